This design comes from an exercise in tuning for small area and a short achievable clock period on the open sky130 flow, not from production work.
The RTL was checked by simulation tests, not by an equivalence proof against the original design.
Runs are listed by start time; runs that overlapped did not see each other's results, and the first one shown may already differ from the original design.
The series may have gaps, and a smaller design here may also do less where the tests do not look.

**design/flow/run.sh**
```bash
#!/bin/bash
# synth_recipe.tcl (not shown) runs the flow's synth.tcl, then flattens the netlist and writes it again
# the make line also repeats each setting of config.mk as NAME=value (left out here)
make -C /OpenROAD-flow-scripts/flow DESIGN_CONFIG=/design/flow/config.mk WORK_HOME=/design/flow/orfs CLKGATE_MAP_FILE= SYNTH_SCRIPT=/design/flow/synth_recipe.tcl finish
```
**design/flow/config.mk**
```make
export PLATFORM = sky130hd
export DESIGN_NAME = frame_buffer_top
export DESIGN_NICKNAME = frame_buffer_top
export VERILOG_FILES = /design/flow/design.v
export SDC_FILE = /design/flow/constraint.sdc
export NUM_CORES = 4
export LEC_CHECK = 0
export CAP_MARGIN = 20
export CORE_MARGIN = 2
export CORE_UTILIZATION = 40
export SLEW_MARGIN = 20
```
**design/flow/constraint.sdc**
```tcl
create_clock -name core_clock -period 4.0 [get_ports {sram_clock}]
set_input_delay 0.8000 -clock core_clock [delete_from_list [all_inputs] [get_ports {sram_clock}]]
set_output_delay 0.8000 -clock core_clock [all_outputs]
set_load 0.01 [all_outputs]
```
**design/flow/design.v**
```verilog
package mem_pkg;
   typedef logic [6-1:0] sram_addr_t;
   function automatic sram_addr_t ptr_next(input sram_addr_t ptr);
      ptr_next = ptr + 1'b1;
   endfunction
endpackage
package stream_pkg;
   typedef logic [16-1:0] sample_t;
   typedef struct packed
   {
      logic    last;    
      sample_t data;
   } buffer_word_t;
endpackage
`timescale 1ns/1ns
module sram_dual_port
#(
   parameter int address_width = 6
)
(
   input  logic                       sram_clock,
   input  logic                       wr_select,
   input  mem_pkg::sram_addr_t        wr_address,
   input  stream_pkg::buffer_word_t   wr_word,
   input  logic                       rd_select,
   input  mem_pkg::sram_addr_t        rd_address,
   output stream_pkg::buffer_word_t   rd_word      
);
   localparam int depth = 1 << address_width;
   logic [16:0] ram [0:depth-1];
   logic [address_width-1:0] wr_index;
   logic [address_width-1:0] rd_index;
   assign wr_index = wr_address[address_width-1:0];
   assign rd_index = rd_address[address_width-1:0];
   always_ff @(posedge sram_clock)
   begin
      if (wr_select)
      begin
         ram[wr_index] <= wr_word;
      end
   end
   always_ff @(posedge sram_clock)
   begin
      if (rd_select)
      begin
         rd_word <= ram[rd_index];  
      end
   end
endmodule
`timescale 1ns/1ns
module frame_writer
(
   input  logic                 sram_clock,
   input  logic                 rst,
   input  logic                 in_valid,
   input  logic                 in_last,
   input  stream_pkg::sample_t  in_data,
   input  mem_pkg::sram_addr_t  read_ptr,
   output mem_pkg::sram_addr_t  commit_ptr,
   output logic                 frame_dropped,
   output logic                     mem_wr_select,
   output mem_pkg::sram_addr_t      mem_wr_address,
   output stream_pkg::buffer_word_t mem_wr_word
);
   mem_pkg::sram_addr_t   wr_ptr;      
   mem_pkg::sram_addr_t   next_ptr;
   logic         discarding;  
   logic         full;
   logic         accept;
   stream_pkg::buffer_word_t in_word;
   assign next_ptr = mem_pkg::ptr_next(wr_ptr);
   assign full = (next_ptr == read_ptr);
   assign accept = in_valid && !discarding && !full;
   assign in_word.last = in_last;
   assign in_word.data = in_data;
   assign mem_wr_select  = accept;
   assign mem_wr_address = wr_ptr;
   assign mem_wr_word    = in_word;
   always_ff @(posedge sram_clock)
   begin
      if (rst)
      begin
         wr_ptr        <= '0;
         commit_ptr    <= '0;
         discarding    <= 1'b0;
         frame_dropped <= 1'b0;
      end
      else
      begin
         frame_dropped <= 1'b0;
         if (in_valid)
         begin
            if (discarding)
            begin
               if (in_last)
               begin
                  discarding <= 1'b0;  
               end
            end
            else if (full)
            begin
               wr_ptr        <= commit_ptr;
               frame_dropped <= 1'b1;
               discarding    <= !in_last;
            end
            else
            begin
               wr_ptr <= next_ptr;
               if (in_last)
               begin
                  commit_ptr <= next_ptr;  
               end
            end
         end
      end
   end
endmodule
`timescale 1ns/1ns
module frame_reader
(
   input  logic                 sram_clock,
   input  logic                 rst,
   input  logic                 hold,
   input  mem_pkg::sram_addr_t  commit_ptr,
   output mem_pkg::sram_addr_t  read_ptr,
   output logic                 out_valid,
   output logic                 out_last,
   output stream_pkg::sample_t  out_data,
   output logic                     mem_rd_select,
   output mem_pkg::sram_addr_t      mem_rd_address,
   input  stream_pkg::buffer_word_t mem_rd_word
);
   logic fetch;
   logic pending;
   assign pending = (read_ptr != commit_ptr);
   assign fetch = pending && !hold;
   assign mem_rd_select  = fetch;
   assign mem_rd_address = read_ptr;
   always_ff @(posedge sram_clock)
   begin
      if (rst)
      begin
         read_ptr  <= '0;
         out_valid <= 1'b0;
      end
      else
      begin
         out_valid <= fetch;  
         if (fetch)
         begin
            read_ptr <= mem_pkg::ptr_next(read_ptr);
         end
      end
   end
   assign out_data = mem_rd_word.data;
   assign out_last = mem_rd_word.last;
endmodule
`timescale 1ns/1ns
module frame_buffer_top
(
   input  logic                 sram_clock,
   input  logic                 rst,
   input  logic                 in_valid,
   input  logic                 in_last,
   input  logic                 hold,
   input  stream_pkg::sample_t  in_data,
   output logic                 out_valid,
   output logic                 out_last,
   output logic                 frame_dropped,
   output stream_pkg::sample_t  out_data
);
   mem_pkg::sram_addr_t commit_ptr;  
   mem_pkg::sram_addr_t read_ptr;
   logic                     wr_select;
   mem_pkg::sram_addr_t               wr_address;
   stream_pkg::buffer_word_t wr_word;
   logic                     rd_select;
   mem_pkg::sram_addr_t               rd_address;
   stream_pkg::buffer_word_t rd_word;
   frame_writer frame_writer_i
   (
      .sram_clock    (sram_clock),
      .rst           (rst),
      .in_valid      (in_valid),
      .in_last       (in_last),
      .in_data       (in_data),
      .read_ptr      (read_ptr),
      .commit_ptr    (commit_ptr),
      .frame_dropped (frame_dropped),
      .mem_wr_select  (wr_select),
      .mem_wr_address (wr_address),
      .mem_wr_word    (wr_word)
   );
   sram_dual_port
   #(
      .address_width (6)
   )
   sram_dual_port_i
   (
      .sram_clock (sram_clock),
      .wr_select  (wr_select),
      .wr_address (wr_address),
      .wr_word    (wr_word),
      .rd_select  (rd_select),
      .rd_address (rd_address),
      .rd_word    (rd_word)
   );
   frame_reader frame_reader_i
   (
      .sram_clock (sram_clock),
      .rst        (rst),
      .hold       (hold),
      .commit_ptr (commit_ptr),
      .read_ptr   (read_ptr),
      .out_valid  (out_valid),
      .out_last   (out_last),
      .out_data   (out_data),
      .mem_rd_select  (rd_select),
      .mem_rd_address (rd_address),
      .mem_rd_word    (rd_word)
   );
endmodule
```
==> impl_metrics.toml, run 1 <==
[run_status]
outcome = "timing/DRC/antenna clean"

[sta]
fin_setup_tns_ns = 0
hold_viol = 0
slew_violations = 0
grt_setup_unrepaired = "false"
min_period_ns = 3.76
setup_viol = 0
worstMarginPinSlew_ns = 1.15
relSlewSlack_pct = 22.8
fin_crit_sh_pct = 94.1
fmax_mhz = 266
skew_ns = 0.0331

[die]
num_rows = 120
fp.dieW_microns = 333
die_h_microns = 333
die_area_sq_um = 111000
design.core.area_sq_um = 107000
io_pins = 40
initial_core_util_pct = 40.4

[setup_path]
r2r_cells = 8
crit_end = "sram_dual_port_i.ram[53][12]$_DFFE_PP_"
cp_slowest_cell = "o21ai_4"
reg2reg_slack_ns = 0.24
startpoint = "frame_writer_i.wr_ptr[0]$_SDFFE_PP0P_"
worstSetupEndpointType = "flip-flop"
reg2reg_from = "frame_writer_i.wr_ptr[0]$_SDFFE_PP0P_"
cp_cell_sequence = "ha_1 > xor3_1 > nor3_2 > nand3_2 > o21ai_4 > buf_4 > nor4_2 > buf_4"
cp-start-kind = "flip-flop"
reg2reg_to = "sram_dual_port_i.ram[53][12]$_DFFE_PP_"
crit_top_cell = "buf_4"
worstPathRequired_ns = 4.41
crit_path_max_incr_delay_ns = 0.92
arrival_ns = 4.17
path_max_fanout = 26
critical_path_class = "flip-flop to flip-flop"

[global_route]
grt_pass1_wl_microns = 159000
grt_remaining_overflow = 0
grt_pass1_vias = 21100
antenna_found_initial = 4
grt_start_max_net_pins = 123
grt_usage_pct = 20.2

[synth]
synth.cell_area_sq_um = 43300
synth-async-reset-ratio_pct = 0
synth-seq-cells = 1126
synth_top_area_share_pct = 76.6
ys_seq_area_share_pct = 77.6
synth_area_leaders = "edfxtp_1, mux4_2, a22oi_1"
synth.avg_cell_area_sq_um = 21.9
synth-edff-count = 1105
synthFlopType = "edfxtp_1"
ys_types = 57
synth_area_leader_cell = "edfxtp_1"
yosys_warnings = 3
syn_inst = 1982

[finish]
final.fill_count = 8888
layout.nets = 2176
syn_to_final_growth_pct = 14.6
layout-drive-gt1-share_pct = 29.4
n_antenna_cell = 0
fin_cells = 3649

[placed_design]
gp_congestion = 0.956
placed_cells = 3442
portBuffers = 39
place_hpwl_microns = 71900

[cts]
cts_tree = "done"
cts_hold_buf = 0
max-clock-path-buffers = 3
root_buffer = "clkbuf_16"
cts_resized = 0
clk-insertion-delay-late_ns = 0.70
cts_setup_buffers = 0
cts.reportedPaths.clkPinSlew_ns = 0.06
cts_buffers = 111
cts_sinks = 1126
htreeDepth = 3

[routing]
dr.pass1.iters = 8
num_vias = 21500
first_iter_violations = 2858
route.detailed.drc = 0
drt-total-wl_microns = 112000
wl_per_cell_microns = 30.8
ant_nets = 0
via_per_inst = 5.88

[flow_run]
max_cap_violations = 0

[worst_hold_path]
worstHoldPathType = "input port to flip-flop"
-- sequential cells by signal, indices dropped and copies added (netlist names) --
signal and count:
frame_reader_i.read_ptr 6, frame_writer_i.wr_ptr 6, frame_writer_i.commit_ptr 6, frame_writer_i.frame_dropped 1
frame_reader_i.out_valid 1, sram_dual_port_i.ram 1088, frame_writer_i.discarding 1, sram_dual_port_i.rd_word 17
-- metrics by stage --
stage	worst slack, ns	hold slack [ns]	area (sq um)	util, %
floorplan	0.308	0.459	43300	-
global placement	0.428	0.478	46200	43.1
detailed placement	0.340	0.486	46200	43.1
CTS	0.302	0.387	49600	46.3
global route	0.0927	0.418	49600	46.3
finish	0.237	0.419	49600	46.3
-- critical path: cells and delay by family (launching register included) --
family	cells	cell delay, ns
AO/OA/AOI/OAI	1	0.92
buffers and inverters	2	0.81
AND/OR/NAND/NOR	3	0.59
flip-flops	1	0.58
adder cells (fa/ha/maj)	1	0.30
XOR/XNOR	1	0.25
-- Yosys cell counts, drive strengths merged, types with 9 or more instances --
master  number
edfxtp    1105
mux4       267
buf         92
nor3        61
a22oi       57
o22ai       50
nand3       38
nor2        34
clkbuf      33
nand2       26
mux2i       23
dfxtp       21
nor4        21
nor2b       12
o21ai       11
xnor2       10
a31oi        9
-- per-layer routing --
layer,GRT usage (%),routed length [microns],vias to the layer above
met5,0,0,-
li1,-,-,8803
met4,7.02,3880,0
met3,4.49,10000,169
met2,30.3,51200,1035
met1,29.2,47100,11500
-- cell families after synthesis --
group / after synthesis / synth area share, %
multiplexers: 291 / 14.4
adder cells (fa/ha/maj): 2 / 0.0578
XOR/XNOR: 20 / 0.503
buffers and inverters: 133 / 1.60
flip-flops: 1126 / 77.6
AO/OA/AOI/OAI: 178 / 2.99
AND/OR/NAND/NOR: 232 / 2.85
-- worst min path at each step --
stage	startpoint	endpoint	slack, ns	depth (start not counted)
detailed placement	frame_writer_i.commit_ptr[3]$_SDFFE_PP0P_	frame_writer_i.commit_ptr[3]$_SDFFE_PP0P_	0.49	2
global route	in_data[12]	sram_dual_port_i.ram[12][12]$_DFFE_PP_	0.42	1
floorplan	frame_writer_i.commit_ptr[2]$_SDFFE_PP0P_	frame_writer_i.commit_ptr[2]$_SDFFE_PP0P_	0.46	2
CTS	in_data[12]	sram_dual_port_i.ram[15][12]$_DFFE_PP_	0.39	1
global placement	frame_writer_i.commit_ptr[3]$_SDFFE_PP0P_	frame_writer_i.commit_ptr[3]$_SDFFE_PP0P_	0.48	2
finish	in_data[12]	sram_dual_port_i.ram[15][12]$_DFFE_PP_	0.42	1
-- area by class of cell --
cell class / instances / area, sq um / area share (%)
repair buffers: 183 / 1460 / 2.94
multi-input cells: 723 / 9380 / 18.9
clock inverters: 65 / 499 / 1.01
flip-flops and latches: 1126 / 33600 / 67.7
well taps: 1403 / 1760 / 3.54
clock buffers: 141 / 2910 / 5.86
inverters: 8 / 30.0 / 0.0605
-- cell usage in the layout, fill, tap and decap left out, types with 9 or more instances in the layout --
| cell type | synthesis | layout |
|---|---|---|
| clkinv_2 | 0 | 23 |
| a31oi_1 | 9 | 9 |
| buf_4 | 25 | 138 |
| mux4_2 | 267 | 267 |
| a22oi_1 | 57 | 57 |
| clkbuf_1 | 32 | 29 |
| nor2_1 | 34 | 34 |
| nor3_2 | 1 | 54 |
| o21ai_0 | 10 | 10 |
| buf_2 | 45 | 17 |
| clkinv_1 | 0 | 29 |
| nand2_1 | 26 | 26 |
| nand3_1 | 37 | 37 |
| dfxtp_1 | 21 | 18 |
| mux2i_1 | 23 | 23 |
| clkdlybuf4s50_1 | 0 | 22 |
| nor4_1 | 20 | 9 |
| clkbuf_16 | 0 | 112 |
| edfxtp_1 | 1105 | 1105 |
| o22ai_1 | 50 | 50 |
| xnor2_1 | 10 | 10 |
| nor2b_1 | 12 | 11 |
| nor4_2 | 0 | 11 |
Power of run 1 is not shown: the default activity estimate is doubtful for this run.
==> inputs of run 2 (changes only) <==
--- a/design/flow/design.v
+++ b/design/flow/design.v
@@ -19,32 +19,20 @@
 )
 (
    input  logic                       sram_clock,
-   input  logic                       wr_select,
    input  mem_pkg::sram_addr_t        wr_address,
    input  stream_pkg::buffer_word_t   wr_word,
-   input  logic                       rd_select,
    input  mem_pkg::sram_addr_t        rd_address,
-   output stream_pkg::buffer_word_t   rd_word      
+   output stream_pkg::buffer_word_t   rd_word
 );
    localparam int depth = 1 << address_width;
    logic [16:0] ram [0:depth-1];
-   logic [address_width-1:0] wr_index;
-   logic [address_width-1:0] rd_index;
-   assign wr_index = wr_address[address_width-1:0];
-   assign rd_index = rd_address[address_width-1:0];
    always_ff @(posedge sram_clock)
    begin
-      if (wr_select)
-      begin
-         ram[wr_index] <= wr_word;
-      end
+      ram[wr_address] <= wr_word;
    end
    always_ff @(posedge sram_clock)
    begin
-      if (rd_select)
-      begin
-         rd_word <= ram[rd_index];  
-      end
+      rd_word <= ram[rd_address];
    end
 endmodule
 `timescale 1ns/1ns
@@ -58,7 +46,6 @@
    input  mem_pkg::sram_addr_t  read_ptr,
    output mem_pkg::sram_addr_t  commit_ptr,
    output logic                 frame_dropped,
-   output logic                     mem_wr_select,
    output mem_pkg::sram_addr_t      mem_wr_address,
    output stream_pkg::buffer_word_t mem_wr_word
 );
@@ -66,14 +53,11 @@
    mem_pkg::sram_addr_t   next_ptr;
    logic         discarding;  
    logic         full;
-   logic         accept;
    stream_pkg::buffer_word_t in_word;
    assign next_ptr = mem_pkg::ptr_next(wr_ptr);
    assign full = (next_ptr == read_ptr);
-   assign accept = in_valid && !discarding && !full;
    assign in_word.last = in_last;
    assign in_word.data = in_data;
-   assign mem_wr_select  = accept;
    assign mem_wr_address = wr_ptr;
    assign mem_wr_word    = in_word;
    always_ff @(posedge sram_clock)
@@ -126,7 +110,6 @@
    output logic                 out_valid,
    output logic                 out_last,
    output stream_pkg::sample_t  out_data,
-   output logic                     mem_rd_select,
    output mem_pkg::sram_addr_t      mem_rd_address,
    input  stream_pkg::buffer_word_t mem_rd_word
 );
@@ -134,7 +117,6 @@
    logic pending;
    assign pending = (read_ptr != commit_ptr);
    assign fetch = pending && !hold;
-   assign mem_rd_select  = fetch;
    assign mem_rd_address = read_ptr;
    always_ff @(posedge sram_clock)
    begin
@@ -171,10 +153,8 @@
 );
    mem_pkg::sram_addr_t commit_ptr;  
    mem_pkg::sram_addr_t read_ptr;
-   logic                     wr_select;
    mem_pkg::sram_addr_t               wr_address;
    stream_pkg::buffer_word_t wr_word;
-   logic                     rd_select;
    mem_pkg::sram_addr_t               rd_address;
    stream_pkg::buffer_word_t rd_word;
    frame_writer frame_writer_i
@@ -187,7 +167,6 @@
       .read_ptr      (read_ptr),
       .commit_ptr    (commit_ptr),
       .frame_dropped (frame_dropped),
-      .mem_wr_select  (wr_select),
       .mem_wr_address (wr_address),
       .mem_wr_word    (wr_word)
    );
@@ -198,10 +177,8 @@
    sram_dual_port_i
    (
       .sram_clock (sram_clock),
-      .wr_select  (wr_select),
       .wr_address (wr_address),
       .wr_word    (wr_word),
-      .rd_select  (rd_select),
       .rd_address (rd_address),
       .rd_word    (rd_word)
    );
@@ -215,7 +192,6 @@
       .out_valid  (out_valid),
       .out_last   (out_last),
       .out_data   (out_data),
-      .mem_rd_select  (rd_select),
       .mem_rd_address (rd_address),
       .mem_rd_word    (rd_word)
    );
==> run 2 against run 1 <==
  * Hold slack better by 0.080 ns
  * Cell count is 1.9% higher
  * First-iteration DRC count is 9.5% lower
  * Clock-buffer cell count stayed put
  * Still clean
  * Critical endpoint is now sram_dual_port_i.rd_word[14]$_DFF_P_
  * Non-clock buffer count is 8 lower
  * Area after synthesis is 0.31% higher
  * Die area is 0.31% higher
  * Wire length is 0.81% higher
  * Highest routed layer is now met5
  * Core utilization is 0.16 points higher
  * Clock skew is 0.013 ns lower
  * Critical path depth is 2 lower
==> impl_metrics.toml, run 2 <==
[run_status]
outcome = "timing/DRC/antenna clean"

[setup_path]
worstSetupEndpointType = "flip-flop"
cp_slowest_cell = "a221oi_1"
critical_path_class = "flip-flop to flip-flop"
cp-start-kind = "flip-flop"
worstPathRequired_ns = 4.63
crit_path_max_incr_delay_ns = 0.71
arrival_ns = 3.85
path_max_fanout = 26
cp_cell_sequence = "buf_4 > mux4_2 > nor2_1 > a221oi_1 > a2bb2oi_1 > a32o_1"

[synth]
synth-async-reset-ratio_pct = 0
synth_top_area_share_pct = 75.2
synth-seq-cells = 1126
synth_area_leaders = "edfxtp_1, mux4_2, mux2i_1"
yosys-top-cells-count = "edfxtp_1, mux4_2, nor2_1"
synth-edff-count = 1088
synth_most_common_cell = "edfxtp_1"
ys_types = 58
synth_area_leader_cell = "edfxtp_1"
synth.avg_cell_area_sq_um = 21.2
synthFlopType = "edfxtp_1"
yosys_warnings = 3
ys_seq_area_share_pct = 76.9
syn_inst = 2051
synth.cell_area_sq_um = 43500

[routing]
ant_nets = 0
dr.pass1.iters = 5
num_vias = 21800
via_per_inst = 5.85
first_iter_violations = 2587
drt-total-wl_microns = 113000
wl_per_cell_microns = 30.4
route.detailed.drc = 0

[die]
die_h_microns = 334
die_area_sq_um = 111000
initial_core_util_pct = 40.5
num_rows = 120
design.core.area_sq_um = 107000
io_pins = 40
fp.dieW_microns = 334

[cts]
cts.reportedPaths.clkPinSlew_ns = 0.06
clk-insertion-delay-late_ns = 0.70
cts_hold_buf = 0
root_buffer = "clkbuf_16"
cts_tree = "done"
cts_resized = 0
max-clock-path-buffers = 3
cts_setup_buffers = 0
cts_sinks = 1126
cts_buffers = 113
htreeDepth = 3

[global_route]
grt_remaining_overflow = 0
grt_usage_pct = 20.4
grt_start_max_net_pins = 65
grt_pass1_vias = 21900
antenna_found_initial = 1
grt_pass1_wl_microns = 163000

[finish]
layout_common_cells = "edfxtp_1, mux4_2, buf_4, clkbuf_16, mux2i_1"
register_area_sq_um = 33400
top_regs = "sram_dual_port_i.ram x1088, sram_dual_port_i.rd_word x17"
n_antenna_cell = 0
final.fill_count = 8794
top_register = "sram_dual_port_i.ram"
multi_input_area_sq_um = 9460
fin_cells = 3718
layout-drive-gt1-share_pct = 27.7
layout.nets = 2242
syn_to_final_growth_pct = 14.8
largest_reg_flops = 1088
final_common_cell = "edfxtp_1"

[sta]
fin_setup_tns_ns = 0
setup_viol = 0
relSlewSlack_pct = 30.9
slew_violations = 0
skew_ns = 0.0198
hold_viol = 0
fmax_mhz = 311
grt_setup_unrepaired = "false"
whs_ns = 0.500
worstMarginPinSlew_ns = 1.04
min_period_ns = 3.22
fin_crit_sh_pct = 80.4

[flow_run]
max_cap_violations = 0

[worst_hold_path]
worstHoldPathType = "flip-flop to flip-flop"

[placed_design]
placed_cells = 3507
gp_congestion = 0.859
portBuffers = 39
place_hpwl_microns = 70400
-- run 2: cell count changes after synthesis, sizes merged, moves of 16 or more --
cell	change
mux4	-19
o22ai	-22
a22oi	-42
nor2	+63
nor3	-48
dfxtp	+17
a211oi	+17
mux2i	+56
nand3	-29
a221oi	+32
a21oi	+19
edfxtp	-17
nand2	+16
nor4	-18
-- run 2: cells by family after synthesis --
logic type | after synthesis | share of synthesized area, %
compound gates | 190 | 3.21
xor+xnor | 23 | 0.544
fa+ha+maj | 2 | 0.0576
buf+inv | 128 | 1.53
flops | 1126 | 76.9
mux | 340 | 15.0
simple gates | 242 | 2.72
-- run 2: area by class of cell --
cell class | count | area share [%]
clock inverters | 70 | 1.30
multi-input cells | 797 | 19.0
clock buffers | 141 | 6.13
flip-flops and latches | 1126 | 67.0
inverters | 6 | 0.0451
repair buffers | 175 | 3.01
well taps | 1403 | 3.52
-- run 2: through the flow --
stage / utilization, % / setup slack, ns / instance area [sq um]
CTS: 46.5 / 0.825 / 49900
finish: 46.5 / 0.783 / 49900
detailed placement: 43.0 / 0.858 / 46200
global placement: 43.0 / 0.849 / 46200
global route: 46.5 / 0.694 / 49900
floorplan: - / 1.59 / 43500
-- run 2: layer usage --
| layer | GRT usage (%) | share of wire (%) |
|---|---|---|
| met1 | 29.7 | 42 |
| met2 | 32.3 | 48 |
| met3 | 3.55 | 7.8 |
| met4 | 4.71 | 2.1 |
| met5 | 0 | 0.011 |
-- run 2: worst paths after layout --
check / startpoint / end / slack, ns / depth (start not counted)
worst max register to register: frame_reader_i.read_ptr[3]$_SDFFE_PP0P_ / sram_dual_port_i.rd_word[14]$_DFF_P_ / 0.78 / 6
worst min-delay path: frame_writer_i.commit_ptr[3]$_SDFFE_PP0P_ / frame_writer_i.commit_ptr[3]$_SDFFE_PP0P_ / 0.50 / 2
worst max-delay path: frame_reader_i.read_ptr[3]$_SDFFE_PP0P_ / sram_dual_port_i.rd_word[14]$_DFF_P_ / 0.78 / 6
worst min register to register: frame_writer_i.commit_ptr[3]$_SDFFE_PP0P_ / frame_writer_i.commit_ptr[3]$_SDFFE_PP0P_ / 0.50 / 2
-- run 2: critical path, delay by kind of cell, from the launching register on --
kind | cells | cell delay, ns
buffers and inverters | 1 | 0.53
and+or+nand+nor | 1 | 0.06
muxes | 1 | 0.30
DFF | 1 | 0.68
AOI/OAI and AO/OA | 3 | 1.57
Power of run 2 is not shown: the default activity estimate is doubtful for this run.
==> inputs of run 3 (changes only) <==
--- a/design/flow/config.mk
+++ b/design/flow/config.mk
@@ -5,7 +5,9 @@
 export SDC_FILE = /design/flow/constraint.sdc
 export NUM_CORES = 4
 export LEC_CHECK = 0
+export ABC_AREA = 1
 export CAP_MARGIN = 20
 export CORE_MARGIN = 2
-export CORE_UTILIZATION = 40
+export CORE_UTILIZATION = 55
+export SETUP_SLACK_MARGIN = 2.0
 export SLEW_MARGIN = 20
==> run 3 against run 2 <==
  * Highest routed layer unchanged
  * First-iteration DRC count up 64%
  * Clock-buffer cell count increased by 13
  * Setup slack gained 1.0 ns
  * Clock skew increased by 0.0062 ns
==> impl_metrics.toml, run 3 <==
[finish]
layout-drive-gt1-share_pct = 15.9
final_common_cell = "edfxtp_1"
top_regs = "sram_dual_port_i.ram x1088, sram_dual_port_i.rd_word x17"
layout_common_cells = "edfxtp_1, nor2_1, o21ai_0, nand2_1, nand3_1"
largest_reg_flops = 1088
syn_to_final_growth_pct = 17.7
post-route-util_pct = 65.2
n_antenna_cell = 0
layout.nets = 3670
top_register = "sram_dual_port_i.ram"

[global_route]
antenna_found_initial = 2
grtUsageMet3_pct = 6.33
grt_use_met1_pct = 47.5
grt_pass1_wl_microns = 197000
busiest_layer = "met2"
grt_pass1_vias = 28100
use_met2_pct = 51.2
grt_usage_pct = 33.1
grt_start_max_net_pins = 88
grt_remaining_overflow = 0

[run_status]
outcome = "timing/DRC/antenna clean"

[routing]
via_per_inst = 6.30
route.detailed.drc = 0
first_iter_violations = 4241
wl_per_cell_microns = 29.0
drt-total-wl_microns = 139000
ant_nets = 0
dr.pass1.iters = 6
num_vias = 30300

[sta]
fin_setup_tns_ns = 0
fin_crit_sh_pct = 54.9
fmax_mhz = 455
hold_viol = 0
min_period_ns = 2.20
setup_viol = 0
skew_ns = 0.0260
slew_violations = 0
worstMarginPinSlew_ns = 1.07
relSlewSlack_pct = 28.5
grt_setup_unrepaired = "true"

[worst_hold_path]
worstHoldPathType = "flip-flop to flip-flop"

[synth]
yosys-top-cells-count = "edfxtp_1, nor2_1, o21ai_0"
ys_types = 35
synth-edff-count = 1088
yosys_warnings = 3
synth.avg_cell_area_sq_um = 12.8
synth.cell_area_sq_um = 44500
synth-async-reset-ratio_pct = 0
synth_most_common_cell = "edfxtp_1"
ys_seq_area_share_pct = 75.2
synth_area_leader_cell = "edfxtp_1"
synthFlopType = "edfxtp_1"
syn_inst = 3482
synth-seq-cells = 1126
synth_area_leaders = "edfxtp_1, nor2_1, o21ai_0"
synth_top_area_share_pct = 73.4

[die]
initial_core_util_pct = 55.4
fp.dieW_microns = 288
io_pins = 40
num_rows = 104
die_h_microns = 288
die_area_sq_um = 83200
design.core.area_sq_um = 80300

[setup_path]
path_max_fanout = 14
critical_path_class = "flip-flop to flip-flop"
worstSetupEndpointType = "flip-flop"
worstPathRequired_ns = 4.55
arrival_ns = 2.75
cp-start-kind = "flip-flop"
reg2reg_slack_ns = 1.80

[cts]
clk-insertion-delay-late_ns = 0.69
cts_buffers = 113
cts_sinks = 1126
cts_tree = "done"
htreeDepth = 3
root_buffer = "clkbuf_16"
cts.reportedPaths.clkPinSlew_ns = 0.06
max-clock-path-buffers = 3
cts_hold_buf = 0

[placed_design]
place_hpwl_microns = 74400
portBuffers = 39
gp_congestion = 0.866

[flow_run]
max_cap_violations = 0
==> run 3: cell count changes in the layout (fill, tap and decap cells not counted), moves of 77 or more <==
| cell | before | now |
|---|---|---|
| mux2i_1 | 79 | 0 |
| mux4_2 | 248 | 0 |
| nand2_1 | 42 | 303 |
| nand3_1 | 7 | 184 |
| nor2_1 | 60 | 642 |
| o211ai_1 | 11 | 116 |
| o21ai_0 | 14 | 474 |
| o22ai_1 | 28 | 105 |
==> run 3: cell type report <==
cell class | count | area (sq um)
Timing Repair inverter | 4 | 45.0
Sequential cell | 1126 | 33500
Inverter | 34 | 168
Fill cell | 5899 | 27900
Timing Repair Buffer | 281 | 3310
Multi-Input combinational cell | 2087 | 10300
Clock inverter | 57 | 503
Tap cell | 1060 | 1330
Clock buffer | 154 | 3140
==> run 3: worst paths after layout <==
| check | cells past startpoint | startpoint | to |
|---|---|---|---|
| hold / removal | 2 | frame_writer_i.commit_ptr[0]$_SDFFE_PP0P_ | frame_writer_i.commit_ptr[0]$_SDFFE_PP0P_ |
| setup / recovery | 11 | frame_reader_i.read_ptr[0]$_SDFFE_PP0P_ | sram_dual_port_i.rd_word[4]$_DFF_P_ |
| setup reg to reg | 11 | frame_reader_i.read_ptr[0]$_SDFFE_PP0P_ | sram_dual_port_i.rd_word[4]$_DFF_P_ |
| hold reg to reg | 2 | frame_writer_i.commit_ptr[0]$_SDFFE_PP0P_ | frame_writer_i.commit_ptr[0]$_SDFFE_PP0P_ |
==> run 3: worst max-delay path, cell delays in order (launching register included) <==
cell	delay (ns)
dfxtp_4	0.37
buf_4	0.17
buf_16	0.16
buf_8	0.16
nor2_2	0.16
nor2_4	0.04
o21ai_2	0.04
o211ai_1	0.16
nand3_1	0.16
nand4_1	0.28
nand3_2	0.26
nand2_1	0.09
==> run 3: repair_timing <==
item	in CTS	in global routing
cloned	22	10
gates resized for setup	234	98
setup endpoints to repair	291	341
setup buffers	41	20
pin swaps	39	59
==> run 3: cell families (layout without fill, tap and decap cells) <==
logic type | Yosys count | after routing | share of synthesized area [%]
AOI/OAI and AO/OA | 812 | 812 | 10.3
xor gates and xnor gates | 6 | 6 | 0.118
adders and majority gates | 2 | 2 | 0.0562
buffers and inverters | 270 | 530 | 2.70
DFF | 1126 | 1126 | 75.2
and+or+nand+nor | 1266 | 1267 | 11.7
==> run 3: routing by layer <==
metal / vias up / wire (microns)
met5: - / 25
met4: 4 / 4970
met3: 249 / 14400
met2: 1713 / 64400
met1: 15200 / 55600
li1: 13200 / -
==> run 3: stage by stage <==
step / setup slack, ns / hold WS [ns] / area [sq um] / std cells
6_report: 1.80 / 0.478 / 52300 / 4803
4_1_cts: 1.85 / 0.484 / 51600 / 4773
2_1_floorplan: 2.05 / 0.454 / 44500 / 3482
5_1_grt: 1.76 / 0.508 / 52300 / 4803
3_5_place_dp: 1.30 / 0.476 / 46500 / 4499
3_3_place_gp: 1.33 / 0.468 / 46500 / 4499
Power of run 3 is not shown: the default activity estimate is doubtful for this run.
==> inputs of run 4 (changes only) <==
--- a/design/flow/config.mk
+++ b/design/flow/config.mk
@@ -5,7 +5,6 @@
 export SDC_FILE = /design/flow/constraint.sdc
 export NUM_CORES = 4
 export LEC_CHECK = 0
-export ABC_AREA = 1
 export CAP_MARGIN = 20
 export CORE_MARGIN = 2
 export CORE_UTILIZATION = 55
==> run 4 against run 3 <==
  * Area after synthesis is 2.3% lower
  * Critical path type unchanged
  * Wire length is 14% lower
  * Largest cell class unchanged
  * Sequential cell count stayed put
  * First-iteration DRC count is 36% lower
  * Die area is 2.3% lower
  * Critical endpoint is now sram_dual_port_i.rd_word[15]$_DFF_P_
  * Clock skew is 0.010 ns lower
  * Critical path depth is 4 lower
==> impl_metrics.toml, run 4 <==
[run_status]
outcome = "timing/DRC/antenna clean"

[sta]
hold_viol = 0
skew_ns = 0.0160
worstMarginPinSlew_ns = 1.07
fmax_mhz = 436
fin_setup_tns_ns = 0
min_period_ns = 2.29
grt_setup_unrepaired = "true"
fin_ws_ns = 1.71
setup_viol = 0
relSlewSlack_pct = 28.9
fin_crit_sh_pct = 57.3
slew_violations = 0

[finish]
design_area_sq_um = 53400
n_antenna_cell = 0
layout_common_cells = "edfxtp_1, mux4_2, buf_4, clkbuf_16, mux2i_1"
syn_to_final_growth_pct = 22.8
top_regs = "sram_dual_port_i.ram x1088, sram_dual_port_i.rd_word x17"
layout-drive-gt1-share_pct = 39.8
top_register = "sram_dual_port_i.ram"
final_common_cell = "edfxtp_1"
layout.nets = 2408
largest_reg_flops = 1088

[routing]
wl_per_cell_microns = 34.2
route.detailed.drc = 0
ant_nets = 0
first_iter_violations = 2734
drt-total-wl_microns = 121000
num_vias = 22800
dr.pass1.iters = 6
via_per_inst = 6.45

[setup_path]
path_max_fanout = 6
arrival_ns = 2.83
cp_slowest_cell = "mux4_2"
worstPathRequired_ns = 4.54
worstSetupEndpointType = "flip-flop"
crit_top_cell = "buf_12"
critical-path-top-delay-family = "compound AO/OA/AOI/OAI gates"
critical_path_class = "flip-flop to flip-flop"
crit_buf_inv = 4
cp-start-kind = "flip-flop"
crit_path_max_incr_delay_ns = 0.54
cp_cell_sequence = "buf_12 > buf_12 > buf_12 > buf_16 > mux4_2 > a211oi_2 > o21ai_1"

[synth]
synth.cell_area_sq_um = 43500
yosys-top-cells-count = "edfxtp_1, mux4_2, nor2_1"
syn_inst = 2051
synth_most_common_cell = "edfxtp_1"
synth.avg_cell_area_sq_um = 21.2
synth_area_leaders = "edfxtp_1, mux4_2, mux2i_1"
synth-edff-count = 1088
synth-async-reset-ratio_pct = 0
synthFlopType = "edfxtp_1"
ys_seq_area_share_pct = 76.9
synth_area_leader_cell = "edfxtp_1"
synth_top_area_share_pct = 75.2
yosys_warnings = 3
synth-seq-cells = 1126
ys_types = 58

[cts]
clk-insertion-delay-late_ns = 0.68
cts_tree = "done"
htreeDepth = 3
cts_hold_buf = 0
root_buffer = "clkbuf_16"
cts.reportedPaths.clkPinSlew_ns = 0.06
max-clock-path-buffers = 3
cts_sinks = 1126
cts_buffers = 113

[die]
design.core.area_sq_um = 78600
initial_core_util_pct = 55.3
fp.dieW_microns = 285
num_rows = 103
io_pins = 40
die_h_microns = 285
die_area_sq_um = 81300

[flow_run]
max_cap_violations = 0

[global_route]
antenna_found_initial = 2
grt_remaining_overflow = 0
grt_usage_pct = 29.3
grt_pass1_wl_microns = 167000
grt_start_max_net_pins = 65
grt_pass1_vias = 22300

[placed_design]
placed_area_sq_um = 45600
gp_congestion = 0.803
dpl_worst_slack_ns = 0.563
portBuffers = 39
place_hpwl_microns = 64700

[worst_hold_path]
worstHoldPathType = "flip-flop to flip-flop"
-- run 4: cell types whose count changed after synthesis, sizes merged, moves of 105 or more --
cell,previous run,this run
nand3,211,9
nor2,682,97
mux4,0,248
o21ai,513,14
o211ai,116,11
nand2,320,42
-- run 4: cells by family (layout without fill, tap and decap cells) --
kind of cell,after synthesis,count (layout),share of synthesized area [%]
flops,1126,1126,76.9
simple gates,242,242,2.72
xor+xnor,23,24,0.544
mux,340,340,15.0
buf+inv,128,557,1.53
fa+ha+maj,2,2,0.0576
compound gates,190,190,3.21
-- run 4: path summary, 6_finish.rpt --
kind	from	to	cells after the start	slack, ns
setup / recovery	frame_reader_i.read_ptr[1]$_SDFFE_PP0P_	sram_dual_port_i.rd_word[15]$_DFF_P_	7	1.71
hold / removal	frame_writer_i.commit_ptr[4]$_SDFFE_PP0P_	frame_writer_i.commit_ptr[4]$_SDFFE_PP0P_	2	0.51
setup reg to reg	frame_reader_i.read_ptr[1]$_SDFFE_PP0P_	sram_dual_port_i.rd_word[15]$_DFF_P_	7	1.71
hold reg to reg	frame_writer_i.commit_ptr[4]$_SDFFE_PP0P_	frame_writer_i.commit_ptr[4]$_SDFFE_PP0P_	2	0.51
-- run 4: routing by layer --
metal / share of wire (%) / vias up / track usage, %
li1: - / 9284 / -
met1: 39 / 12300 / 41.2
met2: 51 / 1012 / 48.6
met3: 7.3 / 155 / 4.03
met4: 2.9 / 0 / 8.86
met5: 0 / - / 0
-- run 4: what timing repair did --
action                                  in CTS  in global routing
pin swaps                                   50                 37
cloned                                      26                 11
endpoints found under the setup margin    1080                126
setup buffers                              101                 52
gates resized for setup                    313                124
-- run 4: tightest hold or removal path, stage by stage (launching register included) --
cell and delay, ns:
dfxtp_1 0.33, inv_1 0.06, a211oi_1 0.06
-- run 4: final cells by class --
cell class,count,area (sq um)
Timing Repair Buffer,340,4350
Inverter,6,26.3
Tap cell,1050,1310
Clock inverter,77,541
Fill cell,4986,25200
Multi-Input combinational cell,798,10700
Clock buffer,134,2970
Sequential cell,1126,33500
-- run 4: through the flow --
stage | hold slack, ns | cells | util, %
2_1_floorplan | 0.459 | 2051 | -
3_5_place_dp | 0.493 | 3130 | 58.0
4_1_cts | 0.503 | 3468 | 66.2
5_1_grt | 0.527 | 3531 | 67.9
6_report | 0.513 | 3531 | 67.9
3_3_place_gp | 0.490 | 3130 | 58.0
Power of run 4 is not shown: the default activity estimate is doubtful for this run.
==> inputs of run 5 (changes only) <==
--- a/design/flow/design.v
+++ b/design/flow/design.v
@@ -30,9 +30,20 @@
    begin
       ram[wr_address] <= wr_word;
    end
-   always_ff @(posedge sram_clock)
-   begin
-      rd_word <= ram[rd_address];
+   logic [depth-1:0]        rd_sel;
+   logic [16:0] rd_next;
+   always_comb
+   begin
+      rd_next = '0;
+      for (int i = 0; i < depth; i++)
+      begin
+         rd_sel[i] = (rd_address == i[address_width-1:0]);
+         rd_next   = rd_next | (ram[i] & {(16+1){rd_sel[i]}});
+      end
+   end
+   always_ff @(posedge sram_clock)
+   begin
+      rd_word <= rd_next;
    end
 endmodule
 `timescale 1ns/1ns
--- a/design/flow/config.mk
+++ b/design/flow/config.mk
@@ -8,5 +8,7 @@
 export CAP_MARGIN = 20
 export CORE_MARGIN = 2
 export CORE_UTILIZATION = 55
+export CTS_CLUSTER_DIAMETER = 60
+export CTS_CLUSTER_SIZE = 30
 export SETUP_SLACK_MARGIN = 2.0
 export SLEW_MARGIN = 20
==> run 5 against run 4 <==
  * Wire length grew 52%
  * Synthesized cell count grew 17%
  * Area after synthesis shrank 4.7%
  * Core utilization grew 0.78 points
  * Sequential cell count is the same
  * Clock skew grew 0.019 ns
  * Clock-buffer cell count shrank 55
  * Largest cell class unchanged
==> impl_metrics.toml, run 5 <==
[sta]
fmax_mhz = 356
min_period_ns = 2.81
fin_setup_tns_ns = 0
worstMarginPinSlew_ns = 1.17
setup_viol = 0
relSlewSlack_pct = 21.9
skew_ns = 0.0347
slew_violations = 0
grt_setup_unrepaired = "true"
fin_crit_sh_pct = 70.3
hold_viol = 0

[global_route]
grt_pass1_wl_microns = 237000
grt_start_max_net_pins = 66
grt_remaining_overflow = 0
grt_pass1_vias = 26300
grt_usage_pct = 47.0
antenna_found_initial = 8

[routing]
wl_per_cell_microns = 47.6
dr.pass1.iters = 6
first_iter_violations = 6303
num_vias = 28800
ant_nets = 0
via_per_inst = 7.49
drt-total-wl_microns = 183000
route.detailed.drc = 0

[setup_path]
arrival_ns = 3.36
reg2reg_slack_ns = 1.19
path_max_fanout = 8
critical_path_class = "flip-flop to flip-flop"
reg2reg_from = "frame_reader_i.read_ptr[1]$_SDFFE_PP0P_"
cp-start-kind = "flip-flop"
worstSetupEndpointType = "flip-flop"
r2r_cells = 10
reg2reg_to = "sram_dual_port_i.rd_word[12]$_DFF_P_"
worstPathRequired_ns = 4.55

[placed_design]
gp_congestion = 1.01
place_hpwl_microns = 109000
portBuffers = 39

[worst_hold_path]
hold_depth = 2
min_to = "frame_writer_i.wr_ptr[0]$_SDFFE_PP0P_"
worstHoldPathType = "flip-flop to flip-flop"
worstHoldStart = "frame_writer_i.commit_ptr[0]$_SDFFE_PP0P_"

[cts]
cts_tree = "done"
clk-insertion-delay-late_ns = 0.67
max-clock-path-buffers = 3
root_buffer = "clkbuf_16"
cts.reportedPaths.clkPinSlew_ns = 0.10
cts_sinks = 1126
cts_buffers = 71
htreeDepth = 3

[finish]
largest_reg_flops = 1088
layout_common_cells = "edfxtp_1, a22oi_1, buf_4, nand2_1, buf_6"
syn_to_final_growth_pct = 23.4
layout-drive-gt1-share_pct = 31.8
layout.nets = 2836
top_regs = "sram_dual_port_i.ram x1088, sram_dual_port_i.rd_word x17"
top_register = "sram_dual_port_i.ram"
final_common_cell = "edfxtp_1"

[synth]
synth_top_area_share_pct = 78.9
synth_most_common_cell = "edfxtp_1"
synth.cell_area_sq_um = 41400
synth_area_leaders = "edfxtp_1, a22oi_1, dfxtp_1"
syn_inst = 2401
synth-async-reset-ratio_pct = 0
yosys_warnings = 3
ys_seq_area_share_pct = 80.7
ys_types = 67
synthFlopType = "edfxtp_1"
synth-seq-cells = 1126
synth.avg_cell_area_sq_um = 17.3
synth_area_leader_cell = "edfxtp_1"
yosys-top-cells-count = "edfxtp_1, a22oi_1, nor2_1"
synth-edff-count = 1088

[flow_run]
max_cap_violations = 0

[die]
die_h_microns = 278
fp.dieW_microns = 278
io_pins = 40
initial_core_util_pct = 55.6
design.core.area_sq_um = 74400
die_area_sq_um = 77500
num_rows = 100

[run_status]
outcome = "timing/DRC/antenna clean"
## run 5: cell count changes after synthesis, moves of 36 or more
cell	delta
a22o_1	+38
nand2_1	+83
mux2i_1	-68
clkbuf_1	+49
nand4_1	+64
a22oi_1	+401
nor2_1	+59
mux4_2	-248
nand3_1	+36
## run 5: cell families (layout without fill, tap and decap cells)
logic type | Yosys count | count (layout) | synth area share, %
buffers and inverters | 123 | 590 | 1.24
DFF | 1126 | 1126 | 80.7
adders and majority gates | 5 | 5 | 0.151
xor gates and xnor gates | 21 | 21 | 0.477
other | 0 | 7 | 0
and+or+nand+nor | 545 | 545 | 6.53
AOI/OAI and AO/OA | 565 | 566 | 10.5
muxes | 16 | 16 | 0.402
## run 5: cell type report
type / instances / area (sq um)
fill: 4864 / 23300
clock buffer: 79 / 1920
multi-input combinational: 1153 / 9320
timing repair buffer: 453 / 4380
tap: 969 / 1210
antenna: 7 / 17.5
inverter: 5 / 27.5
sequential: 1126 / 33500
clock inverter: 53 / 732
## run 5: worst max-delay path by stage
| stage | slack [ns] | cells after the start | to | start |
|---|---|---|---|---|
| final | 1.19 | 10 | sram_dual_port_i.rd_word[12]$_DFF_P_ | frame_reader_i.read_ptr[1]$_SDFFE_PP0P_ |
| after global routing | 1.24 | 8 | sram_dual_port_i.rd_word[7]$_DFF_P_ | frame_reader_i.read_ptr[2]$_SDFFE_PP0P_ |
| after CTS | 1.28 | 10 | sram_dual_port_i.rd_word[12]$_DFF_P_ | frame_reader_i.read_ptr[0]$_SDFFE_PP0P_ |
| after detailed placement | 0.70 | 7 | sram_dual_port_i.rd_word[4]$_DFF_P_ | frame_reader_i.read_ptr[5]$_SDFFE_PP0P_ |
| after global placement | 0.69 | 8 | sram_dual_port_i.rd_word[7]$_DFF_P_ | frame_reader_i.read_ptr[1]$_SDFFE_PP0P_ |
| after floorplan | 1.53 | 9 | sram_dual_port_i.rd_word[7]$_DFF_P_ | frame_reader_i.read_ptr[1]$_SDFFE_PP0P_ |
## run 5: metal layers
layer  GRT usage, %  vias to the layer above  routed length, microns
li1               -                    10700                       -
met3           18.5                      623                   32100
met5              0                        -                      41
met1           62.5                    14500                   61000
met2           67.1                     3028                   77000
met4           25.0                        6                   13100
## run 5: what timing repair did
| action | CTS | global route |
|---|---|---|
| setup buffers | 149 | 55 |
| gates resized for setup | 366 | 117 |
| cloned | 3 | 0 |
| setup endpoints to repair | 1138 | 385 |
| hold buffers | 0 | 0 |
| pin swaps | 80 | 72 |
## run 5: metrics by stage
step | util [%] | setup slack, ns | instances | hold slack [ns] | instance area, sq um
final | 68.7 | 1.19 | 3845 | 0.543 | 51100
after global placement | 60.0 | 0.694 | 3498 | 0.504 | 44700
after global routing | 68.6 | 1.24 | 3838 | 0.572 | 51100
after floorplan | - | 1.53 | 2401 | 0.448 | 41900
after CTS | 67.3 | 1.28 | 3783 | 0.524 | 50100
after detailed placement | 60.0 | 0.695 | 3499 | 0.527 | 44700
## run 5: worst max-delay path: stages (launching register included)
cell      delay, ns
dfxtp_4        0.39
inv_4          0.06
ha_4           0.20
buf_4          0.17
buf_6          0.16
a22oi_2        0.15
o22ai_1        0.10
nand3b_1       0.33
nand4_1        0.18
or4_4          0.57
or4_1          0.42
Power of run 5 is not shown: the default activity estimate is doubtful for this run.
==> inputs of run 6 (changes only) <==
--- a/design/flow/config.mk
+++ b/design/flow/config.mk
@@ -8,7 +8,5 @@
 export CAP_MARGIN = 20
 export CORE_MARGIN = 2
 export CORE_UTILIZATION = 55
-export CTS_CLUSTER_DIAMETER = 60
-export CTS_CLUSTER_SIZE = 30
 export SETUP_SLACK_MARGIN = 2.0
 export SLEW_MARGIN = 20
==> run 6 against run 5 <==
  * Global-route usage rose by 0.35 points
  * Clock skew fell by 0.0068 ns
  * Hold slack worse by 0.0090 ns
  * First-iteration DRC count increased by 8.3%
  * Highest routed layer unchanged
  * Clock-buffer cell count increased by 69
  * Largest cell class unchanged
  * Critical endpoint unchanged
  * Maximum frequency grew 1.5%
  * Non-clock buffer count down 17
  * Core utilization increased by 0.75 points
  * Sequential cell count stayed put
  * Critical path depth decreased by 2
==> impl_metrics.toml, run 6 <==
[setup_path]
arrival_ns = 3.34
worstSetupEndpointType = "flip-flop"
path_max_fanout = 15
worstPathRequired_ns = 4.57
cp-start-kind = "flip-flop"
critical_path_class = "flip-flop to flip-flop"

[sta]
worstMarginPinSlew_ns = 1.19
min_period_ns = 2.77
fin_crit_sh_pct = 69.2
slew_violations = 0
skew_ns = 0.0279
fmax_mhz = 361
relSlewSlack_pct = 20.4
grt_setup_unrepaired = "true"
fin_setup_tns_ns = 0
setup_viol = 0
hold_viol = 0

[global_route]
use_met2_pct = 67.8
grt_usage_pct = 47.4
grt_pass1_vias = 26700
busiest_layer = "met2"
antenna_found_initial = 7
grt_start_max_net_pins = 66
grt_use_met1_pct = 63.5
grtUsageMet3_pct = 17.8
grt_remaining_overflow = 0
grt_pass1_wl_microns = 239000

[synth]
synth.avg_cell_area_sq_um = 17.3
synth-edff-count = 1088
synthFlopType = "edfxtp_1"
yosys_warnings = 3
synth_area_leaders = "edfxtp_1, a22oi_1, dfxtp_1"
synth_most_common_cell = "edfxtp_1"
ys_seq_area_share_pct = 80.7
synth_area_leader_cell = "edfxtp_1"
synth-async-reset-ratio_pct = 0
syn_inst = 2401
synth_top_area_share_pct = 78.9
ys_types = 67
synth-seq-cells = 1126
yosys-top-cells-count = "edfxtp_1, a22oi_1, nor2_1"
synth.cell_area_sq_um = 41400

[routing]
via_per_inst = 7.51
ant_nets = 0
first_iter_violations = 6826
wl_per_cell_microns = 47.3
route.detailed.drc = 0
drt-total-wl_microns = 184000
dr.pass1.iters = 8
num_vias = 29300

[cts]
cts_sinks = 1126
cts_buffers = 111
cts.reportedPaths.clkPinSlew_ns = 0.06
cts_tree = "done"
clk-insertion-delay-late_ns = 0.71
cts_hold_buf = 0
htreeDepth = 3
root_buffer = "clkbuf_16"
max-clock-path-buffers = 3

[finish]
layout.nets = 2859
final_common_cell = "edfxtp_1"
fin_cells = 3903
layout-drive-gt1-share_pct = 30.2
layout_common_cells = "edfxtp_1, a22oi_1, buf_4, nand2_1, clkbuf_16"
top_regs = "sram_dual_port_i.ram x1088, sram_dual_port_i.rd_word x17"
top_register = "sram_dual_port_i.ram"
syn_to_final_growth_pct = 24.8
largest_reg_flops = 1088

[die]
num_rows = 100
die_h_microns = 278
die_area_sq_um = 77500
io_pins = 40
fp.dieW_microns = 278
initial_core_util_pct = 55.6
design.core.area_sq_um = 74400

[placed_design]
portBuffers = 39
gp_congestion = 1.01
placed_cells = 3499
place_hpwl_microns = 109000

[run_status]
outcome = "timing/DRC/antenna clean"

[flow_run]
max_cap_violations = 0

[worst_hold_path]
worstHoldPathType = "flip-flop to flip-flop"
[run 6: cell counts after synthesis]
Identical to the previous run, type by type.
[run 6: cell type report]
type	instances	area [sq um]
antenna	8	20.0
clock buffer	148	3000
timing repair buffer	436	4140
inverter	5	27.5
fill	4832	22800
clock inverter	58	718
sequential	1126	33500
tap	969	1210
multi-input combinational	1153	9060
[run 6: timing repair]
item / CTS / global route
setup buffers: 160 / 26
pin swaps: 93 / 35
endpoints found under the setup margin: 1138 / 415
endpoints found under the hold margin: 0 / 0
gates resized for setup: 383 / 41
gates cloned: 3 / 1
[run 6: kinds of logic after synthesis]
kind of cell | synth area share (%)
compound gates | 10.5
buf+inv | 1.24
fa+ha+maj | 0.151
mux | 0.402
simple gates | 6.53
flops | 80.7
xor+xnor | 0.477
[run 6: path summary, 6_finish.rpt]
kind	from	to	slack, ns	depth (start not counted)
worst min-delay path	frame_writer_i.commit_ptr[3]$_SDFFE_PP0P_	frame_writer_i.commit_ptr[3]$_SDFFE_PP0P_	0.53	2
worst max-delay path	frame_reader_i.read_ptr[1]$_SDFFE_PP0P_	sram_dual_port_i.rd_word[12]$_DFF_P_	1.23	8
worst max register to register	frame_reader_i.read_ptr[1]$_SDFFE_PP0P_	sram_dual_port_i.rd_word[12]$_DFF_P_	1.23	8
worst min register to register	frame_writer_i.commit_ptr[3]$_SDFFE_PP0P_	frame_writer_i.commit_ptr[3]$_SDFFE_PP0P_	0.53	2
[run 6: worst max-delay path, stage by stage, from the launching register on]
cell	delay (ns)
dfxtp_4	0.38
ha_4	0.22
nand3_1	0.27
nor2_2	0.13
buf_6	0.25
a22oi_1	0.19
nand4_1	0.22
or4_4	0.54
or4_1	0.42
[run 6: layer usage]
| layer | up-vias | part of all wire (%) |
|---|---|---|
| met5 | - | 0.020 |
| met4 | 6 | 7.3 |
| met3 | 670 | 17 |
| met2 | 3206 | 42 |
| met1 | 14700 | 34 |
| li1 | 10800 | - |
[run 6: through the flow]
stage / utilization [%] / hold slack (ns) / setup WS (ns) / cell area (sq um)
floorplan: - / 0.448 / 1.53 / 41900
global placement: 60.0 / 0.504 / 0.694 / 44700
detailed placement: 60.0 / 0.527 / 0.695 / 44700
CTS: 68.8 / 0.523 / 1.31 / 51200
global route: 69.4 / 0.559 / 1.24 / 51700
finish: 69.4 / 0.534 / 1.23 / 51700
Power of run 6 is not shown: the default activity estimate is doubtful for this run.
==> inputs of run 7 (changes only) <==
--- a/design/flow/design.v
+++ b/design/flow/design.v
@@ -30,20 +30,9 @@
    begin
       ram[wr_address] <= wr_word;
    end
-   logic [depth-1:0]        rd_sel;
-   logic [16:0] rd_next;
-   always_comb
-   begin
-      rd_next = '0;
-      for (int i = 0; i < depth; i++)
-      begin
-         rd_sel[i] = (rd_address == i[address_width-1:0]);
-         rd_next   = rd_next | (ram[i] & {(16+1){rd_sel[i]}});
-      end
-   end
    always_ff @(posedge sram_clock)
    begin
-      rd_word <= rd_next;
+      rd_word <= ram[rd_address];
    end
 endmodule
 `timescale 1ns/1ns
--- a/design/flow/config.mk
+++ b/design/flow/config.mk
@@ -5,8 +5,11 @@
 export SDC_FILE = /design/flow/constraint.sdc
 export NUM_CORES = 4
 export LEC_CHECK = 0
+export ABC_AREA = 1
 export CAP_MARGIN = 20
 export CORE_MARGIN = 2
 export CORE_UTILIZATION = 55
+export CTS_CLUSTER_DIAMETER = 60
+export CTS_CLUSTER_SIZE = 30
 export SETUP_SLACK_MARGIN = 2.0
 export SLEW_MARGIN = 20
==> run 7 against run 6 <==
  * Still clean on timing, DRC and antenna
  * Cell count grew 21%
  * Clock-buffer cell count shrank 69
  * Hold slack lost 0.050 ns
  * Die area is 7.3% higher
  * Clock skew is 0.0056 ns higher
  * Largest cell class unchanged
==> impl_metrics.toml, run 7 <==
[run_status]
outcome = "timing/DRC/antenna clean"

[global_route]
antenna_found_initial = 2
grt_remaining_overflow = 0
grt_pass1_vias = 27900
grt_start_max_net_pins = 88
grt_pass1_wl_microns = 198000
grt_usage_pct = 33.3

[synth]
synth_area_leader_cell = "edfxtp_1"
ys_types = 35
synth-seq-cells = 1126
synth.cell_area_sq_um = 44500
syn_inst = 3482
synthFlopType = "edfxtp_1"
synth_most_common_cell = "edfxtp_1"
synth-async-reset-ratio_pct = 0
ys_seq_area_share_pct = 75.2
yosys-top-cells-count = "edfxtp_1, nor2_1, o21ai_0"
synth.avg_cell_area_sq_um = 12.8
yosys_warnings = 3
synth-edff-count = 1088
synth_top_area_share_pct = 73.4
synth_area_leaders = "edfxtp_1, nor2_1, o21ai_0"

[sta]
slew_violations = 0
setup_viol = 0
whs_ns = 0.484
hold_viol = 0
fin_setup_tns_ns = 0
skew_ns = 0.0335
grt_setup_unrepaired = "true"
min_period_ns = 2.23
fmax_mhz = 448
worstMarginPinSlew_ns = 1.04
relSlewSlack_pct = 30.9
fin_crit_sh_pct = 55.8

[placed_design]
gp_congestion = 0.866
portBuffers = 39
placed_cells = 4499
place_hpwl_microns = 74400

[cts]
htreeDepth = 3
clk-insertion-delay-late_ns = 0.67
cts_sinks = 1126
cts_tree = "done"
max-clock-path-buffers = 3
cts_buffers = 74
cts_hold_buf = 0
cts.reportedPaths.clkPinSlew_ns = 0.09
root_buffer = "clkbuf_16"

[die]
io_pins = 40
num_rows = 104
design.core.area_sq_um = 80300
fp.dieW_microns = 288
die_h_microns = 288
die_area_sq_um = 83200
initial_core_util_pct = 55.4

[finish]
top_register = "sram_dual_port_i.ram"
multi_input_area_sq_um = 10400
final_common_cell = "edfxtp_1"
register_area_sq_um = 33500
largest_reg_flops = 1088
layout-drive-gt1-share_pct = 16.0
syn_to_final_growth_pct = 16.4
layout_common_cells = "edfxtp_1, nor2_1, o21ai_0, nand2_1, nand3_1"
fin_cells = 4737
layout.nets = 3638
top_regs = "sram_dual_port_i.ram x1088, sram_dual_port_i.rd_word x17"
final.fill_count = 5957

[setup_path]
path_max_fanout = 14
reg2reg_slack_ns = 1.77
cp-start-kind = "flip-flop"
critical_path_class = "flip-flop to flip-flop"
r2r_cells = 10
worstSetupEndpointType = "flip-flop"
crit_end = "sram_dual_port_i.rd_word[7]$_DFF_P_"
worstPathRequired_ns = 4.53
startpoint = "frame_reader_i.read_ptr[0]$_SDFFE_PP0P_"
reg2reg_to = "sram_dual_port_i.rd_word[7]$_DFF_P_"
reg2reg_from = "frame_reader_i.read_ptr[0]$_SDFFE_PP0P_"
arrival_ns = 2.76

[routing]
via_per_inst = 6.38
dr.pass1.iters = 6
num_vias = 30200
ant_nets = 0
route.detailed.drc = 0
first_iter_violations = 4338
drt-total-wl_microns = 141000
wl_per_cell_microns = 29.7

[worst_hold_path]
worstHoldStart = "frame_writer_i.commit_ptr[0]$_SDFFE_PP0P_"
worstHoldPathType = "flip-flop to flip-flop"

[flow_run]
max_cap_violations = 0
## run 7: cell types whose count changed in the layout (fill, tap and decap cells not counted), sizes merged, moves of 35 or more
| cell | delta |
|---|---|
| nor2 | +525 |
| o21ai | +503 |
| a22oi | -416 |
| nand2 | +194 |
| buf | -169 |
| nand3 | +169 |
| o211ai | +114 |
| o22ai | +108 |
| clkbuf | -57 |
| inv | +50 |
| a21oi | +39 |
| a22o | -38 |
| nand4 | -35 |
## run 7: cell families (layout without fill, tap and decap cells)
family,after synthesis,in the layout,synth area share (%)
simple gates,1266,1267,11.7
compound gates,812,812,10.3
fa+ha+maj,2,2,0.0562
flops,1126,1126,75.2
xor+xnor,6,6,0.118
other cells,0,2,0
buf+inv,270,462,2.70
## run 7: area by class of cell
class,count,area share (%)
flip-flops and latches,1126,64.7
multi-input cells,2087,20.2
repair buffers,287,6.94
clock buffers,79,3.70
well taps,1060,2.56
clock inverters,57,1.44
inverters,34,0.336
repair inverters,5,0.131
diodes,2,0.00967
## run 7: worst min-delay path by stage
stage	to	cells after the start
after CTS	frame_writer_i.commit_ptr[0]$_SDFFE_PP0P_	2
after global routing	frame_writer_i.commit_ptr[3]$_SDFFE_PP0P_	2
after detailed placement	frame_writer_i.commit_ptr[0]$_SDFFE_PP0P_	2
after floorplan	frame_writer_i.commit_ptr[0]$_SDFFE_PP0P_	2
after global placement	frame_writer_i.commit_ptr[0]$_SDFFE_PP0P_	2
final	frame_writer_i.commit_ptr[0]$_SDFFE_PP0P_	2
## run 7: repair_timing
action / CTS / global route
cloned: 31 / 13
gates resized for setup: 269 / 135
setup endpoints to repair: 289 / 550
setup buffers: 32 / 24
endpoints found under the hold margin: 0 / 0
pin swaps: 46 / 78
## run 7: critical path: stages (launching register included)
cell and delay, ns:
dfxtp_4 0.38, buf_12 0.14, buf_12 0.13, inv_16 0.05, buf_16 0.17, o21ai_1 0.14
o21ai_1 0.09, o211ai_1 0.53, nand2_1 0.23, nand3_1 0.12, nand2_1 0.06
## run 7: per-layer routing
layer / routed length (microns) / track usage (%) / vias up
met2: 65100 / 51.2 / 1787
met4: 4740 / 11.5 / 4
met1: 56500 / 48.6 / 15200
met5: 26 / 0 / -
li1: - / - / 13100
met3: 14500 / 5.54 / 227
## run 7: metrics by stage
stage | setup slack [ns] | utilization (%) | area, sq um
3_3_place_gp | 1.33 | 57.9 | 46500
6_report | 1.77 | 64.5 | 51800
5_1_grt | 1.75 | 64.5 | 51800
4_1_cts | 1.86 | 63.3 | 50800
3_5_place_dp | 1.30 | 57.9 | 46500
2_1_floorplan | 2.05 | - | 44500
Power of run 7 is not shown: the default activity estimate is doubtful for this run.
==> inputs of run 8 (changes only) <==
--- a/design/flow/design.v
+++ b/design/flow/design.v
@@ -21,7 +21,8 @@
    input  logic                       sram_clock,
    input  mem_pkg::sram_addr_t        wr_address,
    input  stream_pkg::buffer_word_t   wr_word,
-   input  mem_pkg::sram_addr_t        rd_address,
+   input  logic [7:0]                 rd_lo,    
+   input  logic [7:0]                 rd_hi,    
    output stream_pkg::buffer_word_t   rd_word
 );
    localparam int depth = 1 << address_width;
@@ -30,9 +31,18 @@
    begin
       ram[wr_address] <= wr_word;
    end
-   always_ff @(posedge sram_clock)
-   begin
-      rd_word <= ram[rd_address];
+   logic [16:0] rd_next;
+   always_comb
+   begin
+      rd_next = '0;
+      for (int i = 0; i < depth; i++)
+      begin
+         rd_next = rd_next | (ram[i] & {(16+1){rd_hi[i/8] & rd_lo[i%8]}});
+      end
+   end
+   always_ff @(posedge sram_clock)
+   begin
+      rd_word <= rd_next;
    end
 endmodule
 `timescale 1ns/1ns
@@ -110,19 +120,21 @@
    output logic                 out_valid,
    output logic                 out_last,
    output stream_pkg::sample_t  out_data,
-   output mem_pkg::sram_addr_t      mem_rd_address,
+   output logic [7:0]           mem_rd_lo,
+   output logic [7:0]           mem_rd_hi,
    input  stream_pkg::buffer_word_t mem_rd_word
 );
    logic fetch;
    logic pending;
    assign pending = (read_ptr != commit_ptr);
    assign fetch = pending && !hold;
-   assign mem_rd_address = read_ptr;
    always_ff @(posedge sram_clock)
    begin
       if (rst)
       begin
          read_ptr  <= '0;
+         mem_rd_lo <= 8'b0000_0001;
+         mem_rd_hi <= 8'b0000_0001;
          out_valid <= 1'b0;
       end
       else
@@ -130,7 +142,12 @@
          out_valid <= fetch;  
          if (fetch)
          begin
-            read_ptr <= mem_pkg::ptr_next(read_ptr);
+            read_ptr  <= mem_pkg::ptr_next(read_ptr);
+            mem_rd_lo <= {mem_rd_lo[6:0], mem_rd_lo[7]};
+            if (mem_rd_lo[7])
+            begin
+               mem_rd_hi <= {mem_rd_hi[6:0], mem_rd_hi[7]};
+            end
          end
       end
    end
@@ -155,7 +172,8 @@
    mem_pkg::sram_addr_t read_ptr;
    mem_pkg::sram_addr_t               wr_address;
    stream_pkg::buffer_word_t wr_word;
-   mem_pkg::sram_addr_t               rd_address;
+   logic [7:0]               rd_lo;
+   logic [7:0]               rd_hi;
    stream_pkg::buffer_word_t rd_word;
    frame_writer frame_writer_i
    (
@@ -179,7 +197,8 @@
       .sram_clock (sram_clock),
       .wr_address (wr_address),
       .wr_word    (wr_word),
-      .rd_address (rd_address),
+      .rd_lo      (rd_lo),
+      .rd_hi      (rd_hi),
       .rd_word    (rd_word)
    );
    frame_reader frame_reader_i
@@ -192,7 +211,8 @@
       .out_valid  (out_valid),
       .out_last   (out_last),
       .out_data   (out_data),
-      .mem_rd_address (rd_address),
+      .mem_rd_lo      (rd_lo),
+      .mem_rd_hi      (rd_hi),
       .mem_rd_word    (rd_word)
    );
 endmodule
==> run 8 against run 7 <==
  * Still clean
  * Setup slack improved by 0.084 ns
  * Critical path depth decreased by 3
  * Sequential cell count increased by 16
  * Non-clock buffer count increased by 14
  * Synthesized cell count decreased by 13%
  * Largest cell class unchanged
==> impl_metrics.toml, run 8 <==
[run_status]
outcome = "timing/DRC/antenna clean"

[finish]
top_register = "sram_dual_port_i.ram"
largest_reg_flops = 1088
top_regs = "sram_dual_port_i.ram x1088, sram_dual_port_i.rd_word x17"
layout_common_cells = "edfxtp_1, nand2_1, nand4_1, buf_4, a22o_1"
layout-drive-gt1-share_pct = 20.4
final.fill_count = 5530
design_area_sq_um = 50000
layout.nets = 3339
final_common_cell = "edfxtp_1"
syn_to_final_growth_pct = 17.5

[die]
fp.dieW_microns = 282
io_pins = 40
initial_core_util_pct = 55.8
design.core.area_sq_um = 76200
die_area_sq_um = 79500
die_h_microns = 282
num_rows = 101

[cts]
root_buffer = "clkbuf_16"
clk-insertion-delay-late_ns = 0.66
cts_tree = "done"
cts_buffers = 73
max-clock-path-buffers = 3
htreeDepth = 3
cts_sinks = 1142
cts.reportedPaths.clkPinSlew_ns = 0.09

[synth]
synth_area_leaders = "edfxtp_1, nand2_1, nand4_1"
synth.mux.area_fraction_pct = 0
synth.cell_area_sq_um = 42500
synthAdderAreaFrac_pct = 0.0589
synth-async-reset-ratio_pct = 0
synthXorXnorAreaFrac_pct = 0.124
synth-edff-count = 1088
synth_area_leader_cell = "edfxtp_1"
yosys-top-cells-count = "edfxtp_1, nand2_1, nand4_1"
yosys.area_share.simple_pct = 15.9
ys_types = 33
syn_inst = 3030
synthFlopType = "edfxtp_1"
synth-seq-cells = 1142
synth_compound_area_share_pct = 2.60
synth_most_common_cell = "edfxtp_1"
ys_seq_area_share_pct = 79.4
synth_top_area_share_pct = 76.9
synth.avg_cell_area_sq_um = 14.0
yosys_warnings = 3
synth_comb_area_leader = "simple AND/OR/NAND/NOR gates"

[setup_path]
cp-start-kind = "flip-flop"
critical_path_class = "flip-flop to flip-flop"
worstPathRequired_ns = 4.54
crit_path_max_incr_delay_ns = 0.41
cp_cell_sequence = "nand2_2 > inv_8 > a22o_1 > nor3_2 > buf_6 > nand4_1 > or2_1"
arrival_ns = 2.68
path_max_fanout = 14
cp_slowest_cell = "dfxtp_4"
startpoint = "frame_reader_i.mem_rd_lo[7]$_SDFFE_PP0P_"
reg2reg_from = "frame_reader_i.mem_rd_lo[7]$_SDFFE_PP0P_"
r2r_cells = 7
worstSetupEndpointType = "flip-flop"

[routing]
drt-total-wl_microns = 174000
route.detailed.drc = 0
ant_nets = 0
via_per_inst = 6.67
wl_per_cell_microns = 39.4
num_vias = 29400
first_iter_violations = 5969
dr.pass1.iters = 6

[placed_design]
gp_congestion = 0.961
place_hpwl_microns = 105000
placed_area_sq_um = 45200
portBuffers = 39

[sta]
min_period_ns = 2.15
setup_viol = 0
fmax_mhz = 466
skew_ns = 0.0319
slew_violations = 0
relSlewSlack_pct = 22.3
worstMarginPinSlew_ns = 1.17
fin_crit_sh_pct = 53.7
grt_setup_unrepaired = "true"
fin_setup_tns_ns = 0
hold_viol = 0

[global_route]
grtUsageMet3_pct = 13.1
antenna_found_initial = 5
grt_usage_pct = 44.1
grt_use_met1_pct = 60.5
grt_start_max_net_pins = 65
grt_pass1_vias = 26300
grt_pass1_wl_microns = 228000
grt_remaining_overflow = 0
busiest_layer = "met2"
use_met2_pct = 63.2

[flow_run]
max_cap_violations = 0

[worst_hold_path]
worstHoldPathType = "flip-flop to flip-flop"
hold_depth = 2
worstHoldStart = "frame_writer_i.commit_ptr[1]$_SDFFE_PP0P_"
-- run 8: cell types whose count changed in the layout (fill, tap and decap cells not counted), moves of 116 or more --
cell	delta
nand2_1	+702
nor2_1	-559
o21ai_0	-453
nand4_1	+203
nand3_1	-155
o211ai_1	-116
-- run 8: final timing paths --
kind / end / slack, ns
max: sram_dual_port_i.rd_word[6]$_DFF_P_ / 1.85
min: frame_writer_i.commit_ptr[1]$_SDFFE_PP0P_ / 0.52
max reg2reg: sram_dual_port_i.rd_word[6]$_DFF_P_ / 1.85
min reg2reg: frame_writer_i.commit_ptr[1]$_SDFFE_PP0P_ / 0.52
-- run 8: cells by family after synthesis --
| logic type | count (synthesis) |
|---|---|
| compound gates | 138 |
| flops | 1142 |
| buf+inv | 187 |
| fa+ha+maj | 2 |
| xor+xnor | 6 |
| simple gates | 1555 |
-- run 8: layout make-up --
class | count | area, sq um | share of cell area, %
Antenna cell | 2 | 5.00 | 0.0100
Clock buffer | 82 | 1950 | 3.90
Clock inverter | 52 | 737 | 1.48
Inverter | 96 | 621 | 1.24
Multi-Input combinational cell | 1702 | 8740 | 17.5
Sequential cell | 1142 | 33900 | 67.8
Tap cell | 1030 | 1290 | 2.58
Timing Repair Buffer | 301 | 2750 | 5.50
-- run 8: what timing repair did --
action	4_1_cts	5_1_grt
hold buffers	0	0
gates cloned	0	1
gates resized for setup	344	99
setup buffers	55	39
endpoints found under the setup margin	1098	238
pin swaps	30	36
-- run 8: critical path, delay by kind of cell, from the launching register on --
kind	cells	cell delay, ns
AND/OR/NAND/NOR	4	1.04
buffers and inverters	2	0.30
AO/OA/AOI/OAI	1	0.25
flip-flops	1	0.41
-- run 8: routing by layer --
layer,vias to the layer above,share of wire (%)
li1,11600,-
met5,-,0.029
met2,2642,42
met4,6,7.3
met1,14700,35
met3,532,15
-- run 8: through the flow --
step / worst slack [ns] / std cells / util, % / hold slack, ns
2_1_floorplan: 2.04 / 3030 / - / 0.460
3_3_place_gp: 0.704 / 4171 / 59.2 / 0.473
3_5_place_dp: 0.987 / 4174 / 59.3 / 0.503
4_1_cts: 1.91 / 4363 / 64.6 / 0.520
5_1_grt: 1.88 / 4405 / 65.5 / 0.548
6_report: 1.85 / 4407 / 65.6 / 0.523
Power of run 8 is not shown: the default activity estimate is doubtful for this run.
==> inputs of run 9 (changes only) <==
--- a/design/flow/design.v
+++ b/design/flow/design.v
@@ -19,7 +19,8 @@
 )
 (
    input  logic                       sram_clock,
-   input  mem_pkg::sram_addr_t        wr_address,
+   input  logic [7:0]                 wr_lo,    
+   input  logic [7:0]                 wr_hi,    
    input  stream_pkg::buffer_word_t   wr_word,
    input  logic [7:0]                 rd_lo,    
    input  logic [7:0]                 rd_hi,    
@@ -29,7 +30,13 @@
    logic [16:0] ram [0:depth-1];
    always_ff @(posedge sram_clock)
    begin
-      ram[wr_address] <= wr_word;
+      for (int i = 0; i < depth; i++)
+      begin
+         if (wr_hi[i/8] & wr_lo[i%8])
+         begin
+            ram[i] <= wr_word;
+         end
+      end
    end
    logic [16:0] rd_next;
    always_comb
@@ -56,7 +63,8 @@
    input  mem_pkg::sram_addr_t  read_ptr,
    output mem_pkg::sram_addr_t  commit_ptr,
    output logic                 frame_dropped,
-   output mem_pkg::sram_addr_t      mem_wr_address,
+   output logic [7:0]               mem_wr_lo,
+   output logic [7:0]               mem_wr_hi,
    output stream_pkg::buffer_word_t mem_wr_word
 );
    mem_pkg::sram_addr_t   wr_ptr;      
@@ -68,13 +76,14 @@
    assign full = (next_ptr == read_ptr);
    assign in_word.last = in_last;
    assign in_word.data = in_data;
-   assign mem_wr_address = wr_ptr;
-   assign mem_wr_word    = in_word;
+   assign mem_wr_word = in_word;
    always_ff @(posedge sram_clock)
    begin
       if (rst)
       begin
          wr_ptr        <= '0;
+         mem_wr_lo     <= 8'b0000_0001;
+         mem_wr_hi     <= 8'b0000_0001;
          commit_ptr    <= '0;
          discarding    <= 1'b0;
          frame_dropped <= 1'b0;
@@ -94,12 +103,19 @@
             else if (full)
             begin
                wr_ptr        <= commit_ptr;
+               mem_wr_lo     <= 8'b0000_0001 << commit_ptr[2:0];
+               mem_wr_hi     <= 8'b0000_0001 << commit_ptr[5:3];
                frame_dropped <= 1'b1;
                discarding    <= !in_last;
             end
             else
             begin
-               wr_ptr <= next_ptr;
+               wr_ptr    <= next_ptr;
+               mem_wr_lo <= {mem_wr_lo[6:0], mem_wr_lo[7]};
+               if (mem_wr_lo[7])
+               begin
+                  mem_wr_hi <= {mem_wr_hi[6:0], mem_wr_hi[7]};
+               end
                if (in_last)
                begin
                   commit_ptr <= next_ptr;  
@@ -170,7 +186,8 @@
 );
    mem_pkg::sram_addr_t commit_ptr;  
    mem_pkg::sram_addr_t read_ptr;
-   mem_pkg::sram_addr_t               wr_address;
+   logic [7:0]               wr_lo;
+   logic [7:0]               wr_hi;
    stream_pkg::buffer_word_t wr_word;
    logic [7:0]               rd_lo;
    logic [7:0]               rd_hi;
@@ -185,7 +202,8 @@
       .read_ptr      (read_ptr),
       .commit_ptr    (commit_ptr),
       .frame_dropped (frame_dropped),
-      .mem_wr_address (wr_address),
+      .mem_wr_lo      (wr_lo),
+      .mem_wr_hi      (wr_hi),
       .mem_wr_word    (wr_word)
    );
    sram_dual_port
@@ -195,7 +213,8 @@
    sram_dual_port_i
    (
       .sram_clock (sram_clock),
-      .wr_address (wr_address),
+      .wr_lo      (wr_lo),
+      .wr_hi      (wr_hi),
       .wr_word    (wr_word),
       .rd_lo      (rd_lo),
       .rd_hi      (rd_hi),
==> run 9 against run 8 <==
  * Non-clock buffer count rose by 5
  * Still clean
  * Global-route usage shrank 1.2 points
  * Core utilization fell by 1.3 points
  * Sequential share of layout area fell by 0.17 points
  * Hold slack better by 0.0058 ns
  * Wire length up 1.3%
  * Sequential cell count rose by 16
  * Cell count grew 4.7%
  * Register-to-register slack improved by 0.08 ns
  * Final area is 1.1% higher
  * Setup slack better by 0.082 ns
  * Die area grew 2.2%
==> impl_metrics.toml, run 9 <==
[setup_path]
cp_slowest_cell = "dfxtp_4"
reg2reg_slack_ns = 1.93
path_max_fanout = 10
crit_path_max_incr_delay_ns = 0.39
crit_buf_inv = 2
reg2reg_from = "frame_reader_i.mem_rd_hi[1]$_SDFFE_PP0P_"
cp-start-kind = "flip-flop"
worstPathRequired_ns = 4.55
cp_cell_sequence = "nand2_2 > clkinv_4 > buf_6 > nand2_1 > nand4_1 > nor3_4 > nand4_1 > or2_4"
startpoint = "frame_reader_i.mem_rd_hi[1]$_SDFFE_PP0P_"
worstSetupEndpointType = "flip-flop"
arrival_ns = 2.62
crit_top_cell = "nand4_1"
critical_path_class = "flip-flop to flip-flop"
critical-path-top-delay-family = "simple AND/OR/NAND/NOR gates"
r2r_cells = 8
reg2reg_to = "sram_dual_port_i.rd_word[15]$_DFF_P_"

[routing]
route.detailed.drc = 0
drt-total-wl_microns = 176000
num_vias = 30700
wl_per_cell_microns = 38.1
first_iter_violations = 5621
ant_nets = 0
dr.pass1.iters = 5
via_per_inst = 6.65

[synth]
yosys_warnings = 4
synthFlopType = "edfxtp_1"
synth_comb_area_leader = "simple AND/OR/NAND/NOR gates"
synth.avg_cell_area_sq_um = 13.5
synth_area_leaders = "edfxtp_1, nand2_1, nand4_1"
synthAdderAreaFrac_pct = 0.0576
synth-async-reset-ratio_pct = 0
yosys.area_share.simple_pct = 16.0
synth-edff-count = 1088
yosys-top-cells-count = "nand2_1, edfxtp_1, nand4_1"
synth_area_leader_cell = "edfxtp_1"
synth_compound_area_share_pct = 2.91
synth_top_area_share_pct = 75.2
synth.mux.area_fraction_pct = 0
synth_most_common_cell = "nand2_1"
synthXorXnorAreaFrac_pct = 0.0806
ys_types = 35
synth-seq-cells = 1158
syn_inst = 3222
synth.cell_area_sq_um = 43500
ys_seq_area_share_pct = 78.4

[finish]
final_common_cell = "edfxtp_1"
layout_common_cells = "edfxtp_1, nand2_1, nand4_1, buf_4, a22o_1"
layout-drive-gt1-share_pct = 18.7
layout.nets = 3522
syn_to_final_growth_pct = 16.3
top_register = "sram_dual_port_i.ram"
top_regs = "sram_dual_port_i.ram x1088, sram_dual_port_i.rd_word x17"
largest_reg_flops = 1088

[cts]
root_buffer = "clkbuf_16"
cts_tree = "done"
cts.reportedPaths.clkPinSlew_ns = 0.09
clk-insertion-delay-late_ns = 0.68
cts_sinks = 1158
max-clock-path-buffers = 3
htreeDepth = 3
cts_buffers = 74

[worst_hold_path]
hold_depth = 2
min_to = "frame_writer_i.wr_ptr[2]$_SDFFE_PP0P_"
worstHoldPathType = "flip-flop to flip-flop"
worstHoldStart = "frame_writer_i.commit_ptr[2]$_SDFFE_PP0P_"

[placed_design]
portBuffers = 39
place_hpwl_microns = 103000
gp_congestion = 0.972

[sta]
slew_violations = 0
relSlewSlack_pct = 19.6
min_period_ns = 2.07
skew_ns = 0.0404
setup_viol = 0
hold_viol = 0
grt_setup_unrepaired = "true"
worstMarginPinSlew_ns = 1.21
fin_setup_tns_ns = 0
fin_crit_sh_pct = 51.6
fmax_mhz = 484

[run_status]
outcome = "timing/DRC/antenna clean"

[global_route]
grt_remaining_overflow = 0
grt_usage_pct = 43.0
grt_start_max_net_pins = 65
grt_pass1_wl_microns = 233000
antenna_found_initial = 4
grt_pass1_vias = 27900

[die]
initial_core_util_pct = 55.3
die_h_microns = 285
die_area_sq_um = 81300
fp.dieW_microns = 285
io_pins = 40
design.core.area_sq_um = 78600
num_rows = 103

[flow_run]
max_cap_violations = 0
-- run 9: cell count changes in the layout (fill, tap and decap cells not counted), sizes merged, moves of 7 or more --
| cell | previous run | this run |
|---|---|---|
| nand2 | 1033 | 1132 |
| inv | 78 | 131 |
| nor2 | 160 | 108 |
| clkinv | 63 | 87 |
| dfxtp | 54 | 70 |
| a21oi | 14 | 25 |
| nand3 | 39 | 48 |
| clkinvlp | 2 | 10 |
| a22o | 107 | 114 |
| buf | 296 | 303 |
-- run 9: cells by family (layout without fill, tap and decap cells) --
kind of cell	after synthesis	in the layout
flip-flops	1158	1158
AND/OR/NAND/NOR	1613	1617
XOR/XNOR	4	4
buffers and inverters	281	616
adder cells (fa/ha/maj)	2	2
other	0	3
AO/OA/AOI/OAI	164	164
-- run 9: final cells by class --
type | instances | area, sq um
sequential | 1158 | 34200
fill | 5874 | 28100
multi-input combinational | 1787 | 8830
timing repair buffer | 306 | 2700
clock buffer | 80 | 1930
tap | 1050 | 1310
inverter | 169 | 835
clock inverter | 58 | 724
timing repair inverter | 3 | 16.3
antenna | 3 | 7.51
-- run 9: per-stage QoR --
| stage | setup WS, ns | cell area [sq um] | instances | utilization, % | hold slack [ns] |
|---|---|---|---|---|---|
| after floorplan | 2.12 | 43500 | 3222 | - | 0.471 |
| after global placement | 0.793 | 45800 | 4361 | 58.3 | 0.502 |
| after detailed placement | 0.906 | 45800 | 4361 | 58.3 | 0.515 |
| after CTS | 1.97 | 49500 | 4545 | 62.9 | 0.527 |
| after global routing | 1.92 | 50500 | 4611 | 64.3 | 0.558 |
| final | 1.93 | 50500 | 4614 | 64.3 | 0.529 |
-- run 9: worst max-delay path by stage --
stage / to / cells after the start
2_1_floorplan: frame_writer_i.wr_ptr[5]$_SDFFE_PP0P_ / 14
3_3_place_gp: sram_dual_port_i.rd_word[9]$_DFF_P_ / 6
3_5_place_dp: sram_dual_port_i.rd_word[12]$_DFF_P_ / 8
4_1_cts: sram_dual_port_i.rd_word[12]$_DFF_P_ / 7
5_1_grt: frame_writer_i.mem_wr_hi[2]$_SDFFE_PP0P_ / 13
6_report: sram_dual_port_i.rd_word[15]$_DFF_P_ / 8
-- run 9: worst reg2reg max path: cells and delay by family (launching register included) --
family | cells | cell delay (ns)
buffers and inverters | 2 | 0.24
and+or+nand+nor | 6 | 1.32
DFF | 1 | 0.39
-- run 9: timing repair --
item,in CTS,in global routing
endpoints found under the setup margin,114,63
cloned,2,6
hold buffers,0,0
setup buffers,44,60
gates resized for setup,286,145
pin swaps,22,54
-- run 9: per-layer routing --
metal / vias to the layer above / track usage (%) / wire [microns] / part of all wire [%]
met4: 8 / 24.2 / 12500 / 7.1
li1: 12100 / - / - / -
met5: - / 0.814 / 134 / 0.076
met2: 2699 / 62.5 / 75300 / 43
met3: 576 / 12.6 / 26900 / 15
met1: 15300 / 58.3 / 61100 / 35
Power of run 9 is not shown: the default activity estimate is doubtful for this run.
==> inputs of run 10 (changes only) <==
==> design/flow/design.v (replaced) <==
package mem_pkg;
   localparam int PTR_LO = 7;
   localparam int PTR_HI = 9;
   localparam int SLOTS  = PTR_LO * PTR_HI;
   typedef logic [PTR_HI+PTR_LO:0] sram_addr_t;
   localparam sram_addr_t PTR_ZERO = {1'b0, {(PTR_HI-1){1'b0}}, 1'b1, {(PTR_LO-1){1'b0}}, 1'b1};
   function automatic sram_addr_t ptr_next(input sram_addr_t ptr);
      logic [PTR_LO-1:0] lo;
      logic [PTR_HI-1:0] hi;
      lo = ptr[PTR_LO-1:0];
      hi = ptr[PTR_HI+PTR_LO-1:PTR_LO];
      ptr_next[PTR_LO-1:0] = {lo[PTR_LO-2:0], lo[PTR_LO-1]};
      ptr_next[PTR_HI+PTR_LO-1:PTR_LO] = lo[PTR_LO-1] ? {hi[PTR_HI-2:0], hi[PTR_HI-1]} : hi;
      ptr_next[PTR_HI+PTR_LO] = ptr[PTR_HI+PTR_LO] ^ (lo[PTR_LO-1] & hi[PTR_HI-1]);
   endfunction
   function automatic logic ptr_same_slot(input sram_addr_t a, input sram_addr_t b);
      ptr_same_slot = (|(a[PTR_LO-1:0] & b[PTR_LO-1:0])) &&
                      (|(a[PTR_HI+PTR_LO-1:PTR_LO] & b[PTR_HI+PTR_LO-1:PTR_LO]));
   endfunction
   function automatic logic ptr_equal(input sram_addr_t a, input sram_addr_t b);
      ptr_equal = ptr_same_slot(a, b) && (a[PTR_HI+PTR_LO] == b[PTR_HI+PTR_LO]);
   endfunction
   function automatic logic ptr_lap_apart(input sram_addr_t a, input sram_addr_t b);
      ptr_lap_apart = ptr_same_slot(a, b) && (a[PTR_HI+PTR_LO] != b[PTR_HI+PTR_LO]);
   endfunction
endpackage
package stream_pkg;
   typedef logic [16-1:0] sample_t;
   typedef struct packed
   {
      logic    last;    
      sample_t data;
   } buffer_word_t;
endpackage
`timescale 1ns/1ns
module sram_dual_port
#(
   parameter int address_width = 6
)
(
   input  logic                       sram_clock,
   input  logic                       wr_free,
   input  mem_pkg::sram_addr_t        wr_address,
   input  stream_pkg::buffer_word_t   wr_word,
   input  mem_pkg::sram_addr_t        rd_address,
   output stream_pkg::buffer_word_t   rd_word
);
   localparam int depth = mem_pkg::SLOTS;
   localparam int LO    = mem_pkg::PTR_LO;
   logic [16:0] ram [0:depth-1];
   function automatic logic row_sel(input mem_pkg::sram_addr_t a, input int i);
      row_sel = a[LO + i / LO] & a[i % LO];
   endfunction
   always_ff @(posedge sram_clock)
   begin
      for (int i = 0; i < depth; i++)
      begin
         if (wr_free && row_sel(wr_address, i))
         begin
            ram[i] <= wr_word;
         end
      end
   end
   logic [16:0] rd_next;
   always_comb
   begin
      rd_next = '0;
      for (int i = 0; i < depth; i++)
      begin
         rd_next = rd_next | (ram[i] & {(16+1){row_sel(rd_address, i)}});
      end
   end
   always_ff @(posedge sram_clock)
   begin
      rd_word <= rd_next;
   end
endmodule
`timescale 1ns/1ns
module frame_writer
(
   input  logic                 sram_clock,
   input  logic                 rst,
   input  logic                 in_valid,
   input  logic                 in_last,
   input  stream_pkg::sample_t  in_data,
   input  mem_pkg::sram_addr_t  read_ptr_next,  
   output mem_pkg::sram_addr_t  commit_ptr,
   output logic                 frame_dropped,
   output logic                     mem_wr_free,
   output mem_pkg::sram_addr_t      mem_wr_address,
   output stream_pkg::buffer_word_t mem_wr_word
);
   mem_pkg::sram_addr_t   wr_ptr;      
   mem_pkg::sram_addr_t   next_ptr;
   mem_pkg::sram_addr_t   wr_ptr_next;
   logic         discarding;  
   logic         full;        
   stream_pkg::buffer_word_t in_word;
   assign next_ptr = mem_pkg::ptr_next(wr_ptr);
   assign in_word.last = in_last;
   assign in_word.data = in_data;
   assign mem_wr_free    = !full;
   assign mem_wr_address = wr_ptr;
   assign mem_wr_word    = in_word;
   always_comb
   begin
      wr_ptr_next = wr_ptr;
      if (in_valid && !discarding)
      begin
         wr_ptr_next = full ? commit_ptr : next_ptr;
      end
   end
   always_ff @(posedge sram_clock)
   begin
      if (rst)
      begin
         wr_ptr        <= mem_pkg::PTR_ZERO;
         commit_ptr    <= mem_pkg::PTR_ZERO;
         discarding    <= 1'b0;
         frame_dropped <= 1'b0;
         full          <= 1'b0;
      end
      else
      begin
         wr_ptr        <= wr_ptr_next;
         full          <= mem_pkg::ptr_lap_apart(wr_ptr_next, read_ptr_next);
         frame_dropped <= 1'b0;
         if (in_valid)
         begin
            if (discarding)
            begin
               if (in_last)
               begin
                  discarding <= 1'b0;  
               end
            end
            else if (full)
            begin
               frame_dropped <= 1'b1;
               discarding    <= !in_last;
            end
            else if (in_last)
            begin
               commit_ptr <= next_ptr;  
            end
         end
      end
   end
endmodule
`timescale 1ns/1ns
module frame_reader
(
   input  logic                 sram_clock,
   input  logic                 rst,
   input  logic                 hold,
   input  mem_pkg::sram_addr_t  commit_ptr,
   output mem_pkg::sram_addr_t  read_ptr,
   output mem_pkg::sram_addr_t  read_ptr_next,  
   output logic                 out_valid,
   output logic                 out_last,
   output stream_pkg::sample_t  out_data,
   output mem_pkg::sram_addr_t      mem_rd_address,
   input  stream_pkg::buffer_word_t mem_rd_word
);
   logic fetch;
   logic pending;
   assign pending = !mem_pkg::ptr_equal(read_ptr, commit_ptr);
   assign fetch = pending && !hold;
   assign read_ptr_next = fetch ? mem_pkg::ptr_next(read_ptr) : read_ptr;
   assign mem_rd_address = read_ptr;
   always_ff @(posedge sram_clock)
   begin
      if (rst)
      begin
         read_ptr  <= mem_pkg::PTR_ZERO;
         out_valid <= 1'b0;
      end
      else
      begin
         out_valid <= fetch;  
         if (fetch)
         begin
            read_ptr <= read_ptr_next;
         end
      end
   end
   assign out_data = mem_rd_word.data;
   assign out_last = mem_rd_word.last;
endmodule
`timescale 1ns/1ns
module frame_buffer_top
(
   input  logic                 sram_clock,
   input  logic                 rst,
   input  logic                 in_valid,
   input  logic                 in_last,
   input  logic                 hold,
   input  stream_pkg::sample_t  in_data,
   output logic                 out_valid,
   output logic                 out_last,
   output logic                 frame_dropped,
   output stream_pkg::sample_t  out_data
);
   mem_pkg::sram_addr_t commit_ptr;  
   mem_pkg::sram_addr_t read_ptr;
   mem_pkg::sram_addr_t read_ptr_next;
   logic                     wr_free;
   mem_pkg::sram_addr_t               wr_address;
   stream_pkg::buffer_word_t wr_word;
   mem_pkg::sram_addr_t               rd_address;
   stream_pkg::buffer_word_t rd_word;
   frame_writer frame_writer_i
   (
      .sram_clock    (sram_clock),
      .rst           (rst),
      .in_valid      (in_valid),
      .in_last       (in_last),
      .in_data       (in_data),
      .read_ptr_next (read_ptr_next),
      .commit_ptr    (commit_ptr),
      .frame_dropped (frame_dropped),
      .mem_wr_free    (wr_free),
      .mem_wr_address (wr_address),
      .mem_wr_word    (wr_word)
   );
   sram_dual_port
   #(
      .address_width (6)
   )
   sram_dual_port_i
   (
      .sram_clock (sram_clock),
      .wr_free    (wr_free),
      .wr_address (wr_address),
      .wr_word    (wr_word),
      .rd_address (rd_address),
      .rd_word    (rd_word)
   );
   frame_reader frame_reader_i
   (
      .sram_clock (sram_clock),
      .rst        (rst),
      .hold       (hold),
      .commit_ptr (commit_ptr),
      .read_ptr   (read_ptr),
      .read_ptr_next (read_ptr_next),
      .out_valid  (out_valid),
      .out_last   (out_last),
      .out_data   (out_data),
      .mem_rd_address (rd_address),
      .mem_rd_word    (rd_word)
   );
endmodule
==> run 10 against run 9 <==
  * Sequential share of layout area shrank 2.3 points
  * Clock-buffer cell count up 7
  * First-iteration DRC count is 6.5% higher
  * Global-route usage increased by 2.4 points
  * Maximum frequency fell by 11%
  * Area after synthesis is 1.8% lower
  * Hold slack lost 0.054 ns
  * Via count grew 0.12%
  * Setup slack got worse by 0.25 ns
  * Synthesized cell count down 1.9%
  * Sequential cell count is 15 lower
  * Cell count grew 0.72%
  * Largest cell class unchanged
==> impl_metrics.toml, run 10 <==
[sta]
fin_crit_sh_pct = 57.8
fmax_mhz = 433
min_period_ns = 2.31
worstMarginPinSlew_ns = 1.21
hold_viol = 0
slew_violations = 0
relSlewSlack_pct = 19.5
skew_ns = 0.0415
grt_setup_unrepaired = "true"
fin_setup_tns_ns = 0
setup_viol = 0

[die]
die_h_microns = 283
io_pins = 40
num_rows = 102
design.core.area_sq_um = 77100
initial_core_util_pct = 55.4
die_area_sq_um = 79800
fp.dieW_microns = 283

[synth]
synth-edff-count = 1071
syn_inst = 3161
synth-seq-cells = 1143
synth_top_area_share_pct = 75.4
synthFlopType = "edfxtp_1"
synth_area_leaders = "edfxtp_1, nand2_1, nand4_1"
synth.avg_cell_area_sq_um = 13.5
synth-async-reset-ratio_pct = 0
yosys_warnings = 4
yosys-top-cells-count = "nand2_1, edfxtp_1, nand4_1"
ys_seq_area_share_pct = 78.7
synth.cell_area_sq_um = 42700
synth_most_common_cell = "nand2_1"
ys_types = 41
synth_area_leader_cell = "edfxtp_1"

[setup_path]
worstPathRequired_ns = 4.53
path_max_fanout = 10
critical_path_class = "flip-flop to flip-flop"
reg2reg_to = "sram_dual_port_i.rd_word[2]$_DFF_P_"
arrival_ns = 2.84
r2r_cells = 10
worstSetupEndpointType = "flip-flop"
reg2reg_slack_ns = 1.69
reg2reg_from = "frame_reader_i.read_ptr[13]$_SDFFE_PP0P_"
cp-start-kind = "flip-flop"

[finish]
register_area_sq_um = 33700
multi_input_area_sq_um = 9180
final_common_cell = "nand2_1"
layout.nets = 3566
largest_reg_flops = 1071
final.fill_count = 5577
top_register = "sram_dual_port_i.ram"
layout-drive-gt1-share_pct = 22.6
layout_common_cells = "nand2_1, edfxtp_1, buf_4, nand4_1, clkbuf_16"
syn_to_final_growth_pct = 20.8

[routing]
via_per_inst = 6.61
drt-total-wl_microns = 180000
dr.pass1.iters = 7
num_vias = 30700
ant_nets = 0
wl_per_cell_microns = 38.8
route.detailed.drc = 0
first_iter_violations = 5987

[cts]
cts_sinks = 1143
cts_buffers = 76
cts_tree = "done"
clk-insertion-delay-late_ns = 0.68
cts.reportedPaths.clkPinSlew_ns = 0.09
root_buffer = "clkbuf_16"
cts_hold_buf = 0
max-clock-path-buffers = 3
htreeDepth = 3

[run_status]
outcome = "timing/DRC/antenna clean"

[worst_hold_path]
worstHoldStart = "in_last"
min_to = "frame_writer_i.discarding$_SDFFE_PP0P_"
worstHoldPathType = "input port to flip-flop"
hold_depth = 4

[global_route]
grt_remaining_overflow = 0
antenna_found_initial = 7
grt_pass1_vias = 28100
grt_usage_pct = 45.3
grt_pass1_wl_microns = 236000
grt_start_max_net_pins = 64

[flow_run]
max_cap_violations = 0

[placed_design]
gp_congestion = 0.972
portBuffers = 39
place_hpwl_microns = 109000
## run 10: worst max-delay path by stage
stage                                       endpoint                                     start
2_1_floorplan  sram_dual_port_i.ram[15][0]$_DFFE_PP_            frame_writer_i.full$_SDFF_PP0_
3_3_place_gp     sram_dual_port_i.rd_word[8]$_DFF_P_  frame_reader_i.read_ptr[11]$_SDFFE_PP0P_
3_5_place_dp     sram_dual_port_i.rd_word[8]$_DFF_P_   frame_reader_i.read_ptr[5]$_SDFFE_PP0P_
4_1_cts          sram_dual_port_i.rd_word[8]$_DFF_P_   frame_reader_i.read_ptr[0]$_SDFFE_PP1P_
5_1_grt          sram_dual_port_i.rd_word[8]$_DFF_P_   frame_reader_i.read_ptr[1]$_SDFFE_PP0P_
6_report         sram_dual_port_i.rd_word[2]$_DFF_P_  frame_reader_i.read_ptr[13]$_SDFFE_PP0P_
## run 10: final cells by class
| cell class | count | share of cell area, % |
|---|---|---|
| flip-flops and latches | 1143 | 65.4 |
| multi-input cells | 1805 | 17.8 |
| repair buffers | 406 | 7.83 |
| clock buffers | 87 | 3.94 |
| well taps | 1040 | 2.52 |
| inverters | 113 | 1.31 |
| clock inverters | 51 | 1.21 |
| diodes | 2 | 0.00971 |
## run 10: timing repair
item	CTS	global route
setup buffers	92	70
resized for setup	360	148
endpoints found under the setup margin	568	111
pin swaps	70	60
gates cloned	0	1
## run 10: metrics by stage
stage / cells / instance area [sq um] / hold slack, ns / util [%] / setup slack (ns)
final: 4647 / 51500 / 0.475 / 66.9 / 1.69
after CTS: 4574 / 50400 / 0.458 / 65.3 / 1.65
after global placement: 4343 / 45700 / 0.462 / 59.3 / 0.510
after detailed placement: 4344 / 45700 / 0.466 / 59.3 / 0.470
after floorplan: 3161 / 42700 / 0.439 / - / 2.04
after global routing: 4645 / 51500 / 0.450 / 66.9 / 1.75
## run 10: worst max-delay path: stages (launching register included)
cell	delay [ns]
dfxtp_2	0.40
nand2_1	0.12
clkinv_1	0.12
buf_4	0.22
nand2_1	0.07
nand4_1	0.08
a21oi_1	0.13
nand4_1	0.39
nor4_2	0.34
buf_4	0.23
nand4_1	0.09
## run 10: metal layers
metal  vias up  part of all wire, %  global-route usage, %
met5         -                0.046                  0.794
met4        12                  8.1                   28.9
met2      2803                   41                   63.3
li1      12100                    -                      -
met3       706                   17                   15.0
met1     15100                   34                   61.2
## run 10: logic make-up after synthesis
group / after synthesis / synth area share [%]
buffers and inverters: 213 / 2.28
xor gates and xnor gates: 3 / 0.0616
DFF: 1143 / 78.7
AOI/OAI and AO/OA: 117 / 1.82
and+or+nand+nor: 1685 / 17.1
Power of run 10 is not shown: the default activity estimate is doubtful for this run.
==> inputs of run 11 (changes only) <==
--- a/design/flow/config.mk
+++ b/design/flow/config.mk
@@ -5,7 +5,6 @@
 export SDC_FILE = /design/flow/constraint.sdc
 export NUM_CORES = 4
 export LEC_CHECK = 0
-export ABC_AREA = 1
 export CAP_MARGIN = 20
 export CORE_MARGIN = 2
 export CORE_UTILIZATION = 55
==> run 11 against run 10 <==
  * Sequential share of layout area grew 2.1 points
  * Global-route usage shrank 2.2 points
  * Register-to-register slack lost 0.13 ns
  * Setup slack lost 0.13 ns
  * Area after synthesis shrank 2.5%
  * Core utilization shrank 0.063 points
  * Largest cell class unchanged
  * Non-clock buffer count shrank 4
  * Die area shrank 2.4%
==> impl_metrics.toml, run 11 <==
[run_status]
outcome = "timing/DRC/antenna clean"

[routing]
ant_nets = 0
num_vias = 28200
dr.pass1.iters = 12
via_per_inst = 7.63
route.detailed.drc = 0
drt-total-wl_microns = 171000
wl_per_cell_microns = 46.1
first_iter_violations = 5804

[synth]
synth.cell_area_sq_um = 41600
synthFlopType = "edfxtp_1"
syn_inst = 2362
synth-async-reset-ratio_pct = 0
synth.avg_cell_area_sq_um = 17.6
synth-seq-cells = 1143
yosys-top-cells-count = "edfxtp_1, a22oi_1, clkbuf_1"
synth_most_common_cell = "edfxtp_1"
synth_top_area_share_pct = 77.3
synth_area_leader_cell = "edfxtp_1"
synth_area_leaders = "edfxtp_1, a22oi_1, dfxtp_1"
ys_seq_area_share_pct = 80.7
ys_types = 43
yosys_warnings = 4
synth-edff-count = 1071

[global_route]
grt_usage_pct = 43.1
antenna_found_initial = 5
grt_remaining_overflow = 0
grt_start_max_net_pins = 65
grt_pass1_wl_microns = 221000
grt_pass1_vias = 25000

[sta]
worstMarginPinSlew_ns = 1.14
hold_viol = 0
setup_viol = 0
fmax_mhz = 409
whs_ns = 0.477
skew_ns = 0.0320
grt_setup_unrepaired = "true"
relSlewSlack_pct = 24.3
slew_violations = 0
min_period_ns = 2.44
fin_setup_tns_ns = 0
fin_crit_sh_pct = 61.1

[setup_path]
cp_cell_sequence = "and2_4 > a22oi_1 > nand4_1 > nor4_4 > nand2_1"
cp_slowest_cell = "nor4_4"
cp-start-kind = "flip-flop"
arrival_ns = 2.98
path_max_fanout = 14
worstSetupEndpointType = "flip-flop"
critical-path-top-delay-family = "simple AND/OR/NAND/NOR gates"
critical_path_class = "flip-flop to flip-flop"
crit_buf_inv = 0
crit_path_max_incr_delay_ns = 0.72
path_depth = 5
worstPathRequired_ns = 4.53
r2r_cells = 5

[worst_hold_path]
worstHoldPathType = "flip-flop to flip-flop"
hold_depth = 2

[placed_design]
gp_congestion = 0.909
portBuffers = 39
place_hpwl_microns = 93800

[cts]
cts_hold_buf = 0
max-clock-path-buffers = 3
cts_tree = "done"
root_buffer = "clkbuf_16"
htreeDepth = 3
cts_buffers = 69
cts.reportedPaths.clkPinSlew_ns = 0.10
clk-insertion-delay-late_ns = 0.66
cts_sinks = 1143

[die]
design.core.area_sq_um = 74700
io_pins = 40
fp.dieW_microns = 279
die_h_microns = 279
num_rows = 100
initial_core_util_pct = 55.7
die_area_sq_um = 77900

[finish]
post-route-util_pct = 66.8
layout-drive-gt1-share_pct = 28.4
top_register = "sram_dual_port_i.ram"
syn_to_final_growth_pct = 19.9
final_common_cell = "edfxtp_1"
largest_reg_flops = 1071
layout.nets = 2694
layout_common_cells = "edfxtp_1, buf_4, a22oi_1, a22o_1, nand4_1"

[flow_run]
max_cap_violations = 0
-- run 11: cell families (layout without fill, tap and decap cells) --
logic type	count (synthesis)	count (layout)	synth area share, %
XOR/XNOR	4	4	0.0842
buffers and inverters	176	536	1.61
flip-flops	1143	1143	80.7
AO/OA/AOI/OAI	630	630	12.1
AND/OR/NAND/NOR	398	404	5.26
multiplexers	11	11	0.265
other	0	5	0
-- run 11: final timing paths --
| kind | startpoint | end | slack (ns) |
|---|---|---|---|
| setup / recovery | frame_reader_i.read_ptr[5]$_SDFFE_PP0P_ | sram_dual_port_i.rd_word[7]$_DFF_P_ | 1.56 |
| setup reg to reg | frame_reader_i.read_ptr[5]$_SDFFE_PP0P_ | sram_dual_port_i.rd_word[7]$_DFF_P_ | 1.56 |
| hold reg to reg | frame_writer_i.wr_ptr[5]$_SDFF_PP0_ | frame_writer_i.commit_ptr[6]$_SDFFE_PP0P_ | 0.48 |
| hold / removal | frame_writer_i.wr_ptr[5]$_SDFF_PP0_ | frame_writer_i.commit_ptr[6]$_SDFFE_PP0P_ | 0.48 |
-- run 11: repair_timing --
item | CTS | global route
gates cloned | 5 | 2
setup endpoints to repair | 1120 | 59
setup buffers | 135 | 88
resized for setup | 401 | 112
pin swaps | 90 | 103
-- run 11: metal layers --
layer	global-route usage, %	vias up	part of all wire (%)
met5	1.56	-	0.13
met4	21.8	10	6.5
met3	13.8	604	16
met2	63.1	2931	43
met1	58.3	14300	34
li1	-	10400	-
-- run 11: worst min-delay path, stage by stage, from the launching register on --
cell and delay, ns:
dfxtp_1 0.33, nand2_1 0.06, a21oi_1 0.05
-- run 11: per-stage QoR --
step                instance area (sq um)  worst slack, ns  cells
finish                              49900             1.56   3702
global route                        49900             1.62   3699
CTS                                 48400             1.83   3604
detailed placement                  43800            0.836   3338
global placement                    43800            0.832   3337
floorplan                           41700             1.86   2362
-- run 11: area by class of cell --
type	count	area, sq um
Sequential cell	1143	33700
Fill cell	4942	24800
Multi-Input combinational cell	1049	8660
Timing Repair Buffer	402	3870
Clock buffer	75	1790
Tap cell	969	1210
Clock inverter	51	627
Inverter	8	36.3
Antenna cell	5	12.5
Power of run 11 is not shown: the default activity estimate is doubtful for this run.
==> inputs of run 12 (changes only) <==
==> design/flow/flow/run.sh (new file) <==
#!/bin/bash
# Standard layout, except that the combinational logic of the standard
# synthesis netlist is re-mapped by flow/remap.tcl before floorplanning.
# Registers (cells and names) are left exactly as the standard synthesis
# made them. Each tool's output goes to a log file in this folder.
set -euo pipefail
R=orfs/results/${FLOW_PLATFORM}/frame_buffer_top/base
LIB=${FLOW_HOME}/platforms/${FLOW_PLATFORM}/lib/sky130_fd_sc_hd__tt_025C_1v80.lib

bash standard.sh synth > synth.log 2>&1

cp ${R}/1_2_yosys.v ${R}/1_2_yosys_standard.v
IN=${R}/1_2_yosys_standard.v OUT=${R}/1_2_yosys.v STAT=remap_stat.txt LIB=${LIB} \
   yosys -c flow/remap.tcl > remap.log 2>&1
mv ${R}/1_2_yosys.v.tmp ${R}/1_2_yosys.v
rm -f ${R}/1_synth.odb ${R}/1_synth.sdc

bash standard.sh finish > layout.log 2>&1
==> design/flow/flow/remap.tcl (new file) <==
# Re-map the combinational logic of the standard synthesis netlist with
# Yosys's default ABC script (which uses the AOI222 cells for the read
# AND-OR tree). Registers stay the same cell instances with the same names.
# usage: yosys -c remap.tcl   (env IN, OUT, LIB)
yosys read_liberty -ignore_miss_func $::env(LIB)
yosys read_verilog $::env(IN)
yosys hierarchy -top frame_buffer_top
# Keep every sequential or function-less cell as it is.
yosys setattr -mod -set keep_hierarchy 1 {sky130_fd_sc_hd__*df*} {sky130_fd_sc_hd__*dl*} sky130_fd_sc_hd__conb_1
yosys flatten
yosys delete {t:$scopeinfo}
set dont_use {}
foreach c {*probe* *lpflow*} { lappend dont_use -dont_use $c }
yosys abc -liberty $::env(LIB) {*}$dont_use
yosys splitnets
yosys opt_clean -purge
yosys hilomap -singleton -hicell sky130_fd_sc_hd__conb_1 HI -locell sky130_fd_sc_hd__conb_1 LO
yosys insbuf -buf sky130_fd_sc_hd__buf_4 A X
yosys select -module frame_buffer_top
yosys tee -o $::env(STAT) stat -liberty $::env(LIB)
yosys select -clear
yosys cd
yosys delete {sky130_fd_sc_hd__*}
yosys write_verilog -noattr -nohex -nodec -selected $::env(OUT).tmp
==> design/flow/standard.sh (new file) <==
#!/bin/bash
# synth_recipe.tcl (not shown) runs the flow's synth.tcl, then flattens the netlist and writes it again
# the make line also repeats each setting of config.mk as NAME=value (left out here)
make -C /OpenROAD-flow-scripts/flow DESIGN_CONFIG=/design/flow/config.mk WORK_HOME=/design/flow/orfs CLKGATE_MAP_FILE= SYNTH_SCRIPT=/design/flow/synth_recipe.tcl "${@:-finish}"
--- a/design/flow/config.mk
+++ b/design/flow/config.mk
@@ -5,6 +5,7 @@
 export SDC_FILE = /design/flow/constraint.sdc
 export NUM_CORES = 4
 export LEC_CHECK = 0
+export ABC_AREA = 1
 export CAP_MARGIN = 20
 export CORE_MARGIN = 2
 export CORE_UTILIZATION = 55
removed: design/flow/run.sh
==> run 12 against run 11 <==
  * Cell count decreased by 6.9%
  * Non-clock buffer count is 85 lower
  * Hold slack better by 0.0017 ns
  * Core utilization is 1.1 points lower
  * Critical path depth grew 2
  * Critical endpoint is now sram_dual_port_i.rd_word[10]$_DFF_P_
  * Sequential share of layout area is 3.1 points higher
  * Global-route usage up 1.1 points
  * Highest routed layer unchanged
==> impl_metrics.toml, run 12 <==
[run_status]
outcome = "timing/DRC/antenna clean"

[setup_path]
crit_path_max_incr_delay_ns = 0.66
reg2reg_from = "frame_reader_i.read_ptr[15]$_SDFFE_PP0P_"
reg2reg_to = "sram_dual_port_i.rd_word[10]$_DFF_P_"
cp_slowest_cell = "a222oi_1"
worstPathRequired_ns = 4.51
crit_buf_inv = 2
r2r_cells = 7
path_depth = 7
critical-path-top-delay-family = "simple AND/OR/NAND/NOR gates"
cp-start-kind = "flip-flop"
critical_path_class = "flip-flop to flip-flop"
arrival_ns = 2.99
reg2reg_slack_ns = 1.52
cp_cell_sequence = "buf_12 > and2_4 > buf_12 > a222oi_1 > nand4_1 > nor3b_2 > nand4_1"
path_max_fanout = 6
worstSetupEndpointType = "flip-flop"

[global_route]
grt_start_max_net_pins = 64
use_met2_pct = 63.2
grt_pass1_wl_microns = 216000
antenna_found_initial = 11
grt_usage_pct = 44.1
busiest_layer = "met2"
grt_pass1_vias = 24200
grt_use_met1_pct = 58.2
grtUsageMet3_pct = 15.3
grt_remaining_overflow = 0

[cts]
clk-insertion-delay-late_ns = 0.68
cts_hold_buf = 0
max-clock-path-buffers = 3
root_buffer = "clkbuf_16"
cts_sinks = 1143
cts_buffers = 70
htreeDepth = 3
cts_tree = "done"
cts.reportedPaths.clkPinSlew_ns = 0.09

[sta]
grt_setup_unrepaired = "true"
worstMarginPinSlew_ns = 1.21
fin_ws_ns = 1.52
min_period_ns = 2.48
fin_crit_sh_pct = 62.1
slew_violations = 0
relSlewSlack_pct = 19.6
setup_viol = 0
hold_viol = 0
skew_ns = 0.0446
fmax_mhz = 403
fin_setup_tns_ns = 0

[finish]
layout-drive-gt1-share_pct = 24.3
post-route-util_pct = 65.7
top_register = "sram_dual_port_i.ram"
final_common_cell = "edfxtp_1"
design_area_sq_um = 47700
layout_common_cells = "edfxtp_1, a222oi_1, buf_4, nand2_1, clkbuf_16"
layout.nets = 2447
final.fill_count = 4963
syn_to_final_growth_pct = 18.7
largest_reg_flops = 1071

[routing]
ant_nets = 0
via_per_inst = 7.83
first_iter_violations = 6824
drt-total-wl_microns = 167000
num_vias = 27000
dr.pass1.iters = 11
wl_per_cell_microns = 48.4
route.detailed.drc = 0

[worst_hold_path]
min_to = "sram_dual_port_i.rd_word[7]$_DFF_P_"
worstHoldStart = "sram_dual_port_i.ram[13][7]$_DFFE_PP_"
worstHoldPathType = "flip-flop to flip-flop"
hold_depth = 2

[placed_design]
gp_congestion = 0.906
place_hpwl_microns = 94200
portBuffers = 39
placed_area_sq_um = 43000
dpl_worst_slack_ns = 0.690

[synth]
syn_inst = 2037
yosys_warnings = 4
synth.cell_area_sq_um = 40200
synth.avg_cell_area_sq_um = 19.7

[die]
num_rows = 99
die_h_microns = 274
die_area_sq_um = 75200
fp.dieW_microns = 274
design.core.area_sq_um = 72600
initial_core_util_pct = 55.3
io_pins = 40

[flow_run]
max_cap_violations = 0
==> run 12: worst reg2reg max path, stage by stage (launching register included) <==
cell      delay, ns
dfxtp_4        0.37
buf_12         0.13
and2_4         0.14
buf_12         0.15
a222oi_1       0.67
nand4_1        0.41
nor3b_2        0.28
nand4_1        0.18
==> run 12: metal layers <==
layer  vias up  part of all wire [%]
met5         -                  0.10
met4        14                   8.1
met3       695                    18
met2      2946                    42
met1     13500                    32
li1       9822                     -
==> run 12: cell type report <==
| class | count | area [sq um] | share of cell area [%] |
|---|---|---|---|
| clock inverter | 52 | 656 | 1.37 |
| antenna | 5 | 12.5 | 0.0262 |
| multi-input combinational | 891 | 7250 | 15.2 |
| timing repair buffer | 317 | 3040 | 6.37 |
| tap | 959 | 1200 | 2.52 |
| clock buffer | 77 | 1860 | 3.91 |
| inverter | 3 | 12.5 | 0.0262 |
| sequential | 1143 | 33700 | 70.6 |
==> run 12: worst max-delay path by stage <==
stage                                                        start                                    to  slack (ns)
after floorplan            frame_reader_i.read_ptr[3]$_SDFFE_PP0P_  sram_dual_port_i.rd_word[15]$_DFF_P_        2.00
after global placement     frame_reader_i.read_ptr[5]$_SDFFE_PP0P_  sram_dual_port_i.rd_word[11]$_DFF_P_        0.66
after detailed placement   frame_reader_i.read_ptr[5]$_SDFFE_PP0P_  sram_dual_port_i.rd_word[11]$_DFF_P_        0.69
after CTS                 frame_reader_i.read_ptr[13]$_SDFFE_PP0P_   sram_dual_port_i.rd_word[7]$_DFF_P_        1.66
after global routing      frame_reader_i.read_ptr[15]$_SDFFE_PP0P_        frame_writer_i.full$_SDFF_PP0_        1.56
final                     frame_reader_i.read_ptr[15]$_SDFFE_PP0P_  sram_dual_port_i.rd_word[10]$_DFF_P_        1.52
==> run 12: stage by stage <==
stage | std cells | hold slack (ns)
final | 3447 | 0.479
after global routing | 3442 | 0.493
after CTS | 3378 | 0.479
after detailed placement | 3186 | 0.443
after global placement | 3186 | 0.446
after floorplan | 2037 | 0.418
==> run 12: repair_timing <==
action | 4_1_cts | 5_1_grt
setup buffers | 63 | 60
gates resized for setup | 351 | 95
setup endpoints to repair | 1089 | 106
cloned | 0 | 3
pin swaps | 96 | 98
Power of run 12 is not shown: the default activity estimate is doubtful for this run.
==> inputs of run 13 (changes only) <==
==> design/flow/design.v (replaced) <==
package mem_pkg;
   localparam int PTR_LO = 8;
   localparam int PTR_HI = (1 << 6) / PTR_LO;
   typedef logic [PTR_HI+PTR_LO-1:0] sram_addr_t;
   localparam sram_addr_t PTR_ZERO = {{(PTR_HI-1){1'b0}}, 1'b1, {(PTR_LO-1){1'b0}}, 1'b1};
   function automatic sram_addr_t ptr_next(input sram_addr_t ptr);
      logic [PTR_LO-1:0] lo;
      logic [PTR_HI-1:0] hi;
      lo = ptr[PTR_LO-1:0];
      hi = ptr[PTR_HI+PTR_LO-1:PTR_LO];
      ptr_next[PTR_LO-1:0] = {lo[PTR_LO-2:0], lo[PTR_LO-1]};
      ptr_next[PTR_HI+PTR_LO-1:PTR_LO] = lo[PTR_LO-1] ? {hi[PTR_HI-2:0], hi[PTR_HI-1]} : hi;
   endfunction
   function automatic logic ptr_equal(input sram_addr_t a, input sram_addr_t b);
      ptr_equal = (|(a[PTR_LO-1:0] & b[PTR_LO-1:0])) &&
                  (|(a[PTR_HI+PTR_LO-1:PTR_LO] & b[PTR_HI+PTR_LO-1:PTR_LO]));
   endfunction
endpackage
package stream_pkg;
   typedef logic [16-1:0] sample_t;
   typedef struct packed
   {
      logic    last;    
      sample_t data;
   } buffer_word_t;
endpackage
`timescale 1ns/1ns
module sram_dual_port
#(
   parameter int address_width = 6
)
(
   input  logic                       sram_clock,
   input  mem_pkg::sram_addr_t        wr_address,
   input  stream_pkg::buffer_word_t   wr_word,
   input  mem_pkg::sram_addr_t        rd_address,
   output stream_pkg::buffer_word_t   rd_word
);
   localparam int depth = 1 << address_width;
   localparam int LO    = mem_pkg::PTR_LO;
   logic [16:0] ram [0:depth-1];
   function automatic logic row_sel(input mem_pkg::sram_addr_t a, input int i);
      row_sel = a[LO + i / LO] & a[i % LO];
   endfunction
   always_ff @(posedge sram_clock)
   begin
      for (int i = 0; i < depth; i++)
      begin
         if (row_sel(wr_address, i))
         begin
            ram[i] <= wr_word;
         end
      end
   end
   logic [16:0] rd_next;
   always_comb
   begin
      rd_next = '0;
      for (int i = 0; i < depth; i++)
      begin
         rd_next = rd_next | (ram[i] & {(16+1){row_sel(rd_address, i)}});
      end
   end
   always_ff @(posedge sram_clock)
   begin
      rd_word <= rd_next;
   end
endmodule
`timescale 1ns/1ns
module frame_writer
(
   input  logic                 sram_clock,
   input  logic                 rst,
   input  logic                 in_valid,
   input  logic                 in_last,
   input  stream_pkg::sample_t  in_data,
   input  mem_pkg::sram_addr_t  read_ptr,
   output mem_pkg::sram_addr_t  commit_ptr,
   output logic                 frame_dropped,
   output mem_pkg::sram_addr_t      mem_wr_address,
   output stream_pkg::buffer_word_t mem_wr_word
);
   mem_pkg::sram_addr_t   wr_ptr;      
   mem_pkg::sram_addr_t   next_ptr;
   logic         discarding;  
   logic         full;
   stream_pkg::buffer_word_t in_word;
   assign next_ptr = mem_pkg::ptr_next(wr_ptr);
   assign full = mem_pkg::ptr_equal(next_ptr, read_ptr);
   assign in_word.last = in_last;
   assign in_word.data = in_data;
   assign mem_wr_address = wr_ptr;
   assign mem_wr_word    = in_word;
   always_ff @(posedge sram_clock)
   begin
      if (rst)
      begin
         wr_ptr        <= mem_pkg::PTR_ZERO;
         commit_ptr    <= mem_pkg::PTR_ZERO;
         discarding    <= 1'b0;
         frame_dropped <= 1'b0;
      end
      else
      begin
         frame_dropped <= 1'b0;
         if (in_valid)
         begin
            if (discarding)
            begin
               if (in_last)
               begin
                  discarding <= 1'b0;  
               end
            end
            else if (full)
            begin
               wr_ptr        <= commit_ptr;
               frame_dropped <= 1'b1;
               discarding    <= !in_last;
            end
            else
            begin
               wr_ptr <= next_ptr;
               if (in_last)
               begin
                  commit_ptr <= next_ptr;  
               end
            end
         end
      end
   end
endmodule
`timescale 1ns/1ns
module frame_reader
(
   input  logic                 sram_clock,
   input  logic                 rst,
   input  logic                 hold,
   input  mem_pkg::sram_addr_t  commit_ptr,
   output mem_pkg::sram_addr_t  read_ptr,
   output logic                 out_valid,
   output logic                 out_last,
   output stream_pkg::sample_t  out_data,
   output mem_pkg::sram_addr_t      mem_rd_address,
   input  stream_pkg::buffer_word_t mem_rd_word
);
   logic fetch;
   logic pending;
   assign pending = !mem_pkg::ptr_equal(read_ptr, commit_ptr);
   assign fetch = pending && !hold;
   assign mem_rd_address = read_ptr;
   always_ff @(posedge sram_clock)
   begin
      if (rst)
      begin
         read_ptr  <= mem_pkg::PTR_ZERO;
         out_valid <= 1'b0;
      end
      else
      begin
         out_valid <= fetch;  
         if (fetch)
         begin
            read_ptr <= mem_pkg::ptr_next(read_ptr);
         end
      end
   end
   assign out_data = mem_rd_word.data;
   assign out_last = mem_rd_word.last;
endmodule
`timescale 1ns/1ns
module frame_buffer_top
(
   input  logic                 sram_clock,
   input  logic                 rst,
   input  logic                 in_valid,
   input  logic                 in_last,
   input  logic                 hold,
   input  stream_pkg::sample_t  in_data,
   output logic                 out_valid,
   output logic                 out_last,
   output logic                 frame_dropped,
   output stream_pkg::sample_t  out_data
);
   mem_pkg::sram_addr_t commit_ptr;  
   mem_pkg::sram_addr_t read_ptr;
   mem_pkg::sram_addr_t               wr_address;
   stream_pkg::buffer_word_t wr_word;
   mem_pkg::sram_addr_t               rd_address;
   stream_pkg::buffer_word_t rd_word;
   frame_writer frame_writer_i
   (
      .sram_clock    (sram_clock),
      .rst           (rst),
      .in_valid      (in_valid),
      .in_last       (in_last),
      .in_data       (in_data),
      .read_ptr      (read_ptr),
      .commit_ptr    (commit_ptr),
      .frame_dropped (frame_dropped),
      .mem_wr_address (wr_address),
      .mem_wr_word    (wr_word)
   );
   sram_dual_port
   #(
      .address_width (6)
   )
   sram_dual_port_i
   (
      .sram_clock (sram_clock),
      .wr_address (wr_address),
      .wr_word    (wr_word),
      .rd_address (rd_address),
      .rd_word    (rd_word)
   );
   frame_reader frame_reader_i
   (
      .sram_clock (sram_clock),
      .rst        (rst),
      .hold       (hold),
      .commit_ptr (commit_ptr),
      .read_ptr   (read_ptr),
      .out_valid  (out_valid),
      .out_last   (out_last),
      .out_data   (out_data),
      .mem_rd_address (rd_address),
      .mem_rd_word    (rd_word)
   );
endmodule
==> design/flow/run.sh (new file) <==
#!/bin/bash
# synth_recipe.tcl (not shown) runs the flow's synth.tcl, then flattens the netlist and writes it again
# the make line also repeats each setting of config.mk as NAME=value (left out here)
make -C /OpenROAD-flow-scripts/flow DESIGN_CONFIG=/design/flow/config.mk WORK_HOME=/design/flow/orfs CLKGATE_MAP_FILE= SYNTH_SCRIPT=/design/flow/synth_recipe.tcl finish
removed: design/flow/flow/run.sh
removed: design/flow/flow/remap.tcl
removed: design/flow/standard.sh
==> run 13 against run 12 <==
  * Core utilization down 1.1 points
  * Die area up 7.9%
  * Critical endpoint unchanged
  * Sequential cell count up 13
  * Area after synthesis up 8.1%
  * Clock-buffer cell count up 8
  * Final area up 6.4%
  * Maximum frequency up 7.6%
  * Synthesized cell count up 63%
  * Cell count up 37%
  * Via count up 15%
  * Critical path type unchanged
==> impl_metrics.toml, run 13 <==
[cts]
cts_buffers = 75
cts_hold_buf = 0
cts_sinks = 1156
cts.reportedPaths.clkPinSlew_ns = 0.10
clk-insertion-delay-late_ns = 0.68
htreeDepth = 3
root_buffer = "clkbuf_16"
cts_tree = "done"
max-clock-path-buffers = 3

[placed_design]
place_hpwl_microns = 113000
portBuffers = 39
gp_congestion = 0.993
dpl_worst_slack_ns = 0.896

[finish]
layout_common_cells = "nand2_1, edfxtp_1, nand4_1, buf_4, nor2_1"
largest_reg_flops = 1088
syn_to_final_growth_pct = 16.9
final.fill_count = 5933
layout-drive-gt1-share_pct = 19.1
top_regs = "sram_dual_port_i.ram x1088, sram_dual_port_i.rd_word x17"
final_common_cell = "nand2_1"
layout.nets = 3615
top_register = "sram_dual_port_i.ram"

[synth]
yosys_warnings = 4
synth_area_leaders = "edfxtp_1, nand2_1, nand4_1"
synth.cell_area_sq_um = 43400
synth.avg_cell_area_sq_um = 13.1
synth_area_leader_cell = "edfxtp_1"
synth-seq-cells = 1156
syn_inst = 3316
synth-edff-count = 1088
ys_seq_area_share_pct = 78.4
synthFlopType = "edfxtp_1"
synth-async-reset-ratio_pct = 0
synth_top_area_share_pct = 75.3
synth_most_common_cell = "nand2_1"
yosys-top-cells-count = "nand2_1, edfxtp_1, nand4_1"
ys_types = 29

[routing]
dr.pass1.iters = 6
first_iter_violations = 5940
route.detailed.drc = 0
wl_per_cell_microns = 38.9
via_per_inst = 6.58
drt-total-wl_microns = 183000
ant_nets = 0
num_vias = 31000

[flow_run]
max_cap_violations = 0

[sta]
fin_setup_tns_ns = 0
min_period_ns = 2.31
slew_violations = 0
grt_setup_unrepaired = "true"
relSlewSlack_pct = 19.8
skew_ns = 0.0414
fmax_mhz = 433
fin_ws_ns = 1.69
whs_ns = 0.454
hold_viol = 0
fin_crit_sh_pct = 57.7
worstMarginPinSlew_ns = 1.20
setup_viol = 0

[die]
design.core.area_sq_um = 78600
io_pins = 40
fp.dieW_microns = 285
die_area_sq_um = 81200
die_h_microns = 285
initial_core_util_pct = 55.2
num_rows = 103

[worst_hold_path]
worstHoldPathType = "input port to flip-flop"

[setup_path]
crit_buf_inv = 3
worstPathRequired_ns = 4.57
path_max_fanout = 8
critical-path-top-delay-family = "simple AND/OR/NAND/NOR gates"
critical_path_class = "flip-flop to flip-flop"
cp_slowest_cell = "nand4_1"
cp-start-kind = "flip-flop"
arrival_ns = 2.88
cp_cell_sequence = "buf_8 > nand2_8 > clkinvlp_4 > buf_12 > nand2_2 > nand4_1 > nor2_1 > nand4_1 > or2_4"
worstSetupEndpointType = "flip-flop"
crit_top_cell = "nand4_1"
crit_path_max_incr_delay_ns = 0.52

[run_status]
outcome = "timing/DRC/antenna clean"

[global_route]
grt_remaining_overflow = 0
grt_pass1_vias = 27900
grt_pass1_wl_microns = 241000
grt_start_max_net_pins = 65
grt_usage_pct = 44.9
antenna_found_initial = 11
==> run 13: routing by layer <==
metal	vias to the layer above	GRT usage (%)	share of wire, %
met4	4	29.6	7.8
li1	12200	-	-
met5	-	0	0.015
met1	15400	61.4	35
met2	2792	63.3	42
met3	553	12.9	15
==> run 13: logic make-up (layout without fill, tap and decap cells) <==
family                 Yosys count  count (layout)  synth area share, %
AOI/OAI and AO/OA              135             135                 2.15
buffers and inverters          295             635                 2.73
DFF                           1156            1156                 78.4
other                            0               6                    0
and+or+nand+nor               1730            1731                 16.7
==> run 13: worst register-to-register path: cells and delay by family, from the launching register on <==
family,cells,cell delay [ns]
DFF,1,0.36
buffers and inverters,3,0.47
and+or+nand+nor,6,1.41
==> run 13: layout make-up <==
type,count,area [sq um],share of cell area (%)
repair inverters,1,7.51,0.0148
flip-flops and latches,1156,34100,67.3
diodes,6,15.0,0.0296
clock inverters,55,617,1.22
clock buffers,85,2010,3.96
repair buffers,309,2790,5.50
inverters,185,951,1.87
well taps,1050,1310,2.59
multi-input cells,1866,8900,17.5
==> run 13: what timing repair did <==
item	CTS	global route
setup buffers	80	32
pin swaps	48	64
resized for setup	390	105
endpoints found under the hold margin	0	0
cloned	1	1
endpoints found under the setup margin	282	102
==> run 13: per-stage QoR <==
step	instances	cell area, sq um	utilization [%]
floorplan	3316	43400	-
global placement	4452	45700	58.2
detailed placement	4453	45800	58.2
CTS	4674	50100	63.7
global route	4707	50700	64.6
finish	4713	50800	64.6
==> run 13: path summary, 6_finish.rpt <==
path                                           start                                     end  slack (ns)  depth (start not counted)
max          frame_reader_i.read_ptr[1]$_SDFFE_PP0P_    sram_dual_port_i.rd_word[10]$_DFF_P_        1.69                          9
min                                          in_last  sram_dual_port_i.ram[14][16]$_DFFE_PP_        0.45                          1
max reg2reg  frame_reader_i.read_ptr[1]$_SDFFE_PP0P_    sram_dual_port_i.rd_word[10]$_DFF_P_        1.69                          9
min reg2reg   frame_writer_i.discarding$_SDFFE_PP0P_  frame_writer_i.discarding$_SDFFE_PP0P_        0.47                          2
Power of run 13 is not shown: the default activity estimate is doubtful for this run.
==> inputs of run 14 (changes only) <==
==> design/flow/design.v: back to that of run 9 <==
--- a/design/flow/config.mk
+++ b/design/flow/config.mk
@@ -11,5 +11,5 @@
 export CORE_UTILIZATION = 55
 export CTS_CLUSTER_DIAMETER = 60
 export CTS_CLUSTER_SIZE = 30
-export SETUP_SLACK_MARGIN = 2.0
+export SETUP_SLACK_MARGIN = 1.8
 export SLEW_MARGIN = 20
==> run 14 against run 13 <==
  * Still clean
  * Cell count down 4.0%
  * Setup slack improved by 0.085 ns
  * Final area fell by 3.3%
  * Clock skew about the same
  * Via count is 3.1% lower
  * Sequential cell count increased by 2
  * Non-clock buffer count is 89 lower
  * Critical path depth shrank 2
  * Sequential share of layout area rose by 2.2 points
  * Area after synthesis is 0.10% higher
  * Maximum frequency increased by 3.8%
  * Wire length fell by 5.7%
  * Critical path type unchanged
  * Highest routed layer unchanged
==> impl_metrics.toml, run 14 <==
[run_status]
outcome = "timing/DRC/antenna clean"

[sta]
grt_setup_unrepaired = "true"
relSlewSlack_pct = 20.1
fmax_mhz = 450
fin_ws_ns = 1.78
setup_viol = 0
hold_viol = 0
min_period_ns = 2.22
worstMarginPinSlew_ns = 1.20
skew_ns = 0.0419
slew_violations = 0
fin_setup_tns_ns = 0
fin_crit_sh_pct = 55.6
whs_ns = 0.527

[cts]
cts_sinks = 1158
max-clock-path-buffers = 3
cts_tree = "done"
clk-insertion-delay-late_ns = 0.68
cts.reportedPaths.clkPinSlew_ns = 0.09
cts_hold_buf = 0
root_buffer = "clkbuf_16"
cts_buffers = 74
htreeDepth = 3

[placed_design]
gp_congestion = 0.972
dpl_worst_slack_ns = 0.906
portBuffers = 39
place_hpwl_microns = 103000

[worst_hold_path]
min_to = "frame_writer_i.wr_ptr[1]$_SDFFE_PP0P_"
worstHoldPathType = "flip-flop to flip-flop"
worstHoldStart = "frame_writer_i.wr_ptr[1]$_SDFFE_PP0P_"
hold_depth = 2

[synth]
synth-async-reset-ratio_pct = 0
synthAdderAreaFrac_pct = 0.0576
synth.avg_cell_area_sq_um = 13.5
yosys.area_share.simple_pct = 16.0
synth_comb_area_leader = "simple AND/OR/NAND/NOR gates"
synth_compound_area_share_pct = 2.91
ys_types = 35
synth_most_common_cell = "nand2_1"
synthFlopType = "edfxtp_1"
synth_area_leaders = "edfxtp_1, nand2_1, nand4_1"
yosys_warnings = 4
synth-seq-cells = 1158
yosys-top-cells-count = "nand2_1, edfxtp_1, nand4_1"
synthXorXnorAreaFrac_pct = 0.0806
synth_area_leader_cell = "edfxtp_1"
synth-edff-count = 1088
ys_seq_area_share_pct = 78.4
syn_inst = 3222
synth_top_area_share_pct = 75.2
synth.cell_area_sq_um = 43500
synth.mux.area_fraction_pct = 0

[setup_path]
critical_path_class = "flip-flop to flip-flop"
r2r_cells = 7
reg2reg_to = "sram_dual_port_i.rd_word[4]$_DFF_P_"
worstSetupEndpointType = "flip-flop"
path_max_fanout = 9
cp-start-kind = "flip-flop"
reg2reg_from = "frame_reader_i.mem_rd_hi[7]$_SDFFE_PP0P_"
arrival_ns = 2.77
worstPathRequired_ns = 4.55
reg2reg_slack_ns = 1.78

[global_route]
grt_usage_pct = 42.7
grt_remaining_overflow = 0
antenna_found_initial = 8
grt_start_max_net_pins = 65
grt_pass1_wl_microns = 232000
grt_pass1_vias = 27600

[die]
design.core.area_sq_um = 78600
initial_core_util_pct = 55.3
die_area_sq_um = 81300
io_pins = 40
num_rows = 103
fp.dieW_microns = 285
die_h_microns = 285

[routing]
dr.pass1.iters = 6
first_iter_violations = 5532
route.detailed.drc = 0
via_per_inst = 6.64
wl_per_cell_microns = 38.2
drt-total-wl_microns = 173000
ant_nets = 0
num_vias = 30100

[finish]
multi_input_area_sq_um = 8490
post-route-util_pct = 62.4
register_area_sq_um = 34100
top_register = "sram_dual_port_i.ram"
final_common_cell = "nand2_1"
layout_common_cells = "nand2_1, edfxtp_1, nand4_1, buf_4, a22o_1"
layout.nets = 3431
syn_to_final_growth_pct = 12.9
final.fill_count = 6017
top_regs = "sram_dual_port_i.ram x1088, sram_dual_port_i.rd_word x17"
largest_reg_flops = 1088
layout-drive-gt1-share_pct = 13.3

[flow_run]
max_cap_violations = 0
[run 14: cell count changes in the layout (fill, tap and decap cells not counted), sizes merged, moves of 13 or more]
| cell | delta |
|---|---|
| inv | -13 |
| clkinv | +22 |
| nor4 | +22 |
| nor2 | -39 |
| buf | -106 |
| nand2 | -104 |
| dlygate4sd2 | +18 |
| a22o | +50 |
| clkinvlp | -24 |
| o21ai | -31 |
[run 14: worst max-delay path, stage by stage (launching register included)]
cell	delay [ns]
dfxtp_1	0.42
nand2_1	0.20
clkinv_4	0.22
buf_4	0.23
a22o_1	0.20
nor3_2	0.21
nand4_1	0.27
or2_2	0.35
[run 14: cells by family (layout without fill, tap and decap cells)]
kind of cell / count (synthesis) / count (layout)
buf+inv: 281 / 527
simple gates: 1613 / 1615
xor+xnor: 4 / 4
flops: 1158 / 1158
other cells: 0 / 4
fa+ha+maj: 2 / 2
compound gates: 164 / 164
[run 14: area by class of cell]
class | count | share of cell area [%]
well taps | 1050 | 2.68
clock buffers | 80 | 3.93
diodes | 4 | 0.0204
inverters | 169 | 1.57
clock inverters | 58 | 1.48
multi-input cells | 1785 | 17.3
flip-flops and latches | 1158 | 69.5
repair buffers | 220 | 3.56
[run 14: worst max path at each step]
stage	startpoint	endpoint	slack (ns)
after floorplan	frame_writer_i.wr_ptr[0]$_SDFFE_PP0P_	frame_writer_i.wr_ptr[5]$_SDFFE_PP0P_	2.12
after global placement	frame_reader_i.mem_rd_lo[1]$_SDFFE_PP0P_	sram_dual_port_i.rd_word[9]$_DFF_P_	0.79
after detailed placement	frame_reader_i.mem_rd_lo[2]$_SDFFE_PP0P_	sram_dual_port_i.rd_word[12]$_DFF_P_	0.91
after CTS	frame_reader_i.mem_rd_hi[5]$_SDFFE_PP0P_	sram_dual_port_i.rd_word[12]$_DFF_P_	1.59
after global routing	frame_reader_i.mem_rd_lo[3]$_SDFFE_PP0P_	sram_dual_port_i.rd_word[12]$_DFF_P_	1.71
final	frame_reader_i.mem_rd_hi[7]$_SDFFE_PP0P_	sram_dual_port_i.rd_word[4]$_DFF_P_	1.78
[run 14: repair_timing]
item	4_1_cts	5_1_grt
gates cloned	1	1
resized for setup	117	48
pin swaps	7	13
setup buffers	5	14
setup endpoints to repair	84	62
[run 14: layer usage]
metal | part of all wire [%] | global-route usage (%) | vias to the layer above
met4 | 6.4 | 24.0 | 8
met2 | 43 | 62.2 | 2709
met1 | 35 | 58.1 | 14900
met5 | 0.054 | 0 | -
li1 | - | - | 11900
met3 | 15 | 12.3 | 495
[run 14: metrics by stage]
stage,cells,instance area [sq um]
finish,4524,49100
global route,4520,49100
CTS,4505,48800
detailed placement,4361,45800
global placement,4361,45800
floorplan,3222,43500
Power of run 14 is not shown: the default activity estimate is doubtful for this run.
==> inputs of run 15 (changes only) <==
--- a/design/flow/design.v
+++ b/design/flow/design.v
@@ -38,18 +38,51 @@
          end
       end
    end
-   logic [16:0] rd_next;
+   localparam int W = 16 + 1;
+   logic [W-1:0]        grp [0:depth/8-1];
+   logic [W-1:0]        rd_next;
+   for (genvar k = 0; k < depth/8; k++)
+   begin : g_rd
+      logic [8*W-1:0] slots;
+      for (genvar j = 0; j < 8; j++)
+      begin : g_slot
+         assign slots[j*W +: W] = ram[k*8 + j];
+      end
+      sram_read_group read_group_i
+      (
+         .hi    (rd_hi[k]),
+         .lo    (rd_lo),
+         .slots (slots),
+         .word  (grp[k])
+      );
+   end
    always_comb
    begin
       rd_next = '0;
-      for (int i = 0; i < depth; i++)
-      begin
-         rd_next = rd_next | (ram[i] & {(16+1){rd_hi[i/8] & rd_lo[i%8]}});
+      for (int k = 0; k < depth/8; k++)
+      begin
+         rd_next = rd_next | grp[k];
       end
    end
    always_ff @(posedge sram_clock)
    begin
       rd_word <= rd_next;
+   end
+endmodule
+module sram_read_group
+(
+   input  logic                          hi,
+   input  logic [7:0]                    lo,
+   input  logic [8*(16+1)-1:0] slots,
+   output logic [16:0]       word
+);
+   always_comb
+   begin
+      word = '0;
+      for (int j = 0; j < 8; j++)
+      begin
+         word = word | (slots[j*(16+1) +: (16+1)] & {(16+1){hi & lo[j]}});
+      end
    end
 endmodule
 `timescale 1ns/1ns
--- a/design/flow/config.mk
+++ b/design/flow/config.mk
@@ -5,11 +5,11 @@
 export SDC_FILE = /design/flow/constraint.sdc
 export NUM_CORES = 4
 export LEC_CHECK = 0
-export ABC_AREA = 1
 export CAP_MARGIN = 20
 export CORE_MARGIN = 2
 export CORE_UTILIZATION = 55
 export CTS_CLUSTER_DIAMETER = 60
 export CTS_CLUSTER_SIZE = 30
-export SETUP_SLACK_MARGIN = 1.8
+export SETUP_SLACK_MARGIN = 2.0
 export SLEW_MARGIN = 20
+export SYNTH_HIERARCHICAL = 1
==> run 15 against run 14 <==
  * Cell count down 21%
  * Non-clock buffer count down 37
  * Hold slack better by 0.0058 ns
  * Largest cell class unchanged
  * Clock-buffer cell count down 1
  * Critical path depth unchanged
==> impl_metrics.toml, run 15 <==
[run_status]
outcome = "timing/DRC/antenna clean"

[global_route]
antenna_found_initial = 2
grt_start_max_net_pins = 66
grt_remaining_overflow = 0
grt_pass1_wl_microns = 172000
grt_pass1_vias = 23200
grt_usage_pct = 29.6

[routing]
drt-total-wl_microns = 122000
route.detailed.drc = 0
first_iter_violations = 2704
via_per_inst = 6.74
num_vias = 24000
wl_per_cell_microns = 34.3
dr.pass1.iters = 6
ant_nets = 0

[synth]
synth_most_common_cell = "edfxtp_1"
synth_top_area_share_pct = 74.8
synth-async-reset-ratio_pct = 0
synth.cell_area_sq_um = 43700
synth_area_leader_cell = "edfxtp_1"
yosys-top-cells-count = "edfxtp_1, a22oi_1, a41oi_1"
synth.avg_cell_area_sq_um = 18.5
synth-seq-cells = 1158
synth-edff-count = 1088
synthFlopType = "edfxtp_1"
yosys_warnings = 13
ys_types = 56
synth_area_leaders = "edfxtp_1, a22oi_1, dfxtp_1"
ys_seq_area_share_pct = 78.0
syn_inst = 2365

[worst_hold_path]
worstHoldPathType = "flip-flop to flip-flop"

[placed_design]
place_hpwl_microns = 65800
gp_congestion = 0.812
portBuffers = 39

[cts]
htreeDepth = 3
max-clock-path-buffers = 3
cts_hold_buf = 0
cts.reportedPaths.clkPinSlew_ns = 0.09
clk-insertion-delay-late_ns = 0.66
cts_sinks = 1158
cts_tree = "done"
root_buffer = "clkbuf_16"
cts_buffers = 76

[sta]
fin_crit_sh_pct = 52.1
worstMarginPinSlew_ns = 1.11
setup_viol = 0
slew_violations = 0
fmax_mhz = 480
hold_viol = 0
whs_ns = 0.533
skew_ns = 0.0301
min_period_ns = 2.08
fin_setup_tns_ns = 0
relSlewSlack_pct = 26.2
grt_setup_unrepaired = "true"

[setup_path]
arrival_ns = 2.66
worstPathRequired_ns = 4.57
cp-start-kind = "flip-flop"
worstSetupEndpointType = "flip-flop"
path_max_fanout = 7
critical_path_class = "flip-flop to flip-flop"

[finish]
syn_to_final_growth_pct = 12.0
layout-drive-gt1-share_pct = 24.1
final_common_cell = "edfxtp_1"
layout_common_cells = "edfxtp_1, a22oi_1, buf_4, a22oi_2, a41oi_1"
largest_reg_flops = 1088
layout.nets = 2465
final.fill_count = 5618
post-route-util_pct = 62.0
top_regs = "sram_dual_port_i.ram x1088, sram_dual_port_i.rd_word x17"
top_register = "sram_dual_port_i.ram"

[die]
die_h_microns = 286
initial_core_util_pct = 55.4
fp.dieW_microns = 286
die_area_sq_um = 81700
design.core.area_sq_um = 78900
io_pins = 40
num_rows = 103

[flow_run]
max_cap_violations = 0
## run 15: changes by cell type after synthesis, moves of 96 or more
cell,previous run,this run
a22o_1,114,0
a41oi_1,0,129
a22oi_1,0,496
nand4_1,236,1
inv_1,102,6
nand2_1,1120,50
## run 15: routing by layer
layer / share of wire [%] / vias up / GRT usage [%] / wire length [microns]
met5: 0 / - / 0 / 0
met4: 4.2 / 0 / 11.9 / 5090
met3: 6.7 / 216 / 3.40 / 8180
met2: 50 / 1040 / 49.4 / 60500
met1: 40 / 12700 / 40.2 / 48300
li1: - / 10000 / - / -
## run 15: stage by stage
step,std cells,instance area (sq um),setup slack (ns)
finish,3559,48900,1.92
global route,3556,48900,1.85
CTS,3531,48200,1.88
detailed placement,3333,44100,1.16
global placement,3332,44100,1.02
floorplan,2365,43700,2.02
## run 15: path summary, 6_finish.rpt
check	start	end	slack, ns	depth (start not counted)
worst min-delay path	frame_reader_i.mem_rd_hi[2]$_SDFFE_PP0P_	frame_reader_i.mem_rd_hi[3]$_SDFFE_PP0P_	0.53	2
worst max register to register	frame_writer_i.wr_ptr[0]$_SDFFE_PP0P_	frame_writer_i.mem_wr_hi[1]$_SDFFE_PP0P_	1.92	7
worst min register to register	frame_reader_i.mem_rd_hi[2]$_SDFFE_PP0P_	frame_reader_i.mem_rd_hi[3]$_SDFFE_PP0P_	0.53	2
worst max-delay path	frame_writer_i.wr_ptr[0]$_SDFFE_PP0P_	frame_writer_i.mem_wr_hi[1]$_SDFFE_PP0P_	1.92	7
## run 15: layout make-up
cell class                      count  area, sq um  share of cell area [%]
Timing Repair Buffer              183         1940                    3.97
Clock buffer                       79         1930                    3.95
Inverter                           14         61.3                   0.125
Sequential cell                  1158        34100                    69.8
Multi-Input combinational cell   1009         8720                    17.8
Clock inverter                     63          806                    1.65
Antenna cell                        3         7.51                  0.0153
Tap cell                         1050         1310                    2.69
## run 15: kinds of logic after synthesis
family                     after synthesis  synth area share (%)
DFF                                   1158                  78.0
buffers and inverters                  203                  4.45
AOI/OAI and AO/OA                      741                  13.6
adders and majority gates                2                0.0573
muxes                                   29                 0.684
and+or+nand+nor                        215                  2.81
xor gates and xnor gates                17                 0.407
## run 15: repair_timing
| action | in CTS | in global routing |
|---|---|---|
| gates cloned | 5 | 3 |
| setup buffers | 51 | 21 |
| setup endpoints to repair | 1118 | 71 |
| resized for setup | 253 | 91 |
| pin swaps | 28 | 61 |
## run 15: per-module statistics from Yosys, one instance, submodules excluded, a selection
module	times used	cells inside	area, sq um	flip-flops and latches
frame_writer	1	199	1710	30
frame_reader	1	122	1160	23
sram_read_group	8	103	892	0
## run 15: critical path: stages (launching register included)
cell	delay, ns
dfxtp_4	0.36
ha_4	0.18
xnor2_4	0.15
xor2_1	0.20
and4_4	0.33
nand2_8	0.08
or4b_1	0.52
a31oi_1	0.18
Power of run 15 is not shown: the default activity estimate is doubtful for this run.
==> inputs of run 16 (changes only) <==
--- a/design/flow/config.mk
+++ b/design/flow/config.mk
@@ -10,6 +10,6 @@
 export CORE_UTILIZATION = 55
 export CTS_CLUSTER_DIAMETER = 60
 export CTS_CLUSTER_SIZE = 30
-export SETUP_SLACK_MARGIN = 2.0
+export SETUP_SLACK_MARGIN = 2.3
 export SLEW_MARGIN = 20
 export SYNTH_HIERARCHICAL = 1
==> run 16 against run 15 <==
  * Still clean
  * Hold slack lost 0.027 ns
  * Non-clock buffer count grew 71
  * Final area grew 6.6%
  * Clock-buffer cell count grew 2
  * Cell count grew 1.9%
  * Sequential cell count is the same
  * Clock skew grew 0.0033 ns
  * Die area is the same
  * Core utilization grew 4.1 points
  * Setup slack gained 0.039 ns
  * First-iteration DRC count grew 28%
  * Via count grew 6.1%
  * Critical path type unchanged
==> impl_metrics.toml, run 16 <==
[run_status]
outcome = "timing/DRC/antenna clean"

[die]
die_h_microns = 286
num_rows = 103
io_pins = 40
fp.dieW_microns = 286
initial_core_util_pct = 55.4
die_area_sq_um = 81700
design.core.area_sq_um = 78900

[global_route]
grt_usage_pct = 33.7
grt_remaining_overflow = 0
antenna_found_initial = 5
grt_pass1_vias = 24500
grt_pass1_wl_microns = 192000
grt_start_max_net_pins = 65

[sta]
relSlewSlack_pct = 19.2
skew_ns = 0.0333
worstMarginPinSlew_ns = 1.21
grt_setup_unrepaired = "true"
setup_viol = 0
fin_setup_tns_ns = 0
whs_ns = 0.506
fmax_mhz = 489
hold_viol = 0
min_period_ns = 2.04
slew_violations = 0
fin_crit_sh_pct = 51.1

[cts]
cts_tree = "done"
htreeDepth = 3
cts_hold_buf = 0
clk-insertion-delay-late_ns = 0.68
root_buffer = "clkbuf_16"
cts_sinks = 1158
max-clock-path-buffers = 3
cts_buffers = 76
cts.reportedPaths.clkPinSlew_ns = 0.11

[synth]
ys_seq_area_share_pct = 78.0
synth-edff-count = 1088
ys_types = 56
synth_most_common_cell = "edfxtp_1"
yosys_warnings = 13
synth_area_leaders = "edfxtp_1, a22oi_1, dfxtp_1"
yosys-top-cells-count = "edfxtp_1, a22oi_1, a41oi_1"
synth.avg_cell_area_sq_um = 18.5
synth_area_leader_cell = "edfxtp_1"
syn_inst = 2365
synth-async-reset-ratio_pct = 0
synth_top_area_share_pct = 74.8
synth-seq-cells = 1158
synthFlopType = "edfxtp_1"
synth.cell_area_sq_um = 43700

[setup_path]
critical_path_class = "flip-flop to flip-flop"
cp_slowest_cell = "nor4_4"
cp-start-kind = "flip-flop"
crit_end = "sram_dual_port_i.rd_word[5]$_DFF_P_"
reg2reg_from = "frame_reader_i.mem_rd_lo[2]$_SDFFE_PP0P_"
crit_path_max_incr_delay_ns = 0.52
r2r_cells = 7
startpoint = "frame_reader_i.mem_rd_lo[2]$_SDFFE_PP0P_"
reg2reg_slack_ns = 1.96
worstPathRequired_ns = 4.56
arrival_ns = 2.61
path_max_fanout = 5
cp_cell_sequence = "buf_12 > buf_6 > buf_16 > a22oi_2 > a41oi_2 > nor4_4 > nand2_1"
reg2reg_to = "sram_dual_port_i.rd_word[5]$_DFF_P_"
worstSetupEndpointType = "flip-flop"

[worst_hold_path]
hold_depth = 2
worstHoldPathType = "flip-flop to flip-flop"

[finish]
final_common_cell = "edfxtp_1"
top_regs = "sram_dual_port_i.ram x1088, sram_dual_port_i.rd_word x17"
layout-drive-gt1-share_pct = 36.0
layout.nets = 2537
top_register = "sram_dual_port_i.ram"
largest_reg_flops = 1088
post-route-util_pct = 66.1
syn_to_final_growth_pct = 19.3
layout_common_cells = "edfxtp_1, a22oi_1, a22oi_2, buf_4, a41oi_2"
final.fill_count = 5210

[routing]
num_vias = 25400
first_iter_violations = 3449
wl_per_cell_microns = 38.2
ant_nets = 0
drt-total-wl_microns = 139000
via_per_inst = 7.01
route.detailed.drc = 0
dr.pass1.iters = 6

[placed_design]
gp_congestion = 0.815
portBuffers = 39
place_hpwl_microns = 65000

[flow_run]
max_cap_violations = 0
run 16: timing repair:
action                      CTS  global route
pin swaps                   181            74
setup endpoints to repair  1177            86
setup buffers               107            12
resized for setup           639            90
cloned                       37             4
run 16: cells by family (layout without fill, tap and decap cells):
group,after synthesis,in the layout,share of synthesized area (%)
flops,1158,1158,78.0
mux,29,29,0.684
simple gates,215,217,2.81
other cells,0,1,0
compound gates,741,743,13.6
buf+inv,203,410,4.45
xor+xnor,17,18,0.407
fa+ha+maj,2,2,0.0573
run 16: metrics by stage:
stage                     worst slack, ns  cell area (sq um)  std cells
after global routing                 1.91              52100       3627
after global placement               1.03              44100       3325
after CTS                            1.96              51500       3611
after detailed placement             1.05              44100       3326
after floorplan                      2.04              43800       2365
final                                1.96              52100       3628
run 16: cell type report:
type | instances | area [sq um] | share of cell area [%]
clock buffers | 81 | 1930 | 3.70
repair buffers | 254 | 3580 | 6.87
well taps | 1050 | 1310 | 2.52
repair inverters | 1 | 5.00 | 0.00960
multi-input cells | 1009 | 10300 | 19.7
clock inverters | 60 | 790 | 1.51
inverters | 14 | 68.8 | 0.132
diodes | 1 | 2.50 | 0.00480
flip-flops and latches | 1158 | 34200 | 65.6
run 16: how the worst min path moves through the flow:
stage	slack, ns	startpoint	endpoint
2_1_floorplan	0.45	frame_reader_i.mem_rd_hi[7]$_SDFFE_PP0P_	frame_reader_i.mem_rd_hi[7]$_SDFFE_PP0P_
3_3_place_gp	0.48	frame_reader_i.mem_rd_hi[4]$_SDFFE_PP0P_	frame_reader_i.mem_rd_hi[4]$_SDFFE_PP0P_
3_5_place_dp	0.49	frame_reader_i.mem_rd_hi[1]$_SDFFE_PP0P_	frame_reader_i.mem_rd_hi[1]$_SDFFE_PP0P_
4_1_cts	0.50	frame_reader_i.mem_rd_hi[2]$_SDFFE_PP0P_	frame_reader_i.mem_rd_hi[3]$_SDFFE_PP0P_
5_1_grt	0.53	frame_reader_i.mem_rd_hi[2]$_SDFFE_PP0P_	frame_reader_i.mem_rd_hi[3]$_SDFFE_PP0P_
6_report	0.51	frame_reader_i.mem_rd_hi[2]$_SDFFE_PP0P_	frame_reader_i.mem_rd_hi[3]$_SDFFE_PP0P_
run 16: worst max-delay path: cells and delay by family (launching register included):
kind            cells  cell delay, ns
simple gates        2            0.63
compound gates      2            0.46
buf+inv             3            0.44
flops               1            0.40
run 16: metal layers:
| metal | GRT usage (%) | wire length, microns | vias to the layer above |
|---|---|---|---|
| met5 | 0 | 23 | - |
| li1 | - | - | 10200 |
| met2 | 54.1 | 66300 | 1501 |
| met4 | 15.0 | 7250 | 4 |
| met3 | 6.44 | 12300 | 293 |
| met1 | 45.4 | 52800 | 13400 |
run 16: modules after synthesis (local to each module, per instance), excerpt:
module	area, sq um	times used	flops+latches	cells
sram_read_group	892	8	0	103
frame_writer	1710	1	30	199
frame_reader	1160	1	23	122
Power of run 16 is not shown: the default activity estimate is doubtful for this run.
==> inputs of run 17 (changes only) <==
--- a/design/flow/design.v
+++ b/design/flow/design.v
@@ -101,11 +101,10 @@
    output stream_pkg::buffer_word_t mem_wr_word
 );
    mem_pkg::sram_addr_t   wr_ptr;      
-   mem_pkg::sram_addr_t   next_ptr;
+   mem_pkg::sram_addr_t   next_ptr;    
    logic         discarding;  
    logic         full;
    stream_pkg::buffer_word_t in_word;
-   assign next_ptr = mem_pkg::ptr_next(wr_ptr);
    assign full = (next_ptr == read_ptr);
    assign in_word.last = in_last;
    assign in_word.data = in_data;
@@ -115,6 +114,7 @@
       if (rst)
       begin
          wr_ptr        <= '0;
+         next_ptr      <= mem_pkg::ptr_next('0);
          mem_wr_lo     <= 8'b0000_0001;
          mem_wr_hi     <= 8'b0000_0001;
          commit_ptr    <= '0;
@@ -136,6 +136,7 @@
             else if (full)
             begin
                wr_ptr        <= commit_ptr;
+               next_ptr      <= mem_pkg::ptr_next(commit_ptr);
                mem_wr_lo     <= 8'b0000_0001 << commit_ptr[2:0];
                mem_wr_hi     <= 8'b0000_0001 << commit_ptr[5:3];
                frame_dropped <= 1'b1;
@@ -144,6 +145,7 @@
             else
             begin
                wr_ptr    <= next_ptr;
+               next_ptr  <= mem_pkg::ptr_next(next_ptr);
                mem_wr_lo <= {mem_wr_lo[6:0], mem_wr_lo[7]};
                if (mem_wr_lo[7])
                begin
--- a/design/flow/config.mk
+++ b/design/flow/config.mk
@@ -10,6 +10,6 @@
 export CORE_UTILIZATION = 55
 export CTS_CLUSTER_DIAMETER = 60
 export CTS_CLUSTER_SIZE = 30
-export SETUP_SLACK_MARGIN = 2.3
+export SETUP_SLACK_MARGIN = 2.0
 export SLEW_MARGIN = 20
 export SYNTH_HIERARCHICAL = 1
==> run 17 against run 16 <==
  * Sequential cell count stayed put
  * Die area is 0.17% higher
  * Core utilization is 3.5 points lower
  * Register-to-register slack worse by 0.09 ns
  * Wire length is 7.9% lower
  * Critical path depth is 1 lower
  * Area after synthesis is 0.17% higher
  * Global-route usage is 3.5 points lower
  * Setup slack worse by 0.091 ns
  * Critical path type unchanged
  * Critical endpoint is now sram_dual_port_i.rd_word[3]$_DFF_P_
==> impl_metrics.toml, run 17 <==
[die]
num_rows = 103
die_area_sq_um = 81900
initial_core_util_pct = 55.5
fp.dieW_microns = 286
die_h_microns = 286
design.core.area_sq_um = 78900
io_pins = 40

[synth]
synthFlopType = "edfxtp_1"
syn_inst = 2388
synth-async-reset-ratio_pct = 0
synth.cell_area_sq_um = 43800
synth_area_leaders = "edfxtp_1, a22oi_1, dfxtp_1"
synth_area_leader_cell = "edfxtp_1"
ys_types = 56
synth_most_common_cell = "edfxtp_1"
synth_top_area_share_pct = 74.6
yosys-top-cells-count = "edfxtp_1, a22oi_1, a41oi_1"
synth-edff-count = 1088
ys_seq_area_share_pct = 77.8
synth.avg_cell_area_sq_um = 18.3
yosys_warnings = 13
synth-seq-cells = 1158

[setup_path]
arrival_ns = 2.64
cp_slowest_cell = "nor4_4"
cp-start-kind = "flip-flop"
critical-path-top-delay-family = "simple AND/OR/NAND/NOR gates"
path_max_fanout = 16
reg2reg_slack_ns = 1.87
startpoint = "frame_reader_i.mem_rd_lo[6]$_SDFFE_PP0P_"
crit_path_max_incr_delay_ns = 0.57
worstPathRequired_ns = 4.51
critical_path_class = "flip-flop to flip-flop"
worstSetupEndpointType = "flip-flop"
cp_cell_sequence = "buf_4 > buf_12 > a22oi_1 > a41oi_1 > nor4_4 > nand2_1"
reg2reg_from = "frame_reader_i.mem_rd_lo[6]$_SDFFE_PP0P_"
crit_buf_inv = 2

[global_route]
antenna_found_initial = 2
grt_remaining_overflow = 0
grt_usage_pct = 30.2
grt_start_max_net_pins = 66
grt_pass1_wl_microns = 175000
grt_pass1_vias = 23400

[placed_design]
portBuffers = 39
gp_congestion = 0.821
place_hpwl_microns = 65400

[cts]
cts.reportedPaths.clkPinSlew_ns = 0.11
clk-insertion-delay-late_ns = 0.65
root_buffer = "clkbuf_16"
cts_tree = "done"
cts_sinks = 1158
max-clock-path-buffers = 3
htreeDepth = 3
cts_hold_buf = 0
cts_buffers = 72

[routing]
ant_nets = 0
drt-total-wl_microns = 128000
wl_per_cell_microns = 35.5
via_per_inst = 6.88
dr.pass1.iters = 6
num_vias = 24700
route.detailed.drc = 0
first_iter_violations = 3532

[sta]
fin_crit_sh_pct = 53.4
relSlewSlack_pct = 24.1
hold_viol = 0
setup_viol = 0
skew_ns = 0.0342
min_period_ns = 2.13
fin_setup_tns_ns = 0
fmax_mhz = 468
slew_violations = 0
worstMarginPinSlew_ns = 1.14
grt_setup_unrepaired = "true"

[finish]
top_regs = "sram_dual_port_i.ram x1088, sram_dual_port_i.rd_word x17"
syn_to_final_growth_pct = 12.7
top_register = "sram_dual_port_i.ram"
register_area_sq_um = 34200
layout.nets = 2505
largest_reg_flops = 1088
final_common_cell = "edfxtp_1"
layout-drive-gt1-share_pct = 25.9
final.fill_count = 5522
layout_common_cells = "edfxtp_1, a22oi_1, buf_4, a22oi_2, clkbuf_16"
multi_input_area_sq_um = 8900

[worst_hold_path]
worstHoldStart = "frame_reader_i.mem_rd_hi[5]$_SDFFE_PP0P_"
worstHoldPathType = "flip-flop to flip-flop"

[run_status]
outcome = "timing/DRC/antenna clean"

[flow_run]
max_cap_violations = 0
run 17: final cells by class:
cell class              count  area share, %
diodes                      2         0.0101
clock buffers              83           3.97
clock inverters            51           1.33
inverters                  12          0.119
multi-input cells        1025           18.0
flip-flops and latches   1158           69.2
well taps                1050           2.66
repair buffers            213           4.64
run 17: worst register-to-register path, stage by stage, from the launching register on:
cell and delay [ns]:
dfxtp_4 0.42, buf_4 0.16, buf_12 0.17, a22oi_1 0.23, a41oi_1 0.36, nor4_4 0.57, nand2_1 0.11
run 17: logic make-up (layout without fill, tap and decap cells):
logic type / count (synthesis) / count (layout) / synth area share, %
mux: 30 / 30 / 0.706
compound gates: 734 / 734 / 13.6
buf+inv: 206 / 359 / 4.45
other cells: 0 / 2 / 0
simple gates: 244 / 245 / 3.05
xor+xnor: 14 / 14 / 0.297
flops: 1158 / 1158 / 77.8
fa+ha+maj: 2 / 2 / 0.0572
run 17: worst paths after layout:
check | to | depth (start not counted)
worst max-delay path | sram_dual_port_i.rd_word[3]$_DFF_P_ | 6
worst min-delay path | frame_reader_i.mem_rd_hi[6]$_SDFFE_PP0P_ | 2
worst max register to register | sram_dual_port_i.rd_word[3]$_DFF_P_ | 6
worst min register to register | frame_reader_i.mem_rd_hi[6]$_SDFFE_PP0P_ | 2
run 17: layer usage:
layer | up-vias | wire length (microns) | global-route usage (%)
met5 | - | 13 | 0
met4 | 2 | 4580 | 10.7
met3 | 206 | 10000 | 3.63
met2 | 1310 | 62900 | 49.9
met1 | 13100 | 50100 | 42.0
li1 | 10100 | - | -
run 17: per-module statistics from Yosys (local to each module, per instance), a selection:
module,cell area (sq um),flip-flops and latches,times used,cells
frame_writer,1790,30,1,222
sram_read_group,892,0,8,103
frame_reader,1160,23,1,122
run 17: metrics by stage:
stage	hold slack, ns	setup slack, ns	util, %	instance area, sq um	cells
floorplan	0.452	1.85	-	43800	2388
global placement	0.481	0.981	56.1	44200	3357
detailed placement	0.492	1.26	56.1	44300	3357
CTS	0.510	1.89	60.9	48000	3548
global route	0.528	1.85	62.6	49300	3592
finish	0.519	1.87	62.6	49300	3594
run 17: what timing repair did:
action | in CTS | in global routing
endpoints found under the setup margin | 979 | 64
pin swaps | 19 | 65
resized for setup | 208 | 154
cloned | 3 | 6
setup buffers | 54 | 38
Power of run 17 is not shown: the default activity estimate is doubtful for this run.
==> inputs of run 18 (changes only) <==
--- a/design/flow/design.v
+++ b/design/flow/design.v
@@ -1,7 +1,24 @@
 package mem_pkg;
-   typedef logic [6-1:0] sram_addr_t;
+   localparam int SLOTS = (1 << 6) - 1;
+   typedef logic [6:0] sram_addr_t;
    function automatic sram_addr_t ptr_next(input sram_addr_t ptr);
-      ptr_next = ptr + 1'b1;
+      if (ptr[6-1:0] == SLOTS - 1)
+         ptr_next = {~ptr[6], {6{1'b0}}};
+      else
+         ptr_next = ptr + 1'b1;
+   endfunction
+   function automatic logic [15:0] onehot_next(input logic [15:0] hl);
+      logic [7:0] lo;
+      logic [7:0] hi;
+      lo = hl[7:0];
+      hi = hl[15:8];
+      if (lo[(SLOTS-1)%8] && hi[(SLOTS-1)/8])
+         onehot_next = {8'b0000_0001, 8'b0000_0001};
+      else
+         onehot_next = {lo[7] ? {hi[6:0], hi[7]} : hi, {lo[6:0], lo[7]}};
+   endfunction
+   function automatic logic [15:0] onehot_of(input sram_addr_t ptr);
+      onehot_of = {8'b0000_0001 << ptr[5:3], 8'b0000_0001 << ptr[2:0]};
    endfunction
 endpackage
 package stream_pkg;
@@ -19,6 +36,7 @@
 )
 (
    input  logic                       sram_clock,
+   input  logic                       wr_free,
    input  logic [7:0]                 wr_lo,    
    input  logic [7:0]                 wr_hi,    
    input  stream_pkg::buffer_word_t   wr_word,
@@ -26,27 +44,34 @@
    input  logic [7:0]                 rd_hi,    
    output stream_pkg::buffer_word_t   rd_word
 );
-   localparam int depth = 1 << address_width;
+   localparam int depth = mem_pkg::SLOTS;   
    logic [16:0] ram [0:depth-1];
    always_ff @(posedge sram_clock)
    begin
       for (int i = 0; i < depth; i++)
       begin
-         if (wr_hi[i/8] & wr_lo[i%8])
+         if (wr_free & wr_hi[i/8] & wr_lo[i%8])
          begin
             ram[i] <= wr_word;
          end
       end
    end
    localparam int W = 16 + 1;
-   logic [W-1:0]        grp [0:depth/8-1];
+   logic [W-1:0]        grp [0:(depth+7)/8-1];
    logic [W-1:0]        rd_next;
-   for (genvar k = 0; k < depth/8; k++)
+   for (genvar k = 0; k < (depth+7)/8; k++)
    begin : g_rd
       logic [8*W-1:0] slots;
       for (genvar j = 0; j < 8; j++)
       begin : g_slot
-         assign slots[j*W +: W] = ram[k*8 + j];
+         if (k*8 + j < depth)
+         begin : g_used
+            assign slots[j*W +: W] = ram[k*8 + j];
+         end
+         else
+         begin : g_none
+            assign slots[j*W +: W] = '0;
+         end
       end
       sram_read_group read_group_i
       (
@@ -59,7 +84,7 @@
    always_comb
    begin
       rd_next = '0;
-      for (int k = 0; k < depth/8; k++)
+      for (int k = 0; k < (depth+7)/8; k++)
       begin
          rd_next = rd_next | grp[k];
       end
@@ -93,22 +118,27 @@
    input  logic                 in_valid,
    input  logic                 in_last,
    input  stream_pkg::sample_t  in_data,
-   input  mem_pkg::sram_addr_t  read_ptr,
+   input  mem_pkg::sram_addr_t  read_ptr_next,  
    output mem_pkg::sram_addr_t  commit_ptr,
    output logic                 frame_dropped,
+   output logic                     mem_wr_free,
    output logic [7:0]               mem_wr_lo,
    output logic [7:0]               mem_wr_hi,
    output stream_pkg::buffer_word_t mem_wr_word
 );
-   mem_pkg::sram_addr_t   wr_ptr;      
-   mem_pkg::sram_addr_t   next_ptr;    
+   mem_pkg::sram_addr_t   wr_ptr;       
+   mem_pkg::sram_addr_t   next_ptr;     
+   mem_pkg::sram_addr_t   wr_ptr_next;  
    logic         discarding;  
-   logic         full;
+   logic         full;        
+   logic         take;        
    stream_pkg::buffer_word_t in_word;
-   assign full = (next_ptr == read_ptr);
    assign in_word.last = in_last;
    assign in_word.data = in_data;
+   assign mem_wr_free = !full;
    assign mem_wr_word = in_word;
+   assign take        = in_valid && !discarding;
+   assign wr_ptr_next = !take ? wr_ptr : (full ? commit_ptr : next_ptr);
    always_ff @(posedge sram_clock)
    begin
       if (rst)
@@ -120,9 +150,12 @@
          commit_ptr    <= '0;
          discarding    <= 1'b0;
          frame_dropped <= 1'b0;
+         full          <= 1'b0;
       end
       else
       begin
+         full          <= (wr_ptr_next[6-1:0] == read_ptr_next[6-1:0]) &&
+                          (wr_ptr_next[6] != read_ptr_next[6]);
          frame_dropped <= 1'b0;
          if (in_valid)
          begin
@@ -135,22 +168,17 @@
             end
             else if (full)
             begin
-               wr_ptr        <= commit_ptr;
-               next_ptr      <= mem_pkg::ptr_next(commit_ptr);
-               mem_wr_lo     <= 8'b0000_0001 << commit_ptr[2:0];
-               mem_wr_hi     <= 8'b0000_0001 << commit_ptr[5:3];
-               frame_dropped <= 1'b1;
-               discarding    <= !in_last;
+               wr_ptr                 <= commit_ptr;
+               next_ptr               <= mem_pkg::ptr_next(commit_ptr);
+               {mem_wr_hi, mem_wr_lo} <= mem_pkg::onehot_of(commit_ptr);
+               frame_dropped          <= 1'b1;
+               discarding             <= !in_last;
             end
             else
             begin
-               wr_ptr    <= next_ptr;
-               next_ptr  <= mem_pkg::ptr_next(next_ptr);
-               mem_wr_lo <= {mem_wr_lo[6:0], mem_wr_lo[7]};
-               if (mem_wr_lo[7])
-               begin
-                  mem_wr_hi <= {mem_wr_hi[6:0], mem_wr_hi[7]};
-               end
+               wr_ptr                 <= next_ptr;
+               next_ptr               <= mem_pkg::ptr_next(next_ptr);
+               {mem_wr_hi, mem_wr_lo} <= mem_pkg::onehot_next({mem_wr_hi, mem_wr_lo});
                if (in_last)
                begin
                   commit_ptr <= next_ptr;  
@@ -168,6 +196,7 @@
    input  logic                 hold,
    input  mem_pkg::sram_addr_t  commit_ptr,
    output mem_pkg::sram_addr_t  read_ptr,
+   output mem_pkg::sram_addr_t  read_ptr_next,  
    output logic                 out_valid,
    output logic                 out_last,
    output stream_pkg::sample_t  out_data,
@@ -179,6 +208,7 @@
    logic pending;
    assign pending = (read_ptr != commit_ptr);
    assign fetch = pending && !hold;
+   assign read_ptr_next = fetch ? mem_pkg::ptr_next(read_ptr) : read_ptr;
    always_ff @(posedge sram_clock)
    begin
       if (rst)
@@ -193,12 +223,8 @@
          out_valid <= fetch;  
          if (fetch)
          begin
-            read_ptr  <= mem_pkg::ptr_next(read_ptr);
-            mem_rd_lo <= {mem_rd_lo[6:0], mem_rd_lo[7]};
-            if (mem_rd_lo[7])
-            begin
-               mem_rd_hi <= {mem_rd_hi[6:0], mem_rd_hi[7]};
-            end
+            read_ptr               <= read_ptr_next;
+            {mem_rd_hi, mem_rd_lo} <= mem_pkg::onehot_next({mem_rd_hi, mem_rd_lo});
          end
       end
    end
@@ -221,6 +247,8 @@
 );
    mem_pkg::sram_addr_t commit_ptr;  
    mem_pkg::sram_addr_t read_ptr;
+   mem_pkg::sram_addr_t read_ptr_next;
+   logic                     wr_free;
    logic [7:0]               wr_lo;
    logic [7:0]               wr_hi;
    stream_pkg::buffer_word_t wr_word;
@@ -234,9 +262,10 @@
       .in_valid      (in_valid),
       .in_last       (in_last),
       .in_data       (in_data),
-      .read_ptr      (read_ptr),
+      .read_ptr_next (read_ptr_next),
       .commit_ptr    (commit_ptr),
       .frame_dropped (frame_dropped),
+      .mem_wr_free    (wr_free),
       .mem_wr_lo      (wr_lo),
       .mem_wr_hi      (wr_hi),
       .mem_wr_word    (wr_word)
@@ -248,6 +277,7 @@
    sram_dual_port_i
    (
       .sram_clock (sram_clock),
+      .wr_free    (wr_free),
       .wr_lo      (wr_lo),
       .wr_hi      (wr_hi),
       .wr_word    (wr_word),
@@ -262,6 +292,7 @@
       .hold       (hold),
       .commit_ptr (commit_ptr),
       .read_ptr   (read_ptr),
+      .read_ptr_next (read_ptr_next),
       .out_valid  (out_valid),
       .out_last   (out_last),
       .out_data   (out_data),
==> run 18 against run 17 <==
  * Critical path depth is 3 higher
  * Die area is 0.99% higher
  * Sequential cell count is 6 lower
  * Via count is 2.4% higher
  * Maximum frequency is 7.5% lower
  * Critical path type unchanged
  * Highest routed layer is now met4
==> impl_metrics.toml, run 18 <==
[routing]
ant_nets = 0
via_per_inst = 6.87
dr.pass1.iters = 5
drt-total-wl_microns = 128000
wl_per_cell_microns = 34.8
num_vias = 25300
first_iter_violations = 3148
route.detailed.drc = 0

[die]
fp.dieW_microns = 288
die_h_microns = 288
io_pins = 40
initial_core_util_pct = 55.8
die_area_sq_um = 82700
design.core.area_sq_um = 79300
num_rows = 103

[synth]
synth-seq-cells = 1152
synth-edff-count = 1071
synth_area_leaders = "edfxtp_1, a22oi_1, dfxtp_1"
ys_seq_area_share_pct = 76.4
syn_inst = 2482
ys_types = 69
yosys_warnings = 13
yosys-top-cells-count = "edfxtp_1, a22oi_1, a41oi_1"
synthFlopType = "edfxtp_1"
synth_top_area_share_pct = 72.7
synth_area_leader_cell = "edfxtp_1"
synth-async-reset-ratio_pct = 0
synth.cell_area_sq_um = 44200
synth.avg_cell_area_sq_um = 17.8
synth_most_common_cell = "edfxtp_1"

[cts]
clk-insertion-delay-late_ns = 0.65
max-clock-path-buffers = 3
cts.reportedPaths.clkPinSlew_ns = 0.08
cts_hold_buf = 0
cts_tree = "done"
htreeDepth = 3
root_buffer = "clkbuf_16"
cts_buffers = 72
cts_sinks = 1152

[setup_path]
critical-path-top-delay-family = "simple AND/OR/NAND/NOR gates"
worstSetupEndpointType = "flip-flop"
worstPathRequired_ns = 4.53
cp-start-kind = "flip-flop"
reg2reg_from = "frame_writer_i.commit_ptr[4]$_SDFFE_PP0P_"
path_max_fanout = 11
cp_cell_sequence = "xnor2_2 > and4_2 > a211o_1 > a21oi_2 > xnor2_1 > nand4_1 > a2111oi_2 > nor2_1 > nor4_2"
critical_path_class = "flip-flop to flip-flop"
crit_buf_inv = 0
cp_slowest_cell = "dfxtp_4"
arrival_ns = 2.84
crit_path_max_incr_delay_ns = 0.41
startpoint = "frame_writer_i.commit_ptr[4]$_SDFFE_PP0P_"

[flow_run]
max_cap_violations = 0

[finish]
final_common_cell = "edfxtp_1"
largest_reg_flops = 1071
layout_common_cells = "edfxtp_1, a22oi_1, buf_4, a22oi_2, clkbuf_16"
layout.nets = 2603
design_area_sq_um = 49900
fin_cells = 3682
top_regs = "sram_dual_port_i.ram x1071, sram_dual_port_i.rd_word x17"
final.fill_count = 5598
layout-drive-gt1-share_pct = 25.2
top_register = "sram_dual_port_i.ram"
syn_to_final_growth_pct = 12.8

[run_status]
outcome = "timing/DRC/antenna clean"

[placed_design]
placed_area_sq_um = 44800
gp_congestion = 0.844
place_hpwl_microns = 67700
placed_cells = 3483
portBuffers = 39

[sta]
fin_crit_sh_pct = 57.7
min_period_ns = 2.31
setup_viol = 0
grt_setup_unrepaired = "true"
hold_viol = 0
fin_setup_tns_ns = 0
worstMarginPinSlew_ns = 1.10
skew_ns = 0.0386
fmax_mhz = 434
relSlewSlack_pct = 26.8
slew_violations = 0

[global_route]
antenna_found_initial = 2
grt_remaining_overflow = 0
grt_start_max_net_pins = 65
grt_pass1_vias = 24000
grt_usage_pct = 30.7
grt_pass1_wl_microns = 179000

[worst_hold_path]
worstHoldStart = "frame_writer_i.discarding$_SDFFE_PP0P_"
worstHoldPathType = "flip-flop to flip-flop"
==> run 18: cell count changes after synthesis, sizes merged, moves of 17 or more <==
cell,before,now
and3,1,67
and2,65,2
nand2,66,31
a211oi,3,26
edfxtp,1088,1071
inv,4,21
nor2,32,49
==> run 18: final timing paths <==
kind,end,slack (ns),cells past startpoint
worst max-delay path,frame_writer_i.full$_SDFF_PP0_,1.69,9
worst min-delay path,frame_writer_i.frame_dropped$_SDFF_PP0_,0.50,1
worst max register to register,frame_writer_i.full$_SDFF_PP0_,1.69,9
worst min register to register,frame_writer_i.frame_dropped$_SDFF_PP0_,0.50,1
==> run 18: cell type report <==
type | count | area [sq um] | area share (%)
clock buffers | 78 | 1890 | 3.79
diodes | 2 | 5.00 | 0.0100
repair buffers | 211 | 2140 | 4.29
well taps | 1050 | 1310 | 2.63
inverters | 29 | 128 | 0.256
multi-input cells | 1106 | 9860 | 19.8
flip-flops and latches | 1152 | 33900 | 67.9
clock inverters | 54 | 664 | 1.33
==> run 18: Yosys stat by module (local to each module, per instance), a selection <==
module / area (sq um) / copies in the design / cells inside
frame_writer: 2330 / 1 / 276
frame_reader: 1530 / 1 / 173
sram_read_group: 892 / 8 / 103
==> run 18: kinds of logic (layout without fill, tap and decap cells) <==
| logic type | after synthesis | count (layout) | share of synthesized area (%) |
|---|---|---|---|
| AO/OA/AOI/OAI | 789 | 789 | 14.5 |
| XOR/XNOR | 20 | 20 | 0.396 |
| adder cells (fa/ha/maj) | 10 | 10 | 0.283 |
| buffers and inverters | 241 | 372 | 4.81 |
| flip-flops | 1152 | 1152 | 76.4 |
| multiplexers | 24 | 24 | 0.611 |
| other | 1 | 19 | 0.00848 |
| AND/OR/NAND/NOR | 245 | 246 | 3.03 |
==> run 18: through the flow <==
step	hold WS [ns]	utilization, %	setup WS, ns
after floorplan	0.434	-	1.72
after global placement	0.473	56.6	0.725
after detailed placement	0.490	56.6	0.705
after CTS	0.504	62.1	1.70
after global routing	0.518	62.9	1.49
final	0.503	62.9	1.69
==> run 18: repair_timing <==
action	in CTS	in global routing
cloned	4	1
setup buffers	53	6
endpoints found under the setup margin	609	116
pin swaps	61	53
resized for setup	267	106
==> run 18: routing by layer <==
metal / global-route usage (%) / part of all wire, % / up-vias
li1: - / - / 10500
met1: 43.6 / 39 / 13200
met2: 48.4 / 47 / 1349
met3: 5.57 / 10 / 216
met4: 10.1 / 3.6 / 0
met5: 0 / 0 / -
Power of run 18 is not shown: the default activity estimate is doubtful for this run.
==> inputs of run 19 (changes only) <==
==> design/flow/design.v: back to that of run 15 <==
--- a/design/flow/config.mk
+++ b/design/flow/config.mk
@@ -7,7 +7,7 @@
 export LEC_CHECK = 0
 export CAP_MARGIN = 20
 export CORE_MARGIN = 2
-export CORE_UTILIZATION = 55
+export CORE_UTILIZATION = 62
 export CTS_CLUSTER_DIAMETER = 60
 export CTS_CLUSTER_SIZE = 30
 export SETUP_SLACK_MARGIN = 2.0
==> run 19 against run 18 <==
  * Still clean on timing, DRC and antenna
  * Global-route usage grew 2.6 points
  * Final area shrank 3.0%
  * Hold slack lost 0.0026 ns
  * Non-clock buffer count shrank 21
  * Register-to-register slack gained 0.18 ns
  * Setup slack gained 0.18 ns
  * Cell count shrank 6.6%
  * Maximum frequency grew 8.6%
  * Sequential cell count grew 6
  * Via count shrank 5.0%
  * Clock skew shrank 0.0045 ns
  * Core utilization grew 6.3 points
==> impl_metrics.toml, run 19 <==
[run_status]
outcome = "timing/DRC/antenna clean"

[synth]
synth_area_leader_cell = "edfxtp_1"
yosys-top-cells-count = "edfxtp_1, a22oi_1, a41oi_1"
syn_inst = 2365
synth.cell_area_sq_um = 43700
synth-seq-cells = 1158
synth_area_leaders = "edfxtp_1, a22oi_1, dfxtp_1"
ys_seq_area_share_pct = 78.0
ys_types = 56
synth-edff-count = 1088
synthFlopType = "edfxtp_1"
yosys_warnings = 13
synth-async-reset-ratio_pct = 0
synth.avg_cell_area_sq_um = 18.5
synth_most_common_cell = "edfxtp_1"
synth_top_area_share_pct = 74.8

[die]
die_area_sq_um = 72600
io_pins = 40
design.core.area_sq_um = 69900
initial_core_util_pct = 62.5
num_rows = 97
fp.dieW_microns = 269
die_h_microns = 269

[sta]
grt_setup_unrepaired = "true"
fmax_mhz = 471
fin_crit_sh_pct = 53.1
skew_ns = 0.0340
min_period_ns = 2.12
hold_viol = 0
worstMarginPinSlew_ns = 1.17
fin_setup_tns_ns = 0
slew_violations = 0
setup_viol = 0
relSlewSlack_pct = 21.8

[cts]
cts_tree = "done"
max-clock-path-buffers = 3
cts_buffers = 69
cts.reportedPaths.clkPinSlew_ns = 0.10
cts_hold_buf = 0
root_buffer = "clkbuf_16"
cts_sinks = 1158
clk-insertion-delay-late_ns = 0.65
htreeDepth = 3

[routing]
route.detailed.drc = 0
drt-total-wl_microns = 122000
first_iter_violations = 3200
wl_per_cell_microns = 35.5
num_vias = 24000
via_per_inst = 6.99
dr.pass1.iters = 5
ant_nets = 0

[setup_path]
reg2reg_to = "frame_writer_i.mem_wr_hi[4]$_SDFFE_PP0P_"
reg2reg_slack_ns = 1.88
worstSetupEndpointType = "flip-flop"
arrival_ns = 2.69
r2r_cells = 7
reg2reg_from = "frame_writer_i.wr_ptr[2]$_SDFFE_PP0P_"
critical_path_class = "flip-flop to flip-flop"
worstPathRequired_ns = 4.56
cp-start-kind = "flip-flop"
path_max_fanout = 8

[global_route]
grt_pass1_wl_microns = 171000
grt_usage_pct = 33.3
grt_remaining_overflow = 0
grt_start_max_net_pins = 66
grt_pass1_vias = 23200
antenna_found_initial = 5

[finish]
layout-drive-gt1-share_pct = 22.9
top_regs = "sram_dual_port_i.ram x1088, sram_dual_port_i.rd_word x17"
layout.nets = 2465
syn_to_final_growth_pct = 10.7
layout_common_cells = "edfxtp_1, a22oi_1, buf_4, a41oi_1, a22oi_2"
top_register = "sram_dual_port_i.ram"
post-route-util_pct = 69.2
final_common_cell = "edfxtp_1"
final.fill_count = 4545
largest_reg_flops = 1088

[placed_design]
gp_congestion = 0.806
portBuffers = 39
place_hpwl_microns = 63800

[worst_hold_path]
worstHoldStart = "frame_reader_i.mem_rd_hi[1]$_SDFFE_PP0P_"
min_to = "frame_reader_i.mem_rd_hi[2]$_SDFFE_PP0P_"
hold_depth = 2
worstHoldPathType = "flip-flop to flip-flop"

[flow_run]
max_cap_violations = 0
run 19: repair_timing:
action / CTS / global route
resized for setup: 214 / 97
endpoints found under the setup margin: 1071 / 51
setup buffers: 55 / 23
cloned: 2 / 3
pin swaps: 19 / 40
run 19: how the worst max path moves through the flow:
stage | depth (start not counted) | to | startpoint | slack (ns)
6_report | 7 | frame_writer_i.mem_wr_hi[4]$_SDFFE_PP0P_ | frame_writer_i.wr_ptr[2]$_SDFFE_PP0P_ | 1.88
5_1_grt | 7 | frame_writer_i.mem_wr_hi[4]$_SDFFE_PP0P_ | frame_writer_i.wr_ptr[2]$_SDFFE_PP0P_ | 1.85
4_1_cts | 4 | sram_dual_port_i.rd_word[16]$_DFF_P_ | frame_reader_i.mem_rd_hi[6]$_SDFFE_PP0P_ | 1.85
3_5_place_dp | 5 | sram_dual_port_i.rd_word[16]$_DFF_P_ | frame_reader_i.mem_rd_lo[6]$_SDFFE_PP0P_ | 1.13
3_3_place_gp | 5 | sram_dual_port_i.rd_word[5]$_DFF_P_ | frame_reader_i.mem_rd_lo[7]$_SDFFE_PP0P_ | 1.07
2_1_floorplan | 8 | frame_writer_i.wr_ptr[4]$_SDFFE_PP0P_ | frame_writer_i.wr_ptr[2]$_SDFFE_PP0P_ | 2.02
run 19: per-module statistics from Yosys, one instance, submodules excluded, a selection:
module	cells inside	times used	flops+latches	cell area (sq um)
frame_writer	199	1	30	1710
sram_read_group	103	8	0	892
frame_reader	122	1	23	1160
run 19: area by class of cell:
cell class                 instances  area (sq um)  area share, %
sequential                      1158         34100           70.6
multi-input combinational       1008          8650           17.9
timing repair buffer             190          1930           3.99
clock buffer                      80          1840           3.81
tap                              940          1180           2.43
clock inverter                    47           538           1.11
inverter                          14          71.3          0.147
timing repair inverter             1          5.00         0.0103
antenna                            1          2.50        0.00517
run 19: cell families after synthesis:
family / Yosys count / share of synthesized area (%)
XOR/XNOR: 17 / 0.407
AO/OA/AOI/OAI: 741 / 13.6
buffers and inverters: 203 / 4.45
flip-flops: 1158 / 78.0
AND/OR/NAND/NOR: 215 / 2.81
adder cells (fa/ha/maj): 2 / 0.0573
multiplexers: 29 / 0.684
run 19: per-layer routing:
| metal | GRT usage (%) | wire length [microns] | vias up |
|---|---|---|---|
| met4 | 13.3 | 5010 | 0 |
| met5 | 0 | 0 | - |
| met3 | 4.35 | 9490 | 209 |
| li1 | - | - | 10000 |
| met1 | 45.4 | 46400 | 12600 |
| met2 | 55.2 | 61200 | 1259 |
run 19: stage by stage:
step	setup WS (ns)	hold slack, ns	cells	cell area [sq um]
after detailed placement	1.13	0.492	3228	44000
after global routing	1.85	0.541	3438	48400
after global placement	1.07	0.476	3227	43900
final	1.88	0.500	3439	48400
after floorplan	2.02	0.452	2365	43700
after CTS	1.85	0.503	3412	47600
run 19: worst max-delay path, stage by stage (launching register included):
cell and delay [ns]:
dfxtp_4 0.41, and3_4 0.22, and3_4 0.19, xnor3_2 0.32, buf_12 0.15, nand2_8 0.06, or4b_1 0.48, a31oi_1 0.21
Power of run 19 is not shown: the default activity estimate is doubtful for this run.
==> inputs of run 20 (changes only) <==
--- a/design/flow/config.mk
+++ b/design/flow/config.mk
@@ -7,7 +7,7 @@
 export LEC_CHECK = 0
 export CAP_MARGIN = 20
 export CORE_MARGIN = 2
-export CORE_UTILIZATION = 62
+export CORE_UTILIZATION = 50
 export CTS_CLUSTER_DIAMETER = 60
 export CTS_CLUSTER_SIZE = 30
 export SETUP_SLACK_MARGIN = 2.0
==> run 20 against run 19 <==
  * First-iteration DRC count is 2.6% higher
  * Sequential share of layout area down 2.4 points
  * Final area up 3.5%
  * Core utilization shrank 11 points
  * Synthesized cell count unchanged
==> impl_metrics.toml, run 20 <==
[cts]
htreeDepth = 3
cts_tree = "done"
cts.reportedPaths.clkPinSlew_ns = 0.09
cts_sinks = 1158
cts_buffers = 77
max-clock-path-buffers = 3
clk-insertion-delay-late_ns = 0.66
cts_hold_buf = 0
root_buffer = "clkbuf_16"

[placed_design]
gp_congestion = 0.845
dpl_worst_slack_ns = 1.11
place_hpwl_microns = 68000
portBuffers = 39

[synth]
synth-edff-count = 1088
ys_seq_area_share_pct = 78.0
yosys_warnings = 13
synth-seq-cells = 1158
synth_top_area_share_pct = 74.8
synth_most_common_cell = "edfxtp_1"
synth_area_leaders = "edfxtp_1, a22oi_1, dfxtp_1"
synth_area_leader_cell = "edfxtp_1"
ys_types = 56
synth.cell_area_sq_um = 43700
synth.avg_cell_area_sq_um = 18.5
synth-async-reset-ratio_pct = 0
synthFlopType = "edfxtp_1"
syn_inst = 2365
yosys-top-cells-count = "edfxtp_1, a22oi_1, a41oi_1"

[routing]
wl_per_cell_microns = 34.8
ant_nets = 0
route.detailed.drc = 0
num_vias = 24500
via_per_inst = 6.61
drt-total-wl_microns = 129000
first_iter_violations = 3283
dr.pass1.iters = 5

[die]
fp.dieW_microns = 300
num_rows = 108
io_pins = 40
design.core.area_sq_um = 86800
die_area_sq_um = 89800
initial_core_util_pct = 50.4
die_h_microns = 300

[global_route]
antenna_found_initial = 6
grt_pass1_vias = 23300
grt_remaining_overflow = 0
grt_pass1_wl_microns = 176000
grt_start_max_net_pins = 66
grt_usage_pct = 27.8

[setup_path]
critical_path_class = "flip-flop to flip-flop"
reg2reg_slack_ns = 1.91
path_max_fanout = 12
worstPathRequired_ns = 4.54
crit_path_max_incr_delay_ns = 0.45
cp_slowest_cell = "dfxtp_4"
worstSetupEndpointType = "flip-flop"
arrival_ns = 2.63
cp_cell_sequence = "buf_12 > buf_16 > a22oi_1 > a41oi_2 > nor4_2 > buf_4 > nand2_1"
cp-start-kind = "flip-flop"

[sta]
skew_ns = 0.0351
relSlewSlack_pct = 23.8
hold_viol = 0
fin_crit_sh_pct = 52.2
fin_ws_ns = 1.91
slew_violations = 0
worstMarginPinSlew_ns = 1.14
setup_viol = 0
fmax_mhz = 479
grt_setup_unrepaired = "true"
fin_setup_tns_ns = 0
min_period_ns = 2.09

[finish]
layout.nets = 2511
top_regs = "sram_dual_port_i.ram x1088, sram_dual_port_i.rd_word x17"
largest_reg_flops = 1088
layout-drive-gt1-share_pct = 28.1
syn_to_final_growth_pct = 14.5
layout_common_cells = "edfxtp_1, a22oi_1, a22oi_2, buf_4, clkbuf_16"
top_register = "sram_dual_port_i.ram"
final_common_cell = "edfxtp_1"

[run_status]
outcome = "timing/DRC/antenna clean"

[flow_run]
max_cap_violations = 0

[worst_hold_path]
worstHoldPathType = "flip-flop to flip-flop"
[run 20: final cells by class]
type	count	area [sq um]
clock inverters	60	776
repair buffers	226	2370
clock buffers	83	2000
multi-input cells	1011	9250
inverters	14	65.1
fillers	6471	36700
diodes	1	2.50
flip-flops and latches	1158	34100
well taps	1155	1450
[run 20: per-module statistics from Yosys, one instance, submodules excluded, a selection]
module | times used | flops+latches
frame_reader | 1 | 23
sram_read_group | 8 | 0
frame_writer | 1 | 30
[run 20: critical path, delay by kind of cell (launching register included)]
| family | cells | cell delay (ns) |
|---|---|---|
| AO/OA/AOI/OAI | 2 | 0.63 |
| AND/OR/NAND/NOR | 2 | 0.32 |
| buffers and inverters | 3 | 0.56 |
| flip-flops | 1 | 0.45 |
[run 20: logic make-up (layout without fill, tap and decap cells)]
logic type	count (synthesis)	in the layout	share of synthesized area (%)
compound gates	741	743	13.6
mux	29	29	0.684
xor+xnor	17	18	0.407
other cells	0	1	0
simple gates	215	219	2.81
buf+inv	203	383	4.45
flops	1158	1158	78.0
fa+ha+maj	2	2	0.0573
[run 20: layer usage]
layer | track usage [%] | vias to the layer above | part of all wire, %
met5 | 0 | - | 0
met4 | 8.90 | 0 | 3.7
met3 | 5.32 | 210 | 9.2
met2 | 45.0 | 1213 | 48
met1 | 38.5 | 12900 | 39
li1 | - | 10100 | -
[run 20: timing repair]
item | CTS | global route
resized for setup | 255 | 158
setup buffers | 61 | 32
gates cloned | 5 | 8
pin swaps | 45 | 72
setup endpoints to repair | 1161 | 187
[run 20: path summary, 6_finish.rpt]
kind                                            endpoint  depth (start not counted)                                     start
setup / recovery    sram_dual_port_i.rd_word[16]$_DFF_P_                          7  frame_reader_i.mem_rd_lo[0]$_SDFFE_PP1P_
hold / removal    frame_writer_i.discarding$_SDFFE_PP0P_                          2    frame_writer_i.discarding$_SDFFE_PP0P_
setup reg to reg    sram_dual_port_i.rd_word[16]$_DFF_P_                          7  frame_reader_i.mem_rd_lo[0]$_SDFFE_PP1P_
hold reg to reg   frame_writer_i.discarding$_SDFFE_PP0P_                          2    frame_writer_i.discarding$_SDFFE_PP0P_
[run 20: through the flow]
| stage | cell area [sq um] | utilization [%] | std cells | hold WS (ns) |
|---|---|---|---|---|
| floorplan | 43700 | - | 2365 | 0.452 |
| global placement | 44400 | 51.2 | 3455 | 0.501 |
| detailed placement | 44400 | 51.2 | 3458 | 0.514 |
| CTS | 48800 | 56.3 | 3667 | 0.528 |
| global route | 50000 | 57.7 | 3707 | 0.567 |
| finish | 50000 | 57.7 | 3708 | 0.538 |
Power of run 20 is not shown: the default activity estimate is doubtful for this run.
==> inputs of run 21 (changes only) <==
--- a/design/flow/design.v
+++ b/design/flow/design.v
@@ -101,11 +101,10 @@
    output stream_pkg::buffer_word_t mem_wr_word
 );
    mem_pkg::sram_addr_t   wr_ptr;      
-   mem_pkg::sram_addr_t   next_ptr;
+   mem_pkg::sram_addr_t   next_ptr;    
    logic         discarding;  
    logic         full;
    stream_pkg::buffer_word_t in_word;
-   assign next_ptr = mem_pkg::ptr_next(wr_ptr);
    assign full = (next_ptr == read_ptr);
    assign in_word.last = in_last;
    assign in_word.data = in_data;
@@ -115,6 +114,7 @@
       if (rst)
       begin
          wr_ptr        <= '0;
+         next_ptr      <= mem_pkg::ptr_next('0);
          mem_wr_lo     <= 8'b0000_0001;
          mem_wr_hi     <= 8'b0000_0001;
          commit_ptr    <= '0;
@@ -136,6 +136,7 @@
             else if (full)
             begin
                wr_ptr        <= commit_ptr;
+               next_ptr      <= mem_pkg::ptr_next(commit_ptr);
                mem_wr_lo     <= 8'b0000_0001 << commit_ptr[2:0];
                mem_wr_hi     <= 8'b0000_0001 << commit_ptr[5:3];
                frame_dropped <= 1'b1;
@@ -144,6 +145,7 @@
             else
             begin
                wr_ptr    <= next_ptr;
+               next_ptr  <= mem_pkg::ptr_next(next_ptr);
                mem_wr_lo <= {mem_wr_lo[6:0], mem_wr_lo[7]};
                if (mem_wr_lo[7])
                begin
--- a/design/flow/config.mk
+++ b/design/flow/config.mk
@@ -7,7 +7,7 @@
 export LEC_CHECK = 0
 export CAP_MARGIN = 20
 export CORE_MARGIN = 2
-export CORE_UTILIZATION = 50
+export CORE_UTILIZATION = 62
 export CTS_CLUSTER_DIAMETER = 60
 export CTS_CLUSTER_SIZE = 30
 export SETUP_SLACK_MARGIN = 2.0
==> run 21 against run 20 <==
  * Largest cell class unchanged
  * Critical path type unchanged
  * Die area down 19%
  * Sequential share of layout area up 2.2 points
  * Clock skew down 0.0097 ns
  * Sequential cell count unchanged
  * Wire length down 3.8%
  * Highest routed layer unchanged
==> impl_metrics.toml, run 21 <==
[finish]
layout-drive-gt1-share_pct = 23.8
syn_to_final_growth_pct = 10.8
post-route-util_pct = 69.4
top_register = "sram_dual_port_i.ram"
layout.nets = 2462
final_common_cell = "edfxtp_1"
layout_common_cells = "edfxtp_1, a22oi_1, a22oi_2, buf_4, a41oi_1"
top_regs = "sram_dual_port_i.ram x1088, sram_dual_port_i.rd_word x17"
n_antenna_cell = 0
final.fill_count = 4571
largest_reg_flops = 1088
design_area_sq_um = 48500

[flow_run]
max_cap_violations = 0

[die]
fp.dieW_microns = 270
design.core.area_sq_um = 69900
die_area_sq_um = 72700
num_rows = 97
io_pins = 40
initial_core_util_pct = 62.6
die_h_microns = 270

[sta]
setup_viol = 0
fin_setup_tns_ns = 0
grt_setup_unrepaired = "true"
skew_ns = 0.0253
whs_ns = 0.515
fin_crit_sh_pct = 52.3
min_period_ns = 2.09
worstMarginPinSlew_ns = 1.17
hold_viol = 0
fmax_mhz = 478
slew_violations = 0
relSlewSlack_pct = 22.2

[global_route]
grt_remaining_overflow = 0
grt_pass1_vias = 23000
grtUsageMet3_pct = 6.06
grt_start_max_net_pins = 65
grt_usage_pct = 33.4
grt_pass1_wl_microns = 171000
antenna_found_initial = 2
use_met2_pct = 54.4
grt_use_met1_pct = 45.8
busiest_layer = "met2"

[cts]
cts_buffers = 67
max-clock-path-buffers = 3
cts_tree = "done"
cts_hold_buf = 0
root_buffer = "clkbuf_16"
clk-insertion-delay-late_ns = 0.64
cts_sinks = 1158
cts.reportedPaths.clkPinSlew_ns = 0.10
htreeDepth = 3

[setup_path]
crit_path_max_incr_delay_ns = 0.40
worstSetupEndpointType = "flip-flop"
cp-start-kind = "flip-flop"
path_max_fanout = 25
critical_path_class = "flip-flop to flip-flop"
arrival_ns = 2.65
worstPathRequired_ns = 4.55
cp_slowest_cell = "dfxtp_4"
cp_cell_sequence = "xnor2_2 > and2_4 > nand2_8 > nand2_1 > nand2_2 > ha_4 > nor4b_1 > o21ai_0 > a31oi_1"

[routing]
first_iter_violations = 3015
via_per_inst = 7.10
num_vias = 24300
route.detailed.drc = 0
drt-total-wl_microns = 124000
ant_nets = 0
wl_per_cell_microns = 36.1
dr.pass1.iters = 6

[synth]
synth_area_leader_cell = "edfxtp_1"
ys_seq_area_share_pct = 77.8
synth_most_common_cell = "edfxtp_1"
synth_area_leaders = "edfxtp_1, a22oi_1, dfxtp_1"
syn_inst = 2388
yosys-top-cells-count = "edfxtp_1, a22oi_1, a41oi_1"
synth_top_area_share_pct = 74.6
synthFlopType = "edfxtp_1"
synth.cell_area_sq_um = 43800
synth-async-reset-ratio_pct = 0
yosys_warnings = 13
synth-edff-count = 1088
ys_types = 56
synth.avg_cell_area_sq_um = 18.3
synth-seq-cells = 1158

[worst_hold_path]
worstHoldPathType = "flip-flop to flip-flop"

[placed_design]
portBuffers = 39
placed_area_sq_um = 44000
gp_congestion = 0.866
place_hpwl_microns = 65000

[run_status]
outcome = "timing/DRC/antenna clean"
## run 21: changes by cell type after synthesis, moves of 4 or more
cell,previous run,this run
a311oi_1,0,6
o21ai_0,18,13
nor2_1,19,30
a211oi_1,7,3
and3b_1,4,0
nand2_1,50,65
nand4b_1,3,7
clkbuf_1,12,18
## run 21: worst paths after layout
kind                                         endpoint  cells after the start                                startpoint  slack [ns]
max           frame_writer_i.next_ptr[2]$_SDFFE_PP0P_                      9   frame_writer_i.next_ptr[0]$_SDFFE_PP1P_        1.91
min          frame_reader_i.mem_rd_hi[4]$_SDFFE_PP0P_                      2  frame_reader_i.mem_rd_hi[3]$_SDFFE_PP0P_        0.51
max reg2reg   frame_writer_i.next_ptr[2]$_SDFFE_PP0P_                      9   frame_writer_i.next_ptr[0]$_SDFFE_PP1P_        1.91
min reg2reg  frame_reader_i.mem_rd_hi[4]$_SDFFE_PP0P_                      2  frame_reader_i.mem_rd_hi[3]$_SDFFE_PP0P_        0.51
## run 21: per-stage QoR
stage,worst slack (ns),instances
after floorplan,1.85,2388
after global placement,0.904,3239
after detailed placement,1.14,3240
after CTS,1.95,3412
after global routing,1.81,3431
final,1.91,3431
## run 21: cells by family after synthesis
family | share of synthesized area (%)
flops | 77.8
compound gates | 13.6
simple gates | 3.05
buf+inv | 4.45
mux | 0.706
xor+xnor | 0.297
fa+ha+maj | 0.0572
## run 21: final cells by class
cell class                      count  area [sq um]  share of cell area (%)
Sequential cell                  1158         34200                    70.5
Multi-Input combinational cell   1024          8770                    18.1
Timing Repair Buffer              176          1960                    4.03
Clock buffer                       76          1800                    3.70
Tap cell                          940          1180                    2.42
Clock inverter                     45           573                    1.18
Inverter                           12          56.3                   0.116
## run 21: critical path, delay by kind of cell (launching register included)
kind                       cells  cell delay [ns]
xor gates and xnor gates       1             0.20
adders and majority gates      1             0.18
DFF                            1             0.40
AOI/OAI and AO/OA              2             0.31
and+or+nand+nor                5             0.90
## run 21: layer usage
metal	part of all wire, %	vias to the layer above
met4	3.9	0
met3	8.3	191
met1	39	12900
met2	49	1260
li1	-	10000
met5	0	-
## run 21: repair_timing
action | 4_1_cts | 5_1_grt
endpoints found under the setup margin | 1044 | 66
pin swaps | 25 | 45
gates resized for setup | 256 | 100
gates cloned | 2 | 4
setup buffers | 49 | 15
## run 21: per-module statistics from Yosys, one instance, submodules excluded, a selection
module / cell area, sq um / flops+latches / times used
frame_writer: 1790 / 30 / 1
sram_read_group: 892 / 0 / 8
frame_reader: 1160 / 23 / 1
Power of run 21 is not shown: the default activity estimate is doubtful for this run.

[re-timing with driven ports]
In the flow no input, the clock included, has a driving cell. The finished layouts below were timed again as built, in two steps.
Step 1, drivers: a clkbuf_16 drives sram_clock and a buf_2 each remaining input, both assumed.
Step 2 moves the port delays by t, midway between the first and last clock arrival at a register: inputs arrive t later, outputs are due t later. That takes back most of the time a late clock gives input paths.
Three values: ideal, step 1, step 2; two values: the first two.
| run | t, ns | setup WS [ns] | worst hold slack (ns) |
|---|---|---|---|
| run 1 | 0.746 | 0.237 / 0.237 / 0.237 | 0.419 / 0.394 / 0.491 |
| run 2 | 0.756 | 0.783 / 0.783 / 0.783 | 0.500 / 0.500 / 0.500 |
| run 3 | 0.749 | 1.802 / 1.802 / 1.602 | 0.478 / 0.478 / 0.478 |
| run 4 | 0.739 | 1.709 / 1.709 / 1.389 | 0.513 / 0.513 / 0.513 |
| run 5 | 0.726 | 1.190 / 1.190 / 1.190 | 0.543 / 0.528 / 0.543 |
| run 6 | 0.765 | 1.232 / 1.232 / 1.232 | 0.534 / 0.498 / 0.534 |
| run 7 | 0.723 | 1.769 / 1.769 / 1.542 | 0.484 / 0.484 / 0.484 |
| run 8 | 0.723 | 1.853 / 1.853 / 1.519 | 0.523 / 0.504 / 0.523 |
| run 9 | 0.735 | 1.935 / 1.919 / 1.424 | 0.529 / 0.529 / 0.529 |
| run 10 | 0.731 | 1.689 / 1.689 / 1.321 | 0.475 / 0.426 / 0.479 |
| run 11 | 0.721 | 1.555 / 1.555 / 1.241 | 0.477 / 0.477 / 0.477 |
| run 12 | 0.725 | 1.517 / 1.517 / 1.031 | 0.479 / 0.479 / 0.479 |
| run 13 | 0.736 | 1.692 / 1.692 / 1.563 | 0.454 / 0.398 / 0.472 |
| run 14 | 0.734 | 1.778 / 1.746 / 1.327 | 0.527 / 0.527 / 0.527 |
| run 15 | 0.713 | 1.917 / 1.917 / 1.395 | 0.533 / 0.533 / 0.533 |
| run 16 | 0.736 | 1.956 / 1.891 / 1.593 | 0.506 / 0.506 / 0.506 |
| run 17 | 0.704 | 1.865 / 1.865 / 1.327 | 0.519 / 0.519 / 0.519 |
| run 18 | 0.697 | 1.693 / 1.693 / 1.065 | 0.503 / 0.503 / 0.503 |
| run 19 | 0.710 | 1.877 / 1.877 / 1.400 | 0.500 / 0.500 / 0.500 |
| run 20 | 0.709 | 1.913 / 1.913 / 1.447 | 0.538 / 0.538 / 0.538 |
| run 21 | 0.703 | 1.908 / 1.908 / 1.422 | 0.515 / 0.515 / 0.515 |
After both steps setup and hold are still met in every run listed. The setup slack of run 18, which loses most, moves by 0.000 ns with the drivers and by -0.628 ns with both steps.
